From an optimization exercise on the open Yosys and OpenROAD flow, aimed at a short achievable clock period and few clock cycles; shortcuts taken in it are not production practice.
Function was checked by simulation only, so behaviour that the tests miss may differ from the original.
Runs are listed by start time; runs that overlapped did not see each other's results, and the first one shown may already differ from the original design.
Some runs may be left out. An edit can pass the tests and still lose a function that they never use.
No driver is modelled on the clock port, so clocking that relies on it looks cheaper here than on a real chip.
Power and IR drop assume default switching activity.

==> flow/design.v <==
package blob_mem_pkg;
	typedef logic [32-1:0] mem_word_t;
	typedef logic [18-1:0] mem_addr_t;
	typedef logic [7:0] color_code_t;     
	typedef logic [15:0] metric_t;        
	typedef logic [7:0] height_t;
	typedef logic [7:0] coord_t;
	typedef logic [15:0] centroid_sum_t;
	typedef struct packed {
		logic rd_en;
		mem_addr_t addr;
	} mem_rd_t;
	typedef struct packed {
		logic [32-9:0] spare;
		color_code_t code;
	} color_word_t;
	typedef struct packed {
		logic [32-25:0] spare;
		height_t height;
		metric_t size;
	} size_word_t;
	typedef struct packed {
		coord_t x;
		coord_t y;
		centroid_sum_t sum;
	} centroid_word_t;
endpackage
package tracking_pkg;
	typedef logic [16-1:0] blob_count_t;
	typedef logic [2:0] color_idx_t;     
	typedef logic [7:0] min_size_t;
	typedef enum logic {
		mode_biggest,     
		mode_highest      
	} metric_mode_t;
	typedef struct packed {
		blob_count_t blob_count;
		min_size_t min_size;
		metric_mode_t mode;
	} track_req_t;
	typedef struct packed {
		logic found;
		logic [7:0] x;
		logic [7:0] y;
		logic [15:0] sum;
		logic [15:0] metric;
	} slot_t;
	typedef logic [6*49-1:0] track_result_t;
	typedef enum logic [2:0] {
		st_idle,
		st_clear,
		st_read_color,
		st_read_metric,
		st_read_centroid,
		st_report
	} ctrl_state_t;
endpackage
`timescale 1ns/1ps
module tracking_ctrl (
	input  logic        crystal_clk_div_by_two,
	input  logic        rst,
	input  logic        start_valid,
	input  tracking_pkg::track_req_t  start_req,
	output logic        start_ready,
	input  logic        result_ready,
	output logic        result_valid,
	output blob_mem_pkg::mem_rd_t     mem_rd,
	input  blob_mem_pkg::mem_word_t   mem_rdata,
	output logic        clear,
	output logic        color_strobe,
	output logic        metric_strobe,
	output tracking_pkg::blob_count_t rec_index,
	output tracking_pkg::color_idx_t  query_color,
	input  tracking_pkg::blob_count_t best_index,
	input  logic        best_found,
	output logic        capture,
	output tracking_pkg::color_idx_t  slot,
	output tracking_pkg::track_req_t  req
);
	tracking_pkg::ctrl_state_t state;
	logic wait_data;             
	tracking_pkg::color_idx_t ext_color;       
	blob_mem_pkg::color_word_t color_word;
	blob_mem_pkg::mem_addr_t rec_addr;
	blob_mem_pkg::mem_addr_t cent_addr;
	logic rec_done;
	logic last_rec;
	logic color_done;
	logic last_color;
	assign color_word = blob_mem_pkg::color_word_t'(mem_rdata);
	assign rec_addr = blob_mem_pkg::mem_addr_t'(200000 + 3 * rec_index);
	assign cent_addr = blob_mem_pkg::mem_addr_t'(200000 + 3 * best_index + 2);
	assign start_ready = (state == tracking_pkg::st_idle);
	assign clear = (state == tracking_pkg::st_clear);
	assign color_strobe = (state == tracking_pkg::st_read_color) && wait_data;
	assign metric_strobe = (state == tracking_pkg::st_read_metric) && wait_data;
	assign capture = (state == tracking_pkg::st_read_centroid) && wait_data && best_found;
	assign result_valid = (state == tracking_pkg::st_report);
	assign query_color = ext_color;
	assign slot = ext_color;
	assign rec_done = (color_strobe && (color_word.code == '0)) || metric_strobe;
	assign last_rec = (rec_index == req.blob_count - 1'b1);
	assign color_done = (state == tracking_pkg::st_read_centroid) && wait_data;
	assign last_color = (ext_color == tracking_pkg::color_idx_t'(6 - 1));
	always_comb begin
		mem_rd = '0;
		case (state)
			tracking_pkg::st_read_color: begin
				mem_rd.rd_en = !wait_data;
				mem_rd.addr = rec_addr;
			end
			tracking_pkg::st_read_metric: begin
				mem_rd.rd_en = !wait_data;
				mem_rd.addr = rec_addr + blob_mem_pkg::mem_addr_t'(1);
			end
			tracking_pkg::st_read_centroid: begin
				mem_rd.rd_en = !wait_data && best_found;     
				mem_rd.addr = cent_addr;
			end
			default: begin
				mem_rd = '0;
			end
		endcase
	end
	always_ff @(posedge crystal_clk_div_by_two) begin
		if (rst) begin
			state <= tracking_pkg::st_idle;
			wait_data <= 1'b0;
		end else begin
			case (state)
				tracking_pkg::st_idle: begin
					if (start_valid) begin
						state <= tracking_pkg::st_clear;
					end
				end
				tracking_pkg::st_clear: begin
					wait_data <= 1'b0;
					state <= (req.blob_count == '0) ? tracking_pkg::st_read_centroid : tracking_pkg::st_read_color;
				end
				tracking_pkg::st_read_color, tracking_pkg::st_read_metric: begin
					wait_data <= !wait_data;     
					if (rec_done) begin
						state <= last_rec ? tracking_pkg::st_read_centroid : tracking_pkg::st_read_color;
					end else if (color_strobe) begin
						state <= tracking_pkg::st_read_metric;
					end
				end
				tracking_pkg::st_read_centroid: begin
					wait_data <= !wait_data;     
					if (color_done && last_color) begin
						state <= tracking_pkg::st_report;
					end
				end
				tracking_pkg::st_report: begin
					if (result_ready) begin
						state <= tracking_pkg::st_idle;
					end
				end
				default: begin
					state <= tracking_pkg::st_idle;
				end
			endcase
		end
	end
	always_ff @(posedge crystal_clk_div_by_two) begin
		if (start_ready && start_valid) begin
			req <= start_req;
		end
		if (clear) begin
			rec_index <= '0;
		end else if (rec_done) begin
			rec_index <= rec_index + 1'b1;
		end
		if (clear) begin
			ext_color <= '0;
		end else if (color_done) begin
			ext_color <= ext_color + 1'b1;
		end
	end
endmodule
`timescale 1ns/1ps
module blob_ranker (
	input  logic        crystal_clk_div_by_two,
	input  logic        clear,
	input  logic        color_strobe,
	input  logic        metric_strobe,
	input  blob_mem_pkg::mem_word_t   mem_rdata,
	input  tracking_pkg::blob_count_t rec_index,
	input  tracking_pkg::track_req_t  req,
	input  tracking_pkg::color_idx_t  query_color,
	output tracking_pkg::blob_count_t best_index,
	output logic        best_found,
	output blob_mem_pkg::metric_t     best_metric
);
	blob_mem_pkg::color_word_t color_word;
	blob_mem_pkg::size_word_t size_word;
	tracking_pkg::color_idx_t cur_color;      
	logic cur_known;
	blob_mem_pkg::metric_t metric;
	logic qualifies;
	logic beats;
	blob_mem_pkg::metric_t best_metric_tab [6];
	tracking_pkg::blob_count_t best_index_tab [6];
	logic [6-1:0] found_tab;
	assign color_word = blob_mem_pkg::color_word_t'(mem_rdata);
	assign size_word = blob_mem_pkg::size_word_t'(mem_rdata);
	always_ff @(posedge crystal_clk_div_by_two) begin
		if (color_strobe) begin
			cur_color <= tracking_pkg::color_idx_t'(color_word.code - 1'b1);
			cur_known <= (color_word.code != '0) && (color_word.code <= 6);
		end
	end
	always_comb begin
		if (req.mode == tracking_pkg::mode_biggest) begin
			metric = size_word.size;
		end else if (size_word.height > 120) begin
			metric = '0;     
		end else begin
			metric = blob_mem_pkg::metric_t'(size_word.height);
		end
	end
	assign qualifies = cur_known && (metric > blob_mem_pkg::metric_t'(req.min_size));
	assign beats = !found_tab[cur_color] || (metric > best_metric_tab[cur_color]);
	always_ff @(posedge crystal_clk_div_by_two) begin
		if (clear) begin
			found_tab <= '0;
		end else if (metric_strobe && qualifies && beats) begin
			found_tab[cur_color] <= 1'b1;
			best_metric_tab[cur_color] <= metric;
			best_index_tab[cur_color] <= rec_index;
		end
	end
	assign best_index = best_index_tab[query_color];
	assign best_found = found_tab[query_color];
	assign best_metric = best_metric_tab[query_color];
endmodule
`timescale 1ns/1ps
module centroid_collector (
	input  logic          crystal_clk_div_by_two,
	input  logic          clear,
	input  logic          capture,
	input  tracking_pkg::color_idx_t    slot,
	input  blob_mem_pkg::mem_word_t     mem_rdata,
	input  blob_mem_pkg::metric_t       best_metric,
	input  logic          best_found,
	output tracking_pkg::track_result_t result
);
	blob_mem_pkg::centroid_word_t cent;
	tracking_pkg::slot_t entry;
	assign cent = blob_mem_pkg::centroid_word_t'(mem_rdata);
	always_comb begin
		entry.found = best_found;
		entry.x = cent.x;
		entry.y = cent.y;
		entry.sum = cent.sum;
		entry.metric = best_metric;     
	end
	always_ff @(posedge crystal_clk_div_by_two) begin
		if (clear) begin
			result <= '0;     
		end else if (capture) begin
			result[49*slot +: 49] <= entry;
		end
	end
endmodule
`timescale 1ns/1ps
module tracking_top (
	input  logic          crystal_clk_div_by_two,
	input  logic          rst,
	input  logic          start_valid,
	input  logic [15:0]   start_count,
	input  logic [7:0]    start_min_size,
	input  logic          start_mode,
	output logic          start_ready,
	output logic          mem_rd_en,
	output logic [17:0]   mem_rd_addr,
	input  logic [31:0]   mem_rdata,
	output logic          result_valid,
	output logic [293:0]  result,
	input  logic          result_ready
);
	tracking_pkg::track_req_t start_req;
	blob_mem_pkg::mem_rd_t mem_rd;
	tracking_pkg::track_result_t result_s;
	assign start_req.blob_count = start_count;
	assign start_req.min_size = start_min_size;
	assign start_req.mode = tracking_pkg::metric_mode_t'(start_mode);
	assign mem_rd_en = mem_rd.rd_en;
	assign mem_rd_addr = mem_rd.addr;
	assign result = result_s;
	logic clear;
	logic color_strobe;
	logic metric_strobe;
	logic capture;
	logic best_found;
	tracking_pkg::blob_count_t rec_index;
	tracking_pkg::blob_count_t best_index;
	tracking_pkg::color_idx_t query_color;
	tracking_pkg::color_idx_t slot;
	blob_mem_pkg::metric_t best_metric;
	tracking_pkg::track_req_t req;     
	tracking_ctrl u_ctrl (
		.crystal_clk_div_by_two(crystal_clk_div_by_two),
		.rst(rst),
		.start_valid(start_valid),
		.start_req(start_req),
		.start_ready(start_ready),
		.result_ready(result_ready),
		.result_valid(result_valid),
		.mem_rd(mem_rd),
		.mem_rdata(mem_rdata),
		.clear(clear),
		.color_strobe(color_strobe),
		.metric_strobe(metric_strobe),
		.rec_index(rec_index),
		.query_color(query_color),
		.best_index(best_index),
		.best_found(best_found),
		.capture(capture),
		.slot(slot),
		.req(req)
	);
	blob_ranker u_ranker (
		.crystal_clk_div_by_two(crystal_clk_div_by_two),
		.clear(clear),
		.color_strobe(color_strobe),
		.metric_strobe(metric_strobe),
		.mem_rdata(mem_rdata),
		.rec_index(rec_index),
		.req(req),
		.query_color(query_color),
		.best_index(best_index),
		.best_found(best_found),
		.best_metric(best_metric)
	);
	centroid_collector u_collector (
		.crystal_clk_div_by_two(crystal_clk_div_by_two),
		.clear(clear),
		.capture(capture),
		.slot(slot),
		.mem_rdata(mem_rdata),
		.best_metric(best_metric),
		.best_found(best_found),
		.result(result_s)
	);
endmodule
==> flow/run.sh <==
#!/bin/bash
# synth_recipe.tcl (not shown) runs the flow's synth.tcl, then flattens the netlist and writes it again
# the make line also repeats each setting of config.mk as NAME=value (left out here)
make -C /OpenROAD-flow-scripts/flow DESIGN_CONFIG=/design/flow/config.mk WORK_HOME=/design/flow/orfs CLKGATE_MAP_FILE= SYNTH_SCRIPT=/design/flow/synth_recipe.tcl finish
==> flow/config.mk <==
export PLATFORM = sky130hd
export DESIGN_NAME = tracking_top
export DESIGN_NICKNAME = tracking_top
export VERILOG_FILES = /design/flow/design.v
export SDC_FILE = /design/flow/constraint.sdc
export NUM_CORES = 4
export LEC_CHECK = 0
export CAP_MARGIN = 20
export CORE_MARGIN = 2
export CORE_UTILIZATION = 40
export SLEW_MARGIN = 20
==> flow/constraint.sdc <==
create_clock -name core_clock -period 8.0 [get_ports {crystal_clk_div_by_two}]
set_input_delay 1.6000 -clock core_clock [delete_from_list [all_inputs] [get_ports {crystal_clk_div_by_two}]]
set_output_delay 1.6000 -clock core_clock [all_outputs]
set_load 0.01 [all_outputs]
==> results of run 1 <==
[flip-flops by register name (all words and copies together) (netlist names), named ones only]
signal / flops
u_collector.result: 294
u_ranker.best_index_tab: 96
u_ranker.best_metric_tab: 96
u_ctrl.req: 25
u_ctrl.rec_index: 16
u_ranker.found_tab: 6
u_ctrl.ext_color: 3
u_ctrl.state: 3
u_ranker.cur_color: 3
u_ctrl.wait_data: 1
u_ranker.cur_known: 1
[Yosys cell counts (4+ instances only)]
master / count
nor4_1: 10
nand3b_1: 4
buf_2: 9
a22o_1: 4
a211oi_1: 10
nand4_1: 7
mux2i_1: 57
ha_1: 100
o21ai_0: 40
xor2_1: 23
nor3b_1: 8
edfxtp_1: 221
dfxtp_1: 329
a2111oi_0: 4
inv_1: 72
nor2b_1: 22
o21a_1: 6
buf_1: 11
and2_1: 6
nand3_1: 22
buf_4: 5
a22oi_1: 146
o31ai_1: 6
nor3_1: 20
and3_1: 8
xnor2_1: 56
or2_2: 5
a21o_1: 27
a32o_1: 4
clkbuf_1: 137
mux4_2: 49
nor2_1: 248
nand2_1: 350
nand2b_1: 14
a21oi_1: 212
o22ai_1: 17
[path summary, 6_finish.rpt]
path / from / endpoint / slack, ns / cells after the start
worst max-delay path: flip-flop / mem_rd_addr[16] / 1.01 / 18
worst min-delay path: u_collector.result[229] / u_collector.result[229] / 0.45 / 2
worst max register to register: flip-flop / u_ranker.best_index_tab[0][9] / 2.73 / 11
worst min register to register: u_collector.result[229] / u_collector.result[229] / 0.45 / 2
[critical path, delay by kind of cell (launching register included)]
family / cells / cell delay, ns
AO/OA/AOI/OAI: 8 / 1.52
XOR/XNOR: 1 / 0.13
adder cells (fa/ha/maj): 3 / 0.90
buffers and inverters: 3 / 0.69
flip-flops: 1 / 0.73
multiplexers: 1 / 0.57
AND/OR/NAND/NOR: 2 / 0.21
[metrics by stage]
step                 util  instance area (µm²)
floorplan               -                24200
global placement    0.476                28600
detailed placement  0.476                28600
CTS                 0.508                30500
global route        0.508                30500
finish              0.508                30500
[placed cells by master, fill, tap and decap left out, drive strengths merged, types with 5 or more instances in the layout]
cell	instances
nand3	22
and3	8
a22oi	146
dfxtp	329
nor2	249
or2	5
o21ai	40
nand2	351
nand4	7
xor2	23
a21oi	212
xnor2	56
o22ai	17
clkdlybuf4s50	375
or3	5
bufinv	6
a21o	27
buf	32
nor2b	22
mux4	49
o21a	6
and2	6
nor4	11
nor3	20
a211oi	10
mux2i	57
clkbuf	74
o31ai	6
clkinv	19
edfxtp	221
ha	100
nor3b	8
nand2b	14
inv	74
[layer usage]
layer  share of wire  track usage  wire length [µm]
met2            0.47        0.400             37100
met1            0.41        0.321             32500
met3           0.075       0.0566              5910
met4           0.044        0.103              3480
met5         0.00077            0                61
[power by group through the flow]
stage	combinational (µW)	clock [µW]	sequential, µW
finish	758	2720	3020
global route	820	2870	3030
CTS	758	2760	3020
global placement	743	0	3080
floorplan	525	0	3060
detailed placement	755	0	3080
[cell families after synthesis]
| group | count (synthesis) | synth area share |
|---|---|---|
| AOI/OAI and AO/OA | 502 | 0.131 |
| xor gates and xnor gates | 79 | 0.0286 |
| adders and majority gates | 102 | 0.0534 |
| buffers and inverters | 235 | 0.0381 |
| DFF | 550 | 0.547 |
| muxes | 108 | 0.0701 |
| and+or+nand+nor | 746 | 0.132 |
[cell type report]
cell class	instances	area share
multi-input combinational	1537	0.331
clock buffer	74	0.0520
inverter	72	0.00886
tap	782	0.0321
antenna	3	0.000246
clock inverter	29	0.0104
timing repair buffer	407	0.131
sequential	550	0.434
==> qor.txt, run 1 <==
status - finished clean
filler instances - 5318
Die Wd - 250 µm
die area - 62500 µm²
Die Ht - 250 µm
Final ANT Viol Nets - 0
Final min period - 6.99 ns
Seq/Total Area, Yosys - 0.547
area occupied by multi-input gates - 10100 µm²
Synth Warn # - 3
pre-CTS setup slack - 1.58 ns
Crit. End Element - output port
I/O pin cnt - 376
area share of the largest cell type after synthesis - 0.274
Netlist cell types - 71
Slew @ Worst Pin - 1.06 ns
Sw Ratio - 0.265
Slowest cell on crit path - dfxtp_4
htree depth - 2
Flop pwr share - 0.465
final number of hold-violating endpoints - 0
period utilization - 0.874
clock network fraction of design power - 0.419
Setup crit start kind - flip-flop
Synth Cell Area - 24200 µm²
CP Class - flip-flop to output port
Final Setup Violations - 0
total number of vias - 19000
initial core utilization - 0.403
EDFF count, synth - 221
Tot Pwr - 6500 µW
Via density - 5.50
cell area power density - 213 nW/µm²
pin count of the biggest net entering global routing - 209
IO buf count - 375
CP max FO - 32
Slew headroom - 0.289
vias in the first global route - 18700
worst setup margin - 1.01 ns
CTS Hold Buffers Added - 0
FFs w/ async S/R, synth - 0
GRT overflow - 0
share of cells above drive strength 1 - 0.0787
Syn Area/Cell - 10.4 µm²
maxcap violations - 0
Cell Int Power - 4780 µW
CTS sink count - 550
GP Congestion - 0.873
NetSw - 1720 µW
Inserted Clock Buffers - 56
GRT Util Overall - 0.248
CP cell instances - mux4_2 -> nor2_1 -> a21o_1 -> inv_1 -> ha_1 -> ha_1 -> inv_1 -> fa_1 -> nor2b_1 -> o21ai_0 -> a21boi_0 -> o21ai_0 -> a311oi_1 -> a21o_1 -> a21oi_1 -> xnor2_1 -> o22ai_1 -> clkdlybuf4s50_1
Lkg Pwr - 0.0111 µW
first-pass GRT wire length - 118 mm
clock transition at the registers of the reported paths - 0.06 ns
drt drc - 0
CTS resizes - 0
RSZ-0062 raised after global routing - no
Rows - 90
peak supply drop - 0.000259 V
flops & latches, synth - 550
Setup TNS - 0 ns
post-CTS setup buffer count - 0
crit-path max cell delay - 0.73 ns
FF/Latch Area - 13200 µm²
clock latency on the worst-skew pair - 0.63 ns
Area Overhead vs Synth - 26.1%
library cell with the largest summed area after synthesis - edfxtp_1
drt wl/cell - 22.9 µm
crit path DAT - 5.39 ns
1st-pass router iterations - 6
Synth area leaders - edfxtp_1, dfxtp_1, nand2_1
final hold slack - 0.453 ns
DP Cell Count - 3348
fmax - 143 MHz
clk root buf - clkbuf_16
Comb pwr share - 0.117
max-slew violations - 0
Gate Count Post-Synth - 2322
final net count - 2787
Starting DRT DRC Count - 1515
Main synth FF type - dfxtp_1
maximum root-to-sink buffer count - 3
CTS tree - built
Cell Count, Final, Fillers Out - 3454
final WL - 79.1 mm
Hold Crit Class - flip-flop to flip-flop
initial antenna violation count - 7
worst endpoint required time - 6.40 ns
clock skew - 0.0220 ns
CORE AREA - 60000 µm²
Post-Syn Nets - 2485
post-DP HPWL - 54.0 mm
Testbench counts, summed over its fixed seeds: cycles 51,760.
==> run 2: changes to the inputs <==
==> flow/design.v (replaced) <==
package blob_mem_pkg;
	typedef logic [32-1:0] mem_word_t;
	typedef logic [18-1:0] mem_addr_t;
	typedef logic [7:0] color_code_t;     
	typedef logic [15:0] metric_t;        
	typedef logic [7:0] height_t;
	typedef logic [7:0] coord_t;
	typedef logic [15:0] centroid_sum_t;
	typedef struct packed {
		logic rd_en;
		mem_addr_t addr;
	} mem_rd_t;
	typedef struct packed {
		logic [32-9:0] spare;
		color_code_t code;
	} color_word_t;
	typedef struct packed {
		logic [32-25:0] spare;
		height_t height;
		metric_t size;
	} size_word_t;
	typedef struct packed {
		coord_t x;
		coord_t y;
		centroid_sum_t sum;
	} centroid_word_t;
endpackage
package tracking_pkg;
	typedef logic [16-1:0] blob_count_t;
	typedef logic [2:0] color_idx_t;     
	typedef logic [7:0] min_size_t;
	typedef enum logic {
		mode_biggest,     
		mode_highest      
	} metric_mode_t;
	typedef struct packed {
		blob_count_t blob_count;
		min_size_t min_size;
		metric_mode_t mode;
	} track_req_t;
	typedef struct packed {
		logic found;
		logic [7:0] x;
		logic [7:0] y;
		logic [15:0] sum;
		logic [15:0] metric;
	} slot_t;
	typedef logic [6*49-1:0] track_result_t;
	typedef enum logic [2:0] {
		st_idle,
		st_clear,
		st_read_color,
		st_read_metric,
		st_read_centroid,
		st_report
	} ctrl_state_t;
endpackage
`timescale 1ns/1ps
module tracking_top (
	input  logic          crystal_clk_div_by_two,
	input  logic          rst,
	input  logic          start_valid,
	input  logic [15:0]   start_count,
	input  logic [7:0]    start_min_size,
	input  logic          start_mode,
	output logic          start_ready,
	output logic          mem_rd_en,
	output logic [17:0]   mem_rd_addr,
	input  logic [31:0]   mem_rdata,
	output logic          result_valid,
	output logic [293:0]  result,
	input  logic          result_ready
);
	localparam int NC = 6;
	localparam int AW = 18;
	localparam logic [1:0] K_COLOR = 2'd0;
	localparam logic [1:0] K_SIZE = 2'd1;
	localparam logic [1:0] K_CENT = 2'd2;
	logic srdy;                  
	logic busy;                  
	logic rv;                    
	logic mode;
	logic [15:0] rem;            
	logic more;                  
	logic [AW-1:0] ca0, ca1, ca2;     
	logic rd_en;
	logic [AW-1:0] rd_addr;
	logic [1:0] rd_kind;
	logic [NC-1:0] rd_col;       
	logic [AW-1:0] rd_saddr;     
	logic [AW-1:0] rd_caddr;     
	logic d_v;
	logic [1:0] d_kind;
	logic [NC-1:0] d_col;
	logic [AW-1:0] d_saddr;
	logic [AW-1:0] d_caddr;
	logic q_color;               
	logic q_size;                
	logic [NC-1:0] q_ccol;       
	logic [NC-1:0] q_scol;       
	logic [15:0] q_metric;       
	logic q_max;                 
	logic [AW-1:0] q_saddr;
	logic [AW-1:0] q_caddr;
	logic [15:0] best [NC];      
	logic [AW-1:0] best_caddr [NC];
	logic [NC-1:0] sat;          
	logic [NC-1:0] dirty;        
	logic [NC-1:0] found;
	logic [15:0] res_metric [NC];
	logic [31:0] res_cent [NC];
	assign start_ready = srdy;
	assign result_valid = rv;
	assign mem_rd_en = rd_en;
	assign mem_rd_addr = rd_addr;
	genvar gc;
	generate
		for (gc = 0; gc < NC; gc++) begin : g_res
			assign result[49*gc +: 49] = {found[gc], res_cent[gc], res_metric[gc]};
		end
	endgenerate
	logic accept;
	assign accept = srdy && start_valid;
	logic [NC-1:0] upd;
	always_comb begin
		for (int c = 0; c < NC; c++) begin
			upd[c] = q_size && q_scol[c] && (q_metric > best[c]);
		end
	end
	logic need_size;
	assign need_size = q_color && |(q_ccol & ~sat);
	logic [NC-1:0] pend;
	logic [NC-1:0] cand;
	logic [NC-1:0] pick;
	always_comb begin
		pend = ((rd_en && rd_kind == K_SIZE) ? rd_col : '0)
			| ((d_v && d_kind == K_SIZE) ? d_col : '0)
			| (q_size ? q_scol : '0);
		cand = (|(dirty & ~pend)) ? (dirty & ~pend) : dirty;
		pick = cand & (~cand + 1'b1);     
	end
	logic [AW-1:0] pick_addr;
	always_comb begin
		pick_addr = '0;
		for (int c = 0; c < NC; c++) begin
			pick_addr = pick_addr | (pick[c] ? best_caddr[c] : '0);
		end
	end
	logic done;
	assign done = busy && !more && !rd_en && !(d_v && d_kind != K_CENT)
		&& !q_color && !q_size && (dirty == '0);
	logic [15:0] in_metric;
	logic [7:0] in_height;
	assign in_height = mem_rdata[23:16];
	always_comb begin
		if (!mode) begin
			in_metric = mem_rdata[15:0];
		end else if (in_height > 120) begin
			in_metric = '0;
		end else begin
			in_metric = {8'd0, in_height};
		end
	end
	logic [NC-1:0] in_ccol;
	always_comb begin
		for (int c = 0; c < NC; c++) begin
			in_ccol[c] = (mem_rdata[7:0] == 8'(c + 1));
		end
	end
	always_ff @(posedge crystal_clk_div_by_two) begin
		if (rst) begin
			srdy <= 1'b1;
			busy <= 1'b0;
			rv <= 1'b0;
			rd_en <= 1'b0;
			d_v <= 1'b0;
			q_color <= 1'b0;
			q_size <= 1'b0;
			more <= 1'b0;
			dirty <= '0;
		end else begin
			d_v <= rd_en;
			q_color <= d_v && d_kind == K_COLOR;
			q_size <= d_v && d_kind == K_SIZE;
			if (accept) begin
				srdy <= 1'b0;
				busy <= 1'b1;
				rd_en <= (start_count != '0);
				rd_kind <= K_COLOR;
				more <= |start_count[15:1];
				dirty <= '0;
			end else if (busy) begin
				rd_en <= 1'b0;
				if (need_size) begin
					rd_en <= 1'b1;
					rd_kind <= K_SIZE;
				end else if (more) begin
					rd_en <= 1'b1;
					rd_kind <= K_COLOR;
					more <= (rem != 16'd1);
				end else if (dirty != '0) begin
					rd_en <= 1'b1;
					rd_kind <= K_CENT;
				end
				dirty <= (dirty & ~((!need_size && !more) ? pick : '0)) | upd;
				if (done) begin
					busy <= 1'b0;
					rv <= 1'b1;
				end
			end else if (rv && result_ready) begin
				rv <= 1'b0;
				srdy <= 1'b1;
			end
		end
	end
	always_ff @(posedge crystal_clk_div_by_two) begin
		if (accept) begin
			rd_addr <= AW'(200000);
			rd_saddr <= AW'(200000 + 1);
			rd_caddr <= AW'(200000 + 2);
			ca0 <= AW'(200000 + 3);
			ca1 <= AW'(200000 + 4);
			ca2 <= AW'(200000 + 5);
			rem <= start_count - 1'b1;
			mode <= start_mode;
		end else if (need_size) begin
			rd_addr <= q_saddr;
			rd_caddr <= q_caddr;
			rd_col <= q_ccol;
		end else if (more) begin
			rd_addr <= ca0;
			rd_saddr <= ca1;
			rd_caddr <= ca2;
			ca0 <= ca0 + AW'(3);
			ca1 <= ca1 + AW'(3);
			ca2 <= ca2 + AW'(3);
			rem <= rem - 1'b1;
		end else begin
			rd_addr <= pick_addr;
			rd_col <= pick;
		end
		d_kind <= rd_kind;
		d_col <= rd_col;
		d_saddr <= rd_saddr;
		d_caddr <= rd_caddr;
		q_ccol <= in_ccol;
		q_scol <= d_col;
		q_metric <= in_metric;
		q_max <= mode ? (in_metric[7:0] == 8'(120)) : (in_metric == 16'hffff);
		q_saddr <= d_saddr;
		q_caddr <= d_caddr;
	end
	always_ff @(posedge crystal_clk_div_by_two) begin
		for (int c = 0; c < NC; c++) begin
			if (accept) begin
				best[c] <= {8'd0, start_min_size};
				sat[c] <= start_mode && (start_min_size >= 8'(120));
				found[c] <= 1'b0;
				res_metric[c] <= '0;
				res_cent[c] <= '0;
			end else begin
				if (upd[c]) begin
					best[c] <= q_metric;
					best_caddr[c] <= q_caddr;
					sat[c] <= q_max;
					found[c] <= 1'b1;
					res_metric[c] <= q_metric;
				end
				if (d_v && d_kind == K_CENT && d_col[c]) begin
					res_cent[c] <= mem_rdata;
				end
			end
		end
	end
endmodule
==> run 2 against run 1 <==
Flip-flop and latch count increased by 162. Combinational power decreased by 29%. Critical endpoint is now best[0][5]. Die area increased by 17%. Largest cell class unchanged.
==> qor.txt, run 2 <==
Post-Syn Nets - 3081 (was 2485)
worst hold path depth - 0 (was 2)
Cell Count, Final, Fillers Out - 4199 (was 3454)
Slew @ Worst Pin - 0.969 ns (was 1.06 ns)
library cell with the largest summed area after synthesis - dfxtp_1 (was edfxtp_1)
GRT Util Overall - 0.227 (was 0.248)
post-CTS setup buffer count - 0 (unchanged)
die area - 72800 µm² (was 62500 µm²)
Inserted Clock Buffers - 77 (was 56)
Setup crit start kind - input port (was flip-flop)
FFs w/ async S/R, synth - 0 (unchanged)
synth cell count leaders - nand2_1, dfxtp_1, a21oi_1, edfxtp_1, clkbuf_1 (was nand2_1, dfxtp_1, nor2_1, edfxtp_1, a21oi_1)
clock latency on the worst-skew pair - 0.63 ns (about the same)
drt wl/cell - 20.3 µm (was 22.9 µm)
CTS Hold Buffers Added - 0 (unchanged)
Hold Crit Class - flip-flop to flip-flop (unchanged)
r2r worst-path depth - 10 (was 11)
total number of vias - 21800 (was 19000)
htree depth - 3 (was 2)
IO buf count - 375 (unchanged)
FF-to-FF setup slack - 4.59 ns (was 2.73 ns)
CP Class - input port to flip-flop (was flip-flop to output port)
Crit Reg-Reg Endpoint - best_caddr[3][16] (was u_ranker.best_index_tab[0][9])
Gate Count Post-Synth - 2918 (was 2322)
Setup TNS - 0 ns (unchanged)
drt drc - 0 (unchanged)
vias in the first global route - 21100 (was 18700)
hold_sp - d_caddr[1] (was u_collector.result[229])
EDFF count, synth - 187 (was 221)
biggest registers after layout - res_cent x192, best_caddr x108, best x96 (was u_collector.result x294, u_ranker.best_index_tab x96, u_ranker.best_metric_tab x96)
WHS Endpoint - q_caddr[1] (was u_collector.result[229])
Main synth FF type - dfxtp_1 (unchanged)
Area Overhead vs Synth - 24.8% (was 26.1%)
status - finished clean (unchanged)
GP Congestion - 0.857 (was 0.873)
fin util - 0.504 (was 0.508)
Die Ht - 270 µm (was 250 µm)
share of cells above drive strength 1 - 0.0602 (was 0.0787)
area share of the largest cell type after synthesis - 0.372 (was 0.274)
final WL - 85.0 mm (was 79.1 mm)
final net count - 3360 (was 2787)
clock transition at the registers of the reported paths - 0.06 ns (about the same)
peak supply drop - 0.000128 V (was 0.000259 V)
Slew headroom - 0.346 (was 0.289)
worst endpoint required time - 8.44 ns (was 6.40 ns)
CTS resizes - 0 (unchanged)
maximum root-to-sink buffer count - 3 (unchanged)
pre-CTS setup slack - 3.33 ns (was 1.58 ns)
first-pass GRT wire length - 128 mm (was 118 mm)
Die Wd - 270 µm (was 250 µm)
CTS sink count - 712 (was 550)
flops & latches, synth - 712 (was 550)
filler instances - 6317 (was 5318)
Syn Area/Cell - 9.68 µm² (was 10.4 µm²)
Synth area leaders - dfxtp_1, edfxtp_1, nand2_1 (was edfxtp_1, dfxtp_1, nand2_1)
most common cell after layout, fill and taps aside - nand2_1 (was clkdlybuf4s50_1)
Final ANT Viol Nets - 0 (unchanged)
Lkg Pwr - 0.0129 µW (was 0.0111 µW)
clock skew - 0.0204 ns (was 0.0220 ns)
maxcap violations - 0 (unchanged)
final number of hold-violating endpoints - 0 (unchanged)
I/O pin cnt - 376 (unchanged)
Final min period - 4.02 ns (was 6.99 ns)
most common cell in the netlist - nand2_1 (unchanged)
Netlist cell types - 67 (was 71)
crit path DAT - 4.46 ns (was 5.39 ns)
Starting DRT DRC Count - 1668 (was 1515)
Final Setup Violations - 0 (unchanged)
DP Cell Count - 4058 (was 3348)
Critical Path Start - start_valid
max-slew violations - 0 (unchanged)
fmax - 249 MHz (was 143 MHz)
Rows - 97 (was 90)
CORE AREA - 70000 µm² (was 60000 µm²)
CTS tree - built (unchanged)
Via density - 5.20 (was 5.50)
most frequent cells in the layout - nand2_1, dfxtp_1, clkdlybuf4s50_1, a21oi_1, edfxtp_1 (was clkdlybuf4s50_1, nand2_1, dfxtp_1, nor2_1, edfxtp_1)
period utilization - 0.503 (was 0.874)
cell area power density - 232 nW/µm² (was 213 nW/µm²)
Crit. End Element - flip-flop (was output port)
max reg flops - 192 (was 294)
Reg2Reg Launch Point - q_metric[9]
RSZ-0062 raised after global routing - no (unchanged)
Seq/Total Area, Yosys - 0.571 (was 0.547)
Synth Warn # - 5 (was 3)
CP max FO - 71 (was 32)
post-DP HPWL - 59.1 mm (was 54.0 mm)
Synth Cell Area - 28300 µm² (was 24200 µm²)
worst setup margin - 3.98 ns (was 1.01 ns)
1st-pass router iterations - 5 (was 6)
Tot Pwr - 8190 µW (was 6500 µW)
most flop-heavy register - res_cent (was u_collector.result)
initial core utilization - 0.403 (about the same)
initial antenna violation count - 1 (was 7)
pin count of the biggest net entering global routing - 196 (was 209)
GRT overflow - 0 (unchanged)
clk root buf - clkbuf_16 (unchanged)
-- run 2: power by group --
| group | internal, µW | switching, µW | leakage (µW) |
|---|---|---|---|
| Sequential | 3820 | 104 | 0.00591 |
| Clock | 2240 | 1490 | 0.00133 |
| Combinational | 203 | 337 | 0.00568 |
-- run 2: how the worst max path moves through the flow --
stage | endpoint | slack (ns) | cells past startpoint
floorplan | best_caddr[0][0] | 4.28 | 6
global placement | best[2][5] | 3.40 | 6
detailed placement | best[2][5] | 3.33 | 6
CTS | best[0][5] | 3.99 | 6
global route | best[0][5] | 3.79 | 6
finish | best[0][5] | 3.98 | 6
-- run 2: cells by family (layout without fill, tap and decap cells) --
family,after synthesis,in the layout,share of synthesized area
muxes,102,102,0.0361
xor gates and xnor gates,66,66,0.0205
buffers and inverters,355,695,0.0550
other,0,1,0
and+or+nand+nor,1085,1085,0.168
adders and majority gates,102,102,0.0452
DFF,712,712,0.571
AOI/OAI and AO/OA,496,496,0.104
-- run 2: layout make-up --
class	count	area, µm²	area share
clock buffers	107	2280	0.0648
multi-input cells	1851	10600	0.302
inverters	136	518	0.0147
diodes	1	2.50	0.0000710
flip-flops and latches	712	16100	0.457
well taps	940	1180	0.0334
clock inverters	33	418	0.0119
repair buffers	419	4100	0.116
-- run 2: metal layers --
layer  vias to the layer above  track usage  routed length (µm)
met5                         -            0                   0
met4                         0       0.0896                3180
met3                       168       0.0282                3410
met2                       580        0.405               43200
met1                     10600        0.278               35200
li1                      10500            -                   -
-- run 2: worst max-delay path, stage by stage --
cell	delay, ns
clkdlybuf4s50_1	0.44
nand2_4	0.34
buf_4	0.71
buf_4	0.68
nand2_1	0.30
nand2_1	0.26
-- run 2: metrics by stage --
stage	area [µm²]	hold slack [ns]
2_1_floorplan	28300	0.310
3_3_place_gp	32500	0.310
3_5_place_dp	32600	0.312
4_1_cts	35300	0.323
5_1_grt	35300	0.329
6_report	35300	0.323
Testbench counts for the RTL of run 2, summed over its fixed seeds: cycles 23,924.
==> run 3: changes to the inputs <==
--- a/flow/design.v
+++ b/flow/design.v
@@ -147,6 +147,8 @@
 		end
 	end
+	logic go_color;
+	assign go_color = more && !(&sat);
 	logic done;
-	assign done = busy && !more && !rd_en && !(d_v && d_kind != K_CENT)
+	assign done = busy && !go_color && !rd_en && !(d_v && d_kind != K_CENT)
 		&& !q_color && !q_size && (dirty == '0);
 	logic [15:0] in_metric;
@@ -195,5 +197,5 @@
 					rd_en <= 1'b1;
 					rd_kind <= K_SIZE;
-				end else if (more) begin
+				end else if (go_color) begin
 					rd_en <= 1'b1;
 					rd_kind <= K_COLOR;
@@ -203,5 +205,5 @@
 					rd_kind <= K_CENT;
 				end
-				dirty <= (dirty & ~((!need_size && !more) ? pick : '0)) | upd;
+				dirty <= (dirty & ~((!need_size && !go_color) ? pick : '0)) | upd;
 				if (done) begin
 					busy <= 1'b0;
@@ -228,5 +230,5 @@
 			rd_caddr <= q_caddr;
 			rd_col <= q_ccol;
-		end else if (more) begin
+		end else if (go_color) begin
 			rd_addr <= ca0;
 			rd_saddr <= ca1;
--- a/flow/config.mk
+++ b/flow/config.mk
@@ -6,6 +6,8 @@
 export NUM_CORES = 4
 export LEC_CHECK = 0
+export ABC_CLOCK_PERIOD_IN_PS = 2500
 export CAP_MARGIN = 20
 export CORE_MARGIN = 2
 export CORE_UTILIZATION = 40
+export SETUP_SLACK_MARGIN = 5
 export SLEW_MARGIN = 20
==> run 3 against run 2 <==
Largest power group unchanged. Synthesized cell count increased by 0.51%. Register-to-register slack better by 0.53 ns. Die area grew 0.18%. Total power grew 0.83%.
==> qor.txt, run 3 <==
status - finished clean (unchanged)
Flop pwr share - 0.482 (was 0.479)
pin count of the biggest net entering global routing - 120 (was 196)
DP Cell Count - 4055 (was 4058)
GRT overflow - 0 (unchanged)
maxcap violations - 0 (unchanged)
FFs w/ async S/R, synth - 0 (unchanged)
crit path DAT - 3.29 ns (was 4.46 ns)
most frequent cells in the layout - nand2_1, dfxtp_1, dlygate4sd2_1, a21oi_1, edfxtp_1 (was nand2_1, dfxtp_1, clkdlybuf4s50_1, a21oi_1, edfxtp_1)
area share of the largest cell type after synthesis - 0.371 (was 0.372)
drt drc - 0 (unchanged)
share of cells above drive strength 1 - 0.0813 (was 0.0602)
Slowest cell on crit path - or4_4 (was buf_4)
maximum root-to-sink buffer count - 3 (unchanged)
die area - 72900 µm² (was 72800 µm²)
1st-pass router iterations - 6 (was 5)
filler instances - 6448 (was 6317)
synth cell count leaders - nand2_1, dfxtp_1, a21oi_1, edfxtp_1, nor2_1 (was nand2_1, dfxtp_1, a21oi_1, edfxtp_1, clkbuf_1)
CP Class - input port to flip-flop (unchanged)
crit-path max cell delay - 0.55 ns (was 0.71 ns)
IO buf count - 375 (unchanged)
Post-Syn Nets - 3096 (was 3081)
post-DP HPWL - 57.5 mm (was 59.1 mm)
CTS tree - built (unchanged)
clock transition at the registers of the reported paths - 0.06 ns (about the same)
Seq/Total Area, Yosys - 0.570 (was 0.571)
final WL - 88.4 mm (was 85.0 mm)
Final ANT Viol Nets - 0 (unchanged)
CORE AREA - 70000 µm² (unchanged)
placed cell areas - 32600 µm² (about the same)
Tot Pwr - 8260 µW (was 8190 µW)
EDFF count, synth - 187 (unchanged)
initial antenna violation count - 3 (was 1)
Synth Warn # - 5 (unchanged)
clock skew - 0.0398 ns (was 0.0204 ns)
Setup TNS - 0 ns (unchanged)
CTS sink count - 712 (unchanged)
final net count - 3386 (was 3360)
CP cell instances - clkdlybuf4s50_1 -> or4_4 -> or3_1 -> xnor2_1 -> nand2_1 -> o21ai_1 (was clkdlybuf4s50_1 -> nand2_4 -> buf_4 -> buf_4 -> nand2_1 -> nand2_1)
Netlist cell types - 71 (was 67)
RSZ-0062 raised after global routing - yes (was no)
crit path buf inv count - 1 (was 3)
Rows - 97 (unchanged)
Crit. End Element - flip-flop (unchanged)
GRT Util Overall - 0.236 (was 0.227)
Lkg Pwr - 0.0146 µW (was 0.0129 µW)
Synth Cell Area - 28300 µm² (about the same)
period utilization - 0.368 (was 0.503)
most flop-heavy register - res_cent (unchanged)
max-slew violations - 0 (unchanged)
clock network fraction of design power - 0.445 (was 0.455)
most common cell in the netlist - nand2_1 (unchanged)
cell area power density - 234 nW/µm² (was 232 nW/µm²)
most common cell after layout, fill and taps aside - nand2_1 (unchanged)
Syn Area/Cell - 9.65 µm² (was 9.68 µm²)
CP max FO - 4 (was 71)
peak supply drop - 0.000168 V (was 0.000128 V)
first-pass GRT wire length - 133 mm (was 128 mm)
worst endpoint required time - 8.35 ns (was 8.44 ns)
Main synth FF type - dfxtp_1 (unchanged)
Starting DRT DRC Count - 1558 (was 1668)
fmax - 340 MHz (was 249 MHz)
drt wl/cell - 20.9 µm (was 20.3 µm)
Sw Ratio - 0.241 (was 0.235)
total number of vias - 22300 (was 21800)
final number of hold-violating endpoints - 0 (unchanged)
initial core utilization - 0.404 (was 0.403)
Comb pwr share - 0.074 (was 0.066)
Synth area leaders - dfxtp_1, edfxtp_1, nand2_1 (unchanged)
Final Setup Violations - 0 (unchanged)
Cell Int Power - 6270 µW (about the same)
vias in the first global route - 22200 (was 21100)
Setup crit start kind - input port (unchanged)
cell area after layout - 35400 µm² (was 35300 µm²)
flops & latches, synth - 712 (unchanged)
Die Wd - 270 µm (about the same)
max reg flops - 192 (unchanged)
Slew @ Worst Pin - 1.06 ns (was 0.969 ns)
Die Ht - 270 µm (about the same)
Inserted Clock Buffers - 77 (unchanged)
CP top delay family - simple AND/OR/NAND/NOR gates (was buffers and inverters)
biggest registers after layout - res_cent x192, best_caddr x108, best x96 (unchanged)
GP Congestion - 0.824 (was 0.857)
library cell with the largest summed area after synthesis - dfxtp_1 (unchanged)
clock latency on the worst-skew pair - 0.63 ns (about the same)
Via density - 5.27 (was 5.20)
Cell Count, Final, Fillers Out - 4226 (was 4199)
I/O pin cnt - 376 (unchanged)
Hold Crit Class - flip-flop to flip-flop (unchanged)
clk root buf - clkbuf_16 (unchanged)
Slew headroom - 0.288 (was 0.346)
htree depth - 3 (unchanged)
Gate Count Post-Synth - 2933 (was 2918)
NetSw - 1990 µW (was 1930 µW)
Area Overhead vs Synth - 24.9% (was 24.8%)
Final min period - 2.94 ns (was 4.02 ns)
run 3: kinds of logic after synthesis:
kind of cell             after synthesis  share of synthesized area
AND/OR/NAND/NOR                     1107                      0.175
flip-flops                           712                      0.570
AO/OA/AOI/OAI                        514                      0.107
buffers and inverters                358                     0.0568
adder cells (fa/ha/maj)              102                     0.0451
XOR/XNOR                              72                     0.0223
multiplexers                          68                     0.0240
run 3: worst paths after layout:
| path | start | to | cells past startpoint | slack (ns) |
|---|---|---|---|---|
| worst max register to register | q_metric[3] | res_metric[3][4] | 9 | 5.12 |
| worst min register to register | d_saddr[6] | q_saddr[6] | 0 | 0.31 |
| worst min-delay path | d_saddr[6] | q_saddr[6] | 0 | 0.31 |
| worst max-delay path | start_count[10] | rem[13] | 6 | 5.06 |
run 3: worst register-to-register path, delay by kind of cell, from the launching register on:
kind | cells | cell delay, ns
compound gates | 5 | 1.15
flops | 1 | 0.60
buf+inv | 1 | 0.38
fa+ha+maj | 1 | 0.33
mux | 1 | 0.26
simple gates | 1 | 0.05
run 3: stage by stage:
| step | hold WS, ns | util | setup WS [ns] |
|---|---|---|---|
| 6_report | 0.307 | 0.505 | 5.06 |
| 5_1_grt | 0.311 | 0.505 | 4.98 |
| 4_1_cts | 0.312 | 0.502 | 5.00 |
| 3_5_place_dp | 0.312 | 0.465 | 2.93 |
| 3_3_place_gp | 0.310 | 0.465 | 2.97 |
| 2_1_floorplan | 0.310 | - | 5.00 |
run 3: timing repair:
action / 4_1_cts / 5_1_grt
cloned: 7 / 0
resized for setup: 355 / 23
pin swaps: 8 / 5
endpoints found under the hold margin: 0 / 0
hold buffers: 0 / 0
setup buffers: 15 / 7
endpoints found under the setup margin: 932 / 157
run 3: cell type report:
| type | instances | area (µm²) | share of cell area |
|---|---|---|---|
| timing repair buffer | 433 | 3950 | 0.112 |
| antenna | 1 | 2.50 | 0.0000708 |
| sequential | 712 | 16200 | 0.457 |
| clock inverter | 29 | 368 | 0.0104 |
| inverter | 131 | 512 | 0.0145 |
| multi-input combinational | 1866 | 10900 | 0.308 |
| clock buffer | 112 | 2290 | 0.0649 |
| timing repair inverter | 2 | 17.5 | 0.000495 |
| tap | 940 | 1180 | 0.0333 |
run 3: per-layer routing:
| metal | vias up | GRT usage | wire, µm |
|---|---|---|---|
| li1 | 10600 | - | - |
| met3 | 152 | 0.0709 | 7890 |
| met5 | - | 0 | 13 |
| met1 | 10700 | 0.292 | 36600 |
| met4 | 2 | 0.0852 | 2740 |
| met2 | 848 | 0.388 | 41100 |
run 3: power groups by stage:
| stage | Clock [µW] | Sequential [µW] | Combinational (µW) |
|---|---|---|---|
| floorplan | 0 | 4010 | 362 |
| global placement | 0 | 4050 | 566 |
| detailed placement | 0 | 4050 | 584 |
| CTS | 3740 | 3980 | 600 |
| global route | 3890 | 3990 | 671 |
| finish | 3670 | 3980 | 608 |
Testbench counts for the RTL of run 3, summed over its fixed seeds: cycles 23,594.
==> run 4: changes to the inputs <==
--- a/flow/design.v
+++ b/flow/design.v
@@ -120,6 +120,4 @@
 		end
 	endgenerate
-	logic accept;
-	assign accept = srdy && start_valid;
 	logic [NC-1:0] upd;
 	always_comb begin
@@ -185,8 +183,8 @@
 			q_color <= d_v && d_kind == K_COLOR;
 			q_size <= d_v && d_kind == K_SIZE;
-			if (accept) begin
-				srdy <= 1'b0;
-				busy <= 1'b1;
-				rd_en <= (start_count != '0);
+			if (srdy) begin
+				srdy <= !start_valid;
+				busy <= start_valid;
+				rd_en <= start_valid && (start_count != '0);
 				rd_kind <= K_COLOR;
 				more <= |start_count[15:1];
@@ -217,5 +215,5 @@
 	end
 	always_ff @(posedge crystal_clk_div_by_two) begin
-		if (accept) begin
+		if (srdy) begin
 			rd_addr <= AW'(200000);
 			rd_saddr <= AW'(200000 + 1);
@@ -255,5 +253,5 @@
 	always_ff @(posedge crystal_clk_div_by_two) begin
 		for (int c = 0; c < NC; c++) begin
-			if (accept) begin
+			if (srdy) begin
 				best[c] <= {8'd0, start_min_size};
 				sat[c] <= start_mode && (start_min_size >= 8'(120));
==> run 4 against run 3 <==
Final cell count is 0.66% lower. Wire length is 1.7% higher. Global-route usage is 0.24 points higher. Largest cell class unchanged. Largest power group unchanged. Highest routed layer unchanged.
==> qor.txt, run 4 <==
GRT Util Overall - 0.238 (was 0.236)
CORE AREA - 70400 µm² (was 70000 µm²)
Reg2Reg Launch Point - q_metric[15] (was q_metric[3])
CP Class - flip-flop to output port (was input port to flip-flop)
Slew @ Worst Pin - 1.05 ns (was 1.06 ns)
Hold Crit Class - flip-flop to flip-flop (unchanged)
Main synth FF type - dfxtp_1 (unchanged)
Sw Ratio - 0.233 (was 0.241)
GP Congestion - 0.875 (was 0.824)
Crit Reg-Reg Endpoint - best_caddr[5][3] (was res_metric[3][4])
CP cell instances - dlygate4sd2_1 (was clkdlybuf4s50_1 -> or4_4 -> or3_1 -> xnor2_1 -> nand2_1 -> o21ai_1)
Synth Cell Area - 28600 µm² (was 28300 µm²)
CP endpoint - result[151] (was rem[13])
synth cell count leaders - nand2_1, dfxtp_1, a21oi_1, edfxtp_1, nor2_1 (unchanged)
clock skew - 0.0385 ns (was 0.0398 ns)
Final ANT Viol Nets - 0 (unchanged)
Area Overhead vs Synth - 24.0% (was 24.9%)
Netlist cell types - 72 (was 71)
final number of hold-violating endpoints - 0 (unchanged)
biggest registers after layout - res_cent x192, best_caddr x108, best x96 (unchanged)
most frequent cells in the layout - nand2_1, dfxtp_1, dlygate4sd2_1, a21oi_1, edfxtp_1 (unchanged)
fmax - 336 MHz (was 340 MHz)
EDFF count, synth - 187 (unchanged)
r2r worst-path depth - 8 (was 9)
IO buf count - 375 (unchanged)
clock latency on the worst-skew pair - 0.63 ns (about the same)
max-slew violations - 0 (unchanged)
Final Setup Violations - 0 (unchanged)
Starting DRT DRC Count - 1605 (was 1558)
crit path buf inv count - 1 (unchanged)
vias in the first global route - 21500 (was 22200)
pin count of the biggest net entering global routing - 217 (was 120)
NetSw - 1910 µW (was 1990 µW)
Post-Syn Nets - 3070 (was 3096)
period utilization - 0.372 (was 0.368)
1st-pass router iterations - 7 (was 6)
share of cells above drive strength 1 - 0.0771 (was 0.0813)
Synth Warn # - 5 (unchanged)
Die Wd - 271 µm (was 270 µm)
CP top delay family - buffers and inverters (was simple AND/OR/NAND/NOR gates)
final net count - 3357 (was 3386)
placed cell areas - 32800 µm² (was 32600 µm²)
Rows - 97 (unchanged)
crit path DAT - 1.37 ns (was 3.29 ns)
Critical Path Start - res_metric[3][4] (was start_count[10])
area share of the largest cell type after synthesis - 0.368 (was 0.371)
Setup TNS - 0 ns (unchanged)
crit-path max cell delay - 0.39 ns (was 0.55 ns)
post-DP HPWL - 61.8 mm (was 57.5 mm)
total number of vias - 22100 (was 22300)
final WL - 89.8 mm (was 88.4 mm)
CP max FO - 2 (was 4)
Cell Int Power - 6280 µW (was 6270 µW)
cell area power density - 231 nW/µm² (was 234 nW/µm²)
Final min period - 2.97 ns (was 2.94 ns)
Syn Area/Cell - 9.83 µm² (was 9.65 µm²)
worst endpoint required time - 6.40 ns (was 8.35 ns)
CTS Hold Buffers Added - 0 (unchanged)
clock transition at the registers of the reported paths - 0.06 ns (about the same)
peak supply drop - 0.000156 V (was 0.000168 V)
most common cell in the netlist - nand2_1 (unchanged)
clock network fraction of design power - 0.467 (was 0.445)
Gate Count Post-Synth - 2907 (was 2933)
FF-to-FF setup slack - 5.08 ns (was 5.12 ns)
clk root buf - clkbuf_16 (unchanged)
drt wl/cell - 21.4 µm (was 20.9 µm)
max reg flops - 192 (unchanged)
flops & latches, synth - 712 (unchanged)
initial antenna violation count - 8 (was 3)
first-pass GRT wire length - 134 mm (was 133 mm)
worst hold path depth - 0 (unchanged)
CTS sink count - 712 (unchanged)
Setup crit start kind - flip-flop (was input port)
RSZ-0062 raised after global routing - no (was yes)
Inserted Clock Buffers - 77 (unchanged)
Seq/Total Area, Yosys - 0.564 (was 0.570)
status - finished clean (unchanged)
Die Ht - 271 µm (was 270 µm)
I/O pin cnt - 376 (unchanged)
initial core utilization - 0.406 (was 0.404)
htree depth - 3 (unchanged)
GRT overflow - 0 (unchanged)
most common cell after layout, fill and taps aside - nand2_1 (unchanged)
most flop-heavy register - res_cent (unchanged)
cell area after layout - 35400 µm² (about the same)
FFs w/ async S/R, synth - 0 (unchanged)
die area - 73600 µm² (was 72900 µm²)
Lkg Pwr - 0.0144 µW (was 0.0146 µW)
Comb pwr share - 0.061 (was 0.074)
Slowest cell on crit path - dlygate4sd2_1 (was or4_4)
maxcap violations - 0 (unchanged)
CTS tree - built (unchanged)
number of cells on the critical path - 1 (was 6)
Crit. End Element - output port (was flip-flop)
Flop pwr share - 0.472 (was 0.482)
library cell with the largest summed area after synthesis - dfxtp_1 (unchanged)
Via density - 5.26 (was 5.27)
Slew headroom - 0.302 (was 0.288)
filler instances - 6521 (was 6448)
Synth area leaders - dfxtp_1, edfxtp_1, nand2_1 (unchanged)
maximum root-to-sink buffer count - 3 (unchanged)
drt drc - 0 (unchanged)
## run 4: worst min-delay path by stage
stage | slack (ns) | endpoint | start
after CTS | 0.31 | q_caddr[0] | d_caddr[0]
after global placement | 0.31 | q_caddr[15] | d_caddr[15]
after global routing | 0.32 | q_caddr[0] | d_caddr[0]
after floorplan | 0.31 | q_caddr[0] | d_caddr[0]
final | 0.31 | q_caddr[0] | d_caddr[0]
after detailed placement | 0.31 | q_caddr[16] | d_caddr[16]
## run 4: routing by layer
metal  up-vias  routed length (µm)  global-route usage
met3       156                8760              0.0748
met4         4                2630              0.0805
met2       806               40100               0.371
met1     10600               38300               0.313
li1      10500                   -                   -
met5         -                  23                   0
## run 4: power by group through the flow
stage,Combinational [µW],Clock (µW),Sequential (µW)
finish,502,3820,3860
global route,558,4040,3870
CTS,499,3880,3860
detailed placement,497,0,3940
global placement,485,0,3940
floorplan,316,0,3910
## run 4: cell families (layout without fill, tap and decap cells)
logic type	count (synthesis)	count (layout)	synth area share
other	0	4	0
xor gates and xnor gates	66	66	0.0202
muxes	92	92	0.0322
and+or+nand+nor	1069	1069	0.174
AOI/OAI and AO/OA	502	503	0.107
DFF	712	712	0.564
buffers and inverters	364	710	0.0576
adders and majority gates	102	102	0.0447
## run 4: per-stage QoR
step	std cells	setup WS, ns	hold WS, ns	total power [µW]	utilization
after floorplan	2907	4.91	0.310	4220	-
after global placement	4036	4.08	0.310	4430	0.466
after detailed placement	4036	4.02	0.312	4440	0.466
after CTS	4189	4.97	0.312	8240	0.502
after global routing	4198	5.00	0.317	8470	0.503
final	4198	5.03	0.306	8180	0.503
## run 4: area by class of cell
type / count / area [µm²] / area share
Timing Repair Buffer: 433 / 3830 / 0.108
Clock buffer: 105 / 2210 / 0.0622
Sequential cell: 712 / 16100 / 0.456
Clock inverter: 34 / 533 / 0.0150
Antenna cell: 4 / 10.0 / 0.000282
Tap cell: 940 / 1180 / 0.0332
Inverter: 138 / 518 / 0.0146
Multi-Input combinational cell: 1832 / 11000 / 0.311
## run 4: repair_timing
action,in CTS,in global routing
endpoints found under the setup margin,496,175
pin swaps,10,3
setup buffers,13,5
cloned,1,0
gates resized for setup,349,21
Testbench counts for the RTL of run 4, summed over its fixed seeds: cycles 23,594.
==> run 5: changes to the inputs <==
--- a/flow/design.v
+++ b/flow/design.v
@@ -101,4 +101,8 @@
 	logic [15:0] q_metric;       
 	logic q_max;                 
+	logic q_need;                
+	logic [NC-1:0] q_gtb;        
+	logic q_gtq;                 
+	logic [NC-1:0] pupd;         
 	logic [AW-1:0] q_saddr;
 	logic [AW-1:0] q_caddr;
@@ -106,4 +110,5 @@
 	logic [AW-1:0] best_caddr [NC];
 	logic [NC-1:0] sat;          
+	logic all_sat;
 	logic [NC-1:0] dirty;        
 	logic [NC-1:0] found;
@@ -123,9 +128,9 @@
 	always_comb begin
 		for (int c = 0; c < NC; c++) begin
-			upd[c] = q_size && q_scol[c] && (q_metric > best[c]);
+			upd[c] = q_size && q_scol[c] && (pupd[c] ? q_gtq : q_gtb[c]);
 		end
 	end
 	logic need_size;
-	assign need_size = q_color && |(q_ccol & ~sat);
+	assign need_size = q_color && q_need;
 	logic [NC-1:0] pend;
 	logic [NC-1:0] cand;
@@ -146,5 +151,5 @@
 	end
 	logic go_color;
-	assign go_color = more && !(&sat);
+	assign go_color = more && !all_sat;
 	logic done;
 	assign done = busy && !go_color && !rd_en && !(d_v && d_kind != K_CENT)
@@ -152,13 +157,17 @@
 	logic [15:0] in_metric;
 	logic [7:0] in_height;
+	logic [15:0] in_size;
+	logic in_hok;
+	logic [NC-1:0] in_gtb;
+	logic in_gtq;
 	assign in_height = mem_rdata[23:16];
-	always_comb begin
-		if (!mode) begin
-			in_metric = mem_rdata[15:0];
-		end else if (in_height > 120) begin
-			in_metric = '0;
-		end else begin
-			in_metric = {8'd0, in_height};
-		end
+	assign in_size = mem_rdata[15:0];
+	assign in_hok = (in_height <= 8'(120));
+	assign in_metric = mode ? (in_hok ? {8'd0, in_height} : 16'd0) : in_size;
+	always_comb begin
+		for (int c = 0; c < NC; c++) begin
+			in_gtb[c] = mode ? (in_hok && ({8'd0, in_height} > best[c])) : (in_size > best[c]);
+		end
+		in_gtq = mode ? (in_hok && ({8'd0, in_height} > q_metric)) : (in_size > q_metric);
 	end
 	logic [NC-1:0] in_ccol;
@@ -189,4 +198,5 @@
 				rd_kind <= K_COLOR;
 				more <= |start_count[15:1];
+				all_sat <= start_mode && (start_min_size >= 8'(120));
 				dirty <= '0;
 			end else if (busy) begin
@@ -198,5 +208,5 @@
 					rd_en <= 1'b1;
 					rd_kind <= K_COLOR;
-					more <= (rem != 16'd1);
+					more <= (rem != 16'd2);
 				end else if (dirty != '0) begin
 					rd_en <= 1'b1;
@@ -204,4 +214,5 @@
 				end
 				dirty <= (dirty & ~((!need_size && !go_color) ? pick : '0)) | upd;
+				all_sat <= &sat;
 				if (done) begin
 					busy <= 1'b0;
@@ -222,5 +233,5 @@
 			ca1 <= AW'(200000 + 4);
 			ca2 <= AW'(200000 + 5);
-			rem <= start_count - 1'b1;
+			rem <= start_count;
 			mode <= start_mode;
 		end else if (need_size) begin
@@ -247,5 +258,9 @@
 		q_scol <= d_col;
 		q_metric <= in_metric;
-		q_max <= mode ? (in_metric[7:0] == 8'(120)) : (in_metric == 16'hffff);
+		q_max <= mode ? (in_height == 8'(120)) : (in_size == 16'hffff);
+		q_need <= |(in_ccol & ~sat);
+		q_gtb <= in_gtb;
+		q_gtq <= in_gtq;
+		pupd <= upd;
 		q_saddr <= d_saddr;
 		q_caddr <= d_caddr;
==> flow/flow/run.sh (new file) <==
#!/bin/bash
set -uo pipefail
MARGIN=${FLOW_SETUP_MARGIN:-5.4}
sed "s/SETUP_SLACK_MARGIN=[0-9.]*/SETUP_SLACK_MARGIN=${MARGIN}/" standard.sh > standard_tight.sh
bash standard_tight.sh > standard_tight.log 2>&1
rc=$?
mkdir -p orfs_logs
cp -r orfs/logs/. orfs_logs/ 2>/dev/null
exit $rc
==> flow/standard.sh (new file) <==
#!/bin/bash
# synth_recipe.tcl (not shown) runs the flow's synth.tcl, then flattens the netlist and writes it again
# the make line also repeats each setting of config.mk as NAME=value (left out here)
make -C /OpenROAD-flow-scripts/flow DESIGN_CONFIG=/design/flow/config.mk WORK_HOME=/design/flow/orfs CLKGATE_MAP_FILE= SYNTH_SCRIPT=/design/flow/synth_recipe.tcl "${@:-finish}"
removed: flow/run.sh
==> run 5 against run 4 <==
Sequential power increased by 2%. Critical path depth unchanged. Setup slack improved by 0.25 ns. Global-route usage increased by 1.9 points. Still clean on timing, DRC and antenna. Total power increased by 2.1%. Synthesized area increased by 4.8%. Via count increased by 11%. Combinational power increased by 43%. First-iteration DRC count increased by 19%. Count of clock-buffer cells in the layout increased by 14. Final cell count increased by 8.1%.
==> qor.txt, run 5 <==
Slew @ Worst Pin - 1.11 ns (was 1.05 ns)
Area Overhead vs Synth - 33.4% (was 24.0%)
Seq/Total Area, Yosys - 0.549 (was 0.564)
Crit. End Element - output port (unchanged)
FFs w/ async S/R, synth - 0 (unchanged)
most common cell after layout, fill and taps aside - nand2_1 (unchanged)
most frequent cells in the layout - nand2_1, buf_6, dfxtp_2, a21oi_1, dfxtp_1 (was nand2_1, dfxtp_1, dlygate4sd2_1, a21oi_1, edfxtp_1)
clock network fraction of design power - 0.443 (was 0.467)
Inserted Clock Buffers - 80 (was 77)
flops & latches, synth - 727 (was 712)
Slew headroom - 0.251 (was 0.302)
Final min period - 2.73 ns (was 2.97 ns)
Comb pwr share - 0.086 (was 0.061)
Synth area leaders - dfxtp_1, edfxtp_1, ha_1 (was dfxtp_1, edfxtp_1, nand2_1)
period utilization - 0.341 (was 0.372)
total number of vias - 24600 (was 22100)
crit-path max cell delay - 0.36 ns (was 0.39 ns)
Final ANT Viol Nets - 0 (unchanged)
CP max FO - 2 (unchanged)
fin util - 0.537 (was 0.503)
final net count - 3738 (was 3357)
maxcap violations - 0 (unchanged)
biggest registers after layout - res_cent x192, best_caddr x108, best x96 (unchanged)
Slowest cell on crit path - dfxtp_4 (was dlygate4sd2_1)
peak supply drop - 0.000150 V (was 0.000156 V)
crit path DAT - 1.13 ns (was 1.37 ns)
worst endpoint required time - 6.40 ns (about the same)
Rows - 100 (was 97)
Post-Syn Nets - 3293 (was 3070)
Gate Count Post-Synth - 3059 (was 2907)
Starting DRT DRC Count - 1908 (was 1605)
CP top delay family - flip-flops (was buffers and inverters)
Main synth FF type - dfxtp_1 (unchanged)
CORE AREA - 74300 µm² (was 70400 µm²)
area share of the largest cell type after synthesis - 0.360 (was 0.368)
clock latency on the worst-skew pair - 0.64 ns (was 0.63 ns)
first-pass GRT wire length - 152 mm (was 134 mm)
synth cell count leaders - nand2_1, dfxtp_1, a21oi_1, nor2_1, edfxtp_1 (was nand2_1, dfxtp_1, a21oi_1, edfxtp_1, nor2_1)
Setup crit start kind - flip-flop (unchanged)
drt wl/cell - 22.6 µm (was 21.4 µm)
library cell with the largest summed area after synthesis - dfxtp_1 (unchanged)
clock transition at the registers of the reported paths - 0.06 ns (about the same)
GRT overflow - 0 (unchanged)
most flop-heavy register - res_cent (unchanged)
IO buf count - 375 (unchanged)
clock skew - 0.0247 ns (was 0.0385 ns)
Setup TNS - 0 ns (unchanged)
Flop pwr share - 0.471 (was 0.472)
Cell Int Power - 6300 µW (was 6280 µW)
RSZ-0062 raised after global routing - yes (was no)
Die Wd - 278 µm (was 271 µm)
max reg flops - 192 (unchanged)
Netlist cell types - 76 (was 72)
Lkg Pwr - 0.0152 µW (was 0.0144 µW)
NetSw - 2060 µW (was 1910 µW)
most common cell in the netlist - nand2_1 (unchanged)
final WL - 102 mm (was 89.8 mm)
maximum root-to-sink buffer count - 3 (unchanged)
post-DP HPWL - 65.4 mm (was 61.8 mm)
die area - 77100 µm² (was 73600 µm²)
vias in the first global route - 24200 (was 21500)
CP Class - flip-flop to output port (unchanged)
Via density - 5.41 (was 5.26)
final hold slack - 0.317 ns (was 0.306 ns)
CP cell instances - buf_6 (was dlygate4sd2_1)
Syn Area/Cell - 9.79 µm² (was 9.83 µm²)
max-slew violations - 0 (unchanged)
I/O pin cnt - 376 (unchanged)
GP Congestion - 0.905 (was 0.875)
pre-CTS setup slack - 3.66 ns (was 4.02 ns)
htree depth - 3 (unchanged)
1st-pass router iterations - 6 (was 7)
initial antenna violation count - 0 (was 8)
fmax - 367 MHz (was 336 MHz)
Die Ht - 278 µm (was 271 µm)
share of cells above drive strength 1 - 0.304 (was 0.0771)
crit path buf inv count - 1 (unchanged)
Synth Warn # - 5 (unchanged)
Synth Cell Area - 29900 µm² (was 28600 µm²)
Final Setup Violations - 0 (unchanged)
diodes inserted - 0 (was 4)
Hold Crit Class - flip-flop to flip-flop (unchanged)
Sw Ratio - 0.246 (was 0.233)
worst setup margin - 5.27 ns (was 5.03 ns)
status - finished clean (unchanged)
GRT Util Overall - 0.257 (was 0.238)
EDFF count, synth - 188 (was 187)
CTS tree - built (unchanged)
pin count of the biggest net entering global routing - 103 (was 217)
clk root buf - clkbuf_16 (unchanged)
cell area power density - 209 nW/µm² (was 231 nW/µm²)
drt drc - 0 (unchanged)
initial core utilization - 0.403 (was 0.406)
final number of hold-violating endpoints - 0 (unchanged)
CTS sink count - 727 (was 712)
run 5: changes by cell type after synthesis, moves of 17 or more:
| cell | before | now |
|---|---|---|
| ha_1 | 102 | 173 |
| nand2b_1 | 101 | 42 |
| nor2_1 | 155 | 212 |
| buf_2 | 44 | 7 |
| a21o_1 | 6 | 37 |
| a22oi_1 | 8 | 32 |
| clkbuf_1 | 125 | 144 |
| nand3_1 | 30 | 49 |
| nor4_1 | 9 | 27 |
| nand3b_1 | 24 | 7 |
run 5: metrics by stage:
step                      cells  instance area [µm²]  power [µW]
final                      4539                39900        8360
after global routing       4539                39900        8650
after CTS                  4486                39200        8380
after detailed placement   4235                34500        4640
after global placement     4235                34500        4620
after floorplan            3059                30100        4370
run 5: path summary, 6_finish.rpt:
path / start / to / slack [ns] / cells after the start
max: best[0][14] / result[14] / 5.27 / 1
min: d_saddr[13] / q_saddr[13] / 0.32 / 0
max reg2reg: rd_en / rd_addr[6] / 5.47 / 8
min reg2reg: d_saddr[13] / q_saddr[13] / 0.32 / 0
run 5: cell families after synthesis:
| family | after synthesis | synth area share |
|---|---|---|
| compound gates | 560 | 0.115 |
| xor+xnor | 54 | 0.0158 |
| fa+ha+maj | 173 | 0.0723 |
| mux | 106 | 0.0356 |
| flops | 727 | 0.549 |
| simple gates | 1076 | 0.159 |
| buf+inv | 363 | 0.0529 |
run 5: power groups by stage:
stage                     registers, µW  logic, µW  clock network (µW)
after floorplan                    3980        383                   0
after global placement             4020        593                   0
final                              3940        717                3700
after detailed placement           4030        611                   0
after CTS                          3930        680                3770
after global routing               3940        779                3930
run 5: metal layers:
metal | share of wire | GRT usage | vias up
met4 | 0.043 | 0.104 | 0
met1 | 0.41 | 0.318 | 12100
met3 | 0.062 | 0.0483 | 219
met2 | 0.48 | 0.440 | 852
li1 | - | - | 11400
met5 | 0 | 0 | -
run 5: timing repair:
item | CTS | global route
hold buffers | 0 | 0
pin swaps | 41 | 38
resized for setup | 2165 | 76
cloned | 6 | 3
setup buffers | 97 | 50
endpoints found under the hold margin | 0 | 0
endpoints found under the setup margin | 646 | 450
run 5: layout make-up:
| type | instances | area (µm²) |
|---|---|---|
| well taps | 969 | 1210 |
| multi-input cells | 1970 | 12500 |
| flip-flops and latches | 727 | 16900 |
| repair buffers | 586 | 6130 |
| inverters | 139 | 534 |
| clock buffers | 119 | 2320 |
| clock inverters | 29 | 308 |
| fillers | 6528 | 34400 |
Testbench counts for the RTL of run 5, summed over its fixed seeds: cycles 23,597.
==> run 6: changes to the inputs <==
==> flow/run.sh (new file) <==
#!/bin/bash
# synth_recipe.tcl (not shown) runs the flow's synth.tcl, then flattens the netlist and writes it again
# the make line also repeats each setting of config.mk as NAME=value (left out here)
make -C /OpenROAD-flow-scripts/flow DESIGN_CONFIG=/design/flow/config.mk WORK_HOME=/design/flow/orfs CLKGATE_MAP_FILE= SYNTH_SCRIPT=/design/flow/synth_recipe.tcl finish
removed: flow/flow/run.sh
removed: flow/standard.sh
==> run 6 against run 5 <==
Sequential share of layout area increased by 2.2 points. Largest cell class unchanged. Critical path type is now input port to flip-flop. Sequential power about the same. Still clean on timing, DRC and antenna. Register-to-register slack got worse by 0.27 ns. Largest power group unchanged.
==> qor.txt, run 6 <==
status - finished clean (unchanged)
Post-Syn Nets - 3293 (unchanged)
maximum root-to-sink buffer count - 3 (unchanged)
Inserted Clock Buffers - 78 (was 80)
cell area power density - 223 nW/µm² (was 209 nW/µm²)
Setup crit start kind - input port (was flip-flop)
Slowest cell on crit path - clkdlybuf4s50_1 (was dfxtp_4)
GRT overflow - 0 (unchanged)
CP max FO - 12 (was 2)
post-synthesis mux area share - 0.0356 (unchanged)
CORE AREA - 74300 µm² (unchanged)
Synth Warn # - 5 (unchanged)
clock skew - 0.0281 ns (was 0.0247 ns)
Compound-Gate Fraction of Synth Area - 0.115 (unchanged)
max-slew violations - 0 (unchanged)
crit-path max cell delay - 0.45 ns (was 0.36 ns)
clock transition at the registers of the reported paths - 0.06 ns (about the same)
Slew headroom - 0.292 (was 0.251)
fmax - 337 MHz (was 367 MHz)
Slew @ Worst Pin - 1.06 ns (was 1.11 ns)
Gate Count Post-Synth - 3059 (unchanged)
worst endpoint required time - 8.51 ns (was 6.40 ns)
clk root buf - clkbuf_16 (unchanged)
NetSw - 2000 µW (was 2060 µW)
Area Overhead vs Synth - 23.6% (was 33.4%)
Reg2Reg Launch Point - q_size (was rd_en)
worst hold path depth - 0 (unchanged)
final number of hold-violating endpoints - 0 (unchanged)
EDFF count, synth - 188 (unchanged)
Crit. End Element - flip-flop (was output port)
IO buf count - 375 (unchanged)
worst setup margin - 5.03 ns (was 5.27 ns)
final hold slack - 0.324 ns (was 0.317 ns)
most flop-heavy register - res_cent (unchanged)
final WL - 93.1 mm (was 102 mm)
Die Ht - 278 µm (unchanged)
GRT Util Overall - 0.236 (was 0.257)
biggest registers after layout - res_cent x192, best_caddr x108, best x96 (unchanged)
RSZ-0062 raised after global routing - yes (unchanged)
r2r worst-path depth - 7 (was 8)
Sw Ratio - 0.242 (was 0.246)
Synth area leaders - dfxtp_1, edfxtp_1, ha_1 (unchanged)
Rows - 100 (unchanged)
Crit Reg-Reg Endpoint - rd_addr[6] (unchanged)
clock latency on the worst-skew pair - 0.64 ns (about the same)
Via density - 5.24 (was 5.41)
Setup TNS - 0 ns (unchanged)
area share of the largest cell type after synthesis - 0.360 (unchanged)
library cell with the largest summed area after synthesis - dfxtp_1 (unchanged)
final net count - 3596 (was 3738)
flops & latches, synth - 727 (unchanged)
pre-CTS setup slack - 3.66 ns (about the same)
most frequent cells in the layout - nand2_1, dfxtp_1, dlygate4sd2_1, a21oi_1, nor2_1 (was nand2_1, buf_6, dfxtp_2, a21oi_1, dfxtp_1)
CP cell instances - clkdlybuf4s50_1 -> buf_12 -> ha_1 -> o21a_1 -> o21ai_0 -> a21oi_1 -> a2111oi_2 -> o31a_1 -> o21ai_1 (was buf_6)
diodes inserted - 0 (unchanged)
max reg flops - 192 (unchanged)
FF-to-FF setup slack - 5.20 ns (was 5.47 ns)
FFs w/ async S/R, synth - 0 (unchanged)
period utilization - 0.371 (was 0.341)
Final Setup Violations - 0 (unchanged)
post-synthesis adder-cell area fraction - 0.0723 (unchanged)
Hold Crit Class - flip-flop to flip-flop (unchanged)
CP Class - input port to flip-flop (was flip-flop to output port)
pin count of the biggest net entering global routing - 217 (was 103)
die area - 77100 µm² (unchanged)
crit path DAT - 3.47 ns (was 1.13 ns)
initial core utilization - 0.403 (unchanged)
peak supply drop - 0.000167 V (was 0.000150 V)
1st-pass router iterations - 5 (was 6)
drt wl/cell - 21.2 µm (was 22.6 µm)
drt drc - 0 (unchanged)
most common cell after layout, fill and taps aside - nand2_1 (unchanged)
first-pass GRT wire length - 139 mm (was 152 mm)
synth cell count leaders - nand2_1, dfxtp_1, a21oi_1, nor2_1, edfxtp_1 (unchanged)
Netlist cell types - 76 (unchanged)
initial antenna violation count - 2 (was 0)
post-DP HPWL - 60.9 mm (was 65.4 mm)
post-synthesis simple-gate area fraction - 0.159 (unchanged)
Flop pwr share - 0.477 (was 0.471)
Synth Cell Area - 29900 µm² (unchanged)
Tot Pwr - 8260 µW (was 8360 µW)
GP Congestion - 0.860 (was 0.905)
Comb pwr share - 0.076 (was 0.086)
Seq/Total Area, Yosys - 0.549 (unchanged)
Main synth FF type - dfxtp_1 (unchanged)
I/O pin cnt - 376 (unchanged)
Final ANT Viol Nets - 0 (unchanged)
Final min period - 2.97 ns (was 2.73 ns)
most common cell in the netlist - nand2_1 (unchanged)
vias in the first global route - 22000 (was 24200)
share of cells above drive strength 1 - 0.0864 (was 0.304)
WHS Endpoint - q_saddr[11] (was q_saddr[13])
maxcap violations - 0 (unchanged)
htree depth - 3 (unchanged)
CTS sink count - 727 (unchanged)
Starting DRT DRC Count - 1664 (was 1908)
Cell Int Power - 6260 µW (was 6300 µW)
hold_sp - d_saddr[11] (was d_saddr[13])
CTS tree - built (unchanged)
Lkg Pwr - 0.0148 µW (was 0.0152 µW)
Die Wd - 278 µm (unchanged)
CTS Hold Buffers Added - 0 (unchanged)
total number of vias - 23000 (was 24600)
clock network fraction of design power - 0.447 (was 0.443)
main combinational cell family by area after synthesis - simple AND/OR/NAND/NOR gates (unchanged)
Syn Area/Cell - 9.79 µm² (unchanged)
post-synthesis xor/xnor area fraction - 0.0158 (unchanged)
==> run 6: cell count changes in the layout (fill, tap and decap cells not counted), moves of 13 or more <==
cell,previous run,this run
dfxtp_2,274,11
ha_1,151,169
dfxtp_4,30,2
buf_6,315,1
buf_4,172,62
ha_4,22,4
dlygate4sd2_1,7,313
buf_2,15,2
dfxtp_1,235,526
==> run 6: power by group through the flow <==
stage                     Sequential [µW]  Clock [µW]  Combinational, µW
after floorplan                      3980           0                375
after global placement               4020           0                590
after detailed placement             4030           0                596
after CTS                            3940        3770                611
after global routing                 3950        3900                695
final                                3940        3700                627
==> run 6: cell type report <==
| class | instances | area [µm²] |
|---|---|---|
| clock buffers | 111 | 2310 |
| clock inverters | 33 | 344 |
| fillers | 7067 | 37300 |
| inverters | 139 | 526 |
| multi-input cells | 1969 | 12100 |
| flip-flops and latches | 727 | 16500 |
| well taps | 969 | 1210 |
| repair buffers | 447 | 4030 |
==> run 6: layer usage <==
metal / wire length [µm] / GRT usage
met3: 4570 / 0.0331
met4: 4160 / 0.100
met2: 46000 / 0.412
met5: 8 / 0
met1: 38400 / 0.292
==> run 6: worst max-delay path by stage <==
stage | from | to | slack (ns) | cells past startpoint
after detailed placement | mem_rdata[8] | q_gtb[0] | 3.66 | 8
final | mem_rdata[2] | q_gtb[2] | 5.03 | 9
after floorplan | mem_rdata[13] | q_gtb[0] | 5.01 | 7
after global routing | mem_rdata[1] | q_gtb[5] | 4.97 | 11
after global placement | mem_rdata[8] | q_gtb[0] | 3.70 | 8
after CTS | mem_rdata[13] | q_gtb[0] | 4.89 | 9
==> run 6: timing repair <==
action,CTS,global route
resized for setup,395,37
setup buffers,12,11
setup endpoints to repair,333,19
gates cloned,0,0
pin swaps,8,12
==> run 6: kinds of logic (layout without fill, tap and decap cells) <==
group,after synthesis,in the layout
simple gates,1076,1076
flops,727,727
compound gates,560,560
buf+inv,363,730
fa+ha+maj,173,173
mux,106,106
xor+xnor,54,54
==> run 6: critical path: cells and delay by family <==
family / cells / cell delay [ns]
AO/OA/AOI/OAI: 6 / 0.94
buffers and inverters: 2 / 0.62
adder cells (fa/ha/maj): 1 / 0.31
==> run 6: through the flow <==
stage / instance area, µm² / util / instances
finish: 37000 / 0.498 / 4395
global route: 37000 / 0.498 / 4395
CTS: 36800 / 0.495 / 4384
detailed placement: 34300 / 0.462 / 4228
global placement: 34300 / 0.462 / 4228
floorplan: 30000 / - / 3059
==> run 7: changes to the inputs <==
--- a/flow/design.v
+++ b/flow/design.v
@@ -74,7 +74,8 @@
 	localparam int NC = 6;
 	localparam int AW = 18;
-	localparam logic [1:0] K_COLOR = 2'd0;
-	localparam logic [1:0] K_SIZE = 2'd1;
-	localparam logic [1:0] K_CENT = 2'd2;
+	localparam logic [1:0] K_SIZE = 2'd0;
+	localparam logic [1:0] K_COLOR = 2'd1;
+	localparam logic [1:0] K_CENT = 2'd2;     
+	localparam logic [1:0] K_SPEC = 2'd3;     
 	logic srdy;                  
 	logic busy;                  
@@ -83,30 +84,37 @@
 	logic [15:0] rem;            
 	logic more;                  
-	logic [AW-1:0] ca0, ca1, ca2;     
+	logic [AW-1:0] na_s, na_c, na_x;     
 	logic rd_en;
 	logic [AW-1:0] rd_addr;
 	logic [1:0] rd_kind;
 	logic [NC-1:0] rd_col;       
-	logic [AW-1:0] rd_saddr;     
 	logic [AW-1:0] rd_caddr;     
+	logic [AW-1:0] rd_xaddr;     
+	logic [15:0] rd_m;           
+	logic rd_max;                
 	logic d_v;
 	logic [1:0] d_kind;
 	logic [NC-1:0] d_col;
-	logic [AW-1:0] d_saddr;
+	logic [AW-1:0] d_addr;
 	logic [AW-1:0] d_caddr;
-	logic q_color;               
+	logic [AW-1:0] d_xaddr;
+	logic [15:0] d_m;
+	logic d_max;
 	logic q_size;                
-	logic [NC-1:0] q_ccol;       
-	logic [NC-1:0] q_scol;       
-	logic [15:0] q_metric;       
-	logic q_max;                 
 	logic q_need;                
+	logic [15:0] q_sm;           
+	logic q_smax;
+	logic [AW-1:0] q_caddr;      
+	logic [AW-1:0] q_sxaddr;     
+	logic q_color;               
+	logic [NC-1:0] q_col;        
+	logic [15:0] q_cm;           
+	logic q_cmax;
+	logic [AW-1:0] q_cxaddr;     
 	logic [NC-1:0] q_gtb;        
 	logic q_gtq;                 
 	logic [NC-1:0] pupd;         
-	logic [AW-1:0] q_saddr;
-	logic [AW-1:0] q_caddr;
 	logic [15:0] best [NC];      
-	logic [AW-1:0] best_caddr [NC];
+	logic [AW-1:0] best_xaddr [NC];
 	logic [NC-1:0] sat;          
 	logic all_sat;
@@ -128,16 +136,20 @@
 	always_comb begin
 		for (int c = 0; c < NC; c++) begin
-			upd[c] = q_size && q_scol[c] && (pupd[c] ? q_gtq : q_gtb[c]);
+			upd[c] = q_color && q_col[c] && (pupd[c] ? q_gtq : q_gtb[c]);
 		end
 	end
-	logic need_size;
-	assign need_size = q_color && q_need;
+	logic spec_hit;              
+	assign spec_hit = d_v && (d_kind == K_SPEC);
+	logic need_color;
+	assign need_color = q_size && q_need;
+	logic go_size;
+	assign go_size = more && !all_sat;
+	logic go_spec;
+	assign go_spec = rd_en && (rd_kind == K_COLOR);
 	logic [NC-1:0] pend;
 	logic [NC-1:0] cand;
 	logic [NC-1:0] pick;
 	always_comb begin
-		pend = ((rd_en && rd_kind == K_SIZE) ? rd_col : '0)
-			| ((d_v && d_kind == K_SIZE) ? d_col : '0)
-			| (q_size ? q_scol : '0);
+		pend = q_color ? q_col : '0;
 		cand = (|(dirty & ~pend)) ? (dirty & ~pend) : dirty;
 		pick = cand & (~cand + 1'b1);     
@@ -147,12 +159,10 @@
 		pick_addr = '0;
 		for (int c = 0; c < NC; c++) begin
-			pick_addr = pick_addr | (pick[c] ? best_caddr[c] : '0);
+			pick_addr = pick_addr | (pick[c] ? best_xaddr[c] : '0);
 		end
 	end
-	logic go_color;
-	assign go_color = more && !all_sat;
 	logic done;
-	assign done = busy && !go_color && !rd_en && !(d_v && d_kind != K_CENT)
-		&& !q_color && !q_size && (dirty == '0);
+	assign done = busy && !go_size && !rd_en && !(d_v && (d_kind == K_SIZE || d_kind == K_COLOR))
+		&& !q_size && !q_color && (dirty == '0);
 	logic [15:0] in_metric;
 	logic [7:0] in_height;
@@ -160,5 +170,4 @@
 	logic in_hok;
 	logic [NC-1:0] in_gtb;
-	logic in_gtq;
 	assign in_height = mem_rdata[23:16];
 	assign in_size = mem_rdata[15:0];
@@ -169,10 +178,9 @@
 			in_gtb[c] = mode ? (in_hok && ({8'd0, in_height} > best[c])) : (in_size > best[c]);
 		end
-		in_gtq = mode ? (in_hok && ({8'd0, in_height} > q_metric)) : (in_size > q_metric);
 	end
-	logic [NC-1:0] in_ccol;
+	logic [NC-1:0] in_col;
 	always_comb begin
 		for (int c = 0; c < NC; c++) begin
-			in_ccol[c] = (mem_rdata[7:0] == 8'(c + 1));
+			in_col[c] = (mem_rdata[7:0] == 8'(c + 1));
 		end
 	end
@@ -184,17 +192,17 @@
 			rd_en <= 1'b0;
 			d_v <= 1'b0;
-			q_color <= 1'b0;
 			q_size <= 1'b0;
+			q_color <= 1'b0;
 			more <= 1'b0;
 			dirty <= '0;
 		end else begin
 			d_v <= rd_en;
-			q_color <= d_v && d_kind == K_COLOR;
 			q_size <= d_v && d_kind == K_SIZE;
+			q_color <= d_v && d_kind == K_COLOR;
 			if (srdy) begin
 				srdy <= !start_valid;
 				busy <= start_valid;
 				rd_en <= start_valid && (start_count != '0);
-				rd_kind <= K_COLOR;
+				rd_kind <= K_SIZE;
 				more <= |start_count[15:1];
 				all_sat <= start_mode && (start_min_size >= 8'(120));
@@ -202,16 +210,20 @@
 			end else if (busy) begin
 				rd_en <= 1'b0;
-				if (need_size) begin
-					rd_en <= 1'b1;
-					rd_kind <= K_SIZE;
-				end else if (go_color) begin
+				if (need_color) begin
 					rd_en <= 1'b1;
 					rd_kind <= K_COLOR;
+				end else if (go_size) begin
+					rd_en <= 1'b1;
+					rd_kind <= K_SIZE;
 					more <= (rem != 16'd2);
+				end else if (go_spec) begin
+					rd_en <= 1'b1;
+					rd_kind <= K_SPEC;
 				end else if (dirty != '0) begin
 					rd_en <= 1'b1;
 					rd_kind <= K_CENT;
 				end
-				dirty <= (dirty & ~((!need_size && !go_color) ? pick : '0)) | upd;
+				dirty <= (dirty & ~((!need_color && !go_size && !go_spec) ? pick : '0)
+					& ~(spec_hit ? upd : '0)) | (spec_hit ? '0 : upd);
 				all_sat <= &sat;
 				if (done) begin
@@ -227,24 +239,27 @@
 	always_ff @(posedge crystal_clk_div_by_two) begin
 		if (srdy) begin
-			rd_addr <= AW'(200000);
-			rd_saddr <= AW'(200000 + 1);
-			rd_caddr <= AW'(200000 + 2);
-			ca0 <= AW'(200000 + 3);
-			ca1 <= AW'(200000 + 4);
-			ca2 <= AW'(200000 + 5);
+			rd_addr <= AW'(200000 + 1);
+			rd_caddr <= AW'(200000);
+			rd_xaddr <= AW'(200000 + 2);
+			na_s <= AW'(200000 + 4);
+			na_c <= AW'(200000 + 3);
+			na_x <= AW'(200000 + 5);
 			rem <= start_count;
 			mode <= start_mode;
-		end else if (need_size) begin
-			rd_addr <= q_saddr;
-			rd_caddr <= q_caddr;
-			rd_col <= q_ccol;
-		end else if (go_color) begin
-			rd_addr <= ca0;
-			rd_saddr <= ca1;
-			rd_caddr <= ca2;
-			ca0 <= ca0 + AW'(3);
-			ca1 <= ca1 + AW'(3);
-			ca2 <= ca2 + AW'(3);
+		end else if (need_color) begin
+			rd_addr <= q_caddr;
+			rd_xaddr <= q_sxaddr;
+			rd_m <= q_sm;
+			rd_max <= q_smax;
+		end else if (go_size) begin
+			rd_addr <= na_s;
+			rd_caddr <= na_c;
+			rd_xaddr <= na_x;
+			na_s <= na_s + AW'(3);
+			na_c <= na_c + AW'(3);
+			na_x <= na_x + AW'(3);
 			rem <= rem - 1'b1;
+		end else if (go_spec) begin
+			rd_addr <= rd_xaddr;
 		end else begin
 			rd_addr <= pick_addr;
@@ -253,16 +268,23 @@
 		d_kind <= rd_kind;
 		d_col <= rd_col;
-		d_saddr <= rd_saddr;
+		d_addr <= rd_addr;
 		d_caddr <= rd_caddr;
-		q_ccol <= in_ccol;
-		q_scol <= d_col;
-		q_metric <= in_metric;
-		q_max <= mode ? (in_height == 8'(120)) : (in_size == 16'hffff);
-		q_need <= |(in_ccol & ~sat);
-		q_gtb <= in_gtb;
-		q_gtq <= in_gtq;
-		pupd <= upd;
-		q_saddr <= d_saddr;
+		d_xaddr <= rd_xaddr;
+		d_m <= rd_m;
+		d_max <= rd_max;
+		q_need <= |in_gtb;
+		q_sm <= in_metric;
+		q_smax <= mode ? (in_height == 8'(120)) : (in_size == 16'hffff);
 		q_caddr <= d_caddr;
+		q_sxaddr <= d_xaddr;
+		q_col <= in_col;
+		q_cm <= d_m;
+		q_cmax <= d_max;
+		q_cxaddr <= d_xaddr;
+		for (int c = 0; c < NC; c++) begin
+			q_gtb[c] <= d_m > best[c];
+		end
+		q_gtq <= d_m > q_cm;
+		pupd <= upd;
 	end
 	always_ff @(posedge crystal_clk_div_by_two) begin
@@ -276,11 +298,12 @@
 			end else begin
 				if (upd[c]) begin
-					best[c] <= q_metric;
-					best_caddr[c] <= q_caddr;
-					sat[c] <= q_max;
+					best[c] <= q_cm;
+					best_xaddr[c] <= q_cxaddr;
+					sat[c] <= q_cmax;
 					found[c] <= 1'b1;
-					res_metric[c] <= q_metric;
+					res_metric[c] <= q_cm;
 				end
-				if (d_v && d_kind == K_CENT && d_col[c]) begin
+				if ((upd[c] && spec_hit)
+					|| (d_v && d_kind == K_CENT && d_col[c] && d_addr == best_xaddr[c])) begin
 					res_cent[c] <= mem_rdata;
 				end
==> run 7 against run 6 <==
Still clean on timing, DRC and antenna. Register-to-register slack lost 0.06 ns. Setup slack worse by 0.21 ns. Via count grew 14%. Total power grew 9.6%. Final cell count up 11%. Critical path type unchanged. Largest power group unchanged. Highest routed layer unchanged.
==> qor.txt, run 7 <==
status - finished clean (unchanged)
worst endpoint required time - 8.51 ns (about the same)
drt wl/cell - 23.3 µm (was 21.2 µm)
most common cell after layout, fill and taps aside - dfxtp_1 (was nand2_1)
1st-pass router iterations - 8 (was 5)
drt drc - 0 (unchanged)
post-DP HPWL - 79.8 mm (was 60.9 mm)
clock latency on the worst-skew pair - 0.64 ns (about the same)
Gate Count Post-Synth - 3370 (was 3059)
area share of the largest cell type after synthesis - 0.339 (was 0.360)
most common cell in the netlist - dfxtp_1 (was nand2_1)
Flop pwr share - 0.471 (was 0.477)
Final Setup Violations - 0 (unchanged)
Inserted Clock Buffers - 86 (was 78)
CP cell instances - clkdlybuf4s50_1 -> buf_12 -> ha_1 -> and3_1 -> nand4_1 -> a21oi_1 -> nor4_1 -> o21ai_0 -> a22oi_2 -> a31oi_1 (was clkdlybuf4s50_1 -> buf_12 -> ha_1 -> o21a_1 -> o21ai_0 -> a21oi_1 -> a2111oi_2 -> o31a_1 -> o21ai_1)
Final ANT Viol Nets - 0 (unchanged)
peak supply drop - 0.000168 V (was 0.000167 V)
CP max FO - 8 (was 12)
Slew headroom - 0.276 (was 0.292)
final hold slack - 0.313 ns (was 0.324 ns)
crit path DAT - 3.69 ns (was 3.47 ns)
clock skew - 0.0247 ns (was 0.0281 ns)
CTS tree - built (unchanged)
Post-Syn Nets - 3692 (was 3293)
Final min period - 3.18 ns (was 2.97 ns)
crit-path max cell delay - 0.45 ns (about the same)
GP Congestion - 0.913 (was 0.860)
Netlist cell types - 74 (was 76)
GRT Util Overall - 0.250 (was 0.236)
final number of hold-violating endpoints - 0 (unchanged)
I/O pin cnt - 376 (unchanged)
synth cell count leaders - dfxtp_1, nand2_1, nor2_1, ha_1, mux2i_1 (was nand2_1, dfxtp_1, a21oi_1, nor2_1, edfxtp_1)
first-pass GRT wire length - 168 mm (was 139 mm)
final WL - 114 mm (was 93.1 mm)
final net count - 4000 (was 3596)
clk root buf - clkbuf_16 (unchanged)
die area - 88800 µm² (was 77100 µm²)
cell area power density - 214 nW/µm² (was 223 nW/µm²)
Starting DRT DRC Count - 2386 (was 1664)
clock transition at the registers of the reported paths - 0.06 ns (about the same)
IO buf count - 375 (unchanged)
FFs w/ async S/R, synth - 0 (unchanged)
CTS sink count - 790 (was 727)
Die Wd - 298 µm (was 278 µm)
fmax - 315 MHz (was 337 MHz)
CP Class - input port to flip-flop (unchanged)
total number of vias - 26300 (was 23000)
EDFF count, synth - 205 (was 188)
maximum root-to-sink buffer count - 3 (unchanged)
flops & latches, synth - 790 (was 727)
biggest registers after layout - res_cent x192, best_xaddr x108, best x96 (was res_cent x192, best_caddr x108, best x96)
Die Ht - 298 µm (was 278 µm)
NetSw - 2200 µW (was 2000 µW)
max-slew violations - 0 (unchanged)
Synth Cell Area - 34600 µm² (was 29900 µm²)
period utilization - 0.397 (was 0.371)
clock network fraction of design power - 0.452 (was 0.447)
Hold Crit Class - flip-flop to flip-flop (unchanged)
Crit. End Element - flip-flop (unchanged)
Tot Pwr - 9060 µW (was 8260 µW)
Comb pwr share - 0.078 (was 0.076)
Main synth FF type - dfxtp_1 (unchanged)
library cell with the largest summed area after synthesis - dfxtp_1 (unchanged)
diodes inserted - 0 (unchanged)
Rows - 107 (was 100)
initial antenna violation count - 10 (was 2)
Seq/Total Area, Yosys - 0.517 (was 0.549)
Syn Area/Cell - 10.3 µm² (was 9.79 µm²)
Sw Ratio - 0.243 (was 0.242)
pin count of the biggest net entering global routing - 187 (was 217)
Via density - 5.37 (was 5.24)
Setup crit start kind - input port (unchanged)
RSZ-0062 raised after global routing - yes (unchanged)
Cell Int Power - 6860 µW (was 6260 µW)
GRT overflow - 0 (unchanged)
Area Overhead vs Synth - 22.1% (was 23.6%)
Setup TNS - 0 ns (unchanged)
maxcap violations - 0 (unchanged)
Slowest cell on crit path - clkdlybuf4s50_1 (unchanged)
vias in the first global route - 25200 (was 22000)
htree depth - 3 (unchanged)
Synth Warn # - 5 (unchanged)
Slew @ Worst Pin - 1.09 ns (was 1.06 ns)
initial core utilization - 0.405 (was 0.403)
CORE AREA - 85400 µm² (was 74300 µm²)
most flop-heavy register - res_cent (unchanged)
max reg flops - 192 (unchanged)
Lkg Pwr - 0.0186 µW (was 0.0148 µW)
most frequent cells in the layout - dfxtp_1, nand2_1, nor2_1, dlygate4sd2_1, ha_1 (was nand2_1, dfxtp_1, dlygate4sd2_1, a21oi_1, nor2_1)
Synth area leaders - dfxtp_1, edfxtp_1, ha_1 (unchanged)
share of cells above drive strength 1 - 0.0917 (was 0.0864)
[run 7: changes by cell type after synthesis, moves of 26 or more]
cell / previous run / this run
nand4_1: 49 / 75
mux2i_1: 103 / 210
xnor2_1: 23 / 95
ha_1: 173 / 261
dfxtp_1: 539 / 585
a22oi_1: 32 / 6
a21oi_1: 275 / 197
clkbuf_1: 144 / 110
xor2_1: 31 / 62
buf_2: 7 / 40
nand2b_1: 42 / 8
nand2_1: 561 / 364
nor2_1: 212 / 333
[run 7: repair_timing]
action	in CTS	in global routing
hold buffers	0	0
endpoints found under the setup margin	459	123
pin swaps	2	10
hold endpoints to repair	0	0
setup buffers	5	13
cloned	1	0
gates resized for setup	421	75
[run 7: cell families after synthesis]
family / after synthesis / synth area share
buf+inv: 350 / 0.0457
simple gates: 1046 / 0.136
compound gates: 550 / 0.105
flops: 790 / 0.517
mux: 216 / 0.0627
fa+ha+maj: 261 / 0.0944
xor+xnor: 157 / 0.0398
[run 7: worst paths after layout]
kind	start	to	slack (ns)	cells after the start
setup / recovery	mem_rdata[15]	q_need	4.82	10
hold / removal	d_caddr[13]	q_caddr[13]	0.31	0
setup reg to reg	d_addr[8]	res_cent[1][18]	5.14	8
hold reg to reg	d_caddr[13]	q_caddr[13]	0.31	0
[run 7: area by class of cell]
| class | count | area [µm²] |
|---|---|---|
| fillers | 8080 | 43200 |
| flip-flops and latches | 790 | 17900 |
| multi-input cells | 2230 | 15400 |
| repair buffers | 435 | 3960 |
| clock buffers | 122 | 2560 |
| well taps | 1144 | 1430 |
| inverters | 134 | 509 |
| clock inverters | 38 | 408 |
| repair inverters | 1 | 5.00 |
[run 7: stage by stage]
| stage | utilization | area [µm²] | setup slack [ns] | instances |
|---|---|---|---|---|
| 2_1_floorplan | - | 34700 | 5.01 | 3370 |
| 3_3_place_gp | 0.459 | 39200 | 3.46 | 4715 |
| 3_5_place_dp | 0.459 | 39200 | 3.45 | 4715 |
| 4_1_cts | 0.492 | 42000 | 4.72 | 4881 |
| 5_1_grt | 0.494 | 42200 | 4.73 | 4894 |
| 6_report | 0.494 | 42200 | 4.82 | 4894 |
[run 7: power by group through the flow]
stage / combinational (µW) / clock (µW) / sequential, µW
after floorplan: 432 / 0 / 4310
after global placement: 660 / 0 / 4360
after detailed placement: 668 / 0 / 4360
after CTS: 683 / 4180 / 4260
after global routing: 774 / 4330 / 4270
final: 703 / 4090 / 4260
[run 7: worst max-delay path: cells and delay by family]
kind / cells / cell delay (ns)
AO/OA/AOI/OAI: 4 / 0.53
AND/OR/NAND/NOR: 3 / 0.61
buffers and inverters: 2 / 0.63
adder cells (fa/ha/maj): 1 / 0.30
[run 7: routing by layer]
metal / global-route usage / part of all wire / up-vias
li1: - / - / 12500
met1: 0.350 / 0.46 / 12600
met2: 0.379 / 0.43 / 917
met3: 0.0705 / 0.087 / 179
met4: 0.0651 / 0.026 / 18
met5: 0 / 0.0010 / -
Testbench counts for the RTL of run 7, summed over its fixed seeds: cycles 20,368.
==> run 8: changes to the inputs <==
==> flow/flow/run.sh (new file) <==
#!/bin/bash
set -uo pipefail
MARGIN=${FLOW_SETUP_MARGIN:-5.5}
sed "s/SETUP_SLACK_MARGIN=[0-9.]*/SETUP_SLACK_MARGIN=${MARGIN}/" standard.sh > standard_tight.sh
bash standard_tight.sh > standard_tight.log 2>&1
rc=$?
mkdir -p orfs_logs
cp -r orfs/logs/. orfs_logs/ 2>/dev/null
exit $rc
==> flow/standard.sh (new file) <==
#!/bin/bash
# synth_recipe.tcl (not shown) runs the flow's synth.tcl, then flattens the netlist and writes it again
# the make line also repeats each setting of config.mk as NAME=value (left out here)
make -C /OpenROAD-flow-scripts/flow DESIGN_CONFIG=/design/flow/config.mk WORK_HOME=/design/flow/orfs CLKGATE_MAP_FILE= SYNTH_SCRIPT=/design/flow/synth_recipe.tcl "${@:-finish}"
removed: flow/run.sh
==> run 8 against run 7 <==
Critical path type unchanged. Cell area rose by 7.0%. Clock skew increased by 0.0019 ns. Sequential share of layout area down 1.7 points. Global-route usage decreased by 0.13 points. Worst hold slack better by 0.0072 ns. Setup slack better by 0.32 ns. Combinational power is 8.0% higher. Fmax increased by 11%. Critical endpoint unchanged. Synthesized area stayed put. Non-clock buffer count is 114 higher. Clock power shrank 3%. Register-to-register slack improved by 0.32 ns.
==> qor.txt, run 8 <==
status - finished clean (unchanged)
vias in the first global route - 25400 (was 25200)
FFs w/ async S/R, synth - 0 (unchanged)
Synth Warn # - 5 (unchanged)
Syn Area/Cell - 10.3 µm² (unchanged)
FF/Latch Area - 18400 µm² (was 17900 µm²)
share of cells above drive strength 1 - 0.293 (was 0.0917)
most flop-heavy register - res_cent (unchanged)
period utilization - 0.357 (was 0.397)
Die Ht - 298 µm (unchanged)
max-slew violations - 0 (unchanged)
diodes inserted - 0 (unchanged)
Final Setup Violations - 0 (unchanged)
CTS sink count - 790 (unchanged)
worst endpoint required time - 8.51 ns (about the same)
clock latency on the worst-skew pair - 0.65 ns (was 0.64 ns)
Slew headroom - 0.323 (was 0.276)
Seq/Total Area, Yosys - 0.517 (unchanged)
most common cell after layout, fill and taps aside - nand2_1 (was dfxtp_1)
final net count - 4118 (was 4000)
Hold Crit Class - flip-flop to flip-flop (unchanged)
Lkg Pwr - 0.0189 µW (was 0.0186 µW)
CP cell instances - buf_2 -> buf_12 -> buf_4 -> ha_1 -> nand4_1 -> nor4_4 -> o221ai_2 -> nor4_2 -> a31oi_1 (was clkdlybuf4s50_1 -> buf_12 -> ha_1 -> and3_1 -> nand4_1 -> a21oi_1 -> nor4_1 -> o21ai_0 -> a22oi_2 -> a31oi_1)
clock transition at the registers of the reported paths - 0.06 ns (about the same)
flops & latches, synth - 790 (unchanged)
Crit. End Element - flip-flop (unchanged)
CP top delay family - simple AND/OR/NAND/NOR gates (was buffers and inverters)
placed cell areas - 39400 µm² (was 39200 µm²)
area occupied by multi-input gates - 16300 µm² (was 15400 µm²)
number of cells on the critical path - 9 (was 10)
worst setup margin - 5.15 ns (was 4.82 ns)
Netlist cell types - 74 (unchanged)
1st-pass router iterations - 6 (was 8)
crit path DAT - 3.37 ns (was 3.69 ns)
clock skew - 0.0266 ns (was 0.0247 ns)
final number of hold-violating endpoints - 0 (unchanged)
Gate Count Post-Synth - 3370 (unchanged)
Starting DRT DRC Count - 1980 (was 2386)
Synth area leaders - dfxtp_1, edfxtp_1, ha_1 (unchanged)
most common cell in the netlist - dfxtp_1 (unchanged)
drt wl/cell - 22.9 µm (was 23.3 µm)
pin count of the biggest net entering global routing - 102 (was 187)
cell area after layout - 45200 µm² (was 42200 µm²)
post-DP HPWL - 78.4 mm (was 79.8 mm)
initial core utilization - 0.405 (unchanged)
cell area power density - 199 nW/µm² (was 214 nW/µm²)
maxcap violations - 0 (unchanged)
biggest registers after layout - res_cent x192, best_xaddr x108, best x96 (unchanged)
htree depth - 3 (unchanged)
pre-CTS setup slack - 3.62 ns (was 3.45 ns)
Inserted Clock Buffers - 86 (unchanged)
r2r worst-path depth - 7 (was 8)
Die Wd - 298 µm (unchanged)
Area Overhead vs Synth - 30.7% (was 22.1%)
first-pass GRT wire length - 168 mm (about the same)
Final ANT Viol Nets - 0 (unchanged)
initial antenna violation count - 5 (was 10)
Post-Syn Nets - 3692 (unchanged)
I/O pin cnt - 376 (unchanged)
worst hold path depth - 0 (unchanged)
synth cell count leaders - dfxtp_1, nand2_1, nor2_1, ha_1, mux2i_1 (unchanged)
CP Class - input port to flip-flop (unchanged)
drt drc - 0 (unchanged)
GP Congestion - 0.890 (was 0.913)
maximum root-to-sink buffer count - 3 (unchanged)
IO buf count - 375 (unchanged)
filler instances - 7667 (was 8080)
final WL - 115 mm (was 114 mm)
Setup TNS - 0 ns (unchanged)
CORE AREA - 85400 µm² (unchanged)
crit-path max cell delay - 0.34 ns (was 0.45 ns)
most frequent cells in the layout - nand2_1, buf_6, nor2_1, dfxtp_2, dfxtp_1 (was dfxtp_1, nand2_1, nor2_1, dlygate4sd2_1, ha_1)
Setup crit start kind - input port (unchanged)
total number of vias - 26700 (was 26300)
Slew @ Worst Pin - 1.02 ns (was 1.09 ns)
peak supply drop - 0.000182 V (was 0.000168 V)
CP max FO - 7 (was 8)
Main synth FF type - dfxtp_1 (unchanged)
die area - 88800 µm² (unchanged)
EDFF count, synth - 205 (unchanged)
Final min period - 2.85 ns (was 3.18 ns)
Synth Cell Area - 34600 µm² (unchanged)
crit path buf inv count - 3 (was 2)
Via density - 5.34 (was 5.37)
library cell with the largest summed area after synthesis - dfxtp_1 (unchanged)
Slowest cell on crit path - nor4_4 (was clkdlybuf4s50_1)
RSZ-0062 raised after global routing - yes (unchanged)
GRT Util Overall - 0.249 (was 0.250)
Rows - 107 (unchanged)
clk root buf - clkbuf_16 (unchanged)
Tot Pwr - 8980 µW (was 9060 µW)
area share of the largest cell type after synthesis - 0.339 (unchanged)
max reg flops - 192 (unchanged)
GRT overflow - 0 (unchanged)
fmax - 350 MHz (was 315 MHz)
CTS tree - built (unchanged)
[run 8: cell counts after synthesis]
No cell type changed its count.
[run 8: stage by stage]
step	hold slack (ns)	cells	utilization
2_1_floorplan	0.310	3370	-
3_3_place_gp	0.310	4718	0.461
3_5_place_dp	0.312	4718	0.461
4_1_cts	0.321	4981	0.522
5_1_grt	0.327	5011	0.529
6_report	0.320	5011	0.529
[run 8: cells by family (layout without fill, tap and decap cells)]
| kind of cell | after synthesis | in the layout | synth area share |
|---|---|---|---|
| AND/OR/NAND/NOR | 1046 | 1046 | 0.136 |
| flip-flops | 790 | 790 | 0.517 |
| AO/OA/AOI/OAI | 550 | 551 | 0.105 |
| buffers and inverters | 350 | 846 | 0.0457 |
| adder cells (fa/ha/maj) | 261 | 261 | 0.0944 |
| multiplexers | 216 | 216 | 0.0627 |
| XOR/XNOR | 157 | 157 | 0.0398 |
[run 8: area by class of cell]
class                           count  share of cell area
Sequential cell                   790               0.408
Clock buffer                      126              0.0553
Tap cell                         1144              0.0317
Timing Repair Buffer              549               0.125
Multi-Input combinational cell   2231               0.360
Inverter                          134              0.0117
Timing Repair inverter              4            0.000443
Clock inverter                     33             0.00745
[run 8: worst paths after layout]
| path | start | end | slack, ns |
|---|---|---|---|
| worst min-delay path | d_caddr[16] | q_caddr[16] | 0.32 |
| worst min register to register | d_caddr[16] | q_caddr[16] | 0.32 |
| worst max-delay path | mem_rdata[10] | q_need | 5.15 |
| worst max register to register | dirty[2] | rd_addr[8] | 5.46 |
[run 8: layer usage]
metal  part of all wire  GRT usage
met5            0.00034          0
met2               0.44      0.376
met4              0.019     0.0590
met3              0.085     0.0656
met1               0.46      0.354
[run 8: timing repair]
action / in CTS / in global routing
pin swaps: 36 / 28
endpoints found under the setup margin: 734 / 644
setup buffers: 101 / 28
hold buffers: 0 / 0
gates cloned: 3 / 2
gates resized for setup: 2252 / 80
[run 8: worst reg2reg max path: stages (launching register included)]
cell	delay, ns
dfxtp_1	0.41
a21boi_2	0.34
a2111oi_4	0.12
buf_4	0.18
o2111a_1	0.52
a221o_1	0.42
a221oi_2	0.34
o21ai_1	0.09
[run 8: power breakdown]
group	internal, µW	switching [µW]
logic	292	467
clock network	2320	1660
registers	4180	69.3
total	6780	2200
==> run 9: changes to the inputs <==
--- a/flow/design.v
+++ b/flow/design.v
@@ -101,4 +101,11 @@
 	logic [15:0] d_m;
 	logic d_max;
+	logic r_v;
+	logic [1:0] r_kind;
+	logic [31:0] r_data;
+	logic [AW-1:0] r_caddr;
+	logic [AW-1:0] r_xaddr;
+	logic [15:0] r_m;
+	logic r_max;
 	logic q_size;                
 	logic q_need;                
@@ -140,5 +147,5 @@
 	end
 	logic spec_hit;              
-	assign spec_hit = d_v && (d_kind == K_SPEC);
+	assign spec_hit = r_v && (r_kind == K_SPEC);
 	logic need_color;
 	assign need_color = q_size && q_need;
@@ -164,5 +171,5 @@
 	logic done;
 	assign done = busy && !go_size && !rd_en && !(d_v && (d_kind == K_SIZE || d_kind == K_COLOR))
-		&& !q_size && !q_color && (dirty == '0);
+		&& !(r_v && (r_kind == K_SIZE || r_kind == K_COLOR)) && !need_color && !(q_color && !spec_hit) && (dirty == '0);
 	logic [15:0] in_metric;
 	logic [7:0] in_height;
@@ -170,6 +177,6 @@
 	logic in_hok;
 	logic [NC-1:0] in_gtb;
-	assign in_height = mem_rdata[23:16];
-	assign in_size = mem_rdata[15:0];
+	assign in_height = r_data[23:16];
+	assign in_size = r_data[15:0];
 	assign in_hok = (in_height <= 8'(120));
 	assign in_metric = mode ? (in_hok ? {8'd0, in_height} : 16'd0) : in_size;
@@ -182,5 +189,5 @@
 	always_comb begin
 		for (int c = 0; c < NC; c++) begin
-			in_col[c] = (mem_rdata[7:0] == 8'(c + 1));
+			in_col[c] = (r_data[7:0] == 8'(c + 1));
 		end
 	end
@@ -192,4 +199,5 @@
 			rd_en <= 1'b0;
 			d_v <= 1'b0;
+			r_v <= 1'b0;
 			q_size <= 1'b0;
 			q_color <= 1'b0;
@@ -198,6 +206,7 @@
 		end else begin
 			d_v <= rd_en;
-			q_size <= d_v && d_kind == K_SIZE;
-			q_color <= d_v && d_kind == K_COLOR;
+			r_v <= d_v;
+			q_size <= r_v && r_kind == K_SIZE;
+			q_color <= r_v && r_kind == K_COLOR;
 			if (srdy) begin
 				srdy <= !start_valid;
@@ -273,17 +282,23 @@
 		d_m <= rd_m;
 		d_max <= rd_max;
+		r_kind <= d_kind;
+		r_data <= mem_rdata;
+		r_caddr <= d_caddr;
+		r_xaddr <= d_xaddr;
+		r_m <= d_m;
+		r_max <= d_max;
 		q_need <= |in_gtb;
 		q_sm <= in_metric;
 		q_smax <= mode ? (in_height == 8'(120)) : (in_size == 16'hffff);
-		q_caddr <= d_caddr;
-		q_sxaddr <= d_xaddr;
+		q_caddr <= r_caddr;
+		q_sxaddr <= r_xaddr;
 		q_col <= in_col;
-		q_cm <= d_m;
-		q_cmax <= d_max;
-		q_cxaddr <= d_xaddr;
+		q_cm <= r_m;
+		q_cmax <= r_max;
+		q_cxaddr <= r_xaddr;
 		for (int c = 0; c < NC; c++) begin
-			q_gtb[c] <= d_m > best[c];
+			q_gtb[c] <= r_m > best[c];
 		end
-		q_gtq <= d_m > q_cm;
+		q_gtq <= r_m > q_cm;
 		pupd <= upd;
 	end
@@ -304,6 +319,7 @@
 					res_metric[c] <= q_cm;
 				end
-				if ((upd[c] && spec_hit)
-					|| (d_v && d_kind == K_CENT && d_col[c] && d_addr == best_xaddr[c])) begin
+				if (upd[c] && spec_hit) begin
+					res_cent[c] <= r_data;
+				end else if (d_v && d_kind == K_CENT && d_col[c] && d_addr == best_xaddr[c]) begin
 					res_cent[c] <= mem_rdata;
 				end
==> run 9 against run 8 <==
Synthesized cell count rose by 8.8%. Fmax fell by 1.5%. Global-route usage rose by 0.56 points. Sequential power rose by 11%.
==> qor.txt, run 9 <==
biggest registers after layout - res_cent x192, best_xaddr x108, best x96 (unchanged)
Hold Crit Class - flip-flop to flip-flop (unchanged)
share of cells above drive strength 1 - 0.312 (was 0.293)
RSZ-0062 raised after global routing - yes (unchanged)
Synth Warn # - 5 (unchanged)
CP max FO - 3 (was 7)
Slew headroom - 0.337 (was 0.323)
CTS tree - built (unchanged)
EDFF count, synth - 205 (unchanged)
initial antenna violation count - 4 (was 5)
1st-pass router iterations - 5 (was 6)
total number of vias - 29800 (was 26700)
clk root buf - clkbuf_16 (unchanged)
Final min period - 2.90 ns (was 2.85 ns)
Inserted Clock Buffers - 94 (was 86)
CORE AREA - 95000 µm² (was 85400 µm²)
most common cell in the netlist - dfxtp_1 (unchanged)
final net count - 4452 (was 4118)
Area Overhead vs Synth - 29.6% (was 30.7%)
post-DP HPWL - 85.1 mm (was 78.4 mm)
die area - 98500 µm² (was 88800 µm²)
Slowest cell on crit path - dfxtp_4 (was nor4_4)
most common cell after layout, fill and taps aside - nand2_1 (unchanged)
number of cells on the critical path - 2 (was 9)
CTS Hold Buffers Added - 0 (unchanged)
drt drc - 0 (unchanged)
Slew @ Worst Pin - 0.988 ns (was 1.02 ns)
Crit Reg-Reg Endpoint - q_need (was rd_addr[8])
Tot Pwr - 9990 µW (was 8980 µW)
flops & latches, synth - 878 (was 790)
Reg2Reg Launch Point - r_data[4] (was dirty[2])
most flop-heavy register - res_cent (unchanged)
clock network fraction of design power - 0.457 (was 0.443)
synth cell count leaders - dfxtp_1, nand2_1, nor2_1, ha_1, edfxtp_1 (was dfxtp_1, nand2_1, nor2_1, ha_1, mux2i_1)
filler instances - 8416 (was 7667)
Post-Syn Nets - 3990 (was 3692)
Crit. End Element - output port (was flip-flop)
Die Ht - 314 µm (was 298 µm)
CP top delay family - flip-flops (was simple AND/OR/NAND/NOR gates)
Synth Cell Area - 38400 µm² (was 34600 µm²)
Rows - 113 (was 107)
fmax - 345 MHz (was 350 MHz)
Die Wd - 314 µm (was 298 µm)
cell area power density - 201 nW/µm² (was 199 nW/µm²)
library cell with the largest summed area after synthesis - dfxtp_1 (unchanged)
maximum root-to-sink buffer count - 3 (unchanged)
Lkg Pwr - 0.0200 µW (was 0.0189 µW)
clock skew - 0.0281 ns (was 0.0266 ns)
worst endpoint required time - 6.40 ns (was 8.51 ns)
crit path buf inv count - 2 (was 3)
peak supply drop - 0.000155 V (was 0.000182 V)
initial core utilization - 0.404 (was 0.405)
period utilization - 0.362 (was 0.357)
Netlist cell types - 77 (was 74)
NetSw - 2370 µW (was 2200 µW)
Cell Int Power - 7620 µW (was 6780 µW)
placed cell areas - 43200 µm² (was 39400 µm²)
Syn Area/Cell - 10.5 µm² (was 10.3 µm²)
maxcap violations - 0 (unchanged)
Setup crit start kind - flip-flop (was input port)
DP Cell Count - 5136 (was 4718)
Via density - 5.44 (was 5.34)
Sw Ratio - 0.237 (was 0.245)
hold_sp - r_xaddr[9] (was d_caddr[16])
Comb pwr share - 0.070 (was 0.084)
IO buf count - 375 (unchanged)
worst hold path depth - 0 (unchanged)
first-pass GRT wire length - 188 mm (was 168 mm)
status - finished clean (unchanged)
FF-to-FF setup slack - 5.44 ns (was 5.46 ns)
Starting DRT DRC Count - 2802 (was 1980)
Final Setup Violations - 0 (unchanged)
CTS sink count - 878 (was 790)
vias in the first global route - 28800 (was 25400)
Flop pwr share - 0.473 (about the same)
WHS Endpoint - q_cxaddr[9] (was q_caddr[16])
Cell Count, Final, Fillers Out - 5476 (was 5011)
htree depth - 3 (unchanged)
Seq/Total Area, Yosys - 0.511 (was 0.517)
area share of the largest cell type after synthesis - 0.351 (was 0.339)
FFs w/ async S/R, synth - 0 (unchanged)
Gate Count Post-Synth - 3668 (was 3370)
crit path DAT - 1.30 ns (was 3.37 ns)
CP cell instances - buf_16 -> buf_6 (was buf_2 -> buf_12 -> buf_4 -> ha_1 -> nand4_1 -> nor4_4 -> o221ai_2 -> nor4_2 -> a31oi_1)
final WL - 130 mm (was 115 mm)
final number of hold-violating endpoints - 0 (unchanged)
I/O pin cnt - 376 (unchanged)
max-slew violations - 0 (unchanged)
Main synth FF type - dfxtp_1 (unchanged)
drt wl/cell - 23.7 µm (was 22.9 µm)
Setup TNS - 0 ns (unchanged)
crit-path max cell delay - 0.38 ns (was 0.34 ns)
Synth area leaders - dfxtp_1, edfxtp_1, ha_1 (unchanged)
clock latency on the worst-skew pair - 0.68 ns (was 0.65 ns)
most frequent cells in the layout - nand2_1, buf_6, dfxtp_1, nor2_1, dfxtp_2 (was nand2_1, buf_6, nor2_1, dfxtp_2, dfxtp_1)
r2r worst-path depth - 8 (was 7)
cell area after layout - 49700 µm² (was 45200 µm²)
GRT Util Overall - 0.254 (was 0.249)
GP Congestion - 0.911 (was 0.890)
Final ANT Viol Nets - 0 (unchanged)
fin util - 0.523 (was 0.529)
pin count of the biggest net entering global routing - 104 (was 102)
max reg flops - 192 (unchanged)
CP Class - flip-flop to output port (was input port to flip-flop)
clock transition at the registers of the reported paths - 0.06 ns (about the same)
GRT overflow - 0 (unchanged)
run 9: cell types whose count changed after synthesis, sizes merged, moves of 16 or more:
cell	change
dfxtp	+88
nand2b	+25
clkbuf	+33
mux2i	-16
buf	-22
a211oi	+37
xor2	-17
mux2	+162
run 9: how the worst max path moves through the flow:
stage                          startpoint           to  slack (ns)
after global placement               srdy  start_ready        4.28
after global routing                 srdy  start_ready        5.07
final                                srdy  start_ready        5.10
after CTS                            srdy  start_ready        5.07
after floorplan           start_count[14]         more        5.60
after detailed placement             srdy  start_ready        4.26
run 9: power by group through the flow:
stage / Combinational [µW] / Sequential (µW) / Clock (µW)
after CTS: 676 / 4720 / 4630
after global placement: 609 / 4840 / 0
after global routing: 772 / 4730 / 4820
after floorplan: 412 / 4780 / 0
final: 703 / 4720 / 4570
after detailed placement: 620 / 4840 / 0
run 9: metrics by stage:
stage          hold slack (ns)  setup slack (ns)
6_report                 0.320              5.10
5_1_grt                  0.320              5.07
4_1_cts                  0.317              5.07
3_5_place_dp             0.312              4.26
3_3_place_gp             0.309              4.28
2_1_floorplan            0.310              5.60
run 9: cell families (layout without fill, tap and decap cells):
group	Yosys count	after routing	share of synthesized area
AOI/OAI and AO/OA	587	591	0.101
and+or+nand+nor	1062	1062	0.126
xor gates and xnor gates	154	154	0.0351
adders and majority gates	261	261	0.0851
muxes	362	362	0.0999
other	0	3	0
buffers and inverters	364	900	0.0420
DFF	878	878	0.511
run 9: final cells by class:
class	instances	area (µm²)	share of cell area
flip-flops and latches	878	20200	0.406
multi-input cells	2430	18000	0.362
repair buffers	589	6160	0.124
clock buffers	137	2780	0.0558
well taps	1265	1580	0.0318
inverters	137	529	0.0106
clock inverters	37	468	0.00941
diodes	3	7.51	0.000151
run 9: repair_timing:
action | CTS | global route
endpoints found under the setup margin | 765 | 467
cloned | 7 | 4
resized for setup | 2151 | 107
pin swaps | 7 | 34
setup buffers | 78 | 74
run 9: routing by layer:
layer | GRT usage | up-vias | share of wire
li1 | - | 14000 | -
met1 | 0.349 | 14500 | 0.44
met2 | 0.399 | 1138 | 0.45
met3 | 0.0580 | 207 | 0.084
met4 | 0.0751 | 4 | 0.025
met5 | 0 | - | 0.00025
Testbench counts for the RTL of run 9, summed over its fixed seeds: cycles 20,496.
==> run 10: changes to the inputs <==
--- a/flow/config.mk
+++ b/flow/config.mk
@@ -10,4 +10,6 @@
 export CORE_MARGIN = 2
 export CORE_UTILIZATION = 40
+export CTS_CLUSTER_DIAMETER = 100
+export CTS_CLUSTER_SIZE = 30
 export SETUP_SLACK_MARGIN = 5
 export SLEW_MARGIN = 20
==> run 10 against run 9 <==
Via count fell by 1.9%. Sequential share of layout area rose by 1.7 points. Final cell count fell by 2.1%. Count of clock-buffer cells in the layout fell by 83. Total power fell by 21%. Utilization fell by 2.1 points. Combinational power barely moved. Global-route usage fell by 0.48 points.
==> qor.txt, run 10 <==
vias in the first global route - 28100 (was 28800)
Hold Crit Class - flip-flop to flip-flop (unchanged)
cell area power density - 166 nW/µm² (was 201 nW/µm²)
Die Wd - 314 µm (unchanged)
crit-path max cell delay - 0.39 ns (was 0.38 ns)
Setup crit start kind - flip-flop (unchanged)
worst endpoint required time - 6.40 ns (about the same)
Starting DRT DRC Count - 2674 (was 2802)
synth cell count leaders - dfxtp_1, nand2_1, nor2_1, ha_1, edfxtp_1 (unchanged)
Main synth FF type - dfxtp_1 (unchanged)
clock latency on the worst-skew pair - 0.63 ns (was 0.68 ns)
GRT overflow - 0 (unchanged)
Tot Pwr - 7900 µW (was 9990 µW)
htree depth - 2 (was 3)
status - finished clean (unchanged)
library cell with the largest summed area after synthesis - dfxtp_1 (unchanged)
CTS sink count - 878 (unchanged)
Setup TNS - 0 ns (unchanged)
CTS tree - built (unchanged)
post-DP HPWL - 85.1 mm (unchanged)
flops & latches, synth - 878 (unchanged)
clock skew - 0.0360 ns (was 0.0281 ns)
EDFF count, synth - 205 (unchanged)
Syn Area/Cell - 10.5 µm² (unchanged)
die area - 98500 µm² (unchanged)
filler instances - 8637 (was 8416)
CTS Hold Buffers Added - 0 (unchanged)
GP Congestion - 0.911 (unchanged)
pin count of the biggest net entering global routing - 104 (unchanged)
1st-pass router iterations - 6 (was 5)
GRT Util Overall - 0.249 (was 0.254)
Reg2Reg Launch Point - q_color (was r_data[4])
Seq/Total Area, Yosys - 0.511 (unchanged)
most flop-heavy register - res_cent (unchanged)
first-pass GRT wire length - 185 mm (was 188 mm)
period utilization - 0.358 (was 0.362)
most common cell in the netlist - dfxtp_1 (unchanged)
Die Ht - 314 µm (unchanged)
initial antenna violation count - 4 (unchanged)
hold_sp - d_m[4] (was r_xaddr[9])
final number of hold-violating endpoints - 0 (unchanged)
Final Setup Violations - 0 (unchanged)
FFs w/ async S/R, synth - 0 (unchanged)
peak supply drop - 0.000137 V (was 0.000155 V)
fin util - 0.502 (was 0.523)
drt wl/cell - 23.9 µm (was 23.7 µm)
Slew headroom - 0.341 (was 0.337)
total number of vias - 29200 (was 29800)
Cell Count, Final, Fillers Out - 5361 (was 5476)
Netlist cell types - 77 (unchanged)
Slew @ Worst Pin - 0.983 ns (was 0.988 ns)
r2r worst-path depth - 12 (was 8)
Inserted Clock Buffers - 38 (was 94)
Via density - 5.46 (was 5.44)
Lkg Pwr - 0.0190 µW (was 0.0200 µW)
IO buf count - 375 (unchanged)
CP cell instances - buf_16 -> buf_6 (unchanged)
RSZ-0062 raised after global routing - yes (unchanged)
Post-Syn Nets - 3990 (unchanged)
CORE AREA - 95000 µm² (unchanged)
CP max FO - 3 (unchanged)
most frequent cells in the layout - nand2_1, buf_6, dfxtp_1, nor2_1, dfxtp_2 (unchanged)
drt drc - 0 (unchanged)
maxcap violations - 0 (unchanged)
fmax - 349 MHz (was 345 MHz)
Crit Reg-Reg Endpoint - rd_addr[16] (was q_need)
max reg flops - 192 (unchanged)
CP Class - flip-flop to output port (unchanged)
final WL - 128 mm (was 130 mm)
Slowest cell on crit path - dfxtp_4 (unchanged)
Critical Path Start - srdy (unchanged)
share of cells above drive strength 1 - 0.297 (was 0.312)
Crit. End Element - output port (unchanged)
Final ANT Viol Nets - 0 (unchanged)
final hold slack - 0.318 ns (was 0.320 ns)
I/O pin cnt - 376 (unchanged)
Gate Count Post-Synth - 3668 (unchanged)
FF-to-FF setup slack - 5.37 ns (was 5.44 ns)
Final min period - 2.86 ns (was 2.90 ns)
initial core utilization - 0.404 (unchanged)
DP Cell Count - 5136 (unchanged)
crit path DAT - 1.26 ns (was 1.30 ns)
Synth Cell Area - 38400 µm² (unchanged)
Rows - 113 (unchanged)
final net count - 4389 (was 4452)
clk root buf - clkbuf_16 (unchanged)
max-slew violations - 0 (unchanged)
area share of the largest cell type after synthesis - 0.351 (unchanged)
most common cell after layout, fill and taps aside - nand2_1 (unchanged)
Synth Warn # - 5 (unchanged)
Area Overhead vs Synth - 24.4% (was 29.6%)
biggest registers after layout - res_cent x192, best_xaddr x108, best x96 (unchanged)
CP endpoint - start_ready (unchanged)
maximum root-to-sink buffer count - 3 (unchanged)
clock transition at the registers of the reported paths - 0.11 ns (was 0.06 ns)
Synth area leaders - dfxtp_1, edfxtp_1, ha_1 (unchanged)
==> run 10: cell types whose count changed in the layout (fill, tap and decap cells not counted), moves of 5 or more <==
| cell | previous run | this run |
|---|---|---|
| inv_6 | 5 | 0 |
| clkbuf_8 | 17 | 3 |
| buf_4 | 166 | 158 |
| nor3_2 | 9 | 4 |
| bufinv_16 | 9 | 0 |
| clkbuf_1 | 23 | 13 |
| clkbuf_16 | 101 | 42 |
| clkinv_2 | 13 | 1 |
==> run 10: how the worst min path moves through the flow <==
stage             endpoint  slack (ns)  depth (start not counted)
5_1_grt             r_m[4]        0.34                          0
4_1_cts        r_caddr[14]        0.33                          0
3_5_place_dp   q_cxaddr[1]        0.31                          0
3_3_place_gp   r_xaddr[10]        0.31                          0
2_1_floorplan   q_caddr[0]        0.31                          0
6_report            r_m[4]        0.32                          0
==> run 10: per-stage QoR <==
stage	setup WS, ns	area, µm²
finish	5.14	47700
global route	5.09	47700
CTS	5.10	46600
detailed placement	4.26	43200
global placement	4.28	43200
floorplan	5.60	38400
==> run 10: worst max-delay path, delay by kind of cell, from the launching register on <==
kind	cells	cell delay [ns]
buf+inv	2	0.25
flops	1	0.39
==> run 10: layout make-up <==
type                            count  area, µm²  area share
Inverter                          137        529      0.0111
Antenna cell                        3       7.51    0.000157
Clock buffer                       54       1050      0.0220
Timing Repair Buffer              584       6190       0.130
Tap cell                         1265       1580      0.0332
Sequential cell                   878      20200       0.423
Clock inverter                     12        178     0.00372
Multi-Input combinational cell   2428      18000       0.377
==> run 10: layer usage <==
metal	routed length (µm)	up-vias	global-route usage
li1	-	13800	-
met3	9770	169	0.0460
met4	2960	4	0.0606
met5	28	-	0
met1	57600	14200	0.350
met2	57800	1073	0.396
==> run 10: what timing repair did <==
action	CTS	global route
setup buffers	81	64
gates cloned	7	4
gates resized for setup	2164	114
endpoints found under the setup margin	767	477
pin swaps	10	37
==> run 10: power breakdown <==
part	internal, µW	switching, µW	leakage, µW	total (µW)
Clock	976	1500	0.000586	2480
Sequential	4620	103	0.00751	4720
Combinational	295	409	0.0109	705
Total	5890	2020	0.0190	7900
==> run 10: cell families after synthesis <==
group / Yosys count / share of synthesized area
simple gates: 1062 / 0.126
buf+inv: 364 / 0.0420
fa+ha+maj: 261 / 0.0851
mux: 362 / 0.0999
compound gates: 587 / 0.101
xor+xnor: 154 / 0.0351
flops: 878 / 0.511
==> run 11: changes to the inputs <==
--- a/flow/design.v
+++ b/flow/design.v
@@ -81,4 +81,5 @@
 	logic busy;                  
 	logic rv;                    
+	logic clr;                   
 	logic mode;
 	logic [15:0] rem;            
@@ -197,4 +198,5 @@
 			busy <= 1'b0;
 			rv <= 1'b0;
+			clr <= 1'b1;
 			rd_en <= 1'b0;
 			d_v <= 1'b0;
@@ -205,4 +207,5 @@
 			dirty <= '0;
 		end else begin
+			clr <= rv && result_ready;
 			d_v <= rd_en;
 			r_v <= d_v;
@@ -247,5 +250,5 @@
 	end
 	always_ff @(posedge crystal_clk_div_by_two) begin
-		if (srdy) begin
+		if (!busy) begin
 			rd_addr <= AW'(200000 + 1);
 			rd_caddr <= AW'(200000);
@@ -305,10 +308,12 @@
 	always_ff @(posedge crystal_clk_div_by_two) begin
 		for (int c = 0; c < NC; c++) begin
-			if (srdy) begin
-				best[c] <= {8'd0, start_min_size};
-				sat[c] <= start_mode && (start_min_size >= 8'(120));
+			if (clr) begin
 				found[c] <= 1'b0;
 				res_metric[c] <= '0;
 				res_cent[c] <= '0;
+			end
+			if (!busy) begin
+				best[c] <= {8'd0, start_min_size};
+				sat[c] <= start_mode && (start_min_size >= 8'(120));
 			end else begin
 				if (upd[c]) begin
--- a/flow/config.mk
+++ b/flow/config.mk
@@ -10,6 +10,4 @@
 export CORE_MARGIN = 2
 export CORE_UTILIZATION = 40
-export CTS_CLUSTER_DIAMETER = 100
-export CTS_CLUSTER_SIZE = 30
 export SETUP_SLACK_MARGIN = 5
 export SLEW_MARGIN = 20
==> run 11 against run 10 <==
Clock power rose by 89%. Sequential share of layout area down 0.64 points. Utilization up 3.3 points. Sequential power rose by 6.8%. Still clean on timing, DRC and antenna. Combinational power up 37%. Critical path depth shrank 1. Fmax up 2.2%. Via count grew 8.1%.
==> qor.txt, run 11 <==
Seq/Total Area, Yosys - 0.537 (was 0.511)
clock skew - 0.0394 ns (was 0.0360 ns)
htree depth - 3 (was 2)
post-DP HPWL - 90.2 mm (was 85.1 mm)
RSZ-0062 raised after global routing - yes (unchanged)
maximum root-to-sink buffer count - 3 (unchanged)
maxcap violations - 0 (unchanged)
crit path buf inv count - 1 (was 2)
Final ANT Viol Nets - 0 (unchanged)
Setup crit start kind - flip-flop (unchanged)
IO buf count - 375 (unchanged)
synth cell count leaders - dfxtp_1, nand2_1, o21ai_0, ha_1, a22oi_1 (was dfxtp_1, nand2_1, nor2_1, ha_1, edfxtp_1)
Synth Warn # - 5 (unchanged)
GP Congestion - 0.938 (was 0.911)
initial antenna violation count - 5 (was 4)
Lkg Pwr - 0.0193 µW (was 0.0190 µW)
I/O pin cnt - 376 (unchanged)
Post-Syn Nets - 4060 (was 3990)
Gate Count Post-Synth - 3738 (was 3668)
Rows - 113 (unchanged)
DP Cell Count - 5229 (was 5136)
Syn Area/Cell - 10.3 µm² (was 10.5 µm²)
fmax - 357 MHz (was 349 MHz)
CP top delay family - flip-flops (unchanged)
Final Setup Violations - 0 (unchanged)
Hold Crit Class - flip-flop to flip-flop (unchanged)
first-pass GRT wire length - 201 mm (was 185 mm)
Setup TNS - 0 ns (unchanged)
CP cell instances - buf_6 (was buf_16 -> buf_6)
GRT Util Overall - 0.273 (was 0.249)
FFs w/ async S/R, synth - 0 (unchanged)
cell area after layout - 50800 µm² (was 47700 µm²)
total number of vias - 31600 (was 29200)
CP max FO - 2 (was 3)
crit-path max cell delay - 0.39 ns (about the same)
CTS tree - built (unchanged)
clk root buf - clkbuf_16 (unchanged)
most frequent cells in the layout - dfxtp_1, buf_6, dfxtp_2, nand2_1, o21ai_0 (was nand2_1, buf_6, dfxtp_1, nor2_1, dfxtp_2)
pin count of the biggest net entering global routing - 138 (was 104)
most flop-heavy register - res_cent (unchanged)
area share of the largest cell type after synthesis - 0.377 (was 0.351)
placed cell areas - 43500 µm² (was 43200 µm²)
cell area power density - 210 nW/µm² (was 166 nW/µm²)
final hold slack - 0.300 ns (was 0.318 ns)
1st-pass router iterations - 5 (was 6)
clock latency on the worst-skew pair - 0.70 ns (was 0.63 ns)
drt wl/cell - 25.0 µm (was 23.9 µm)
status - finished clean (unchanged)
max-slew violations - 0 (unchanged)
clock transition at the registers of the reported paths - 0.06 ns (was 0.11 ns)
library cell with the largest summed area after synthesis - dfxtp_1 (unchanged)
final number of hold-violating endpoints - 0 (unchanged)
CP Class - flip-flop to output port (unchanged)
period utilization - 0.350 (was 0.358)
vias in the first global route - 29600 (was 28100)
Final min period - 2.80 ns (was 2.86 ns)
Die Ht - 314 µm (about the same)
Slowest cell on crit path - dfxtp_4 (unchanged)
CTS Hold Buffers Added - 0 (unchanged)
Inserted Clock Buffers - 96 (was 38)
Tot Pwr - 10700 µW (was 7900 µW)
CTS sink count - 927 (was 878)
Starting DRT DRC Count - 2741 (was 2674)
final net count - 4542 (was 4389)
drt drc - 0 (unchanged)
EDFF count, synth - 205 (unchanged)
die area - 98400 µm² (was 98500 µm²)
crit path DAT - 1.20 ns (was 1.26 ns)
Slew headroom - 0.368 (was 0.341)
Synth Cell Area - 38400 µm² (about the same)
Netlist cell types - 70 (was 77)
FF-to-FF setup slack - 5.20 ns (was 5.37 ns)
area occupied by multi-input gates - 17700 µm² (was 18000 µm²)
Main synth FF type - dfxtp_1 (unchanged)
Via density - 5.68 (was 5.46)
share of cells above drive strength 1 - 0.304 (was 0.297)
max reg flops - 192 (unchanged)
Cell Count, Final, Fillers Out - 5567 (was 5361)
Crit. End Element - output port (unchanged)
filler instances - 8378 (was 8637)
biggest registers after layout - res_cent x192, best_xaddr x108 (was res_cent x192, best_xaddr x108, best x96)
final WL - 139 mm (was 128 mm)
Die Wd - 314 µm (about the same)
Slew @ Worst Pin - 0.948 ns (was 0.983 ns)
peak supply drop - 0.000201 V (was 0.000137 V)
most common cell in the netlist - dfxtp_1 (unchanged)
flops & latches, synth - 927 (was 878)
initial core utilization - 0.404 (about the same)
CORE AREA - 95000 µm² (unchanged)
FF/Latch Area - 21200 µm² (was 20200 µm²)
worst endpoint required time - 6.40 ns (about the same)
GRT overflow - 0 (unchanged)
Synth area leaders - dfxtp_1, edfxtp_1, ha_1 (unchanged)
most common cell after layout, fill and taps aside - dfxtp_1 (was nand2_1)
Area Overhead vs Synth - 32.5% (was 24.4%)
==> run 11: cell count changes in the layout (fill, tap and decap cells not counted), sizes merged, moves of 27 or more <==
cell	before	now
nand3b	7	93
clkbuf	58	139
mux2i	194	61
nor2	323	187
o21ai	119	379
xor2	45	72
mux2	168	9
nand3	60	89
a211oi	57	9
a21oi	189	109
dfxtp	673	722
a22oi	9	227
==> run 11: report_power, final <==
group / leakage [µW] / switching [µW] / internal (µW) / total [µW]
Clock: 0.00165 / 1950 / 2750 / 4690
Sequential: 0.00805 / 129 / 4910 / 5040
Combinational: 0.00963 / 597 / 367 / 964
==> run 11: layout make-up <==
| class | count | area share |
|---|---|---|
| diodes | 2 | 0.0000985 |
| clock buffers | 138 | 0.0560 |
| clock inverters | 40 | 0.00999 |
| inverters | 142 | 0.0114 |
| multi-input cells | 2457 | 0.348 |
| flip-flops and latches | 927 | 0.417 |
| well taps | 1265 | 0.0311 |
| repair buffers | 593 | 0.126 |
| repair inverters | 3 | 0.000443 |
==> run 11: worst paths after layout <==
| kind | from | end | depth (start not counted) |
|---|---|---|---|
| min reg2reg | r_xaddr[9] | q_cxaddr[9] | 0 |
| max | rd_addr[3] | mem_rd_addr[3] | 1 |
| min | r_xaddr[9] | q_cxaddr[9] | 0 |
| max reg2reg | best_xaddr[5][4] | res_cent[5][3] | 10 |
==> run 11: routing by layer <==
| metal | part of all wire | wire length (µm) | vias up | global-route usage |
|---|---|---|---|---|
| met3 | 0.075 | 10500 | 345 | 0.0515 |
| met4 | 0.046 | 6400 | 4 | 0.115 |
| met1 | 0.42 | 58900 | 15400 | 0.369 |
| li1 | - | - | 14500 | - |
| met2 | 0.46 | 63300 | 1332 | 0.426 |
| met5 | 0.00019 | 26 | - | 0 |
==> run 11: timing repair <==
action                                   CTS  global route
gates cloned                              22             0
setup buffers                             69            66
pin swaps                                142            60
endpoints found under the setup margin   704           620
gates resized for setup                 2323           163
==> run 11: cells by family (layout without fill, tap and decap cells) <==
group | after synthesis | count (layout) | synth area share
AOI/OAI and AO/OA | 912 | 912 | 0.151
DFF | 927 | 927 | 0.537
adders and majority gates | 261 | 261 | 0.0851
and+or+nand+nor | 1044 | 1048 | 0.134
muxes | 70 | 70 | 0.0186
buffers and inverters | 358 | 916 | 0.0367
other | 0 | 2 | 0
xor gates and xnor gates | 166 | 166 | 0.0379
==> run 11: per-stage QoR <==
stage	util	setup slack, ns
detailed placement	0.458	4.63
CTS	0.522	5.17
finish	0.535	5.20
global route	0.535	5.12
floorplan	-	5.51
global placement	0.458	4.69
Testbench counts for the RTL of run 11, summed over its fixed seeds: cycles 20,496.
==> run 12: changes to the inputs <==
--- a/flow/design.v
+++ b/flow/design.v
@@ -102,11 +102,4 @@
 	logic [15:0] d_m;
 	logic d_max;
-	logic r_v;
-	logic [1:0] r_kind;
-	logic [31:0] r_data;
-	logic [AW-1:0] r_caddr;
-	logic [AW-1:0] r_xaddr;
-	logic [15:0] r_m;
-	logic r_max;
 	logic q_size;                
 	logic q_need;                
@@ -127,4 +120,5 @@
 	logic [NC-1:0] sat;          
 	logic all_sat;
+	logic [15:0] min_best;       
 	logic [NC-1:0] dirty;        
 	logic [NC-1:0] found;
@@ -148,5 +142,5 @@
 	end
 	logic spec_hit;              
-	assign spec_hit = r_v && (r_kind == K_SPEC);
+	assign spec_hit = d_v && (d_kind == K_SPEC);
 	logic need_color;
 	assign need_color = q_size && q_need;
@@ -172,17 +166,33 @@
 	logic done;
 	assign done = busy && !go_size && !rd_en && !(d_v && (d_kind == K_SIZE || d_kind == K_COLOR))
-		&& !(r_v && (r_kind == K_SIZE || r_kind == K_COLOR)) && !need_color && !(q_color && !spec_hit) && (dirty == '0);
+		&& !need_color && !(q_color && !spec_hit) && (dirty == '0);
 	logic [15:0] in_metric;
 	logic [7:0] in_height;
 	logic [15:0] in_size;
 	logic in_hok;
-	logic [NC-1:0] in_gtb;
-	assign in_height = r_data[23:16];
-	assign in_size = r_data[15:0];
+	logic in_need;
+	assign in_height = mem_rdata[23:16];
+	assign in_size = mem_rdata[15:0];
 	assign in_hok = (in_height <= 8'(120));
 	assign in_metric = mode ? (in_hok ? {8'd0, in_height} : 16'd0) : in_size;
+	assign in_need = mode ? (in_hok && ({8'd0, in_height} > min_best)) : (in_size > min_best);
+	logic [NC-1:0] is_min;
+	logic [15:0] min_next;
 	always_comb begin
-		for (int c = 0; c < NC; c++) begin
-			in_gtb[c] = mode ? (in_hok && ({8'd0, in_height} > best[c])) : (in_size > best[c]);
+		min_next = '0;
+		for (int i = 0; i < NC; i++) begin
+			is_min[i] = 1'b1;
+			for (int j = 0; j < NC; j++) begin
+				if (j < i && !(best[i] < best[j])) is_min[i] = 1'b0;
+				if (j > i && !(best[i] <= best[j])) is_min[i] = 1'b0;
+			end
+			min_next = min_next | (is_min[i] ? best[i] : '0);
+		end
+	end
+	always_ff @(posedge crystal_clk_div_by_two) begin
+		if (!busy) begin
+			min_best <= {8'd0, start_min_size};
+		end else begin
+			min_best <= min_next;
 		end
 	end
@@ -190,5 +200,5 @@
 	always_comb begin
 		for (int c = 0; c < NC; c++) begin
-			in_col[c] = (r_data[7:0] == 8'(c + 1));
+			in_col[c] = (mem_rdata[7:0] == 8'(c + 1));
 		end
 	end
@@ -201,5 +211,4 @@
 			rd_en <= 1'b0;
 			d_v <= 1'b0;
-			r_v <= 1'b0;
 			q_size <= 1'b0;
 			q_color <= 1'b0;
@@ -209,7 +218,6 @@
 			clr <= rv && result_ready;
 			d_v <= rd_en;
-			r_v <= d_v;
-			q_size <= r_v && r_kind == K_SIZE;
-			q_color <= r_v && r_kind == K_COLOR;
+			q_size <= d_v && d_kind == K_SIZE;
+			q_color <= d_v && d_kind == K_COLOR;
 			if (srdy) begin
 				srdy <= !start_valid;
@@ -285,23 +293,17 @@
 		d_m <= rd_m;
 		d_max <= rd_max;
-		r_kind <= d_kind;
-		r_data <= mem_rdata;
-		r_caddr <= d_caddr;
-		r_xaddr <= d_xaddr;
-		r_m <= d_m;
-		r_max <= d_max;
-		q_need <= |in_gtb;
+		q_need <= in_need;
 		q_sm <= in_metric;
 		q_smax <= mode ? (in_height == 8'(120)) : (in_size == 16'hffff);
-		q_caddr <= r_caddr;
-		q_sxaddr <= r_xaddr;
+		q_caddr <= d_caddr;
+		q_sxaddr <= d_xaddr;
 		q_col <= in_col;
-		q_cm <= r_m;
-		q_cmax <= r_max;
-		q_cxaddr <= r_xaddr;
+		q_cm <= d_m;
+		q_cmax <= d_max;
+		q_cxaddr <= d_xaddr;
 		for (int c = 0; c < NC; c++) begin
-			q_gtb[c] <= r_m > best[c];
+			q_gtb[c] <= d_m > best[c];
 		end
-		q_gtq <= r_m > q_cm;
+		q_gtq <= d_m > q_cm;
 		pupd <= upd;
 	end
@@ -324,7 +326,6 @@
 					res_metric[c] <= q_cm;
 				end
-				if (upd[c] && spec_hit) begin
-					res_cent[c] <= r_data;
-				end else if (d_v && d_kind == K_CENT && d_col[c] && d_addr == best_xaddr[c]) begin
+				if ((upd[c] && spec_hit)
+					|| (d_v && d_kind == K_CENT && d_col[c] && d_addr == best_xaddr[c])) begin
 					res_cent[c] <= mem_rdata;
 				end
==> run 12 against run 11 <==
Sequential power fell by 8.9%. Largest cell class is now multi-input gates. Register-to-register slack got worse by 0.18 ns. Sequential share of layout area fell by 3.5 points. Still clean on timing, DRC and antenna. Cell area rose by 1.4%.
==> qor.txt, run 12 <==
CP max FO - 6 (was 2)
status - finished clean (unchanged)
period utilization - 0.373 (was 0.350)
pin count of the biggest net entering global routing - 112 (was 138)
final net count - 4824 (was 4542)
most common cell in the netlist - dfxtp_1 (unchanged)
CP Class - flip-flop to flip-flop (was flip-flop to output port)
die area - 101000 µm² (was 98400 µm²)
initial antenna violation count - 13 (was 5)
Slew @ Worst Pin - 0.945 ns (was 0.948 ns)
initial core utilization - 0.402 (was 0.404)
most flop-heavy register - res_cent (unchanged)
clock transition at the registers of the reported paths - 0.06 ns (about the same)
most common cell after layout, fill and taps aside - o21ai_0 (was dfxtp_1)
pre-CTS setup slack - 4.13 ns (was 4.63 ns)
Slowest cell on crit path - or4_4 (was dfxtp_4)
drt drc - 0 (unchanged)
vias in the first global route - 30700 (was 29600)
Die Wd - 318 µm (was 314 µm)
CTS tree - built (unchanged)
area occupied by multi-input gates - 20200 µm² (was 17700 µm²)
first-pass GRT wire length - 202 mm (was 201 mm)
post-synthesis mux area share - 0.0168 (was 0.0186)
final number of hold-violating endpoints - 0 (unchanged)
Compound-Gate Fraction of Synth Area - 0.151 (about the same)
clock skew - 0.0267 ns (was 0.0394 ns)
clk root buf - clkbuf_16 (unchanged)
GRT overflow - 0 (unchanged)
Die Ht - 318 µm (was 314 µm)
htree depth - 3 (unchanged)
Netlist cell types - 82 (was 70)
Final Setup Violations - 0 (unchanged)
post-synthesis adder-cell area fraction - 0.121 (was 0.0851)
main combinational cell family by area after synthesis - simple AND/OR/NAND/NOR gates (was compound AO/OA/AOI/OAI gates)
cell area power density - 191 nW/µm² (was 210 nW/µm²)
IO buf count - 375 (unchanged)
share of cells above drive strength 1 - 0.296 (was 0.304)
GP Congestion - 0.933 (was 0.938)
Lkg Pwr - 0.0202 µW (was 0.0193 µW)
Crit. End Element - flip-flop (was output port)
max reg flops - 192 (unchanged)
Area Overhead vs Synth - 30.8% (was 32.5%)
Main synth FF type - dfxtp_1 (unchanged)
worst setup margin - 5.02 ns (was 5.20 ns)
CORE AREA - 98000 µm² (was 95000 µm²)
drt wl/cell - 24.1 µm (was 25.0 µm)
post-DP HPWL - 95.8 mm (was 90.2 mm)
Rows - 115 (was 113)
FF/Latch Area - 19700 µm² (was 21200 µm²)
clock latency on the worst-skew pair - 0.67 ns (was 0.70 ns)
area share of the largest cell type after synthesis - 0.330 (was 0.377)
final WL - 138 mm (was 139 mm)
synth cell count leaders - dfxtp_1, o21ai_0, ha_1, nand3b_1, nor2_1 (was dfxtp_1, nand2_1, o21ai_0, ha_1, a22oi_1)
GRT Util Overall - 0.262 (was 0.273)
Gate Count Post-Synth - 3864 (was 3738)
FFs w/ async S/R, synth - 0 (unchanged)
crit path DAT - 3.49 ns (was 1.20 ns)
fin util - 0.526 (was 0.535)
library cell with the largest summed area after synthesis - dfxtp_1 (unchanged)
flops & latches, synth - 855 (was 927)
Inserted Clock Buffers - 89 (was 96)
filler instances - 8730 (was 8378)
post-synthesis simple-gate area fraction - 0.151 (was 0.134)
Synth Warn # - 5 (unchanged)
Final ANT Viol Nets - 0 (unchanged)
Post-Syn Nets - 4306 (was 4060)
RSZ-0062 raised after global routing - yes (unchanged)
Via density - 5.67 (was 5.68)
1st-pass router iterations - 6 (was 5)
maximum root-to-sink buffer count - 3 (unchanged)
Setup TNS - 0 ns (unchanged)
Hold Crit Class - flip-flop to flip-flop (unchanged)
max-slew violations - 0 (unchanged)
EDFF count, synth - 205 (unchanged)
peak supply drop - 0.000167 V (was 0.000201 V)
Slew headroom - 0.369 (was 0.368)
Setup crit start kind - flip-flop (unchanged)
Starting DRT DRC Count - 3407 (was 2741)
maxcap violations - 0 (unchanged)
Syn Area/Cell - 10.2 µm² (was 10.3 µm²)
Final min period - 2.98 ns (was 2.80 ns)
fmax - 335 MHz (was 357 MHz)
I/O pin cnt - 376 (unchanged)
total number of vias - 32600 (was 31600)
worst endpoint required time - 8.51 ns (was 6.40 ns)
CTS sink count - 855 (was 927)
CP cell instances - ha_1 -> nand4_1 -> or4_4 -> a21oi_4 -> nor3_2 -> o2111ai_2 -> nor3_4 -> buf_6 -> buf_12 -> a32oi_1 -> a31oi_1 (was buf_6)
Synth area leaders - dfxtp_1, edfxtp_1, ha_1 (unchanged)
post-synthesis xor/xnor area fraction - 0.0358 (was 0.0379)
biggest registers after layout - res_cent x192, best_xaddr x108 (unchanged)
most frequent cells in the layout - o21ai_0, ha_1, buf_6, dfxtp_2, dfxtp_1 (was dfxtp_1, buf_6, dfxtp_2, nand2_1, o21ai_0)
Seq/Total Area, Yosys - 0.487 (was 0.537)
Synth Cell Area - 39400 µm² (was 38400 µm²)
crit-path max cell delay - 0.63 ns (was 0.39 ns)
[run 12: cell count changes in the layout (fill, tap and decap cells not counted), moves of 72 or more]
cell / change
a22oi_1: -191
a21oi_1: +72
ha_1: +100
nand3b_1: +192
nand2_1: -131
o21ai_0: +109
[run 12: logic make-up after synthesis]
| kind of cell | count (synthesis) |
|---|---|
| buffers and inverters | 383 |
| AO/OA/AOI/OAI | 945 |
| adder cells (fa/ha/maj) | 381 |
| AND/OR/NAND/NOR | 1074 |
| flip-flops | 855 |
| multiplexers | 65 |
| XOR/XNOR | 161 |
[run 12: final cells by class]
type | instances | area share
Antenna cell | 2 | 0.0000971
Clock buffer | 129 | 0.0505
Clock inverter | 34 | 0.00634
Inverter | 198 | 0.0150
Multi-Input combinational cell | 2628 | 0.392
Sequential cell | 855 | 0.382
Tap cell | 1287 | 0.0312
Timing Repair Buffer | 610 | 0.123
[run 12: power by group]
part | internal [µW] | leakage [µW] | total (µW) | switching, µW
combinational | 471 | 0.0114 | 1110 | 641
sequential | 4490 | 0.00740 | 4590 | 94.7
clock | 2340 | 0.00144 | 4140 | 1790
total | 7310 | 0.0202 | 9840 | 2530
[run 12: final timing paths]
path	from	end	slack (ns)	cells after the start
worst max register to register	best[5][4]	min_best[14]	5.02	11
worst min-delay path	d_caddr[12]	q_caddr[12]	0.32	0
worst min register to register	d_caddr[12]	q_caddr[12]	0.32	0
worst max-delay path	best[5][4]	min_best[14]	5.02	11
[run 12: metrics by stage]
stage          cell area [µm²]  instances  hold WS (ns)  power, µW
6_report                 51500       5743         0.321       9840
5_1_grt                  51500       5741         0.326      10200
4_1_cts                  50100       5658         0.323       9760
3_5_place_dp             44600       5391         0.312       5520
3_3_place_gp             44600       5391         0.310       5510
2_1_floorplan            39500       3864         0.310       5200
[run 12: worst max-delay path: cells and delay by family (launching register included)]
| family | cells | cell delay, ns |
|---|---|---|
| fa+ha+maj | 1 | 0.37 |
| flops | 1 | 0.57 |
| simple gates | 4 | 0.89 |
| buf+inv | 2 | 0.29 |
| compound gates | 4 | 0.71 |
[run 12: routing by layer]
metal,vias up,track usage,part of all wire
met5,-,0,0.00078
met4,16,0.0926,0.042
met3,313,0.0644,0.097
met2,1454,0.395,0.43
met1,15600,0.365,0.44
li1,15200,-,-
[run 12: repair_timing]
action / 4_1_cts / 5_1_grt
setup buffers: 100 / 79
cloned: 4 / 4
hold buffers: 0 / 0
setup endpoints to repair: 771 / 578
pin swaps: 52 / 63
gates resized for setup: 2285 / 153
Testbench counts for the RTL of run 12, summed over its fixed seeds: cycles 20,316.
==> run 13: changes to the inputs <==
--- a/flow/design.v
+++ b/flow/design.v
@@ -90,4 +90,5 @@
 	logic [1:0] rd_kind;
 	logic [NC-1:0] rd_col;       
+	logic rd_cok;                
 	logic [AW-1:0] rd_caddr;     
 	logic [AW-1:0] rd_xaddr;     
@@ -97,5 +98,5 @@
 	logic [1:0] d_kind;
 	logic [NC-1:0] d_col;
-	logic [AW-1:0] d_addr;
+	logic d_cok;
 	logic [AW-1:0] d_caddr;
 	logic [AW-1:0] d_xaddr;
@@ -149,12 +150,6 @@
 	logic go_spec;
 	assign go_spec = rd_en && (rd_kind == K_COLOR);
-	logic [NC-1:0] pend;
-	logic [NC-1:0] cand;
 	logic [NC-1:0] pick;
-	always_comb begin
-		pend = q_color ? q_col : '0;
-		cand = (|(dirty & ~pend)) ? (dirty & ~pend) : dirty;
-		pick = cand & (~cand + 1'b1);     
-	end
+	assign pick = dirty & (~dirty + 1'b1);
 	logic [AW-1:0] pick_addr;
 	always_comb begin
@@ -177,18 +172,21 @@
 	assign in_metric = mode ? (in_hok ? {8'd0, in_height} : 16'd0) : in_size;
 	assign in_need = mode ? (in_hok && ({8'd0, in_height} > min_best)) : (in_size > min_best);
-	logic [NC-1:0] is_min;
+	logic [15:0] mb [3];
+	logic [2:0] is_min;
 	logic [15:0] min_next;
 	always_comb begin
-		min_next = '0;
-		for (int i = 0; i < NC; i++) begin
-			is_min[i] = 1'b1;
-			for (int j = 0; j < NC; j++) begin
-				if (j < i && !(best[i] < best[j])) is_min[i] = 1'b0;
-				if (j > i && !(best[i] <= best[j])) is_min[i] = 1'b0;
-			end
-			min_next = min_next | (is_min[i] ? best[i] : '0);
-		end
+		is_min[0] = (mb[0] <= mb[1]) && (mb[0] <= mb[2]);
+		is_min[1] = (mb[1] < mb[0]) && (mb[1] <= mb[2]);
+		is_min[2] = (mb[2] < mb[0]) && (mb[2] < mb[1]);
+		min_next = (is_min[0] ? mb[0] : '0) | (is_min[1] ? mb[1] : '0) | (is_min[2] ? mb[2] : '0);
 	end
 	always_ff @(posedge crystal_clk_div_by_two) begin
+		for (int k = 0; k < 3; k++) begin
+			if (!busy) begin
+				mb[k] <= {8'd0, start_min_size};
+			end else begin
+				mb[k] <= (best[2*k] <= best[2*k+1]) ? best[2*k] : best[2*k+1];
+			end
+		end
 		if (!busy) begin
 			min_best <= {8'd0, start_min_size};
@@ -285,8 +283,9 @@
 			rd_addr <= pick_addr;
 			rd_col <= pick;
+			rd_cok <= !(|(pick & upd));
 		end
 		d_kind <= rd_kind;
 		d_col <= rd_col;
-		d_addr <= rd_addr;
+		d_cok <= rd_cok && !(|(rd_col & upd));
 		d_caddr <= rd_caddr;
 		d_xaddr <= rd_xaddr;
@@ -327,5 +326,5 @@
 				end
 				if ((upd[c] && spec_hit)
-					|| (d_v && d_kind == K_CENT && d_col[c] && d_addr == best_xaddr[c])) begin
+					|| (d_v && d_kind == K_CENT && d_col[c] && d_cok)) begin
 					res_cent[c] <= mem_rdata;
 				end
==> run 13 against run 12 <==
Still clean. Global-route usage shrank 2.3 points. Fmax grew 7.3%. Setup slack gained 0.20 ns. Non-clock buffer count shrank 105. Critical path depth shrank 10. Synthesized cell count shrank 2.5%. Clock skew grew 0.0040 ns. Via count shrank 11%. Wire length shrank 16%. Cell area shrank 8.6%. Critical endpoint is now start_ready.
==> qor.txt, run 13 <==
status - finished clean (unchanged)
Compound-Gate Fraction of Synth Area - 0.147 (was 0.151)
pin count of the biggest net entering global routing - 103 (was 112)
drt wl/cell - 21.4 µm (was 24.1 µm)
post-synthesis simple-gate area fraction - 0.171 (was 0.151)
fin util - 0.514 (was 0.526)
Hold Crit Class - flip-flop to flip-flop (unchanged)
most common cell after layout, fill and taps aside - nand2_1 (was o21ai_0)
GRT Util Overall - 0.239 (was 0.262)
worst setup margin - 5.22 ns (was 5.02 ns)
Synth Warn # - 6 (was 5)
final net count - 4461 (was 4824)
EDFF count, synth - 206 (was 205)
initial antenna violation count - 5 (was 13)
Slew @ Worst Pin - 1.01 ns (was 0.945 ns)
Setup crit start kind - flip-flop (unchanged)
maxcap violations - 0 (unchanged)
Crit. End Element - output port (was flip-flop)
total number of vias - 28900 (was 32600)
period utilization - 0.347 (was 0.373)
cell area power density - 224 nW/µm² (was 191 nW/µm²)
met3 wire length - 8.81 mm (was 13.4 mm)
Via density - 5.33 (was 5.67)
worst endpoint required time - 6.40 ns (was 8.51 ns)
fmax - 360 MHz (was 335 MHz)
CORE AREA - 91700 µm² (was 98000 µm²)
most frequent cells in the layout - nand2_1, o21ai_0, dfxtp_1, buf_6, dfxtp_2 (was o21ai_0, ha_1, buf_6, dfxtp_2, dfxtp_1)
peak supply drop - 0.000162 V (was 0.000167 V)
biggest registers after layout - res_cent x192, best_xaddr x108 (unchanged)
most flop-heavy register - res_cent (unchanged)
Final ANT Viol Nets - 0 (unchanged)
crit path DAT - 1.18 ns (was 3.49 ns)
Synth Cell Area - 37000 µm² (was 39400 µm²)
Area Overhead vs Synth - 27.5% (was 30.8%)
first-pass GRT wire length - 175 mm (was 202 mm)
max reg flops - 192 (unchanged)
M1 WL - 53.0 mm (was 60.2 mm)
clock transition at the registers of the reported paths - 0.06 ns (about the same)
final number of hold-violating endpoints - 0 (unchanged)
post-DP HPWL - 79.1 mm (was 95.8 mm)
Netlist cell types - 70 (was 82)
GRT overflow - 0 (unchanged)
Slowest cell on crit path - dfxtp_4 (was or4_4)
most common cell in the netlist - dfxtp_1 (unchanged)
RSZ-0062 raised after global routing - yes (unchanged)
library cell with the largest summed area after synthesis - dfxtp_1 (unchanged)
Setup TNS - 0 ns (unchanged)
CP cell instances - buf_6 (was ha_1 -> nand4_1 -> or4_4 -> a21oi_4 -> nor3_2 -> o2111ai_2 -> nor3_4 -> buf_6 -> buf_12 -> a32oi_1 -> a31oi_1)
CP Class - flip-flop to output port (was flip-flop to flip-flop)
CTS tree - built (unchanged)
Lkg Pwr - 0.0181 µW (was 0.0202 µW)
IO buf count - 375 (unchanged)
Gate Count Post-Synth - 3767 (was 3864)
metal2 WL - 51.7 mm (was 58.8 mm)
max-slew violations - 0 (unchanged)
post-synthesis adder-cell area fraction - 0.0802 (was 0.121)
main combinational cell family by area after synthesis - simple AND/OR/NAND/NOR gates (unchanged)
Synth area leaders - dfxtp_1, edfxtp_1, ha_1 (unchanged)
Final Setup Violations - 0 (unchanged)
filler instances - 8385 (was 8730)
Die Wd - 308 µm (was 318 µm)
initial core utilization - 0.403 (was 0.402)
FFs w/ async S/R, synth - 0 (unchanged)
post-synthesis xor/xnor area fraction - 0.0121 (was 0.0358)
final WL - 116 mm (was 138 mm)
die area - 94800 µm² (was 101000 µm²)
GP Congestion - 0.903 (was 0.933)
share of cells above drive strength 1 - 0.252 (was 0.296)
Post-Syn Nets - 4065 (was 4306)
Starting DRT DRC Count - 2159 (was 3407)
Slew headroom - 0.324 (was 0.369)
drt drc - 0 (unchanged)
Rows - 111 (was 115)
crit-path max cell delay - 0.39 ns (was 0.63 ns)
Final min period - 2.78 ns (was 2.98 ns)
Seq/Total Area, Yosys - 0.536 (was 0.487)
clk root buf - clkbuf_16 (unchanged)
I/O pin cnt - 376 (unchanged)
CP max FO - 2 (was 6)
CTS sink count - 887 (was 855)
clock skew - 0.0307 ns (was 0.0267 ns)
area share of the largest cell type after synthesis - 0.369 (was 0.330)
Main synth FF type - dfxtp_1 (unchanged)
htree depth - 3 (unchanged)
synth cell count leaders - dfxtp_1, nand2_1, o21ai_0, ha_1, edfxtp_1 (was dfxtp_1, o21ai_0, ha_1, nand3b_1, nor2_1)
flops & latches, synth - 887 (was 855)
pre-CTS setup slack - 4.16 ns (was 4.13 ns)
vias in the first global route - 27600 (was 30700)
max layer used - met5 (unchanged)
post-synthesis mux area share - 0.00873 (was 0.0168)
maximum root-to-sink buffer count - 3 (unchanged)
Tot Pwr - 10500 µW (was 9840 µW)
Syn Area/Cell - 9.81 µm² (was 10.2 µm²)
clock latency on the worst-skew pair - 0.68 ns (was 0.67 ns)
1st-pass router iterations - 6 (unchanged)
Die Ht - 308 µm (was 318 µm)
Inserted Clock Buffers - 95 (was 89)
crit path buf inv count - 1 (was 2)
CP top delay family - flip-flops (was simple AND/OR/NAND/NOR gates)
-- run 13: cell types whose count changed after synthesis, moves of 23 or more --
cell and delta:
nand4_1 -41, xnor2_1 -74, nand2b_1 +185, ha_1 -144, dfxtp_1 +31, nor3_1 +42, nand2_1 +306, o2111a_1 +23
nand3b_1 -186, xor2_1 -36, nor2_1 -114, mux2i_1 -26
-- run 13: repair_timing --
action	4_1_cts	5_1_grt
hold buffers	0	0
cloned	6	1
pin swaps	7	16
setup buffers	37	51
setup endpoints to repair	926	651
gates resized for setup	2124	98
-- run 13: cells by family after synthesis --
logic type,after synthesis
fa+ha+maj,237
simple gates,1250
compound gates,893
xor+xnor,51
buf+inv,417
mux,32
flops,887
-- run 13: cell type report --
type | count | area [µm²] | area share
clock inverter | 51 | 561 | 0.0119
antenna | 1 | 2.50 | 0.0000531
tap | 1186 | 1480 | 0.0315
timing repair inverter | 6 | 45.0 | 0.000956
multi-input combinational | 2464 | 16100 | 0.341
inverter | 204 | 821 | 0.0174
timing repair buffer | 505 | 5190 | 0.110
sequential | 887 | 20300 | 0.430
clock buffer | 127 | 2700 | 0.0572
-- run 13: through the flow --
| stage | cell area, µm² | std cells | hold WS (ns) |
|---|---|---|---|
| after floorplan | 37100 | 3767 | 0.310 |
| after global placement | 41800 | 5156 | 0.310 |
| after detailed placement | 41800 | 5157 | 0.312 |
| after CTS | 46500 | 5378 | 0.324 |
| after global routing | 47100 | 5430 | 0.325 |
| final | 47100 | 5431 | 0.325 |
-- run 13: final timing paths --
check                            startpoint  cells after the start           end  slack, ns
worst max-delay path                   srdy                      1   start_ready       5.22
worst min-delay path            d_xaddr[12]                      0  q_cxaddr[12]       0.32
worst max register to register    mb[0][14]                     10   min_best[7]       5.55
worst min register to register  d_xaddr[12]                      0  q_cxaddr[12]       0.32
-- run 13: metal layers --
layer | up-vias | track usage
met1 | 13800 | 0.335
met5 | - | 0
met2 | 882 | 0.371
li1 | 14100 | -
met4 | 2 | 0.0609
met3 | 134 | 0.0563
-- run 13: power by group --
group          switching (µW)  total (µW)  internal, µW
Clock                    1910        4540          2630
Sequential                119        4870          4750
Combinational             701        1140           434
Total                    2730       10500          7810
Testbench counts for the RTL of run 13, summed over its fixed seeds: cycles 20,376.
==> run 14: changes to the inputs <==
==> flow/flow/run.sh (replaced) <==
#!/bin/bash
set -uo pipefail
MARGIN=${FLOW_SETUP_MARGIN:-5.6}
sed "s/SETUP_SLACK_MARGIN=[0-9.]*/SETUP_SLACK_MARGIN=${MARGIN}/" standard.sh > standard_tight.sh
bash standard_tight.sh > standard_tight.log 2>&1
rc=$?
mkdir -p orfs_logs
cp -r orfs/logs/. orfs_logs/ 2>/dev/null
exit $rc
--- a/flow/config.mk
+++ b/flow/config.mk
@@ -9,5 +9,5 @@
 export CAP_MARGIN = 20
 export CORE_MARGIN = 2
-export CORE_UTILIZATION = 40
+export CORE_UTILIZATION = 60
 export SETUP_SLACK_MARGIN = 5
 export SLEW_MARGIN = 20
==> run 14 against run 13 <==
Still clean. Register-to-register slack better by 0.02 ns. Clock power is 4% lower. Setup slack gained 0.047 ns. Synthesized cell count did not move. Utilization is 26 points higher. Wire length up 3.2%. Critical path depth is the same. Worst hold slack got worse by 0.012 ns. Largest cell class unchanged.
==> qor.txt, run 14 <==
hold_sp - d_xaddr[3] (was d_xaddr[12])
status - finished clean (unchanged)
CP Class - flip-flop to output port (unchanged)
first-pass GRT wire length - 176 mm (was 175 mm)
most common cell after layout, fill and taps aside - nand2_1 (unchanged)
Slowest cell on crit path - dfxtp_2 (was dfxtp_4)
Comb pwr share - 0.116 (was 0.108)
Crit Reg-Reg Endpoint - dirty[5] (was min_best[7])
Slew @ Worst Pin - 1.12 ns (was 1.01 ns)
clock transition at the registers of the reported paths - 0.07 ns (was 0.06 ns)
Rows - 90 (was 111)
die area - 63600 µm² (was 94800 µm²)
crit-path max cell delay - 0.37 ns (was 0.39 ns)
EDFF count, synth - 206 (unchanged)
period utilization - 0.342 (was 0.347)
post-DP HPWL - 79.6 mm (was 79.1 mm)
Gate Count Post-Synth - 3767 (unchanged)
Via density - 6.09 (was 5.33)
number of cells on the critical path - 1 (unchanged)
GRT Util Overall - 0.360 (was 0.239)
Synth Warn # - 6 (unchanged)
Sw Ratio - 0.254 (was 0.259)
clock skew - 0.0255 ns (was 0.0307 ns)
cell area after layout - 47000 µm² (was 47100 µm²)
Lkg Pwr - 0.0182 µW (was 0.0181 µW)
final number of hold-violating endpoints - 0 (unchanged)
drt wl/cell - 23.7 µm (was 21.4 µm)
fin util - 0.775 (was 0.514)
crit path DAT - 1.13 ns (was 1.18 ns)
initial core utilization - 0.610 (was 0.403)
Setup TNS - 0 ns (unchanged)
Die Ht - 252 µm (was 308 µm)
Tot Pwr - 10500 µW (about the same)
most frequent cells in the layout - nand2_1, o21ai_0, dfxtp_1, dfxtp_2, buf_6 (was nand2_1, o21ai_0, dfxtp_1, buf_6, dfxtp_2)
area occupied by multi-input gates - 16400 µm² (was 16100 µm²)
clock latency on the worst-skew pair - 0.65 ns (was 0.68 ns)
placed cell areas - 41200 µm² (was 41800 µm²)
FF/Latch Area - 20200 µm² (was 20300 µm²)
max reg flops - 192 (unchanged)
worst endpoint required time - 6.40 ns (about the same)
CTS tree - built (unchanged)
pre-CTS setup slack - 4.24 ns (was 4.16 ns)
Netlist cell types - 70 (unchanged)
most common cell in the netlist - dfxtp_1 (unchanged)
WHS Endpoint - q_cxaddr[3] (was q_cxaddr[12])
crit path buf inv count - 1 (unchanged)
Seq/Total Area, Yosys - 0.536 (unchanged)
Crit. End Element - output port (unchanged)
filler instances - 3939 (was 8385)
IO buf count - 375 (unchanged)
most flop-heavy register - res_cent (unchanged)
RSZ-0062 raised after global routing - yes (unchanged)
Final ANT Viol Nets - 0 (unchanged)
max-slew violations - 0 (unchanged)
1st-pass router iterations - 5 (was 6)
final net count - 4491 (was 4461)
CP max FO - 2 (unchanged)
CTS Hold Buffers Added - 0 (unchanged)
Die Wd - 252 µm (was 308 µm)
Slew headroom - 0.251 (was 0.324)
CP top delay family - flip-flops (unchanged)
htree depth - 3 (unchanged)
area share of the largest cell type after synthesis - 0.369 (unchanged)
Reg2Reg Launch Point - rd_kind[1] (was mb[0][14])
FF-to-FF setup slack - 5.57 ns (was 5.55 ns)
r2r worst-path depth - 6 (was 10)
Setup crit start kind - flip-flop (unchanged)
Area Overhead vs Synth - 27.1% (was 27.5%)
FFs w/ async S/R, synth - 0 (unchanged)
share of cells above drive strength 1 - 0.264 (was 0.252)
vias in the first global route - 29700 (was 27600)
flops & latches, synth - 887 (unchanged)
Critical Path Start - res_cent[2][18] (was srdy)
Final Setup Violations - 0 (unchanged)
clk root buf - clkbuf_16 (unchanged)
initial antenna violation count - 6 (was 5)
cell area power density - 222 nW/µm² (was 224 nW/µm²)
Inserted Clock Buffers - 89 (was 95)
Syn Area/Cell - 9.81 µm² (unchanged)
total number of vias - 30800 (was 28900)
library cell with the largest summed area after synthesis - dfxtp_1 (unchanged)
Final min period - 2.73 ns (was 2.78 ns)
CTS sink count - 887 (unchanged)
I/O pin cnt - 376 (unchanged)
maxcap violations - 0 (unchanged)
GRT overflow - 0 (unchanged)
fmax - 366 MHz (was 360 MHz)
peak supply drop - 0.000195 V (was 0.000162 V)
NetSw - 2660 µW (was 2730 µW)
Cell Int Power - 7790 µW (was 7810 µW)
Main synth FF type - dfxtp_1 (unchanged)
Flop pwr share - 0.466 (was 0.462)
worst setup margin - 5.27 ns (was 5.22 ns)
clock network fraction of design power - 0.418 (was 0.431)
worst hold path depth - 0 (unchanged)
CORE AREA - 60600 µm² (was 91700 µm²)
Starting DRT DRC Count - 2897 (was 2159)
maximum root-to-sink buffer count - 3 (unchanged)
Synth area leaders - dfxtp_1, edfxtp_1, ha_1 (unchanged)
biggest registers after layout - res_cent x192, best_xaddr x108 (unchanged)
synth cell count leaders - dfxtp_1, nand2_1, o21ai_0, ha_1, edfxtp_1 (unchanged)
GP Congestion - 0.974 (was 0.903)
Post-Syn Nets - 4065 (unchanged)
Hold Crit Class - flip-flop to flip-flop (unchanged)
drt drc - 0 (unchanged)
CP cell instances - buf_6 (unchanged)
pin count of the biggest net entering global routing - 133 (was 103)
final WL - 120 mm (was 116 mm)
Synth Cell Area - 37000 µm² (unchanged)
## run 14: changes by cell type in the layout (fill, tap and decap cells not counted), sizes merged
| cell | previous run | this run |
|---|---|---|
| clkdlybuf4s15 | 6 | 1 |
| clkinvlp | 23 | 20 |
| and2 | 10 | 11 |
| nor3b | 3 | 4 |
| clkinv | 33 | 21 |
| bufinv | 7 | 8 |
| diode | 1 | 4 |
| dlygate4sd2 | 2 | 7 |
| nor2 | 109 | 110 |
| buf | 456 | 498 |
| o2111a | 23 | 24 |
| inv | 198 | 193 |
| clkbuf | 133 | 137 |
| dlymetal6s2s | 8 | 2 |
## run 14: worst max-delay path by stage
stage	to	slack, ns
2_1_floorplan	q_col[3]	5.23
3_3_place_gp	q_need	4.33
3_5_place_dp	q_need	4.24
4_1_cts	result[39]	5.25
5_1_grt	result[39]	5.25
6_report	result[132]	5.27
## run 14: area by class of cell
class | count | share of cell area
Antenna cell | 4 | 0.000213
Clock buffer | 135 | 0.0570
Clock inverter | 32 | 0.00879
Inverter | 204 | 0.0174
Multi-Input combinational cell | 2468 | 0.350
Sequential cell | 887 | 0.431
Tap cell | 782 | 0.0208
Timing Repair Buffer | 537 | 0.114
Timing Repair inverter | 6 | 0.000959
## run 14: through the flow
step | cells | hold slack (ns)
after floorplan | 3767 | 0.310
after global placement | 4737 | 0.310
after detailed placement | 4738 | 0.312
after CTS | 4966 | 0.311
after global routing | 5052 | 0.323
final | 5055 | 0.313
## run 14: kinds of logic (layout without fill, tap and decap cells)
group,Yosys count,in the layout,synth area share
simple gates,1250,1254,0.171
buf+inv,417,914,0.0446
compound gates,893,894,0.147
mux,32,32,0.00873
xor+xnor,51,51,0.0121
fa+ha+maj,237,237,0.0802
other cells,0,4,0
flops,887,887,0.536
## run 14: power by group through the flow
| stage | Sequential (µW) | Combinational [µW] | Clock, µW |
|---|---|---|---|
| 2_1_floorplan | 4910 | 717 | 0 |
| 3_3_place_gp | 4960 | 1000 | 0 |
| 3_5_place_dp | 4970 | 1040 | 0 |
| 4_1_cts | 4870 | 1110 | 4370 |
| 5_1_grt | 4880 | 1310 | 4560 |
| 6_report | 4870 | 1220 | 4370 |
## run 14: repair_timing
item | 4_1_cts | 5_1_grt
gates resized for setup | 2208 | 118
pin swaps | 15 | 21
gates cloned | 9 | 3
setup endpoints to repair | 1032 | 655
setup buffers | 52 | 82
hold endpoints to repair | 0 | 0
## run 14: routing by layer
metal / share of wire / vias to the layer above / global-route usage
met5: 0.00028 / - / 0
met4: 0.047 / 4 / 0.163
met3: 0.10 / 345 / 0.0900
met2: 0.47 / 1479 / 0.581
met1: 0.39 / 14800 / 0.458
li1: - / 14100 / -
==> run 15: changes to the inputs <==
==> flow/flow/run.sh (replaced) <==
#!/bin/bash
set -uo pipefail
MARGIN=${FLOW_SETUP_MARGIN:-5.8}
sed "s/SETUP_SLACK_MARGIN=[0-9.]*/SETUP_SLACK_MARGIN=${MARGIN}/" standard.sh > standard_tight.sh
bash standard_tight.sh > standard_tight.log 2>&1
rc=$?
mkdir -p orfs_logs
cp -r orfs/logs/. orfs_logs/ 2>/dev/null
exit $rc
--- a/flow/config.mk
+++ b/flow/config.mk
@@ -6,8 +6,8 @@
 export NUM_CORES = 4
 export LEC_CHECK = 0
-export ABC_CLOCK_PERIOD_IN_PS = 2500
+export ABC_CLOCK_PERIOD_IN_PS = 2000
 export CAP_MARGIN = 20
 export CORE_MARGIN = 2
-export CORE_UTILIZATION = 60
+export CORE_UTILIZATION = 70
 export SETUP_SLACK_MARGIN = 5
 export SLEW_MARGIN = 20
==> run 15 against run 14 <==
The run now fails in global routing. Synthesized cell count unchanged. Synthesized area unchanged.
==> qor.txt, run 15 <==
status - stopped before the end (was finished clean)
Exit stage - global routing
Log Error - [ERROR GRT-0232] Routing congestion too high. Check the congestion heatmap in the GUI.
Inserted Clock Buffers - 84 (was 89)
worst-path endpoint category - top-level output
CTS sink count - 887 (unchanged)
Syn Area/Cell - 9.81 µm² (unchanged)
IO buf count - 375 (unchanged)
GP Congestion - 0.989 (was 0.974)
htree depth - 3 (unchanged)
flops & latches, synth - 887 (unchanged)
GRT overflow - 485
grt repair worst endpoint - result[154]
Netlist cell types - 70 (unchanged)
library cell with the largest summed area after synthesis - dfxtp_1 (unchanged)
pre-CTS setup slack - 4.26 ns (was 4.24 ns)
Synth Cell Area - 37000 µm² (unchanged)
pin count of the biggest net entering global routing - 112
I/O pin cnt - 376 (unchanged)
Rows - 84 (was 90)
maximum root-to-sink buffer count - 3 (unchanged)
synth cell count leaders - dfxtp_1, nand2_1, o21ai_0, ha_1, edfxtp_1 (unchanged)
FFs w/ async S/R, synth - 0 (unchanged)
most common cell in the netlist - dfxtp_1 (unchanged)
GRT Util Overall - 0.829
initial core utilization - 0.706 (was 0.610)
clk root buf - clkbuf_16 (unchanged)
Gate Count Post-Synth - 3767 (unchanged)
EDFF count, synth - 206 (unchanged)
area share of the largest cell type after synthesis - 0.369 (unchanged)
Synth Warn # - 6 (unchanged)
Die Wd - 234 µm (was 252 µm)
Synth area leaders - dfxtp_1, edfxtp_1, ha_1 (unchanged)
Die Ht - 234 µm (was 252 µm)
Post-Syn Nets - 4065 (unchanged)
post-DP HPWL - 79.9 mm (was 79.6 mm)
Seq/Total Area, Yosys - 0.536 (unchanged)
Main synth FF type - dfxtp_1 (unchanged)
[run 15: cell counts after synthesis]
No cell type changed its count.
[run 15: cells by family after synthesis]
group / count (synthesis) / share of synthesized area
and+or+nand+nor: 1250 / 0.171
AOI/OAI and AO/OA: 893 / 0.147
DFF: 887 / 0.536
buffers and inverters: 417 / 0.0446
adders and majority gates: 237 / 0.0802
xor gates and xnor gates: 51 / 0.0121
muxes: 32 / 0.00873
[run 15: metrics by stage]
step           cells  utilization  area [µm²]  hold slack (ns)
2_1_floorplan   3767            -       37300            0.310
3_3_place_gp    4649        0.786       41200            0.310
3_5_place_dp    4649        0.786       41200            0.312
4_1_cts         4945        0.902       47200            0.327
[run 15: timing repair]
action	4_1_cts
endpoints found under the setup margin	1051
gates resized for setup	2445
gates cloned	14
pin swaps	79
hold buffers	0
setup buffers	128
[run 15: power groups by stage]
stage               Combinational [µW]  Clock [µW]  Sequential, µW
floorplan                          727           0            4910
global placement                   986           0            4960
detailed placement                1030           0            4970
CTS                               1240        4030            4860
[run 15: layer usage]
layer,global-route usage,overflow
met2,0.975,242
met3,0.698,15
met1,0.811,23
met4,0.865,195
met5,0.431,10
[run 15: how the worst max path moves through the flow]
stage | from | endpoint | slack (ns) | depth (start not counted)
4_1_cts | res_cent[1][23] | result[88] | 5.25 | 1
3_5_place_dp | mem_rdata[10] | q_need | 4.26 | 8
3_3_place_gp | mem_rdata[3] | q_need | 4.30 | 8
2_1_floorplan | mem_rdata[6] | q_col[3] | 5.23 | 4
==> run 16: changes to the inputs <==
==> flow/flow/run.sh (replaced) <==
#!/bin/bash
set -uo pipefail
MARGIN=${FLOW_SETUP_MARGIN:-5.6}
export CLOCK_PORT_NAME=crystal_clk_div_by_two
export POST_CTS_TCL=$PWD/flow/post_cts.tcl
sed "s/SETUP_SLACK_MARGIN=[0-9.]*/SETUP_SLACK_MARGIN=${MARGIN}/" standard.sh > standard_tight.sh
bash standard_tight.sh > standard_tight.log 2>&1
rc=$?
mkdir -p orfs_logs
cp -r orfs/logs/. orfs_logs/ 2>/dev/null
exit $rc
==> flow/flow/flatten_clock.tcl (new file) <==
# Replace the upper levels of the clock tree that CTS built (its root buffer and
# the H-tree buffers between the root and the leaf buffers) by four root buffers,
# one per quadrant of the leaf buffers, each fed from the clock port. The leaf
# buffers and the registers they drive are left as CTS made them, so every
# register still sees the clock through exactly two buffers.
proc flatten_clock_tree { } {
  set block [ord::get_db_block]
  set port_net [$block findNet $::env(CLOCK_PORT_NAME)]
  set master [[ord::get_db] findMaster sky130_fd_sc_hd__clkbuf_16]

  # The port drives the CTS root buffer
  set roots {}
  foreach it [$port_net getITerms] { lappend roots [$it getInst] }
  if {[llength $roots] != 1} { puts "flatten_clock_tree: expected one root, found [llength $roots]"; return }
  set root [lindex $roots 0]

  # Walk down from the root to the leaf buffers (buffers that drive registers)
  set upper [list $root]
  set leaves {}
  set dummies {}
  set frontier [list $root]
  while {[llength $frontier] > 0} {
    set next {}
    foreach b $frontier {
      set onet [[$b findITerm X] getNet]
      foreach it [$onet getITerms] {
        set i [$it getInst]
        if {$i eq $b} { continue }
        set m [[$i getMaster] getName]
        if {[string match "clkload*" [$i getName]]} {
          # A dummy load CTS added to balance the upper tree
          lappend dummies $i
        } elseif {[string match "sky130_fd_sc_hd__clkbuf_*" $m]} {
          # An upper buffer drives other (non-dummy) buffers; a leaf buffer drives registers
          set drives_buf 0
          foreach jt [[[$i findITerm X] getNet] getITerms] {
            set j [$jt getInst]
            if {$j ne $i && ![string match "clkload*" [$j getName]]
                && [string match "sky130_fd_sc_hd__clkbuf_*" [[$j getMaster] getName]]} { set drives_buf 1 }
          }
          if {$drives_buf} { lappend upper $i; lappend next $i } else { lappend leaves $i }
        } else {
          puts "flatten_clock_tree: upper tree drives [$i getName] ($m); left as is"
          return
        }
      }
    }
    set frontier $next
  }
  puts "flatten_clock_tree: [llength $upper] upper buffers, [llength $dummies] dummy loads, [llength $leaves] leaf buffers"
  if {[llength $leaves] < 8} { return }

  # Quadrants around the leaves' median point
  set xs {}; set ys {}
  foreach l $leaves { set loc [$l getLocation]; lappend xs [lindex $loc 0]; lappend ys [lindex $loc 1] }
  set mx [lindex [lsort -integer $xs] [expr {[llength $xs]/2}]]
  set my [lindex [lsort -integer $ys] [expr {[llength $ys]/2}]]
  for {set q 0} {$q < 4} {incr q} { set group($q) {} }
  foreach l $leaves {
    set loc [$l getLocation]
    set q [expr {([lindex $loc 0] >= $mx ? 1 : 0) + ([lindex $loc 1] >= $my ? 2 : 0)}]
    lappend group($q) $l
  }

  # Remove the upper tree
  set nets {}
  foreach b $upper { lappend nets [[$b findITerm X] getNet] }
  foreach l $leaves { [$l findITerm A] disconnect }
  foreach d $dummies { odb::dbInst_destroy $d }
  foreach b $upper { odb::dbInst_destroy $b }
  foreach n $nets { odb::dbNet_destroy $n }

  # Four new roots, each at the centre of its leaves
  for {set q 0} {$q < 4} {incr q} {
    if {[llength $group($q)] == 0} { continue }
    set sx 0; set sy 0
    foreach l $group($q) { set loc [$l getLocation]; incr sx [lindex $loc 0]; incr sy [lindex $loc 1] }
    set cx [expr {$sx / [llength $group($q)]}]
    set cy [expr {$sy / [llength $group($q)]}]
    set inst [odb::dbInst_create $block $master "clkroot_${q}_$::env(CLOCK_PORT_NAME)"]
    $inst setLocation $cx $cy
    $inst setPlacementStatus PLACED
    set net [odb::dbNet_create $block "clknet_root_${q}_$::env(CLOCK_PORT_NAME)"]
    $net setSigType CLOCK
    [$inst findITerm A] connect $port_net
    [$inst findITerm X] connect $net
    foreach l $group($q) { [$l findITerm A] connect $net }
    puts "flatten_clock_tree: root $q drives [llength $group($q)] leaf buffers"
  }
}
==> flow/flow/post_cts.tcl (new file) <==
# Run by ORFS at the end of its CTS step (POST_CTS_TCL): shorten the clock tree
# to the port, four root buffers and CTS's leaf buffers, then place and repair
# timing again as the CTS step does.
source [file join [file dirname [info script]] flatten_clock.tcl]
flatten_clock_tree
detailed_placement
estimate_parasitics -placement
repair_timing_helper
detailed_placement
estimate_parasitics -placement
check_placement -verbose
report_clock_latency
puts "post_cts: worst setup slack [worst_slack -max], worst hold slack [worst_slack -min]"
--- a/flow/config.mk
+++ b/flow/config.mk
@@ -6,8 +6,8 @@
 export NUM_CORES = 4
 export LEC_CHECK = 0
-export ABC_CLOCK_PERIOD_IN_PS = 2000
+export ABC_CLOCK_PERIOD_IN_PS = 2500
 export CAP_MARGIN = 20
 export CORE_MARGIN = 2
-export CORE_UTILIZATION = 70
+export CORE_UTILIZATION = 60
 export SETUP_SLACK_MARGIN = 5
 export SLEW_MARGIN = 20
==> run 16 against run 15 <==
The run now finishes clean. Synthesized area did not move. Synthesized cell count did not move.
==> qor.txt, run 16 <==
status - finished clean (was stopped before the end)
Starting DRT DRC Count - 2901
biggest registers after layout - res_cent x192, best_xaddr x108
Flop pwr share - 0.480
Post-Syn Nets - 4065 (unchanged)
fmax - 381 MHz
Syn Area/Cell - 9.81 µm² (unchanged)
Gate Count Post-Synth - 3767 (unchanged)
GP Congestion - 0.974 (was 0.989)
crit path DAT - 1.02 ns
EDFF count, synth - 206 (unchanged)
area share of the largest cell type after synthesis - 0.369 (unchanged)
Main synth FF type - dfxtp_1 (unchanged)
Final ANT Viol Nets - 0
NetSw - 2560 µW
Die Wd - 252 µm (was 234 µm)
Cell Count, Final, Fillers Out - 5061
CP top delay family - flip-flops
final net count - 4505
clock transition at the registers of the reported paths - 0.07 ns
GRT Util Overall - 0.361
clock latency on the worst-skew pair - 0.52 ns
Die Ht - 252 µm (was 234 µm)
FFs w/ async S/R, synth - 0 (unchanged)
CP cell instances - buf_6
I/O pin cnt - 376 (unchanged)
most flop-heavy register - res_cent
RSZ-0062 raised after global routing - yes
Hold Crit Class - flip-flop to flip-flop
Slew headroom - 0.243
peak supply drop - 0.000210 V
FF/Latch Area - 20200 µm²
crit-path max cell delay - 0.38 ns
post-DP HPWL - 79.6 mm (was 79.9 mm)
max reg flops - 192
most common cell after layout, fill and taps aside - nand2_1
drt wl/cell - 23.7 µm
Final min period - 2.62 ns
crit path buf inv count - 1
initial antenna violation count - 5
Synth Cell Area - 37000 µm² (unchanged)
CTS sink count - 887 (unchanged)
worst endpoint required time - 6.40 ns
maxcap violations - 0
clock network fraction of design power - 0.398
Sw Ratio - 0.253
Cell Int Power - 7590 µW
area occupied by multi-input gates - 16600 µm²
CP Class - flip-flop to output port
total number of vias - 30900
final number of hold-violating endpoints - 0
Area Overhead vs Synth - 27.3%
final WL - 120 mm
CORE AREA - 60600 µm²
GRT overflow - 0
Tot Pwr - 10200 µW
CP max FO - 2
synth cell count leaders - dfxtp_1, nand2_1, o21ai_0, ha_1, edfxtp_1 (unchanged)
1st-pass router iterations - 7
Via density - 6.11
share of cells above drive strength 1 - 0.270
DP Cell Count - 4738 (was 4649)
Synth Warn # - 6 (unchanged)
drt drc - 0
most common cell in the netlist - dfxtp_1 (unchanged)
library cell with the largest summed area after synthesis - dfxtp_1 (unchanged)
max-slew violations - 0
die area - 63600 µm²
Setup crit start kind - flip-flop
Final Setup Violations - 0
period utilization - 0.328
Setup TNS - 0 ns
initial core utilization - 0.610 (was 0.706)
Rows - 90 (was 84)
clock skew - 0.0853 ns
Crit. End Element - output port
Lkg Pwr - 0.0182 µW
Netlist cell types - 70 (unchanged)
CTS tree - built
vias in the first global route - 29800
pin count of the biggest net entering global routing - 133
first-pass GRT wire length - 177 mm
flops & latches, synth - 887 (unchanged)
Slowest cell on crit path - dfxtp_2
cell area power density - 216 nW/µm²
most frequent cells in the layout - nand2_1, o21ai_0, dfxtp_1, dfxtp_2, buf_6
Comb pwr share - 0.122
filler instances - 3904
Seq/Total Area, Yosys - 0.536 (unchanged)
Synth area leaders - dfxtp_1, edfxtp_1, ha_1 (unchanged)
IO buf count - 375 (unchanged)
Slew @ Worst Pin - 1.13 ns
run 16: path summary, 6_finish.rpt:
kind / startpoint / to / slack, ns / depth (start not counted)
setup / recovery: res_cent[0][18] / result[34] / 5.38 / 1
hold / removal: d_xaddr[3] / q_cxaddr[3] / 0.25 / 0
setup reg to reg: dirty[0] / rd_addr[6] / 5.58 / 5
hold reg to reg: d_xaddr[3] / q_cxaddr[3] / 0.25 / 0
run 16: metrics by stage:
step	setup WS, ns	hold WS [ns]	util	instance area [µm²]
after global placement	4.33	0.310	0.679	41200
after global routing	5.37	0.269	0.777	47000
after floorplan	5.23	0.310	-	37100
final	5.38	0.254	0.777	47100
after detailed placement	4.24	0.312	0.680	41200
run 16: final cells by class, clock buffers not listed:
class                      count  share of cell area
antenna                        3            0.000160
buffer                         4             0.00213
clock inverter                28             0.00731
inverter                     204              0.0176
multi-input combinational   2468               0.353
sequential                   887               0.430
tap                          782              0.0208
timing repair buffer         556               0.118
timing repair inverter         6            0.000957
run 16: per-layer routing:
metal	up-vias	GRT usage	part of all wire
li1	14200	-	-
met5	-	0	0.00028
met3	311	0.0850	0.10
met4	4	0.150	0.045
met1	15000	0.465	0.39
met2	1499	0.585	0.47
run 16: kinds of logic after synthesis:
kind of cell | synth area share
and+or+nand+nor | 0.171
AOI/OAI and AO/OA | 0.147
DFF | 0.536
buffers and inverters | 0.0446
adders and majority gates | 0.0802
xor gates and xnor gates | 0.0121
muxes | 0.00873
run 16: power groups by stage:
stage,combinational (µW),sequential [µW],clock (µW)
5_1_grt,1330,4880,4230
2_1_floorplan,717,4910,0
3_5_place_dp,1040,4970,0
6_report,1240,4870,4040
3_3_place_gp,1000,4960,0
==> run 17: changes to the inputs <==
--- a/flow/config.mk
+++ b/flow/config.mk
@@ -10,4 +10,6 @@
 export CORE_MARGIN = 2
 export CORE_UTILIZATION = 60
+export CTS_CLUSTER_DIAMETER = 70
+export CTS_CLUSTER_SIZE = 20
 export SETUP_SLACK_MARGIN = 5
 export SLEW_MARGIN = 20
==> run 17 against run 16 <==
Critical path type unchanged. Fmax increased by 2.7%. Cell area decreased by 3.5%. Critical path depth unchanged. Via count decreased by 2.4%. Die area unchanged. Synthesized cell count unchanged. Highest routed layer unchanged. Synthesized area unchanged.
==> qor.txt, run 17 <==
GRT overflow - 0 (unchanged)
initial core utilization - 0.610 (unchanged)
clock transition at the registers of the reported paths - 0.08 ns (was 0.07 ns)
Area Overhead vs Synth - 22.9% (was 27.3%)
final net count - 4442 (was 4505)
hold_sp - d_xaddr[17] (was d_xaddr[3])
Slew headroom - 0.235 (was 0.243)
Crit. End Element - output port (unchanged)
Main synth FF type - dfxtp_1 (unchanged)
biggest registers after layout - res_cent x192, best_xaddr x108 (unchanged)
WHS Endpoint - q_cxaddr[17] (was q_cxaddr[3])
peak supply drop - 0.000178 V (was 0.000210 V)
Crit Reg-Reg Endpoint - q_gtq (was rd_addr[6])
vias in the first global route - 29000 (was 29800)
placed cell areas - 41200 µm² (unchanged)
EDFF count, synth - 206 (unchanged)
CP top delay family - flip-flops (unchanged)
share of cells above drive strength 1 - 0.251 (was 0.270)
worst hold path depth - 0 (unchanged)
die area - 63600 µm² (unchanged)
RSZ-0062 raised after global routing - yes (unchanged)
1st-pass router iterations - 6 (was 7)
Die Ht - 252 µm (unchanged)
r2r worst-path depth - 8 (was 5)
FF-to-FF setup slack - 5.57 ns (was 5.58 ns)
Synth Cell Area - 37000 µm² (unchanged)
IO buf count - 375 (unchanged)
Gate Count Post-Synth - 3767 (unchanged)
Seq/Total Area, Yosys - 0.536 (unchanged)
Syn Area/Cell - 9.81 µm² (unchanged)
FFs w/ async S/R, synth - 0 (unchanged)
crit-path max cell delay - 0.38 ns (about the same)
area share of the largest cell type after synthesis - 0.369 (unchanged)
final hold slack - 0.284 ns (was 0.254 ns)
status - finished clean (unchanged)
clock latency on the worst-skew pair - 0.45 ns (was 0.52 ns)
crit path DAT - 0.96 ns (was 1.02 ns)
synth cell count leaders - dfxtp_1, nand2_1, o21ai_0, ha_1, edfxtp_1 (unchanged)
GP Congestion - 0.974 (unchanged)
Post-Syn Nets - 4065 (unchanged)
cell area after layout - 45400 µm² (was 47100 µm²)
Setup crit start kind - flip-flop (unchanged)
flops & latches, synth - 887 (unchanged)
most flop-heavy register - res_cent (unchanged)
CP max FO - 2 (unchanged)
worst endpoint required time - 6.40 ns (about the same)
CORE AREA - 60600 µm² (unchanged)
GRT Util Overall - 0.351 (was 0.361)
Setup TNS - 0 ns (unchanged)
CTS sink count - 887 (unchanged)
Final min period - 2.56 ns (was 2.62 ns)
Slew @ Worst Pin - 1.14 ns (was 1.13 ns)
CTS tree - built (unchanged)
maxcap violations - 0 (unchanged)
max-slew violations - 0 (unchanged)
CP cell instances - buf_6 (unchanged)
Final Setup Violations - 0 (unchanged)
final WL - 116 mm (was 120 mm)
most common cell after layout, fill and taps aside - nand2_1 (unchanged)
Lkg Pwr - 0.0175 µW (was 0.0182 µW)
drt wl/cell - 23.3 µm (was 23.7 µm)
clock skew - 0.0685 ns (was 0.0853 ns)
fin util - 0.750 (was 0.777)
total number of vias - 30200 (was 30900)
cell area power density - 194 nW/µm² (was 216 nW/µm²)
Synth Warn # - 6 (unchanged)
final number of hold-violating endpoints - 0 (unchanged)
Starting DRT DRC Count - 2742 (was 2901)
CP Class - flip-flop to output port (unchanged)
filler instances - 4184 (was 3904)
Netlist cell types - 70 (unchanged)
first-pass GRT wire length - 172 mm (was 177 mm)
Synth area leaders - dfxtp_1, edfxtp_1, ha_1 (unchanged)
Critical Path Start - res_cent[0][18] (unchanged)
max reg flops - 192 (unchanged)
crit path buf inv count - 1 (unchanged)
Final ANT Viol Nets - 0 (unchanged)
library cell with the largest summed area after synthesis - dfxtp_1 (unchanged)
Hold Crit Class - flip-flop to flip-flop (unchanged)
pin count of the biggest net entering global routing - 133 (unchanged)
Slowest cell on crit path - dfxtp_2 (unchanged)
period utilization - 0.319 (was 0.328)
Rows - 90 (unchanged)
I/O pin cnt - 376 (unchanged)
fmax - 391 MHz (was 381 MHz)
post-DP HPWL - 79.6 mm (unchanged)
Die Wd - 252 µm (unchanged)
initial antenna violation count - 8 (was 5)
Via density - 6.08 (was 6.11)
most common cell in the netlist - dfxtp_1 (unchanged)
most frequent cells in the layout - nand2_1, o21ai_0, dfxtp_1, dfxtp_2, buf_6 (unchanged)
drt drc - 0 (unchanged)
Reg2Reg Launch Point - q_cm[9] (was dirty[0])
run 17: cell counts after synthesis:
Identical to the previous run, type by type.
run 17: worst reg2reg max path: stages, from the launching register on:
cell	delay, ns
dfxtp_2	0.48
inv_1	0.26
ha_1	0.38
nand4_1	0.10
nor2_1	0.15
nand3_1	0.13
or3_1	0.43
o311ai_0	0.12
nand3_1	0.20
run 17: how the worst max path moves through the flow:
stage	endpoint	slack, ns	cells after the start
after detailed placement	q_need	4.24	8
after global routing	q_gtq	5.42	7
after floorplan	q_col[3]	5.23	4
final	result[34]	5.44	1
after global placement	q_need	4.33	8
run 17: through the flow:
stage / cells / worst slack [ns] / power [µW]
after floorplan: 3767 / 5.23 / 5630
after global placement: 4737 / 4.33 / 5970
after detailed placement: 4738 / 4.24 / 6000
after global routing: 4963 / 5.42 / 9110
final: 4964 / 5.44 / 8830
run 17: layout make-up, clock buffers not listed:
type	instances	area [µm²]	share of cell area
tap	782	978	0.0215
inverter	204	820	0.0180
buffer	4	100	0.00220
multi-input combinational	2467	16400	0.361
sequential	887	20200	0.445
timing repair inverter	6	42.5	0.000937
timing repair buffer	526	5370	0.118
antenna	6	15.0	0.000331
clock inverter	10	133	0.00292
run 17: cell families after synthesis:
kind of cell | after synthesis | share of synthesized area
xor+xnor | 51 | 0.0121
fa+ha+maj | 237 | 0.0802
flops | 887 | 0.536
buf+inv | 417 | 0.0446
compound gates | 893 | 0.147
simple gates | 1250 | 0.171
mux | 32 | 0.00873
run 17: per-layer routing:
metal,track usage,wire (µm),vias up
met2,0.574,54100,1425
met5,0,46,-
li1,-,-,14000
met3,0.0852,11400,252
met4,0.119,4360,6
met1,0.456,46000,14500
run 17: power breakdown:
group	switching, µW	internal, µW	leakage (µW)
Combinational	738	455	0.00893
Sequential	115	4740	0.00779
Clock	1470	1310	0.000748
Total	2320	6510	0.0175
==> run 18: changes to the inputs <==
--- a/flow/config.mk
+++ b/flow/config.mk
@@ -10,6 +10,6 @@
 export CORE_MARGIN = 2
 export CORE_UTILIZATION = 60
-export CTS_CLUSTER_DIAMETER = 70
-export CTS_CLUSTER_SIZE = 20
+export CTS_CLUSTER_DIAMETER = 80
+export CTS_CLUSTER_SIZE = 26
 export SETUP_SLACK_MARGIN = 5
 export SLEW_MARGIN = 20
==> run 18 against run 17 <==
Still clean on timing, DRC and antenna. Combinational power about the same. Critical path depth unchanged. Register-to-register slack better by 0.08 ns. Final cell count decreased by 0.60%. Synthesized area unchanged. Total power shrank 2.9%. Clock power shrank 9.0%. Critical endpoint unchanged. Largest power group unchanged.
==> qor.txt, run 18 <==
Crit. End Element - output port (unchanged)
crit path buf inv count - 1 (unchanged)
most flop-heavy register - res_cent (unchanged)
EDFF count, synth - 206 (unchanged)
first-pass GRT wire length - 172 mm (about the same)
number of cells on the critical path - 1 (unchanged)
die area - 63600 µm² (unchanged)
Netlist cell types - 70 (unchanged)
worst hold path depth - 0 (unchanged)
I/O pin cnt - 376 (unchanged)
r2r worst-path depth - 9 (was 8)
library cell with the largest summed area after synthesis - dfxtp_1 (unchanged)
GRT overflow - 0 (unchanged)
CP Class - flip-flop to output port (unchanged)
total number of vias - 29900 (was 30200)
final number of hold-violating endpoints - 0 (unchanged)
final WL - 115 mm (was 116 mm)
synth cell count leaders - dfxtp_1, nand2_1, o21ai_0, ha_1, edfxtp_1 (unchanged)
Flop pwr share - 0.567 (was 0.550)
peak supply drop - 0.000172 V (was 0.000178 V)
Cell Int Power - 6260 µW (was 6510 µW)
RSZ-0062 raised after global routing - yes (unchanged)
drt wl/cell - 23.4 µm (was 23.3 µm)
Synth area leaders - dfxtp_1, edfxtp_1, ha_1 (unchanged)
share of cells above drive strength 1 - 0.250 (was 0.251)
GP Congestion - 0.974 (unchanged)
FFs w/ async S/R, synth - 0 (unchanged)
status - finished clean (unchanged)
NetSw - 2310 µW (was 2320 µW)
Comb pwr share - 0.138 (was 0.135)
initial core utilization - 0.610 (unchanged)
flops & latches, synth - 887 (unchanged)
Setup crit start kind - flip-flop (unchanged)
GRT Util Overall - 0.351 (about the same)
most frequent cells in the layout - nand2_1, o21ai_0, dfxtp_1, dfxtp_2, buf_6 (unchanged)
Lkg Pwr - 0.0173 µW (was 0.0175 µW)
Slew headroom - 0.233 (was 0.235)
filler instances - 4232 (was 4184)
area share of the largest cell type after synthesis - 0.369 (unchanged)
pin count of the biggest net entering global routing - 133 (unchanged)
cell area power density - 190 nW/µm² (was 194 nW/µm²)
clock skew - 0.0386 ns (was 0.0685 ns)
biggest registers after layout - res_cent x192, best_xaddr x108 (unchanged)
period utilization - 0.316 (was 0.319)
most common cell after layout, fill and taps aside - nand2_1 (unchanged)
fin util - 0.743 (was 0.750)
1st-pass router iterations - 7 (was 6)
vias in the first global route - 29000 (about the same)
drt drc - 0 (unchanged)
Main synth FF type - dfxtp_1 (unchanged)
max-slew violations - 0 (unchanged)
Hold Crit Class - flip-flop to flip-flop (unchanged)
Starting DRT DRC Count - 2725 (was 2742)
Setup TNS - 0 ns (unchanged)
most common cell in the netlist - dfxtp_1 (unchanged)
FF-to-FF setup slack - 5.65 ns (was 5.57 ns)
Area Overhead vs Synth - 21.8% (was 22.9%)
crit path DAT - 0.92 ns (was 0.96 ns)
Final Setup Violations - 0 (unchanged)
clock latency on the worst-skew pair - 0.43 ns (was 0.45 ns)
Synth Warn # - 6 (unchanged)
final net count - 4418 (was 4442)
Via density - 6.06 (was 6.08)
CP top delay family - flip-flops (unchanged)
fmax - 396 MHz (was 391 MHz)
Slew @ Worst Pin - 1.14 ns (about the same)
Rows - 90 (unchanged)
Die Ht - 252 µm (unchanged)
Gate Count Post-Synth - 3767 (unchanged)
post-DP HPWL - 79.6 mm (unchanged)
clock transition at the registers of the reported paths - 0.10 ns (was 0.08 ns)
IO buf count - 375 (unchanged)
CTS sink count - 887 (unchanged)
Final min period - 2.52 ns (was 2.56 ns)
CORE AREA - 60600 µm² (unchanged)
Syn Area/Cell - 9.81 µm² (unchanged)
Post-Syn Nets - 4065 (unchanged)
clock network fraction of design power - 0.295 (was 0.315)
Die Wd - 252 µm (unchanged)
Sw Ratio - 0.270 (was 0.263)
worst endpoint required time - 6.40 ns (about the same)
CP max FO - 2 (unchanged)
crit-path max cell delay - 0.38 ns (about the same)
CTS tree - built (unchanged)
CP cell instances - buf_6 (unchanged)
Seq/Total Area, Yosys - 0.536 (unchanged)
initial antenna violation count - 5 (was 8)
Slowest cell on crit path - dfxtp_2 (unchanged)
Final ANT Viol Nets - 0 (unchanged)
max reg flops - 192 (unchanged)
Synth Cell Area - 37000 µm² (unchanged)
maxcap violations - 0 (unchanged)
run 18: cell families (layout without fill, tap and decap cells):
group                    after synthesis  after routing  synth area share
flip-flops                           887            887             0.536
adder cells (fa/ha/maj)              237            237            0.0802
multiplexers                          32             32           0.00873
buffers and inverters                417            794            0.0446
AND/OR/NAND/NOR                     1250           1254             0.171
other                                  0              4                 0
XOR/XNOR                              51             51            0.0121
AO/OA/AOI/OAI                        893            893             0.147
run 18: metal layers:
| metal | vias up | track usage | wire length, µm |
|---|---|---|---|
| met4 | 6 | 0.132 | 4840 |
| met1 | 14400 | 0.456 | 45900 |
| met3 | 276 | 0.0855 | 10900 |
| li1 | 13900 | - | - |
| met5 | - | 0 | 46 |
| met2 | 1323 | 0.571 | 53600 |
run 18: cell type report, clock buffers not listed:
type,instances,area [µm²],share of cell area
Timing Repair inverter,5,37.5,0.000834
Buffer,4,100,0.00222
Multi-Input combinational cell,2467,16400,0.365
Sequential cell,887,20200,0.450
Antenna cell,4,10.0,0.000222
Inverter,204,815,0.0181
Tap cell,782,978,0.0217
Timing Repair Buffer,512,5220,0.116
Clock inverter,11,138,0.00306
run 18: metrics by stage:
step | std cells | area [µm²] | hold WS, ns | setup WS (ns) | total power (µW)
2_1_floorplan | 3767 | 37100 | 0.310 | 5.23 | 5630
3_3_place_gp | 4737 | 41200 | 0.310 | 4.33 | 5970
3_5_place_dp | 4738 | 41200 | 0.312 | 4.24 | 6000
5_1_grt | 4931 | 45000 | 0.334 | 5.41 | 8840
6_report | 4934 | 45000 | 0.327 | 5.48 | 8570
run 18: power groups by stage:
stage | registers [µW] | clock network, µW | logic (µW)
final | 4860 | 2530 | 1190
after global routing | 4880 | 2680 | 1280
after detailed placement | 4970 | 0 | 1040
after global placement | 4960 | 0 | 1000
after floorplan | 4910 | 0 | 717
run 18: path summary, 6_finish.rpt:
| kind | startpoint | to |
|---|---|---|
| max | res_cent[0][18] | result[34] |
| max reg2reg | best[1][15] | mb[0][13] |
| min | rd_m[3] | d_m[3] |
| min reg2reg | rd_m[3] | d_m[3] |

what the ideal ports hide:
No port has a modelled driver above. Below, the same layouts with a new extraction and two added sets of constraints. Step 1 assumes that a clkbuf_16 drives the clock port and a buf_2 every other input. Step 2 times the ports against the registers' clock, not the clock port: input delays grow and output delays shrink by t, the midpoint of the rising clock arrivals with the driver on. Slacks: no drivers / after step 1 / after step 2; pairs: no drivers / after step 1.
run	t, ns	slack for setup (ns)	hold WS [ns]	worst setup path at the end	slew at the worst register clock pin (ns)
run 1	0.678	1.007 / 0.945 / 1.515	0.453 / 0.453 / 0.453	input to register	0.07 / 0.07
run 2	0.679	3.980 / 4.016 / 3.337	0.323 / 0.323 / 0.323	input to register	0.06 / 0.06
run 3	0.672	5.059 / 5.007 / 4.427	0.307 / 0.307 / 0.307	input to register	0.06 / 0.06
run 4	0.676	5.027 / 4.966 / 4.432	0.306 / 0.306 / 0.306	input to register	0.07 / 0.07
run 5	0.690	5.274 / 5.209 / 4.649	0.317 / 0.317 / 0.317	input to register	0.07 / 0.07
run 6	0.690	5.034 / 4.972 / 4.386	0.324 / 0.324 / 0.324	input to register	0.07 / 0.07
run 7	0.695	4.823 / 4.867 / 4.172	0.313 / 0.313 / 0.313	input to register	0.07 / 0.07
run 8	0.702	5.146 / 5.171 / 4.481	0.320 / 0.320 / 0.320	input to register	0.07 / 0.07
run 9	0.726	5.102 / 5.038 / 4.809	0.320 / 0.320 / 0.320	input to register	0.07 / 0.07
run 10	0.678	5.137 / 5.073 / 4.813	0.318 / 0.318 / 0.318	input to register	0.12 / 0.12
run 11	0.752	5.197 / 5.122 / 4.957	0.300 / 0.300 / 0.300	input to register	0.07 / 0.07
run 12	0.722	5.018 / 5.018 / 4.714	0.321 / 0.321 / 0.321	input to register	0.07 / 0.07
run 13	0.734	5.221 / 5.156 / 4.778	0.325 / 0.325 / 0.325	input to register	0.07 / 0.07
run 14	0.698	5.268 / 5.206 / 4.900	0.313 / 0.313 / 0.313	input to register	0.07 / 0.07
run 16	0.617	5.375 / 5.240 / 5.053	0.254 / 0.254 / 0.254	input to register	0.07 / 0.07
run 17	0.553	5.445 / 5.316 / 5.094	0.284 / 0.284 / 0.284	input to register	0.09 / 0.09
run 18	0.537	5.475 / 5.350 / 5.050	0.327 / 0.327 / 0.327	input to register	0.10 / 0.10
After both steps every run listed still meets setup and hold. For run 8, which loses most, drivers alone change the setup slack by +0.025 ns; drivers and shift together by -0.665 ns.
